This design comes from an exercise in tuning for small area and few clock cycles on the open sky130 flow, not from production work. Where RTL was checked, it was by simulation tests only, not by an equivalence proof against the original. Order is by start time. A run may have started before the one above it ended, and the first run may already hold edits. Not every run is shown, and edits may drop behaviour that the tests do not exercise. The RTL of runs 1, 3 to 6, 20 and 22 was laid out without a check of its function. The flow treats the clock pin as an ideal source, which a real chip does not have. No activity file was given, so power comes from the tool's default toggle rates.

### flow/run.sh
#!/bin/bash
# synth_recipe.tcl (not shown) runs the flow's synth.tcl, then flattens the netlist and writes it again
# the make line also repeats each setting of config.mk as NAME=value (left out here)
make -C /OpenROAD-flow-scripts/flow DESIGN_CONFIG=/design/flow/config.mk WORK_HOME=/design/flow/orfs CLKGATE_MAP_FILE= SYNTH_SCRIPT=/design/flow/synth_recipe.tcl finish
### flow/config.mk
export PLATFORM = sky130hd
export DESIGN_NAME = hid_key_report_to_ascii_typematic
export DESIGN_NICKNAME = hid_key_report_to_ascii_typematic
export VERILOG_FILES = /design/flow/design.v
export SDC_FILE = /design/flow/constraint.sdc
export NUM_CORES = 4
export LEC_CHECK = 0
export CAP_MARGIN = 20
export CORE_MARGIN = 2
export CORE_UTILIZATION = 40
export SLEW_MARGIN = 20
### flow/constraint.sdc
create_clock -name core_clock -period 10.0 [get_ports {clk_i}]
set_input_delay 2.0000 -clock core_clock [delete_from_list [all_inputs] [get_ports {clk_i}]]
set_output_delay 2.0000 -clock core_clock [all_outputs]
set_load 0.01 [all_outputs]
### flow/design.v
package hkt_pkg;
  localparam int unsigned CFG_IDX_W = 2;
  localparam logic [CFG_IDX_W-1:0] REG_NEWLINE_MODE = 2'd0;
  localparam logic [CFG_IDX_W-1:0] REG_FIRST_REPEAT = 2'd1;
  localparam logic [CFG_IDX_W-1:0] REG_NEXT_REPEAT  = 2'd2;
  localparam int unsigned IN_SLOTS = 6;
  localparam logic [7:0] KEY_CAPS_LOCK = 8'h39;
  localparam logic [7:0] KEY_NUM_LOCK  = 8'h53;
  localparam logic [7:0] CTRL_LO       = 8'h40;
  localparam logic [7:0] CTRL_HI       = 8'h5F;
  localparam logic [7:0] FIRST_RESET   = 8'd60;
  localparam logic [7:0] NEXT_RESET    = 8'd6;
  function automatic logic [7:0] plain_tab(logic [4:0] n);
    logic [7:0] c;
    case (n)
      5'd0: c = 8'h31;
      5'd1: c = 8'h32;
      5'd2: c = 8'h33;
      5'd3: c = 8'h34;
      5'd4: c = 8'h35;
      5'd5: c = 8'h36;
      5'd6: c = 8'h37;
      5'd7: c = 8'h38;
      5'd8: c = 8'h39;
      5'd9: c = 8'h30;
      5'd10: c = 8'h00;
      5'd11: c = 8'h00;
      5'd12: c = 8'h08;
      5'd13: c = 8'h00;
      5'd14: c = 8'h20;
      5'd15: c = 8'h2D;
      5'd16: c = 8'h3D;
      5'd17: c = 8'h5B;
      5'd18: c = 8'h5D;
      5'd19: c = 8'h5C;
      5'd20: c = 8'h60;
      5'd21: c = 8'h3B;
      5'd22: c = 8'h27;
      5'd23: c = 8'h60;
      5'd24: c = 8'h2C;
      5'd25: c = 8'h2E;
      5'd26: c = 8'h2F;
      default: c = 8'h00;
    endcase
    plain_tab = c;
  endfunction
  function automatic logic [7:0] shift_tab(logic [4:0] n);
    logic [7:0] c;
    case (n)
      5'd0: c = 8'h21;
      5'd1: c = 8'h40;
      5'd2: c = 8'h23;
      5'd3: c = 8'h24;
      5'd4: c = 8'h25;
      5'd5: c = 8'h5E;
      5'd6: c = 8'h26;
      5'd7: c = 8'h2A;
      5'd8: c = 8'h28;
      5'd9: c = 8'h29;
      5'd10: c = 8'h00;
      5'd11: c = 8'h00;
      5'd12: c = 8'h08;
      5'd13: c = 8'h00;
      5'd14: c = 8'h20;
      5'd15: c = 8'h5F;
      5'd16: c = 8'h2B;
      5'd17: c = 8'h7B;
      5'd18: c = 8'h7D;
      5'd19: c = 8'h7C;
      5'd20: c = 8'h7E;
      5'd21: c = 8'h3A;
      5'd22: c = 8'h22;
      5'd23: c = 8'h7E;
      5'd24: c = 8'h3C;
      5'd25: c = 8'h3E;
      5'd26: c = 8'h3F;
      default: c = 8'h00;
    endcase
    shift_tab = c;
  endfunction
  function automatic logic [7:0] arrow_tab(logic [4:0] n);
    logic [7:0] c;
    case (n)
      5'd0: c = 8'h43;
      5'd1: c = 8'h44;
      5'd2: c = 8'h42;
      5'd3: c = 8'h41;
      default: c = 8'h00;
    endcase
    arrow_tab = c;
  endfunction
  typedef struct packed {
    logic [1:0]      len;
    logic [2:0][7:0] b;
  } xlat_t;
  typedef struct packed {
    logic            new_caps;
    logic            new_num;
    logic            xlat;
    logic [7:0]      key;
    logic [1:0]      len;
    logic [2:0][7:0] b;
  } hkt_lane_t;
  function automatic xlat_t key_lookup(logic [7:0] key, logic up, logic nl);
    xlat_t      r;
    logic [7:0] c;
    logic [7:0] n;
    r = '0;
    c = '0;
    n = '0;
    if (key >= 8'h04 && key <= 8'h1D) begin
      r.len  = 2'd1;
      r.b[0] = (up ? 8'h41 : 8'h61) + (key - 8'h04);
    end else if (key == 8'h28) begin
      r.b[0] = 8'h0D;
      if (nl) begin
        r.b[1] = 8'h0A;
        r.len  = 2'd2;
      end else begin
        r.len = 2'd1;
      end
    end else if (key >= 8'h1E && key <= 8'h38) begin
      n = key - 8'h1E;
      c = up ? shift_tab(n[4:0]) : plain_tab(n[4:0]);
      if (c != 8'h00) begin
        r.len  = 2'd1;
        r.b[0] = c;
      end
    end else if (key >= 8'h3A && key <= 8'h45) begin
      n      = key - 8'h3A;
      r.len  = 2'd3;
      r.b[0] = 8'h1B;
      r.b[1] = 8'h5B;
      if (up) begin
        r.b[2] = (n < 8'd2) ? 8'h59 + n : 8'h61 + (n - 8'd2);
      end else begin
        r.b[2] = 8'h4D + n;
      end
    end else if (key >= 8'h4F && key <= 8'h52) begin
      n      = key - 8'h4F;
      r.len  = 2'd3;
      r.b[0] = 8'h1B;
      r.b[1] = 8'h5B;
      r.b[2] = arrow_tab({3'b000, n[1:0]});
    end else if (key == 8'h4C) begin
      r.len  = 2'd1;
      r.b[0] = 8'h7F;
    end else if (key == 8'h63) begin
      r.len  = 2'd1;
      r.b[0] = up ? 8'h2E : 8'h7F;
    end
    key_lookup = r;
  endfunction
endpackage
module hkt_lane (
  input  logic [7:0] key_i,
  input  logic       up_i,
  input  logic       ctrl_i,
  input  logic       nl_i,
  input  logic [1:0] idx_i,
  output logic [1:0] len_o,
  output logic [7:0] byte_o
);
  hkt_pkg::xlat_t sb;
  hkt_pkg::xlat_t tb;
  always_comb begin
    sb = hkt_pkg::key_lookup(key_i, 1'b1, nl_i);
    if (ctrl_i && sb.len == 2'd1 && sb.b[0] >= hkt_pkg::CTRL_LO && sb.b[0] <= hkt_pkg::CTRL_HI) begin
      tb      = '0;
      tb.len  = 2'd1;
      tb.b[0] = sb.b[0] - hkt_pkg::CTRL_LO;
    end else begin
      tb = hkt_pkg::key_lookup(key_i, up_i, nl_i);
    end
    len_o  = tb.len;
    case (idx_i)
      2'd0: byte_o = tb.b[0];
      2'd1: byte_o = tb.b[1];
      2'd2: byte_o = tb.b[2];
      default: byte_o = 8'h00;
    endcase
  end
endmodule
module hid_key_report_to_ascii_typematic #(
  parameter int unsigned KEY_SLOTS = 6
) (
  input  logic                      clk_i,
  input  logic                      rst_ni,
  input  logic                      cfg_we_i,
  input  logic [hkt_pkg::CFG_IDX_W-1:0] cfg_idx_i,
  input  logic [7:0]                cfg_data_i,
  input  logic                      in_valid_i,
  output logic                      in_ready_o,
  input  logic                      op_i,
  input  logic [7:0]                modifier_bits_i,
  input  logic [7:0]                key_slot_0_i,
  input  logic [7:0]                key_slot_1_i,
  input  logic [7:0]                key_slot_2_i,
  input  logic [7:0]                key_slot_3_i,
  input  logic [7:0]                key_slot_4_i,
  input  logic [7:0]                key_slot_5_i,
  output logic                      out_valid_o,
  input  logic                      out_ready_i,
  output logic [7:0]                out_char_o,
  output logic                      char_valid_o,
  output logic                      last_o,
  output logic                      caps_lock_led_o,
  output logic                      num_lock_led_o,
  output logic                      led_report_changed_o
);
  localparam int unsigned N = 6;
  logic            nl_q;
  logic [7:0]      first_q, next_q;
  logic [N-1:0][7:0] prev_q;
  logic            pshift_q, pctrl_q, caps_q, num_q;
  logic            hv_q;
  logic [2:0]      h_q;
  logic            hup_q, hctrl_q, hnl_q;
  logic [7:0]      rem_q;
  logic            job_v_q, ofire_q, chg_q, onl_q;
  logic [N-1:0]    pend_q, oup_q;
  logic [1:0]      bidx_q, fcnt_q;
  logic [N-1:0][7:0] slots;
  logic            shift, ctrl;
  logic [N-1:0][N-1:0] eq;
  logic [N-1:0]    seen, ncaps, nnum, xl, up, match, ev;
  logic            capsv, numv, changed;
  logic            hv0, present;
  logic [2:0]      h1;
  logic            ev_any, ev_xl;
  logic [2:0]      ev_last;
  logic            fire_c;
  logic            acc, acc_rep, acc_tick, acc_fire;
  logic            out_xfer, finishing, slot_free;
  logic [2:0]      cur, kidx;
  logic [7:0]      okey;
  logic            oup, octrl, onl;
  logic [1:0]      olen;
  logic [7:0]      obyte;
  logic            lane_end, pend_one;
  function automatic logic has_xlat(logic [7:0] k);
    has_xlat = (k >= 8'h04 && k <= 8'h38 && k != 8'h29 && k != 8'h2B)
            || (k >= 8'h3A && k <= 8'h45) || (k >= 8'h4F && k <= 8'h52)
            || k == 8'h4C || k == 8'h63;
  endfunction
  assign slots = {key_slot_5_i, key_slot_4_i, key_slot_3_i, key_slot_2_i, key_slot_1_i,
                  key_slot_0_i};
  assign shift = modifier_bits_i[1] | modifier_bits_i[5];
  assign ctrl  = modifier_bits_i[0] | modifier_bits_i[4];
  always_comb begin
    for (int i = 0; i < N; i++) begin
      for (int j = 0; j < N; j++) eq[i][j] = (slots[i] == prev_q[j]);
      seen[i]  = |eq[i];
      ncaps[i] = !seen[i] && slots[i] == hkt_pkg::KEY_CAPS_LOCK;
      nnum[i]  = !seen[i] && slots[i] == hkt_pkg::KEY_NUM_LOCK;
      xl[i]    = !seen[i] && has_xlat(slots[i]);
      match[i] = eq[i][h_q];
    end
    capsv = caps_q;
    numv  = num_q;
    for (int i = 0; i < N; i++) begin
      up[i] = (capsv && slots[i] >= 8'h04 && slots[i] <= 8'h1D) != shift;
      if (ncaps[i]) capsv = ~capsv;
      if (nnum[i]) numv = ~numv;
    end
    changed = |(ncaps | nnum);
    ev      = ncaps | nnum | xl;
    ev_any  = |ev;
    ev_last = 3'd0;
    ev_xl   = 1'b0;
    for (int i = 0; i < N; i++) begin
      if (ev[i]) begin
        ev_last = 3'(i);
        ev_xl   = xl[i];
      end
    end
    hv0     = hv_q && !((ctrl && !pctrl_q) || (shift && !pshift_q));
    present = |match;
    h1      = 3'd0;
    for (int i = N - 1; i >= 0; i--) begin
      if (match[i]) h1 = 3'(i);
    end
  end
  always_comb begin
    cur = 3'd0;
    for (int i = N - 1; i >= 0; i--) begin
      if (pend_q[i]) cur = 3'(i);
    end
  end
  assign kidx  = ofire_q ? h_q : cur;
  assign okey  = prev_q[kidx];
  assign oup   = ofire_q ? hup_q : oup_q[cur];
  assign octrl = ofire_q ? hctrl_q : pctrl_q;
  assign onl   = ofire_q ? hnl_q : onl_q;
  hkt_lane u_xlat (
    .key_i  (okey),
    .up_i   (oup),
    .ctrl_i (octrl),
    .nl_i   (onl),
    .idx_i  (bidx_q),
    .len_o  (olen),
    .byte_o (obyte)
  );
  assign lane_end     = (bidx_q == olen - 2'd1);
  assign pend_one     = (pend_q & (pend_q - 1'b1)) == '0;
  assign out_valid_o  = job_v_q;
  assign char_valid_o = ofire_q || (|pend_q);
  assign out_char_o   = char_valid_o ? obyte : 8'h00;
  assign last_o       = ofire_q ? lane_end : (pend_q == '0 || (pend_one && lane_end));
  assign caps_lock_led_o      = caps_q;
  assign num_lock_led_o       = num_q;
  assign led_report_changed_o = chg_q;
  assign fire_c    = hv_q && (rem_q <= 8'd1);
  assign out_xfer  = job_v_q && out_ready_i;
  assign finishing = out_xfer && last_o;
  assign slot_free = !job_v_q || finishing;
  assign in_ready_o = op_i ? (!fire_c || fcnt_q != 2'd3) : (slot_free && fcnt_q == 2'd0);
  assign acc       = in_valid_i && in_ready_o;
  assign acc_rep   = acc && !op_i;
  assign acc_tick  = acc && op_i;
  assign acc_fire  = acc_tick && fire_c;
  always_ff @(posedge clk_i or negedge rst_ni) begin
    if (!rst_ni) begin
      nl_q     <= 1'b1;
      first_q  <= hkt_pkg::FIRST_RESET;
      next_q   <= hkt_pkg::NEXT_RESET;
      for (int i = 0; i < N; i++) prev_q[i] <= 8'h00;
      pshift_q <= 1'b0;
      pctrl_q  <= 1'b0;
      caps_q   <= 1'b0;
      num_q    <= 1'b0;
      hv_q     <= 1'b0;
      h_q      <= 3'd0;
      rem_q    <= 8'h00;
      job_v_q  <= 1'b0;
      ofire_q  <= 1'b0;
      fcnt_q   <= 2'd0;
      bidx_q   <= 2'd0;
      pend_q   <= '0;
    end else begin
      if (cfg_we_i) begin
        unique case (cfg_idx_i)
          hkt_pkg::REG_NEWLINE_MODE: nl_q    <= cfg_data_i[0];
          hkt_pkg::REG_FIRST_REPEAT: first_q <= cfg_data_i;
          hkt_pkg::REG_NEXT_REPEAT:  next_q  <= cfg_data_i;
          default: ;
        endcase
      end
      if (acc_rep) begin
        prev_q   <= slots;
        pshift_q <= shift;
        pctrl_q  <= ctrl;
        caps_q   <= capsv;
        num_q    <= numv;
        if (ev_any) begin
          hv_q <= ev_xl;
          h_q  <= ev_last;
        end else begin
          hv_q <= hv0 && present;
          h_q  <= h1;
        end
        if (|xl) rem_q <= first_q;
      end
      if (acc_tick && hv_q) begin
        rem_q <= fire_c ? next_q : rem_q - 8'd1;
      end
      if (slot_free) begin
        bidx_q <= 2'd0;
        if (acc_rep) begin
          job_v_q <= 1'b1;
          ofire_q <= 1'b0;
          pend_q  <= xl;
        end else if (fcnt_q != 2'd0 || acc_fire) begin
          job_v_q <= 1'b1;
          ofire_q <= 1'b1;
          pend_q  <= '0;
          fcnt_q  <= fcnt_q - 2'd1 + {1'b0, acc_fire};
        end else begin
          job_v_q <= 1'b0;
        end
      end else begin
        fcnt_q <= fcnt_q + {1'b0, acc_fire};
        if (out_xfer) begin
          if (!ofire_q && lane_end) begin
            pend_q[cur] <= 1'b0;
            bidx_q      <= 2'd0;
          end else begin
            bidx_q <= bidx_q + 2'd1;
          end
        end
      end
    end
  end
  always_ff @(posedge clk_i) begin
    if (acc_rep) begin
      if (ev_any && ev_xl) begin
        hup_q   <= up[ev_last];
        hctrl_q <= ctrl;
        hnl_q   <= nl_q;
      end
      oup_q <= up;
      onl_q <= nl_q;
    end
    if (slot_free) chg_q <= acc_rep && changed;
  end
endmodule
==> flow_metrics.py, run 1 <==
metrics = {
    "setup_path": {
        "worstReg2RegStart": "pend_q[3]",
        "cp-endpoint": "in_ready_o",
        "timing.rr.end": "prev_q[47]",
        "critPathLaunchType": "register",
        "reg2reg_slack_ns": 2.08,
        "cp-end-kind": "output pin",
        "cp.required_ns": 8.00,
        "worstSetupPathType": "register to output pin",
        "critPathMaxFanout": 13,
        "crit_arrival_ns": 7.53,
        "setup.worst_path.start": "pend_q[3]",
        "r2r_cells": 24,
    },
    "global_route": {
        "grt_max_degree": 65,
        "grt_pass1_wl_um": 76000,
        "antenna_found_initial": 0,
        "grt_pass1_vias": 12600,
        "grt_overflow": 0,
        "grtUsageTotal": 0.271,
    },
    "logic_synthesis": {
        "async_flop_share": 0.894,
        "synthCells": 1737,
        "yosysUniqueCellTypes": 101,
        "synth_xor_area_frac": 0.213,
        "yosys.area_share.adder": 0.0316,
        "synth_flop_cell": "dfrtp_1",
        "synth.avg_cell_area_um2": 7.97,
        "syn_area_um2": 13900,
        "synth_simple_gate_area_frac": 0.204,
        "synth_comb_area_leader": "XOR/XNOR gates",
        "synth_edf_count": 11,
        "muxShareOfSynthArea": 0.105,
        "yosysWarnings": 2,
        "synth_compound_area_frac": 0.186,
        "synth-seq-cells": 104,
        "syn_nets": 1844,
        "synth_sequential_area_ratio": 0.192,
    },
    "sta": {
        "slew_violations": 0,
        "relSlewSlack": 0.272,
        "fmax_mhz": 105,
        "grt_setup_unrepaired": "false",
        "hold_viol": 0,
        "fin_tns_setup_ns": 0,
        "tightest_slew_ns": 1.08,
        "setup_violations": 0,
        "worst_clock_skew_ns": 0.0135,
        "post-route-period-util": 0.953,
        "layout_min_cycle_time_ns": 9.53,
    },
    "cts": {
        "cts.clk_slew.worst_paths_ns": 0.08,
        "clkSinkCount": 104,
        "cts_buffer_depth": 2,
        "clock_latency_ns": 0.37,
        "numCtsBuffers": 9,
        "htreeDepth": 3,
        "cts_tree": "done",
        "clockRootBuffer": "clkbuf_16",
    },
    "floorplan": {
        "start_util": 0.404,
        "coreArea_um2": 34300,
        "die_x_um": 190,
        "rows": 68,
        "ioPinCount": 87,
        "fp.dieH_um": 190,
        "die-area_um2": 36100,
    },
    "status": {
        "outcome": "no timing/DRC/antenna violations",
    },
    "final_layout": {
        "area_growth_pct": 9.47,
        "antennaDiodeCount": 0,
        "final_cell_area_um2": 15200,
        "fin_nets": 1809,
        "layout-drive-gt1-share": 0.107,
    },
    "route": {
        "vias": 13300,
        "ant_nets": 0,
        "routedWlPerCell_um": 22.5,
        "drt_pass1_iterations": 5,
        "drc": 0,
        "drt_iter0_drc": 1370,
        "routed_wl_um": 48700,
        "via_per_inst": 6.13,
    },
    "place": {
        "post_dp_cell_area_um2": 14900,
        "gp_congestion": 1.01,
        "hpwlAfterDp_um": 35300,
        "place.port_buffers": 82,
    },
    "worst_hold_path": {
        "worstHoldPathType": "register to register",
        "holdPathStages": 1,
    },
    "flow_run": {
        "maxCapViolations": 0,
    },
}
[registers in the layout (all words and copies together) (netlist names), 2 cells and up]
name and flops:
prev_q 48, first_q 8, next_q 8, rem_q 8
oup_q 6, pend_q 6, h_q 3, bidx_q 2
fcnt_q 2
[synth_stat cells, types with 35 or more instances]
cell,number,area (um^2)
o21ai_0,67,335
xor2_1,181,1590
inv_1,40,150
nor3_1,44,220
nor4_1,59,369
xnor2_1,152,1330
ha_1,35,438
a21oi_1,67,335
nand2_1,111,417
mux2_4,43,646
nand4_1,48,300
dfrtp_1,86,2150
clkbuf_1,132,495
nor2_1,155,582
nand3_1,39,195
mux2i_1,38,380
[what timing repair did]
item	in CTS	in global routing
hold buffers	0	0
setup buffers	0	0
setup endpoints to repair	0	5
endpoints found under the hold margin	0	0
gates resized for setup	0	2
[kinds of logic (layout without fill, tap and decap cells)]
group / after synthesis / count (layout)
adders and majority gates: 35 / 35
AOI/OAI and AO/OA: 364 / 364
muxes: 117 / 117
and+or+nand+nor: 559 / 559
DFF: 104 / 104
xor gates and xnor gates: 335 / 335
buffers and inverters: 223 / 193
[worst max-delay path, cell delays in order, from the launching register on]
cell             delay, ns
dfrtp_1               0.48
or4_4                 0.61
o31ai_4               0.34
nand2_2               0.23
a21o_1                0.25
and2_1                0.16
buf_4                 0.17
inv_2                 0.16
ha_1                  0.33
inv_1                 0.22
o41ai_4               0.64
o21a_1                0.21
buf_4                 0.16
a22o_1                0.22
ha_1                  0.18
inv_1                 0.05
or4_1                 0.51
o41a_1                0.41
nor4b_2               0.24
buf_4                 0.19
o21ai_1               0.14
a21o_1                0.35
a21oi_1               0.19
a2bb2oi_1             0.18
clkdlybuf4s50_1       0.55
[cell usage in the layout, fill, tap and decap left out, types with 19 or more instances in the layout]
cell type,netlist,routed
inv_1,40,40
nand2b_1,19,19
buf_4,2,51
dfrtp_1,86,86
nand3_1,39,39
nor2_1,155,155
o21ai_0,67,67
a211oi_1,20,20
nor3_1,44,44
a31oi_1,21,21
ha_1,35,34
mux2i_1,38,38
mux2_2,28,28
xor2_1,181,181
nor4_1,59,59
mux2_4,43,43
xnor2_1,152,152
clkdlybuf4s50_1,0,81
nand2_1,111,111
nand4_1,48,48
a21oi_1,67,67
[worst min path at each step]
stage                     startpoint  slack (ns)         end
after floorplan           first_q[0]        0.47  first_q[0]
after global placement         num_q        0.46       num_q
after detailed placement       num_q        0.46       num_q
after CTS                      num_q        0.48       num_q
after global routing           num_q        0.48       num_q
final                          num_q        0.47       num_q
[per-layer routing]
layer,global-route usage,wire length [um],up-vias
li1,-,-,6141
met1,0.375,21500,6401
met2,0.421,21400,573
met3,0.0301,3410,140
met4,0.127,2420,0
met5,0,0,-
[area by class of cell]
type | count | area (um^2)
repair buffers | 132 | 1190
well taps | 455 | 569
clock inverters | 7 | 73.8
fillers | 3431 | 19100
flip-flops and latches | 104 | 2670
multi-input cells | 1410 | 10300
inverters | 45 | 171
clock buffers | 9 | 225
[metrics by stage]
step | utilization | setup slack [ns] | hold slack, ns | cells
6_report | 0.442 | 0.466 | 0.474 | 2162
3_5_place_dp | 0.433 | 0.635 | 0.460 | 2146
5_1_grt | 0.442 | 0.0227 | 0.482 | 2162
3_3_place_gp | 0.433 | 0.716 | 0.459 | 2146
4_1_cts | 0.442 | 0.233 | 0.477 | 2162
2_1_floorplan | - | 1.54 | 0.475 | 1737
Power of run 1 is not shown: default switching activity piles up to over one toggle a cycle in this logic, so the estimate is an artifact.
==> run 2: changes to the inputs <==
--- a/flow/design.v
+++ b/flow/design.v
@@ -163,20 +163,79 @@
 );
-  hkt_pkg::xlat_t sb;
-  hkt_pkg::xlat_t tb;
+  logic [7:0] plain, shifted, pb;
+  logic       letter, punct, fkey, arrow, enter;
+  logic [3:0] fn;
+  assign letter = key_i[7:5] == 3'b000 && key_i >= 8'h04 && key_i <= 8'h1D;
+  assign punct  = key_i >= 8'h1E && key_i <= 8'h38;
+  assign fkey   = key_i >= 8'h3A && key_i <= 8'h45;
+  assign arrow  = key_i >= 8'h4F && key_i <= 8'h52;
+  assign enter  = key_i == 8'h28;
+  assign fn     = 4'(key_i - 8'h3A);
   always_comb begin
-    sb = hkt_pkg::key_lookup(key_i, 1'b1, nl_i);
-    if (ctrl_i && sb.len == 2'd1 && sb.b[0] >= hkt_pkg::CTRL_LO && sb.b[0] <= hkt_pkg::CTRL_HI) begin
-      tb      = '0;
-      tb.len  = 2'd1;
-      tb.b[0] = sb.b[0] - hkt_pkg::CTRL_LO;
+    plain   = 8'hxx;
+    shifted = 8'hxx;
+    case (key_i[5:0])
+      6'h1E: begin plain = 8'h31; shifted = 8'h21; end
+      6'h1F: begin plain = 8'h32; shifted = 8'h40; end
+      6'h20: begin plain = 8'h33; shifted = 8'h23; end
+      6'h21: begin plain = 8'h34; shifted = 8'h24; end
+      6'h22: begin plain = 8'h35; shifted = 8'h25; end
+      6'h23: begin plain = 8'h36; shifted = 8'h5E; end
+      6'h24: begin plain = 8'h37; shifted = 8'h26; end
+      6'h25: begin plain = 8'h38; shifted = 8'h2A; end
+      6'h26: begin plain = 8'h39; shifted = 8'h28; end
+      6'h27: begin plain = 8'h30; shifted = 8'h29; end
+      6'h2A: begin plain = 8'h08; shifted = 8'h08; end
+      6'h2C: begin plain = 8'h20; shifted = 8'h20; end
+      6'h2D: begin plain = 8'h2D; shifted = 8'h5F; end
+      6'h2E: begin plain = 8'h3D; shifted = 8'h2B; end
+      6'h2F: begin plain = 8'h5B; shifted = 8'h7B; end
+      6'h30: begin plain = 8'h5D; shifted = 8'h7D; end
+      6'h31: begin plain = 8'h5C; shifted = 8'h7C; end
+      6'h32: begin plain = 8'h60; shifted = 8'h7E; end
+      6'h33: begin plain = 8'h3B; shifted = 8'h3A; end
+      6'h34: begin plain = 8'h27; shifted = 8'h22; end
+      6'h35: begin plain = 8'h60; shifted = 8'h7E; end
+      6'h36: begin plain = 8'h2C; shifted = 8'h3C; end
+      6'h37: begin plain = 8'h2E; shifted = 8'h3E; end
+      6'h38: begin plain = 8'h2F; shifted = 8'h3F; end
+      default: ;
+    endcase
+    if (ctrl_i && (key_i[5:0] == 6'h1F || key_i[5:0] == 6'h23 || key_i[5:0] == 6'h2D))
+      pb = {3'b000, shifted[4:0]};
+    else
+      pb = up_i ? shifted : plain;
+  end
+  always_comb begin
+    byte_o = 8'hxx;
+    len_o  = 2'd1;
+    if (fkey || arrow) begin
+      len_o = 2'd3;
+      case (idx_i)
+        2'd0: byte_o = 8'h1B;
+        2'd1: byte_o = 8'h5B;
+        default: begin
+          if (arrow) begin
+            case (key_i[1:0])
+              2'b11: byte_o = 8'h43;
+              2'b00: byte_o = 8'h44;
+              2'b01: byte_o = 8'h42;
+              default: byte_o = 8'h41;
+            endcase
+          end else if (up_i) begin
+            byte_o = (fn < 4'd2) ? 8'h59 + {4'd0, fn} : 8'h5F + {4'd0, fn};
+          end else begin
+            byte_o = 8'h4D + {4'd0, fn};
+          end
+        end
+      endcase
+    end else if (enter) begin
+      len_o  = nl_i ? 2'd2 : 2'd1;
+      byte_o = idx_i[0] ? 8'h0A : 8'h0D;
+    end else if (letter) begin
+      byte_o = {ctrl_i ? 3'b000 : up_i ? 3'b010 : 3'b011, 5'(key_i[4:0] - 5'd3)};
+    end else if (punct) begin
+      byte_o = pb;
     end else begin
-      tb = hkt_pkg::key_lookup(key_i, up_i, nl_i);
+      byte_o = (up_i && key_i[5]) ? 8'h2E : 8'h7F;
     end
-    len_o  = tb.len;
-    case (idx_i)
-      2'd0: byte_o = tb.b[0];
-      2'd1: byte_o = tb.b[1];
-      2'd2: byte_o = tb.b[2];
-      default: byte_o = 8'h00;
-    endcase
   end
==> run 2 against run 1 <==
  * Wire length fell by 13%
  * Critical path type unchanged
  * Synthesized area fell by 9.4%
  * Clock skew fell by 0.0035 ns
  * Non-clock buffer count fell by 26
  * Critical endpoint is now out_char_o[5]
  * Still clean on timing, DRC and antenna
==> flow_metrics.py, run 2 <==
metrics = {
    "worst_hold_path": {
        "min-delay-start": "num_q",
        "hold_end": "num_q",
        "worstHoldPathType": "register to register",
        "holdPathStages": 1,
    },
    "sta": {
        "fmax_mhz": 125,
        "layout_min_cycle_time_ns": 7.98,
        "post-route-period-util": 0.798,
        "hold_viol": 0,
        "slew_violations": 0,
        "relSlewSlack": 0.248,
        "worst_clock_skew_ns": 0.00998,
        "tightest_slew_ns": 1.11,
        "grt_setup_unrepaired": "false",
        "setup_violations": 0,
        "fin_tns_setup_ns": 0,
    },
    "final_layout": {
        "regArea_um2": 2670,
        "layout_common_cells": "xor2_1 (177), xnor2_1 (137), nand2_1 (110), nor2_1 (105), dfrtp_1 (86)",
        "largest_register": "prev_q",
        "num-fill-cells": 3077,
        "layout-drive-gt1-share": 0.0904,
        "multiInputGateArea_um2": 8920,
        "area_growth_pct": 8.15,
        "fin_nets": 1619,
        "final_common_cell": "xor2_1",
        "antennaDiodeCount": 0,
        "largest_register_ffs": 48,
    },
    "logic_synthesis": {
        "synthTopCellsByArea": "dfrtp_1 (17%), xor2_1 (12%), xnor2_1 (9.6%)",
        "synth-seq-cells": 104,
        "synthCells": 1572,
        "syn_nets": 1669,
        "synth_top_area_frac": 0.172,
        "async_flop_share": 0.894,
        "yosysTopAreaCell": "dfrtp_1",
        "yosysWarnings": 2,
        "synth_flop_cell": "dfrtp_1",
        "syn_area_um2": 12500,
        "synth_sequential_area_ratio": 0.213,
        "synth_common_cells": "xor2_1 (177), xnor2_1 (137), nand2_1 (110), nor2_1 (105), dfrtp_1 (86)",
        "synth.avg_cell_area_um2": 7.98,
        "synth_edf_count": 11,
        "yosysMostFrequentCell": "xor2_1",
        "yosysUniqueCellTypes": 93,
    },
    "status": {
        "outcome": "no timing/DRC/antenna violations",
    },
    "setup_path": {
        "cp.required_ns": 8.00,
        "crit_buf_inv": 2,
        "timing.rr.end": "oup_q[3]",
        "critical-path-slowest-cell": "o31ai_4",
        "cp_top_family": "compound AO/OA/AOI/OAI gates",
        "worstReg2RegStart": "ofire_q",
        "critPathLaunchType": "register",
        "crit_arrival_ns": 5.98,
        "worstSetupPathType": "register to output pin",
        "slowest_delay_ns": 0.83,
        "reg2reg_slack_ns": 3.92,
        "crit_chain": "or2_1 -> o31ai_4 -> mux2i_1 -> mux2_2 -> o22a_1 -> clkinv_2 -> ha_1 -> o31ai_1 -> o311ai_0 -> a2bb2oi_1 -> a21oi_2 -> nand2_1 -> o32ai_1 -> clkdlybuf4s50_1",
        "r2r_cells": 13,
        "critPathMaxFanout": 18,
        "cp-end-kind": "output pin",
    },
    "route": {
        "routedWlPerCell_um": 22.1,
        "ant_nets": 0,
        "routed_wl_um": 42600,
        "drt_iter0_drc": 1068,
        "drc": 0,
        "vias": 11800,
        "via_per_inst": 6.16,
        "drt_pass1_iterations": 7,
    },
    "global_route": {
        "grt_pass1_wl_um": 66100,
        "grt_pass1_vias": 11100,
        "antenna_found_initial": 0,
        "grt_max_degree": 79,
        "grt_overflow": 0,
        "grtUsageTotal": 0.258,
    },
    "cts": {
        "clockRootBuffer": "clkbuf_16",
        "clock_latency_ns": 0.37,
        "htreeDepth": 3,
        "post_cts_resized": 0,
        "postCtsSetupRepairBufs": 0,
        "numCtsBuffers": 9,
        "cts.clk_slew.worst_paths_ns": 0.08,
        "postCtsHoldBufs": 0,
        "clkSinkCount": 104,
        "cts_tree": "done",
        "cts_buffer_depth": 2,
    },
    "floorplan": {
        "die_x_um": 181,
        "die-area_um2": 32800,
        "coreArea_um2": 30700,
        "fp.dieH_um": 181,
        "rows": 64,
        "start_util": 0.408,
        "ioPinCount": 87,
    },
    "flow_run": {
        "maxCapViolations": 0,
    },
    "place": {
        "place.port_buffers": 81,
        "hpwlAfterDp_um": 29800,
        "gp_congestion": 0.993,
    },
}
-- run 2: routing by layer --
layer,share of wire,wire [um],track usage,vias up
met5,0,0,0,-
met4,0.052,2210,0.124,0
met3,0.082,3480,0.0450,122
met2,0.44,18700,0.396,535
met1,0.43,18200,0.350,5706
li1,-,-,-,5479
-- run 2: cell type report --
class,count,share of cell area
clock inverters,7,0.00470
multi-input cells,1247,0.657
clock buffers,9,0.0166
repair buffers,106,0.0734
flip-flops and latches,104,0.197
inverters,54,0.0150
well taps,396,0.0365
-- run 2: through the flow --
stage / std cells / setup WS [ns] / utilization / cell area [um^2] / hold slack (ns)
5_1_grt: 1923 / 1.60 / 0.441 / 13600 / 0.528
2_1_floorplan: 1572 / 3.94 / - / 12500 / 0.456
3_5_place_dp: 1907 / 2.47 / 0.432 / 13300 / 0.463
3_3_place_gp: 1907 / 2.52 / 0.432 / 13300 / 0.465
4_1_cts: 1923 / 2.02 / 0.441 / 13600 / 0.484
6_report: 1923 / 2.02 / 0.441 / 13600 / 0.481
-- run 2: cells by family (layout without fill, tap and decap cells) --
kind of cell | after synthesis | count (layout) | synth area share
mux | 93 | 93 | 0.0834
buf+inv | 221 | 176 | 0.0779
other cells | 1 | 1 | 0.000299
simple gates | 506 | 506 | 0.209
xor+xnor | 315 | 315 | 0.221
fa+ha+maj | 26 | 26 | 0.0257
flops | 104 | 104 | 0.213
compound gates | 306 | 306 | 0.170
-- run 2: how the worst max path moves through the flow --
stage               startpoint            end  slack (ns)  cells past startpoint
finish               pend_q[1]  out_char_o[5]        2.02                     14
detailed placement   pend_q[1]  out_char_o[5]        2.47                     14
global route         pend_q[1]  out_char_o[5]        1.60                     14
floorplan            pend_q[1]  out_char_o[2]        3.94                     21
CTS                  pend_q[1]  out_char_o[5]        2.02                     14
global placement     pend_q[1]  out_char_o[5]        2.52                     14
Testbench counts for the RTL of run 2, summed over its fixed seeds: cycles 24,608.
Power of run 2 is not shown: the default activity estimate is doubtful for this run.
==> run 3: changes to the inputs <==
--- a/flow/design.v
+++ b/flow/design.v
@@ -280,3 +280,3 @@
   logic [N-1:0]    pend_q, oup_q;
-  logic [1:0]      bidx_q, fcnt_q;
+  logic [1:0]      bidx_q;
   logic [N-1:0][7:0] slots;
@@ -284,2 +284,8 @@
   logic [N-1:0][N-1:0] eq;
+  logic [N-1:0]    diag, cand, todo, row, col;
+  logic [2:0]      s;
+  logic            more, sseen;
+  logic [7:0]      skey, hkey;
+  logic            pvalid_q;
+  logic [N-1:0]    done_q, seen_q;
   logic [N-1:0]    seen, ncaps, nnum, xl, up, match, ev;
@@ -304,2 +310,5 @@
   endfunction
+  function automatic logic interesting(logic [7:0] k);
+    interesting = has_xlat(k) || k == hkt_pkg::KEY_CAPS_LOCK || k == hkt_pkg::KEY_NUM_LOCK;
+  endfunction
   assign slots = {key_slot_5_i, key_slot_4_i, key_slot_3_i, key_slot_2_i, key_slot_1_i,
@@ -310,4 +319,20 @@
     for (int i = 0; i < N; i++) begin
-      for (int j = 0; j < N; j++) eq[i][j] = (slots[i] == prev_q[j]);
-      seen[i]  = |eq[i];
+      diag[i] = pvalid_q && (slots[i] == prev_q[i]);
+      cand[i] = !diag[i] && interesting(slots[i]);
+    end
+    todo = cand & ~done_q;
+    s    = 3'd0;
+    for (int i = N - 1; i >= 0; i--) begin
+      if (todo[i]) s = 3'(i);
+    end
+    more = |(todo & ~(N'(1) << s));
+    skey = slots[s];
+    hkey = prev_q[h_q];
+    for (int j = 0; j < N; j++) begin
+      row[j] = skey == prev_q[j];
+      col[j] = slots[j] == hkey;
+    end
+    sseen = pvalid_q && (|row);
+    for (int i = 0; i < N; i++) begin
+      seen[i]  = !cand[i] || (done_q[i] ? seen_q[i] : sseen);
       ncaps[i] = !seen[i] && slots[i] == hkt_pkg::KEY_CAPS_LOCK;
@@ -315,3 +340,3 @@
       xl[i]    = !seen[i] && has_xlat(slots[i]);
-      match[i] = eq[i][h_q];
+      match[i] = col[i];
     end
@@ -375,3 +400,3 @@
   assign slot_free = !job_v_q || finishing;
-  assign in_ready_o = op_i ? (!fire_c || fcnt_q != 2'd3) : (slot_free && fcnt_q == 2'd0);
+  assign in_ready_o = op_i ? (!fire_c || slot_free) : (slot_free && !more);
   assign acc       = in_valid_i && in_ready_o;
@@ -385,3 +410,4 @@
       next_q   <= hkt_pkg::NEXT_RESET;
-      for (int i = 0; i < N; i++) prev_q[i] <= 8'h00;
+      pvalid_q <= 1'b0;
+      done_q   <= '0;
       pshift_q <= 1'b0;
@@ -391,9 +417,3 @@
       hv_q     <= 1'b0;
-      h_q      <= 3'd0;
-      rem_q    <= 8'h00;
       job_v_q  <= 1'b0;
-      ofire_q  <= 1'b0;
-      fcnt_q   <= 2'd0;
-      bidx_q   <= 2'd0;
-      pend_q   <= '0;
     end else begin
@@ -407,4 +427,6 @@
       end
+      if (in_valid_i && !op_i && !acc_rep) done_q <= done_q | (N'(1) << s);
+      else                                 done_q <= '0;
       if (acc_rep) begin
-        prev_q   <= slots;
+        pvalid_q <= 1'b1;
         pshift_q <= shift;
@@ -413,39 +435,5 @@
         num_q    <= numv;
-        if (ev_any) begin
-          hv_q <= ev_xl;
-          h_q  <= ev_last;
-        end else begin
-          hv_q <= hv0 && present;
-          h_q  <= h1;
-        end
-        if (|xl) rem_q <= first_q;
-      end
-      if (acc_tick && hv_q) begin
-        rem_q <= fire_c ? next_q : rem_q - 8'd1;
-      end
-      if (slot_free) begin
-        bidx_q <= 2'd0;
-        if (acc_rep) begin
-          job_v_q <= 1'b1;
-          ofire_q <= 1'b0;
-          pend_q  <= xl;
-        end else if (fcnt_q != 2'd0 || acc_fire) begin
-          job_v_q <= 1'b1;
-          ofire_q <= 1'b1;
-          pend_q  <= '0;
-          fcnt_q  <= fcnt_q - 2'd1 + {1'b0, acc_fire};
-        end else begin
-          job_v_q <= 1'b0;
-        end
-      end else begin
-        fcnt_q <= fcnt_q + {1'b0, acc_fire};
-        if (out_xfer) begin
-          if (!ofire_q && lane_end) begin
-            pend_q[cur] <= 1'b0;
-            bidx_q      <= 2'd0;
-          end else begin
-            bidx_q <= bidx_q + 2'd1;
-          end
-        end
+        hv_q     <= ev_any ? ev_xl : (hv0 && present);
       end
+      if (slot_free) job_v_q <= acc_rep || acc_fire;
     end
@@ -453,3 +441,7 @@
   always_ff @(posedge clk_i) begin
+    if (in_valid_i && !op_i && !acc_rep) seen_q[s] <= sseen;
     if (acc_rep) begin
+      prev_q <= slots;
+      h_q    <= ev_any ? ev_last : h1;
+      if (|xl) rem_q <= first_q;
       if (ev_any && ev_xl) begin
@@ -462,3 +454,16 @@
     end
-    if (slot_free) chg_q <= acc_rep && changed;
+    if (acc_tick && hv_q) rem_q <= fire_c ? next_q : rem_q - 8'd1;
+    if (slot_free) begin
+      bidx_q  <= 2'd0;
+      ofire_q <= !acc_rep;
+      pend_q  <= acc_rep ? xl : '0;
+      chg_q   <= acc_rep && changed;
+    end else if (out_xfer) begin
+      if (!ofire_q && lane_end) begin
+        pend_q[cur] <= 1'b0;
+        bidx_q      <= 2'd0;
+      end else begin
+        bidx_q <= bidx_q + 2'd1;
+      end
+    end
   end
==> run 3 against run 2 <==
  * Wire length about the same
  * Global-route usage grew 1.3 points
  * Clock skew increased by 0.0033 ns
  * Critical endpoint is now out_char_o[2]
==> flow_metrics.py, run 3 <==
metrics = {
    "power": {
        "vdd_drop_max_v": 0.0000815,
        "p_leak_uw": 0.00495,
        "power_density_nw_per_um2": 168,
    },
    "logic_synthesis": {
        "synthCells": 1395,
        "syn_area_um2": 12000,
        "async_flop_share": 0.261,
        "yosysUniqueCellTypes": 116,
        "syn_nets": 1495,
        "synth-seq-cells": 115,
        "synth_edf_count": 83,
        "synth_sequential_area_ratio": 0.274,
        "synth.avg_cell_area_um2": 8.62,
        "synth_top_area_frac": 0.207,
        "yosysMostFrequentCell": "xnor2_1",
        "synthTopCellsByArea": "edfxtp_1 (21%), xnor2_1 (10%), dfrtp_1 (4.8%)",
        "yosysWarnings": 2,
        "yosysTopAreaCell": "edfxtp_1",
        "synth_common_cells": "xnor2_1 (141), nor2_1 (125), nand2_1 (118), o21ai_0 (87), edfxtp_1 (83)",
        "synth_flop_cell": "edfxtp_1",
    },
    "route": {
        "routedWlPerCell_um": 22.8,
        "drt_pass1_iterations": 7,
        "ant_nets": 0,
        "drt_iter0_drc": 1184,
        "drc": 0,
        "routed_wl_um": 42600,
        "vias": 11500,
        "via_per_inst": 6.16,
    },
    "global_route": {
        "grt_overflow": 0,
        "grt_max_degree": 34,
        "gr-usage-met2": 0.414,
        "gr-usage-met3": 0.0467,
        "grt_pass1_wl_um": 64900,
        "antenna_found_initial": 0,
        "grt_pass1_vias": 10800,
        "grt-busiest-layer": "met2",
        "grtUsageTotal": 0.271,
        "met1_usage": 0.380,
    },
    "sta": {
        "finalWorstSetupSlack_ns": 1.03,
        "tightest_slew_ns": 1.14,
        "relSlewSlack": 0.243,
        "setup_violations": 0,
        "layout_min_cycle_time_ns": 8.97,
        "hold_viol": 0,
        "fmax_mhz": 111,
        "post-route-period-util": 0.897,
        "worst_clock_skew_ns": 0.0133,
        "fin_tns_setup_ns": 0,
        "slew_violations": 0,
        "grt_setup_unrepaired": "false",
    },
    "worst_hold_path": {
        "holdPathStages": 1,
        "min-delay-start": "num_q",
        "worstHoldPathType": "register to register",
        "hold_end": "num_q",
    },
    "setup_path": {
        "cp-end-kind": "output pin",
        "timing.rr.end": "hv_q",
        "critPathMaxFanout": 9,
        "reg2reg_slack_ns": 2.42,
        "worstSetupPathType": "register to output pin",
        "cp.required_ns": 8.00,
        "critPathLaunchType": "register",
        "crit_arrival_ns": 6.97,
        "r2r_cells": 23,
        "worstReg2RegStart": "pend_q[0]",
    },
    "cts": {
        "clkSinkCount": 115,
        "cts.clk_slew.worst_paths_ns": 0.06,
        "htreeDepth": 4,
        "post_cts_resized": 0,
        "cts_tree": "done",
        "postCtsSetupRepairBufs": 0,
        "numCtsBuffers": 17,
        "cts_buffer_depth": 2,
        "clockRootBuffer": "clkbuf_16",
        "clock_latency_ns": 0.43,
        "postCtsHoldBufs": 0,
    },
    "final_layout": {
        "num-fill-cells": 2927,
        "area_growth_pct": 15.4,
        "layout_common_cells": "xnor2_1 (141), nor2_1 (125), nand2_1 (118), o21ai_0 (87), edfxtp_1 (83)",
        "largest_register": "prev_q",
        "final_common_cell": "xnor2_1",
        "regArea_um2": 3290,
        "fin_nets": 1563,
        "multiInputGateArea_um2": 8100,
        "largest_register_ffs": 48,
        "final_core_util": 0.468,
        "layout-drive-gt1-share": 0.134,
        "finalNonFillerCells": 1867,
        "final_cell_area_um2": 13900,
    },
    "place": {
        "post-place-ws_ns": 1.03,
        "post_dp_cell_area_um2": 13300,
        "place.port_buffers": 81,
        "dp_cells": 1834,
        "hpwlAfterDp_um": 31600,
        "gp_congestion": 0.943,
    },
    "floorplan": {
        "coreArea_um2": 29600,
        "start_util": 0.406,
        "rows": 63,
        "die_x_um": 177,
        "fp.dieH_um": 177,
        "ioPinCount": 87,
        "die-area_um2": 31500,
    },
    "flow_run": {
        "maxCapViolations": 0,
    },
    "status": {
        "outcome": "no timing/DRC/antenna violations",
    },
}
-- run 3: cell type report --
type	count	area share
repair buffers	136	0.0882
clock inverters	15	0.00956
inverters	55	0.0152
clock buffers	17	0.0307
diodes	1	0.000180
multi-input cells	1138	0.584
flip-flops and latches	115	0.237
well taps	390	0.0352
-- run 3: per-stage QoR --
| step | hold WS (ns) | total power, uW |
|---|---|---|
| 2_1_floorplan | 0.450 | 1370 |
| 3_3_place_gp | 0.465 | 1700 |
| 3_5_place_dp | 0.462 | 1700 |
| 4_1_cts | 0.483 | 2310 |
| 5_1_grt | 0.496 | 2450 |
| 6_report | 0.483 | 2330 |
-- run 3: per-layer routing --
metal / share of wire / vias up / wire, um
li1: - / 5330 / -
met1: 0.44 / 5580 / 18800
met2: 0.44 / 520 / 18800
met3: 0.085 / 75 / 3610
met4: 0.032 / 0 / 1380
met5: 0 / - / 0
-- run 3: how the worst max path moves through the flow --
stage | start | depth (start not counted) | end | slack [ns]
final | pend_q[0] | 21 | out_char_o[2] | 1.03
after global routing | pend_q[0] | 21 | out_char_o[2] | 0.61
after CTS | pend_q[0] | 21 | out_char_o[2] | 1.20
after detailed placement | key_slot_1_i[2] | 22 | hup_q | 1.03
after global placement | key_slot_1_i[2] | 22 | hup_q | 1.04
after floorplan | key_slot_3_i[6] | 23 | hup_q | 2.76
-- run 3: kinds of logic (layout without fill, tap and decap cells) --
group | after synthesis | count (layout) | share of synthesized area
compound gates | 368 | 368 | 0.212
xor+xnor | 176 | 176 | 0.130
fa+ha+maj | 29 | 29 | 0.0300
buf+inv | 142 | 223 | 0.0550
flops | 115 | 115 | 0.274
mux | 87 | 87 | 0.0921
other cells | 1 | 2 | 0.000312
simple gates | 477 | 477 | 0.206
-- run 3: critical path, stage by stage, from the launching register on --
cell and delay, ns:
edfxtp_1 0.49, nor2_1 0.20, o21ai_0 0.26, o21ai_1 0.81
mux2_2 0.42, o21ai_0 0.41, o22a_1 0.49, clkinv_1 0.32
buf_4 0.26, ha_1 0.32, nand4_1 0.11, a21oi_1 0.12
nor2b_1 0.37, buf_4 0.24, nor2_1 0.05, a2111oi_0 0.62
nor2_1 0.10, nor3_1 0.18, a21oi_1 0.06, nor2_1 0.10
a211oi_1 0.07, clkdlybuf4s50_1 0.53
-- run 3: power by group --
group	internal, uW	switching [uW]	total (uW)
Clock	329	279	609
Sequential	578	63.2	641
Combinational	457	622	1080
==> run 4: changes to the inputs <==
--- a/flow/config.mk
+++ b/flow/config.mk
@@ -9,3 +9,5 @@
 export CORE_MARGIN = 2
-export CORE_UTILIZATION = 40
+export CORE_UTILIZATION = 65
+export CTS_BUF_LIST = sky130_fd_sc_hd__clkbuf_8
+export PLACE_DENSITY = 0.75
 export SLEW_MARGIN = 20
==> run 4 against run 3 <==
  * Still clean
  * Critical path depth unchanged
  * Synthesized area unchanged
  * Clock skew decreased by 0.00084 ns
  * Cell count decreased by 9.2%
  * Final area decreased by 3.2%
  * Total power decreased by 7.8%
  * Wire length decreased by 7.7%
  * First-iteration DRC count increased by 43%
  * Largest cell class unchanged
==> flow_metrics.py, run 4 <==
metrics = {
    "logic_synthesis": {
        "synth_top_area_frac": 0.207,
        "synth_flop_cell": "edfxtp_1",
        "synth.avg_cell_area_um2": 8.62,
        "synthTopCellsByArea": "edfxtp_1 (21%), xnor2_1 (10%), dfrtp_1 (4.8%)",
        "async_flop_share": 0.261,
        "yosysUniqueCellTypes": 116,
        "yosysMostFrequentCell": "xnor2_1",
        "yosysWarnings": 2,
        "synth-seq-cells": 115,
        "synthCells": 1395,
        "syn_area_um2": 12000,
        "synth_sequential_area_ratio": 0.274,
        "synth_common_cells": "xnor2_1 (141), nor2_1 (125), nand2_1 (118), o21ai_0 (87), edfxtp_1 (83)",
        "yosysTopAreaCell": "edfxtp_1",
        "syn_nets": 1495,
        "synth_edf_count": 83,
    },
    "route": {
        "drt_pass1_iterations": 17,
        "drt_iter0_drc": 1698,
        "via_per_inst": 6.97,
        "drc": 0,
        "routedWlPerCell_um": 23.2,
        "vias": 11800,
        "routed_wl_um": 39300,
        "ant_nets": 0,
    },
    "cts": {
        "htreeDepth": 4,
        "cts_buffer_depth": 2,
        "numCtsBuffers": 17,
        "clkSinkCount": 115,
        "postCtsHoldBufs": 0,
        "cts.clk_slew.worst_paths_ns": 0.09,
        "clockRootBuffer": "clkbuf_8",
        "postCtsSetupRepairBufs": 0,
        "clock_latency_ns": 0.46,
        "cts_tree": "done",
        "post_cts_resized": 0,
    },
    "floorplan": {
        "die-area_um2": 19600,
        "rows": 49,
        "start_util": 0.665,
        "fp.dieH_um": 140,
        "ioPinCount": 87,
        "coreArea_um2": 18100,
        "die_x_um": 140,
    },
    "setup_path": {
        "critPathLaunchType": "register",
        "crit_chain": "o21bai_1 -> a21oi_1 -> mux2i_2 -> buf_4 -> mux2_2 -> o22ai_2 -> clkinv_1 -> nand2_1 -> nor3_1 -> o21ai_0 -> a21oi_1 -> nor2b_1 -> o22ai_1 -> a211oi_1 -> a31oi_1 -> o21ai_0 -> a21oi_1 -> a211o_1 -> a21oi_1 -> nor3_1 -> clkdlybuf4s50_1",
        "critPathMaxFanout": 20,
        "crit_top_cell": "a21oi_1",
        "cp-end-kind": "output pin",
        "crit_arrival_ns": 7.11,
        "critical-path-slowest-cell": "nor2b_1",
        "worstSetupPathType": "register to output pin",
        "slowest_delay_ns": 0.73,
        "cp.required_ns": 8.00,
    },
    "sta": {
        "fmax_mhz": 110,
        "post-route-period-util": 0.911,
        "tightest_slew_ns": 1.11,
        "hold_viol": 0,
        "fin_tns_setup_ns": 0,
        "setup_violations": 0,
        "finalWorstSetupSlack_ns": 0.887,
        "worst_clock_skew_ns": 0.0124,
        "grt_setup_unrepaired": "false",
        "slew_violations": 0,
        "relSlewSlack": 0.257,
        "layout_min_cycle_time_ns": 9.11,
    },
    "status": {
        "outcome": "no timing/DRC/antenna violations",
    },
    "global_route": {
        "grt_max_degree": 37,
        "antenna_found_initial": 0,
        "grtUsageTotal": 0.401,
        "grt_pass1_vias": 10900,
        "grt_pass1_wl_um": 61200,
        "grt_overflow": 0,
    },
    "final_layout": {
        "finalNonFillerCells": 1695,
        "final_common_cell": "xnor2_1",
        "largest_register_ffs": 48,
        "num-fill-cells": 1398,
        "layout_common_cells": "xnor2_1 (141), nor2_1 (125), nand2_1 (118), o21ai_0 (86), edfxtp_1 (83)",
        "largest_register": "prev_q",
        "fin_nets": 1553,
        "final_cell_area_um2": 13400,
        "antennaDiodeCount": 0,
        "area_growth_pct": 11.7,
        "layout-drive-gt1-share": 0.128,
    },
    "power": {
        "vdd_drop_max_v": 0.000101,
        "p_leak_uw": 0.00482,
        "finalPower_uw": 2150,
        "power_density_nw_per_um2": 160,
    },
    "place": {
        "place.port_buffers": 81,
        "post_dp_cell_area_um2": 13000,
        "post-place-ws_ns": 0.827,
        "hpwlAfterDp_um": 29000,
        "dp_cells": 1662,
        "gp_congestion": 1.05,
    },
    "worst_hold_path": {
        "worstHoldPathType": "register to register",
    },
    "flow_run": {
        "maxCapViolations": 0,
    },
}
-- run 4: final cells by class --
cell class	count	area, um^2	area share
clock buffers	17	234	0.0174
clock inverters	15	158	0.0117
inverters	55	211	0.0157
multi-input cells	1138	8090	0.602
flip-flops and latches	115	3290	0.245
well taps	229	287	0.0213
repair buffers	126	1160	0.0864
-- run 4: logic make-up after synthesis --
logic type,synth area share
AND/OR/NAND/NOR,0.206
adder cells (fa/ha/maj),0.0300
other,0.000312
flip-flops,0.274
XOR/XNOR,0.130
AO/OA/AOI/OAI,0.212
multiplexers,0.0921
buffers and inverters,0.0550
-- run 4: routing by layer --
metal | vias up | wire length, um | GRT usage
met4 | 0 | 1520 | 0.144
met1 | 5558 | 15100 | 0.553
met3 | 131 | 5470 | 0.104
met5 | - | 0 | 0
li1 | 5313 | - | -
met2 | 820 | 17200 | 0.613
-- run 4: final timing paths --
path,from,end,slack (ns),cells after the start
min reg2reg,num_q,num_q,0.49,1
max,pend_q[2],out_char_o[0],0.89,21
max in group asynchronous,rst_ni,first_q[5],7.76,2
min in group asynchronous,rst_ni,next_q[3],1.92,2
max reg2reg,pend_q[2],prev_q[17],2.71,20
min,num_q,num_q,0.49,1
-- run 4: power by group --
group          switching [uW]  leakage [uW]  total (uW)  internal, uW
Clock                     256      0.000200         445           189
Combinational             615       0.00347        1060           446
Sequential               64.1       0.00115         641           577
-- run 4: through the flow --
step | hold slack [ns] | util
floorplan | 0.450 | -
global placement | 0.458 | 0.720
detailed placement | 0.476 | 0.720
CTS | 0.498 | 0.742
global route | 0.514 | 0.743
finish | 0.493 | 0.743
-- run 4: critical path, delay by kind of cell (launching register included) --
family | cells | cell delay (ns)
DFF | 1 | 0.51
buffers and inverters | 3 | 1.41
muxes | 2 | 0.49
AOI/OAI and AO/OA | 12 | 3.02
and+or+nand+nor | 4 | 1.19
==> run 5: changes to the inputs <==
--- a/flow/design.v
+++ b/flow/design.v
@@ -289,3 +289,5 @@
   logic            pvalid_q;
-  logic [N-1:0]    done_q, seen_q;
+  logic            scan_q;
+  logic [N-1:0]    done;
+  logic            scan;
   logic [N-1:0]    seen, ncaps, nnum, xl, up, match, ev;
@@ -322,3 +324,4 @@
     end
-    todo = cand & ~done_q;
+    done = scan_q ? oup_q : '0;
+    todo = cand & ~done;
     s    = 3'd0;
@@ -336,3 +339,3 @@
     for (int i = 0; i < N; i++) begin
-      seen[i]  = !cand[i] || (done_q[i] ? seen_q[i] : sseen);
+      seen[i]  = !cand[i] || (done[i] ? pend_q[i] : sseen);
       ncaps[i] = !seen[i] && slots[i] == hkt_pkg::KEY_CAPS_LOCK;
@@ -405,2 +408,3 @@
   assign acc_fire  = acc_tick && fire_c;
+  assign scan      = in_valid_i && !op_i && !job_v_q && more;
   always_ff @(posedge clk_i or negedge rst_ni) begin
@@ -411,3 +415,3 @@
       pvalid_q <= 1'b0;
-      done_q   <= '0;
+      scan_q   <= 1'b0;
       pshift_q <= 1'b0;
@@ -427,4 +431,3 @@
       end
-      if (in_valid_i && !op_i && !acc_rep) done_q <= done_q | (N'(1) << s);
-      else                                 done_q <= '0;
+      scan_q <= scan;
       if (acc_rep) begin
@@ -441,3 +444,2 @@
   always_ff @(posedge clk_i) begin
-    if (in_valid_i && !op_i && !acc_rep) seen_q[s] <= sseen;
     if (acc_rep) begin
@@ -451,7 +453,10 @@
       end
-      oup_q <= up;
       onl_q <= nl_q;
     end
+    if (acc_rep) oup_q <= up;
     if (acc_tick && hv_q) rem_q <= fire_c ? next_q : rem_q - 8'd1;
-    if (slot_free) begin
+    if (scan) begin
+      oup_q     <= done | (N'(1) << s);
+      pend_q[s] <= sseen;
+    end else if (slot_free) begin
       bidx_q  <= 2'd0;
==> flow/flow/run.sh (new file) <==
#!/bin/bash
# The standard layout (standard.sh, standard synthesis included), with the port
# buffers that global placement inserts made the smallest buffer cell instead of
# the default choice. Every input and output port still gets its own buffer.
set -euo pipefail
export BUFFER_PORTS_ARGS="-buffer_cell sky130_fd_sc_hd__buf_1"
bash standard.sh > standard.log 2>&1
==> flow/standard.sh (new file) <==
#!/bin/bash
# synth_recipe.tcl (not shown) runs the flow's synth.tcl, then flattens the netlist and writes it again
# the make line also repeats each setting of config.mk as NAME=value (left out here)
make -C /OpenROAD-flow-scripts/flow DESIGN_CONFIG=/design/flow/config.mk WORK_HOME=/design/flow/orfs CLKGATE_MAP_FILE= SYNTH_SCRIPT=/design/flow/synth_recipe.tcl "${@:-finish}"
--- a/flow/config.mk
+++ b/flow/config.mk
@@ -9,5 +9,3 @@
 export CORE_MARGIN = 2
-export CORE_UTILIZATION = 65
-export CTS_BUF_LIST = sky130_fd_sc_hd__clkbuf_8
-export PLACE_DENSITY = 0.75
+export CORE_UTILIZATION = 40
 export SLEW_MARGIN = 20
removed: flow/run.sh
==> run 5 against run 4 <==
  * Critical path depth decreased by 4
  * Critical path type is now primary input to output pin
  * Sequential share of layout area decreased by 0.11 points
  * Largest cell class unchanged
  * Combinational power is 28% higher
  * Still clean on timing, DRC and antenna
==> flow_metrics.py, run 5 <==
metrics = {
    "logic_synthesis": {
        "synth_flop_cell": "edfxtp_1",
        "synth_top_area_frac": 0.206,
        "yosysWarnings": 2,
        "async_flop_share": 0.240,
        "yosysTopAreaCell": "edfxtp_1",
        "yosysUniqueCellTypes": 118,
        "synth-seq-cells": 104,
        "yosysMostFrequentCell": "nand2_1",
        "synth_sequential_area_ratio": 0.261,
        "synth.avg_cell_area_um2": 8.54,
        "synth_edf_count": 79,
        "syn_nets": 1449,
        "synthCells": 1348,
        "synth_common_cells": "nand2_1 (136), xnor2_1 (127), nor2_1 (82), edfxtp_1 (79), o21ai_0 (65)",
        "syn_area_um2": 11500,
        "synthTopCellsByArea": "edfxtp_1 (21%), xnor2_1 (9.7%), nand2_1 (4.4%)",
    },
    "place": {
        "post_dp_cell_area_um2": 12000,
        "gp_congestion": 0.953,
        "place.port_buffers": 81,
        "hpwlAfterDp_um": 29700,
    },
    "sta": {
        "relSlewSlack": 0.207,
        "setup_violations": 0,
        "post-route-period-util": 0.928,
        "layout_min_cycle_time_ns": 9.28,
        "worst_clock_skew_ns": 0.0145,
        "fmax_mhz": 108,
        "tightest_slew_ns": 1.19,
        "grt_setup_unrepaired": "false",
        "hold_ws_ns": 0.490,
        "fin_tns_setup_ns": 0,
        "hold_viol": 0,
        "slew_violations": 0,
    },
    "cts": {
        "cts_tree": "done",
        "postCtsHoldBufs": 0,
        "post_cts_resized": 0,
        "clkSinkCount": 104,
        "postCtsSetupRepairBufs": 0,
        "cts.clk_slew.worst_paths_ns": 0.08,
        "cts_buffer_depth": 2,
        "htreeDepth": 3,
        "clock_latency_ns": 0.38,
        "numCtsBuffers": 9,
        "clockRootBuffer": "clkbuf_16",
    },
    "floorplan": {
        "die-area_um2": 30100,
        "fp.dieH_um": 174,
        "coreArea_um2": 28500,
        "start_util": 0.403,
        "die_x_um": 174,
        "rows": 62,
        "ioPinCount": 87,
    },
    "final_layout": {
        "antennaDiodeCount": 0,
        "largest_register_ffs": 48,
        "num-fill-cells": 2960,
        "layout-drive-gt1-share": 0.105,
        "final_common_cell": "nand2_1",
        "area_growth_pct": 7.10,
        "layout_common_cells": "nand2_1 (136), xnor2_1 (127), nor2_1 (82), buf_1 (81), edfxtp_1 (79)",
        "fin_nets": 1464,
        "final_core_util": 0.432,
        "largest_register": "prev_q",
        "final_cell_area_um2": 12300,
    },
    "setup_path": {
        "critPathMaxFanout": 17,
        "crit_chain": "buf_1 -> nand2_1 -> or4_1 -> a311oi_2 -> nor3b_2 -> nor2_1 -> or2_1 -> and2_4 -> ha_1 -> ha_1 -> nand2b_1 -> nor3_1 -> a2111oi_0 -> buf_4 -> nor2_1 -> a21oi_1 -> buf_1",
        "worstSetupPathType": "primary input to output pin",
        "critical-path-slowest-cell": "a2111oi_0",
        "critPathLaunchType": "primary input",
        "crit_buf_inv": 3,
        "slowest_delay_ns": 0.92,
        "cp-end-kind": "output pin",
        "crit_arrival_ns": 7.28,
        "cp.required_ns": 8.00,
        "cp_top_family": "simple AND/OR/NAND/NOR gates",
    },
    "worst_hold_path": {
        "worstHoldPathType": "register to register",
    },
    "global_route": {
        "grtUsageTotal": 0.256,
        "grt_overflow": 0,
        "grt_max_degree": 36,
        "grt_pass1_vias": 10100,
        "grt_pass1_wl_um": 59900,
        "antenna_found_initial": 0,
    },
    "route": {
        "drc": 0,
        "routedWlPerCell_um": 22.3,
        "ant_nets": 0,
        "routed_wl_um": 39000,
        "drt_iter0_drc": 1313,
        "drt_pass1_iterations": 7,
        "vias": 10900,
        "via_per_inst": 6.23,
    },
    "power": {
        "p_leak_uw": 0.00433,
        "vdd_drop_max_v": 0.000109,
        "power_density_nw_per_um2": 195,
    },
    "status": {
        "outcome": "no timing/DRC/antenna violations",
    },
    "flow_run": {
        "maxCapViolations": 0,
    },
}
-- run 5: cell types whose count changed after synthesis, sizes merged, moves of 8 or more --
| cell | before | now |
|---|---|---|
| a21oi | 75 | 61 |
| or4 | 5 | 17 |
| nand2 | 119 | 136 |
| o21ai | 92 | 75 |
| xor2 | 33 | 25 |
| and3 | 9 | 21 |
| nor2 | 126 | 83 |
| xnor2 | 142 | 128 |
| mux2 | 40 | 32 |
| a31oi | 16 | 7 |
| o211ai | 9 | 27 |
| a2bb2oi | 0 | 8 |
| clkbuf | 36 | 45 |
| o22ai | 21 | 12 |
-- run 5: worst paths after layout --
kind	endpoint	cells after the start	slack, ns	from
min in group asynchronous	job_v_q	2	1.62	rst_ni
setup reg to reg	oup_q[5]	21	2.50	pend_q[1]
max in group asynchronous	nl_q	2	8.08	rst_ni
hold reg to reg	num_q	1	0.49	num_q
setup / recovery	in_ready_o	17	0.72	key_slot_0_i[0]
hold / removal	num_q	1	0.49	num_q
-- run 5: through the flow --
stage,std cells,worst slack (ns),power (uW)
finish,1752,0.721,2410
global route,1752,0.393,2570
CTS,1751,0.785,2390
detailed placement,1735,0.800,2000
global placement,1735,0.809,1990
floorplan,1348,2.80,1640
-- run 5: cell families after synthesis --
group / after synthesis / synth area share
and+or+nand+nor: 489 / 0.227
AOI/OAI and AO/OA: 341 / 0.211
xor gates and xnor gates: 156 / 0.123
buffers and inverters: 149 / 0.0596
DFF: 104 / 0.261
muxes: 79 / 0.0862
adders and majority gates: 29 / 0.0322
other: 1 / 0.000326
-- run 5: final cells by class --
class / count / area (um^2) / area share
Timing Repair Buffer: 102 / 474 / 0.0385
Clock inverter: 7 / 91.3 / 0.00741
Clock buffer: 9 / 225 / 0.0183
Inverter: 51 / 194 / 0.0157
Sequential cell: 104 / 3010 / 0.244
Multi-Input combinational cell: 1095 / 7850 / 0.637
Tap cell: 384 / 480 / 0.0390
-- run 5: report_power, final --
group          switching (uW)  internal [uW]  leakage, uW
clock network             205            184     0.000153
logic                     829            530      0.00315
registers                 101            560      0.00102
-- run 5: per-layer routing --
| layer | vias up | GRT usage | wire [um] |
|---|---|---|---|
| met5 | - | 0 | 0 |
| met4 | 0 | 0.105 | 1610 |
| met3 | 92 | 0.0329 | 3000 |
| met2 | 473 | 0.398 | 17300 |
| met1 | 5283 | 0.360 | 17100 |
| li1 | 5061 | - | - |
==> run 6: changes to the inputs <==
==> flow/flow/run.sh (replaced) <==
#!/bin/bash
# The standard layout (standard.sh, standard synthesis included), with two changes:
# the port buffers that global placement inserts are the smallest buffer cell instead of
# the default choice (every input and output port still gets its own buffer), and after
# clock tree synthesis cells on paths with slack are sized down (flow/post_cts.tcl).
set -euo pipefail
export BUFFER_PORTS_ARGS="-buffer_cell sky130_fd_sc_hd__buf_1"
export POST_CTS_TCL="$PWD/flow/post_cts.tcl"
bash standard.sh > standard.log 2>&1
==> flow/flow/post_cts.tcl (new file) <==
# Size down cells on paths with slack, then legalize the placement again.
estimate_parasitics -placement
repair_timing -recover_power 100 -verbose
detailed_placement
check_placement -verbose
report_design_area
==> run 6 against run 5 <==
  * Highest routed layer unchanged
  * Sequential share of layout area is 0.12 points higher
  * Combinational power hardly changed
  * Maximum frequency is 3.8% lower
  * Utilization is 0.21 points lower
==> flow_metrics.py, run 6 <==
metrics = {
    "floorplan": {
        "start_util": 0.403,
        "fp.dieH_um": 174,
        "die_x_um": 174,
        "rows": 62,
        "coreArea_um2": 28500,
        "ioPinCount": 87,
        "die-area_um2": 30100,
    },
    "final_layout": {
        "layout_common_cells": "nand2_1 (136), xnor2_1 (128), nor2_1 (82), edfxtp_1 (79), o21ai_0 (67)",
        "layout-drive-gt1-share": 0.0936,
        "multiInputGateArea_um2": 7820,
        "final_common_cell": "nand2_1",
        "regArea_um2": 3010,
        "num-fill-cells": 2964,
        "antennaDiodeCount": 0,
        "area_growth_pct": 6.57,
        "largest_register": "prev_q",
        "fin_nets": 1464,
        "largest_register_ffs": 48,
        "finalNonFillerCells": 1752,
        "final_core_util": 0.430,
    },
    "logic_synthesis": {
        "synth-seq-cells": 104,
        "yosysWarnings": 2,
        "yosysMostFrequentCell": "nand2_1",
        "synth_sequential_area_ratio": 0.261,
        "synth_edf_count": 79,
        "synth_flop_cell": "edfxtp_1",
        "synthCells": 1348,
        "synth_comb_area_leader": "simple AND/OR/NAND/NOR gates",
        "yosysTopAreaCell": "edfxtp_1",
        "synth_simple_gate_area_frac": 0.227,
        "yosysUniqueCellTypes": 118,
        "async_flop_share": 0.240,
        "synth_xor_area_frac": 0.123,
        "syn_area_um2": 11500,
        "synth_common_cells": "nand2_1 (136), xnor2_1 (127), nor2_1 (82), edfxtp_1 (79), o21ai_0 (65)",
        "yosys.area_share.adder": 0.0322,
        "synth.avg_cell_area_um2": 8.54,
        "synth_compound_area_frac": 0.211,
        "synth_top_area_frac": 0.206,
        "synthTopCellsByArea": "edfxtp_1 (21%), xnor2_1 (9.7%), nand2_1 (4.4%)",
        "muxShareOfSynthArea": 0.0862,
        "syn_nets": 1449,
    },
    "global_route": {
        "grt_max_degree": 36,
        "grt_pass1_wl_um": 60000,
        "grtUsageTotal": 0.256,
        "grt_pass1_vias": 10100,
        "grt_overflow": 0,
        "antenna_found_initial": 0,
    },
    "setup_path": {
        "crit_chain": "clkbuf_1 -> nand2_1 -> or4_1 -> a311oi_1 -> nor3b_2 -> nor2_1 -> or2_0 -> and2_4 -> ha_1 -> ha_1 -> nand2b_1 -> nor3_1 -> a2111oi_0 -> buf_4 -> nor2_1 -> a21oi_1 -> buf_1",
        "worstSetupPathType": "primary input to output pin",
        "crit_arrival_ns": 7.64,
        "reg2reg_slack_ns": 1.76,
        "cp-end-kind": "output pin",
        "r2r_cells": 21,
        "critPathMaxFanout": 17,
        "critPathLaunchType": "primary input",
        "cp.required_ns": 8.00,
        "critical-path-slowest-cell": "a2111oi_0",
        "slowest_delay_ns": 0.92,
    },
    "cts": {
        "clock_latency_ns": 0.38,
        "cts_tree": "done",
        "cts.clk_slew.worst_paths_ns": 0.08,
        "clkSinkCount": 104,
    },
    "sta": {
        "finalWorstSetupSlack_ns": 0.358,
        "grt_setup_unrepaired": "false",
        "post-route-period-util": 0.964,
        "relSlewSlack": 0.186,
        "hold_viol": 0,
        "setup_violations": 0,
        "worst_clock_skew_ns": 0.0158,
        "fin_tns_setup_ns": 0,
        "fmax_mhz": 104,
        "slew_violations": 0,
        "tightest_slew_ns": 1.22,
        "layout_min_cycle_time_ns": 9.64,
    },
    "route": {
        "via_per_inst": 6.27,
        "routedWlPerCell_um": 22.3,
        "drt_iter0_drc": 1185,
        "drt_pass1_iterations": 5,
        "ant_nets": 0,
        "vias": 11000,
        "routed_wl_um": 39100,
        "drc": 0,
    },
    "place": {
        "hpwlAfterDp_um": 29700,
        "dp_cells": 1735,
        "gp_congestion": 0.953,
        "place.port_buffers": 81,
        "post-place-ws_ns": 0.800,
    },
    "power": {
        "finalPower_uw": 2400,
        "power_density_nw_per_um2": 196,
        "vdd_drop_max_v": 0.000110,
        "p_leak_uw": 0.00429,
    },
    "worst_hold_path": {
        "holdPathStages": 1,
        "worstHoldPathType": "register to register",
    },
    "flow_run": {
        "maxCapViolations": 0,
    },
    "status": {
        "outcome": "no timing/DRC/antenna violations",
    },
}
[run 6: path summary, 6_finish.rpt]
kind                                  from    endpoint
setup / recovery           key_slot_0_i[0]  in_ready_o
max in group asynchronous           rst_ni      caps_q
setup reg to reg                 pend_q[1]    oup_q[0]
min in group asynchronous           rst_ni  first_q[6]
hold reg to reg                      num_q       num_q
hold / removal                       num_q       num_q
[run 6: where the power goes]
part	leakage [uW]	total, uW	internal, uW	switching [uW]
Sequential	0.00102	661	560	101
Clock	0.000153	389	184	205
Combinational	0.00312	1350	523	828
Total	0.00429	2400	1270	1130
[run 6: cell type report]
type,count,area share
Clock buffer,9,0.0184
Inverter,51,0.0158
Sequential cell,104,0.245
Tap cell,384,0.0392
Clock inverter,7,0.00745
Multi-Input combinational cell,1095,0.637
Timing Repair Buffer,102,0.0366
[run 6: logic make-up after synthesis]
group | Yosys count
AOI/OAI and AO/OA | 341
xor gates and xnor gates | 156
adders and majority gates | 29
buffers and inverters | 149
DFF | 104
muxes | 79
other | 1
and+or+nand+nor | 489
[run 6: metal layers]
metal,wire [um],track usage,up-vias
met1,16900,0.361,5314
met4,1590,0.104,0
met5,0,0,-
li1,-,-,5065
met2,17400,0.397,528
met3,3200,0.0322,85
[run 6: critical path: cells and delay by family]
family	cells	cell delay, ns
adder cells (fa/ha/maj)	2	0.40
buffers and inverters	3	0.93
AND/OR/NAND/NOR	9	2.70
AO/OA/AOI/OAI	3	1.58
[run 6: stage by stage]
step	cell area, um^2	hold slack [ns]
after detailed placement	12000	0.481
after floorplan	11500	0.473
after global routing	12300	0.515
final	12300	0.490
after global placement	12000	0.463
==> run 7: changes to the inputs <==
--- a/flow/design.v
+++ b/flow/design.v
@@ -273,2 +273,3 @@
   logic [N-1:0][7:0] prev_q;
+  logic            pvalid_q;
   logic            pshift_q, pctrl_q, caps_q, num_q;
@@ -278,2 +279,4 @@
   logic [7:0]      rem_q;
+  logic            scan_q, evr_q;
+  logic [2:0]      p_q;
   logic            job_v_q, ofire_q, chg_q, onl_q;
@@ -283,17 +286,9 @@
   logic            shift, ctrl;
-  logic [N-1:0][N-1:0] eq;
-  logic [N-1:0]    diag, cand, todo, row, col;
-  logic [2:0]      s;
-  logic            more, sseen;
+  logic [N-1:0]    diag, cand, done, todo, row, col;
+  logic [2:0]      s, h1;
   logic [7:0]      skey, hkey;
-  logic            pvalid_q;
-  logic            scan_q;
-  logic [N-1:0]    done;
-  logic            scan;
-  logic [N-1:0]    seen, ncaps, nnum, xl, up, match, ev;
-  logic            capsv, numv, changed;
+  logic            xl_any;
+  logic            more, has_s, sseen, snew, sx, sc, sn, sup, ev_s, evr, chg_run;
   logic            hv0, present;
-  logic [2:0]      h1;
-  logic            ev_any, ev_xl;
-  logic [2:0]      ev_last;
+  logic            scan, step;
   logic            fire_c;
@@ -312,5 +307,2 @@
   endfunction
-  function automatic logic interesting(logic [7:0] k);
-    interesting = has_xlat(k) || k == hkt_pkg::KEY_CAPS_LOCK || k == hkt_pkg::KEY_NUM_LOCK;
-  endfunction
   assign slots = {key_slot_5_i, key_slot_4_i, key_slot_3_i, key_slot_2_i, key_slot_1_i,
@@ -322,5 +314,5 @@
       diag[i] = pvalid_q && (slots[i] == prev_q[i]);
-      cand[i] = !diag[i] && interesting(slots[i]);
+      cand[i] = !diag[i] && (slots[i] != 8'h00);
+      done[i] = scan_q && (3'(i) <= p_q);
     end
-    done = scan_q ? oup_q : '0;
     todo = cand & ~done;
@@ -330,5 +322,6 @@
     end
-    more = |(todo & ~(N'(1) << s));
-    skey = slots[s];
-    hkey = prev_q[h_q];
+    has_s = |todo;
+    more  = |(todo & ~(N'(1) << s));
+    skey  = slots[s];
+    hkey  = prev_q[h_q];
     for (int j = 0; j < N; j++) begin
@@ -337,33 +330,17 @@
     end
-    sseen = pvalid_q && (|row);
-    for (int i = 0; i < N; i++) begin
-      seen[i]  = !cand[i] || (done[i] ? pend_q[i] : sseen);
-      ncaps[i] = !seen[i] && slots[i] == hkt_pkg::KEY_CAPS_LOCK;
-      nnum[i]  = !seen[i] && slots[i] == hkt_pkg::KEY_NUM_LOCK;
-      xl[i]    = !seen[i] && has_xlat(slots[i]);
-      match[i] = col[i];
-    end
-    capsv = caps_q;
-    numv  = num_q;
-    for (int i = 0; i < N; i++) begin
-      up[i] = (capsv && slots[i] >= 8'h04 && slots[i] <= 8'h1D) != shift;
-      if (ncaps[i]) capsv = ~capsv;
-      if (nnum[i]) numv = ~numv;
-    end
-    changed = |(ncaps | nnum);
-    ev      = ncaps | nnum | xl;
-    ev_any  = |ev;
-    ev_last = 3'd0;
-    ev_xl   = 1'b0;
-    for (int i = 0; i < N; i++) begin
-      if (ev[i]) begin
-        ev_last = 3'(i);
-        ev_xl   = xl[i];
-      end
-    end
+    sseen   = pvalid_q && (|row);
+    snew    = has_s && !sseen;
+    sx      = snew && has_xlat(skey);
+    sc      = snew && skey == hkt_pkg::KEY_CAPS_LOCK;
+    sn      = snew && skey == hkt_pkg::KEY_NUM_LOCK;
+    sup     = (caps_q && skey >= 8'h04 && skey <= 8'h1D) != shift;
+    ev_s    = sx || sc || sn;
+    evr     = scan_q && evr_q;
+    chg_run = (scan_q && chg_q) || sc || sn;
+    xl_any  = (scan_q && (|pend_q)) || sx;
     hv0     = hv_q && !((ctrl && !pctrl_q) || (shift && !pshift_q));
-    present = |match;
+    present = |col;
     h1      = 3'd0;
     for (int i = N - 1; i >= 0; i--) begin
-      if (match[i]) h1 = 3'(i);
+      if (col[i]) h1 = 3'(i);
     end
@@ -409,2 +386,3 @@
   assign scan      = in_valid_i && !op_i && !job_v_q && more;
+  assign step      = scan || acc_rep;
   always_ff @(posedge clk_i or negedge rst_ni) begin
@@ -432,2 +410,8 @@
       scan_q <= scan;
+      if (step) begin
+        caps_q <= caps_q ^ sc;
+        num_q  <= num_q ^ sn;
+        if (ev_s)                  hv_q <= sx;
+        else if (acc_rep && !evr)  hv_q <= hv0 && present;
+      end
       if (acc_rep) begin
@@ -436,5 +420,2 @@
         pctrl_q  <= ctrl;
-        caps_q   <= capsv;
-        num_q    <= numv;
-        hv_q     <= ev_any ? ev_xl : (hv0 && present);
       end
@@ -444,18 +425,27 @@
   always_ff @(posedge clk_i) begin
-    if (acc_rep) begin
-      prev_q <= slots;
-      h_q    <= ev_any ? ev_last : h1;
-      if (|xl) rem_q <= first_q;
-      if (ev_any && ev_xl) begin
-        hup_q   <= up[ev_last];
+    if (scan) begin
+      p_q   <= s;
+      evr_q <= evr || ev_s;
+    end
+    if (step) begin
+      oup_q[s] <= sup;
+      if (sx) begin
+        h_q     <= s;
+        hup_q   <= sup;
         hctrl_q <= ctrl;
-        hnl_q   <= nl_q;
+      end else if (acc_rep && !ev_s && !evr) begin
+        h_q     <= h1;
       end
-      onl_q <= nl_q;
     end
-    if (acc_rep) oup_q <= up;
-    if (acc_tick && hv_q) rem_q <= fire_c ? next_q : rem_q - 8'd1;
+    if (acc_rep) begin
+      prev_q <= slots;
+      onl_q  <= nl_q;
+    end
+    if (acc_rep && xl_any) begin
+      hnl_q <= nl_q;
+      rem_q <= first_q;
+    end else if (acc_tick && hv_q) rem_q <= fire_c ? next_q : rem_q - 8'd1;
     if (scan) begin
-      oup_q     <= done | (N'(1) << s);
-      pend_q[s] <= sseen;
+      pend_q <= (scan_q ? pend_q : '0) | (sx ? (N'(1) << s) : '0);
+      chg_q  <= chg_run;
     end else if (slot_free) begin
@@ -463,4 +453,4 @@
       ofire_q <= !acc_rep;
-      pend_q  <= acc_rep ? xl : '0;
-      chg_q   <= acc_rep && changed;
+      pend_q  <= acc_rep ? ((scan_q ? pend_q : '0) | (sx ? (N'(1) << s) : '0)) : '0;
+      chg_q   <= acc_rep && chg_run;
     end else if (out_xfer) begin
==> flow/flow/run.sh (replaced) <==
#!/bin/bash
# The standard layout (standard.sh, standard synthesis included), with two changes:
# the port buffers that global placement inserts are the smallest buffer cell instead of
# the default choice (every input and output port still gets its own buffer), and clock
# tree synthesis adds no dummy loads.
set -euo pipefail
export BUFFER_PORTS_ARGS="-buffer_cell sky130_fd_sc_hd__buf_1"
export CTS_ARGS="-sink_clustering_enable -repair_clock_nets -dont_use_dummy_load"
bash standard.sh > standard.log 2>&1
removed: flow/flow/post_cts.tcl
==> run 7 against run 6 <==
  * Still clean
  * Combinational power is 6% higher
  * Clock power decreased by 19%
  * Worst setup slack improved by 1.4 ns
  * Wire length decreased by 11%
  * Synthesized cell count decreased by 19%
  * Clock-buffer cell count stayed put
  * Cell count decreased by 15%
  * Global-route usage increased by 0.19 points
  * Hold slack improved by 0.0034 ns
  * Final area down 7.5%
  * Maximum frequency up 17%
  * Largest power group unchanged
==> flow_metrics.py, run 7 <==
metrics = {
    "status": {
        "outcome": "no timing/DRC/antenna violations",
    },
    "cts": {
        "htreeDepth": 3,
        "numCtsBuffers": 9,
        "cts_tree": "done",
        "postCtsHoldBufs": 0,
        "cts.clk_slew.worst_paths_ns": 0.07,
        "post_cts_resized": 0,
        "clkSinkCount": 108,
        "clock_latency_ns": 0.37,
        "clockRootBuffer": "clkbuf_16",
        "postCtsSetupRepairBufs": 0,
        "cts_buffer_depth": 2,
    },
    "final_layout": {
        "largest_register_ffs": 48,
        "antennaDiodeCount": 0,
        "regArea_um2": 3130,
        "layout-drive-gt1-share": 0.130,
        "final_common_cell": "xnor2_1",
        "area_growth_pct": 8.62,
        "layout_common_cells": "xnor2_1 (113), edfxtp_1 (83), buf_1 (81), nand2_1 (80), o21ai_0 (65)",
        "multiInputGateArea_um2": 6950,
        "largest_register": "prev_q",
        "fin_nets": 1262,
        "final_cell_area_um2": 11300,
        "num-fill-cells": 2583,
    },
    "power": {
        "vdd_drop_max_v": 0.000115,
        "p_leak_uw": 0.00394,
        "p_sw_frac": 0.469,
        "pwr-share-comb": 0.587,
        "p_int_uw": 1290,
        "power_density_nw_per_um2": 215,
        "p_switching_uw": 1140,
        "p_clk_frac": 0.129,
        "p_seq_frac": 0.284,
    },
    "floorplan": {
        "ioPinCount": 87,
        "fp.dieH_um": 166,
        "rows": 59,
        "die_x_um": 166,
        "die-area_um2": 27400,
        "start_util": 0.404,
        "coreArea_um2": 25800,
    },
    "global_route": {
        "grt_overflow": 0,
        "antenna_found_initial": 0,
        "grt_pass1_wl_um": 52800,
        "grt_pass1_vias": 8565,
        "grtUsageTotal": 0.257,
        "grt_max_degree": 51,
    },
    "sta": {
        "fin_tns_setup_ns": 0,
        "setup_violations": 0,
        "hold_viol": 0,
        "grt_setup_unrepaired": "false",
        "worst_clock_skew_ns": 0.0248,
        "layout_min_cycle_time_ns": 8.22,
        "relSlewSlack": 0.366,
        "slew_violations": 0,
        "post-route-period-util": 0.822,
        "tightest_slew_ns": 0.950,
        "fmax_mhz": 122,
    },
    "logic_synthesis": {
        "synth_sequential_area_ratio": 0.300,
        "synthTopCellsByArea": "edfxtp_1 (24%), xnor2_1 (9.5%), dfrtp_1 (4.3%)",
        "synth.avg_cell_area_um2": 9.52,
        "async_flop_share": 0.231,
        "synth_top_area_frac": 0.239,
        "yosysTopAreaCell": "edfxtp_1",
        "syn_area_um2": 10400,
        "syn_nets": 1199,
        "synthCells": 1097,
        "yosysUniqueCellTypes": 113,
        "synth_flop_cell": "edfxtp_1",
        "synth_common_cells": "xnor2_1 (113), edfxtp_1 (83), nand2_1 (80), o21ai_0 (66), nor2_1 (51)",
        "yosysWarnings": 2,
        "synth-seq-cells": 108,
        "synth_edf_count": 83,
        "yosysMostFrequentCell": "xnor2_1",
    },
    "place": {
        "post_dp_cell_area_um2": 11100,
        "hpwlAfterDp_um": 26300,
        "gp_congestion": 0.980,
        "place.port_buffers": 81,
    },
    "setup_path": {
        "worstReg2RegStart": "ofire_q",
        "crit_chain": "nor3_1 -> a21boi_1 -> o21ai_4 -> o22a_2 -> nand2_2 -> clkinv_1 -> ha_1 -> a211o_1 -> a32oi_2 -> a21boi_4 -> mux2i_2 -> o21ai_1 -> and2_1 -> a21oi_1 -> buf_1",
        "r2r_cells": 14,
        "timing.rr.end": "h_q[2]",
        "critical-path-slowest-cell": "clkinv_1",
        "reg2reg_slack_ns": 3.27,
        "cp-end-kind": "output pin",
        "setup.worst_path.start": "ofire_q",
        "path_depth": 15,
        "critPathMaxFanout": 27,
        "worstSetupPathType": "register to output pin",
        "cp_top_family": "compound AO/OA/AOI/OAI gates",
        "crit_arrival_ns": 6.22,
        "cp-endpoint": "in_ready_o",
        "cp.required_ns": 8.00,
        "crit_buf_inv": 2,
        "critPathLaunchType": "register",
        "slowest_delay_ns": 0.70,
    },
    "route": {
        "ant_nets": 0,
        "drt_iter0_drc": 938,
        "vias": 9282,
        "drc": 0,
        "routedWlPerCell_um": 23.2,
        "via_per_inst": 6.22,
        "routed_wl_um": 34700,
        "drt_pass1_iterations": 5,
    },
    "worst_hold_path": {
        "worstHoldPathType": "register to register",
    },
    "flow_run": {
        "maxCapViolations": 0,
    },
}
==> run 7: worst min path at each step <==
stage	start	to	depth (start not counted)
after detailed placement	num_q	num_q	1
after floorplan	pshift_q	pshift_q	2
after global routing	num_q	num_q	1
final	num_q	num_q	1
after CTS	num_q	num_q	1
after global placement	pshift_q	pshift_q	2
==> run 7: cells by family after synthesis <==
logic type	Yosys count	share of synthesized area
multiplexers	77	0.0928
buffers and inverters	91	0.0369
other	1	0.000359
XOR/XNOR	161	0.135
flip-flops	108	0.300
AND/OR/NAND/NOR	318	0.161
AO/OA/AOI/OAI	310	0.237
adder cells (fa/ha/maj)	31	0.0369
==> run 7: through the flow <==
stage          total power, uW  hold slack, ns   util  setup slack [ns]  cells
2_1_floorplan             1720           0.450      -              3.21   1097
3_5_place_dp              2100           0.475  0.430              2.10   1484
6_report                  2430           0.494  0.439              1.78   1493
3_3_place_gp              2090           0.482  0.430              2.11   1484
4_1_cts                   2420           0.495  0.439              1.86   1493
5_1_grt                   2600           0.529  0.439              1.40   1493
==> run 7: per-layer routing <==
layer  GRT usage  share of wire  vias to the layer above
met5           0              0                        -
met4      0.0901          0.038                        0
met3      0.0430          0.070                       85
met2       0.409           0.45                      413
met1       0.354           0.44                     4485
li1            -              -                     4299
==> run 7: layout make-up <==
class / count / area share
clock buffers: 9 / 0.0199
multi-input cells: 898 / 0.613
repair buffers: 103 / 0.0414
well taps: 335 / 0.0370
inverters: 40 / 0.0134
flip-flops and latches: 108 / 0.276
==> run 7: power by group through the flow <==
stage | clock network, uW | registers (uW) | logic (uW)
2_1_floorplan | 0 | 644 | 1070
3_3_place_gp | 0 | 696 | 1390
3_5_place_dp | 0 | 698 | 1400
4_1_cts | 320 | 689 | 1410
5_1_grt | 334 | 702 | 1570
6_report | 314 | 692 | 1430
Testbench counts for the RTL of run 7, summed over its fixed seeds: cycles 24,608.
==> run 8: changes to the inputs <==
==> flow/flow/run.sh (replaced) <==
#!/bin/bash
# The standard layout (standard.sh, standard synthesis included), with the port
# buffers that global placement inserts made the smallest buffer cell instead of
# the default choice. Every input and output port still gets its own buffer.
set -euo pipefail
export BUFFER_PORTS_ARGS="-buffer_cell sky130_fd_sc_hd__buf_1"
bash standard.sh > standard.log 2>&1
==> run 8 against run 7 <==
  * Still clean on timing, DRC and antenna
  * Combinational power about the same
  * Non-clock buffer count unchanged
  * Die area unchanged
  * Cell count up 0.47%
  * Sequential share of layout area down 0.21 points
  * Clock skew down 0.014 ns
  * Worst setup slack better by 0.0077 ns
  * Clock power up 21%
  * Synthesized area unchanged
  * Wire length down 0.10%
  * Flip-flop and latch count unchanged
  * Critical path type unchanged
==> flow_metrics.py, run 8 <==
metrics = {
    "final_layout": {
        "layout_common_cells": "xnor2_1 (113), edfxtp_1 (83), buf_1 (81), nand2_1 (80), o21ai_0 (65)",
        "largest_register": "prev_q",
        "final_common_cell": "xnor2_1",
        "antennaDiodeCount": 0,
        "fin_nets": 1262,
        "finalNonFillerCells": 1500,
        "layout-drive-gt1-share": 0.136,
        "area_growth_pct": 9.47,
        "largest_register_ffs": 48,
        "final_cell_area_um2": 11400,
    },
    "logic_synthesis": {
        "synth_flop_cell": "edfxtp_1",
        "synth_top_area_frac": 0.239,
        "synth.avg_cell_area_um2": 9.52,
        "yosysTopAreaCell": "edfxtp_1",
        "yosysWarnings": 2,
        "synth-seq-cells": 108,
        "synth_edf_count": 83,
        "yosysMostFrequentCell": "xnor2_1",
        "yosysUniqueCellTypes": 113,
        "synth_sequential_area_ratio": 0.300,
        "synth_common_cells": "xnor2_1 (113), edfxtp_1 (83), nand2_1 (80), o21ai_0 (66), nor2_1 (51)",
        "synthCells": 1097,
        "synthTopCellsByArea": "edfxtp_1 (24%), xnor2_1 (9.5%), dfrtp_1 (4.3%)",
        "syn_area_um2": 10400,
        "syn_nets": 1199,
        "async_flop_share": 0.231,
    },
    "cts": {
        "post_cts_resized": 0,
        "cts_buffer_depth": 2,
        "clockRootBuffer": "clkbuf_16",
        "clkSinkCount": 108,
        "numCtsBuffers": 9,
        "htreeDepth": 3,
        "postCtsSetupRepairBufs": 0,
        "cts.clk_slew.worst_paths_ns": 0.09,
        "clock_latency_ns": 0.37,
        "cts_tree": "done",
        "postCtsHoldBufs": 0,
    },
    "route": {
        "via_per_inst": 6.22,
        "met1_length_um": 15100,
        "routedWlPerCell_um": 23.1,
        "routed_wl_um": 34600,
        "vias": 9326,
        "wl_met2_um": 15900,
        "topRoutingLayerUsed": "met4",
        "drt_pass1_iterations": 8,
        "ant_nets": 0,
        "met3_wirelength_um": 2430,
        "drt_iter0_drc": 920,
        "drc": 0,
    },
    "global_route": {
        "grt_overflow": 0,
        "grt_pass1_vias": 8594,
        "grtUsageTotal": 0.258,
        "antenna_found_initial": 0,
        "grt_max_degree": 51,
        "grt_pass1_wl_um": 52900,
    },
    "floorplan": {
        "fp.dieH_um": 166,
        "coreArea_um2": 25800,
        "start_util": 0.404,
        "rows": 59,
        "die_x_um": 166,
        "ioPinCount": 87,
        "die-area_um2": 27400,
    },
    "place": {
        "gp_congestion": 0.980,
        "dp_cells": 1484,
        "post_dp_cell_area_um2": 11100,
        "hpwlAfterDp_um": 26300,
        "place.port_buffers": 81,
    },
    "power": {
        "power_density_nw_per_um2": 219,
        "vdd_drop_max_v": 0.000115,
        "p_leak_uw": 0.00398,
        "finalPower_uw": 2500,
    },
    "sta": {
        "relSlewSlack": 0.365,
        "tightest_slew_ns": 0.943,
        "slew_violations": 0,
        "worst_clock_skew_ns": 0.0105,
        "fmax_mhz": 122,
        "setup_violations": 0,
        "grt_setup_unrepaired": "false",
        "hold_viol": 0,
        "layout_min_cycle_time_ns": 8.21,
        "post-route-period-util": 0.821,
        "fin_tns_setup_ns": 0,
    },
    "setup_path": {
        "critical-path-slowest-cell": "clkinv_1",
        "critPathLaunchType": "register",
        "crit_chain": "nor3_1 -> a21boi_1 -> o21ai_4 -> o22a_2 -> nand2_2 -> clkinv_1 -> ha_1 -> a211o_1 -> a32oi_2 -> a21boi_4 -> mux2i_2 -> o21ai_1 -> and2_1 -> a21oi_1 -> buf_1",
        "worstSetupPathType": "register to output pin",
        "critPathMaxFanout": 27,
        "crit_arrival_ns": 6.21,
        "cp-end-kind": "output pin",
        "cp.required_ns": 8.00,
        "slowest_delay_ns": 0.70,
    },
    "status": {
        "outcome": "no timing/DRC/antenna violations",
    },
    "worst_hold_path": {
        "worstHoldPathType": "register to register",
    },
    "flow_run": {
        "maxCapViolations": 0,
    },
}
==> run 8: worst paths after layout <==
| kind | start | slack [ns] | endpoint | cells past startpoint |
|---|---|---|---|---|
| max in group asynchronous | rst_ni | 8.08 | nl_q | 2 |
| min in group asynchronous | rst_ni | 1.61 | next_q[5] | 2 |
| hold reg to reg | num_q | 0.49 | num_q | 1 |
| hold / removal | num_q | 0.49 | num_q | 1 |
| setup / recovery | ofire_q | 1.79 | in_ready_o | 15 |
| setup reg to reg | ofire_q | 3.30 | h_q[0] | 14 |
==> run 8: through the flow <==
| stage | worst slack [ns] | hold slack, ns | utilization |
|---|---|---|---|
| final | 1.79 | 0.490 | 0.442 |
| after global routing | 1.39 | 0.531 | 0.442 |
| after CTS | 1.85 | 0.497 | 0.442 |
| after detailed placement | 2.10 | 0.475 | 0.430 |
| after global placement | 2.11 | 0.482 | 0.430 |
| after floorplan | 3.21 | 0.450 | - |
==> run 8: critical path, delay by kind of cell, from the launching register on <==
kind | cells | cell delay, ns
flip-flops | 1 | 0.69
multiplexers | 1 | 0.40
AND/OR/NAND/NOR | 3 | 1.00
adder cells (fa/ha/maj) | 1 | 0.48
buffers and inverters | 2 | 0.86
AO/OA/AOI/OAI | 8 | 2.39
==> run 8: routing by layer <==
metal / vias to the layer above / global-route usage
li1: 4310 / -
met2: 401 / 0.412
met4: 0 / 0.0905
met3: 69 / 0.0430
met5: - / 0
met1: 4546 / 0.353
==> run 8: logic make-up after synthesis <==
logic type                 count (synthesis)  synth area share
xor gates and xnor gates                 161             0.135
DFF                                      108             0.300
buffers and inverters                     91            0.0369
and+or+nand+nor                          318             0.161
adders and majority gates                 31            0.0369
other                                      1          0.000359
AOI/OAI and AO/OA                        310             0.237
muxes                                     77            0.0928
==> run 8: cell type report <==
class                           count  area [um^2]
Clock buffer                        9          225
Clock inverter                      7         88.8
Fill cell                        2574        14400
Inverter                           40          151
Multi-Input combinational cell    898         6950
Sequential cell                   108         3130
Tap cell                          335          419
Timing Repair Buffer              103          469
==> run 8: where the power goes <==
| part | internal (uW) | switching [uW] |
|---|---|---|
| sequential | 586 | 106 |
| clock | 182 | 199 |
| combinational | 548 | 879 |
| total | 1320 | 1180 |
==> run 9: changes to the inputs <==
--- a/flow/design.v
+++ b/flow/design.v
@@ -163,11 +163,12 @@
 );
-  logic [7:0] plain, shifted, pb;
-  logic       letter, punct, fkey, arrow, enter;
-  logic [3:0] fn;
-  assign letter = key_i[7:5] == 3'b000 && key_i >= 8'h04 && key_i <= 8'h1D;
-  assign punct  = key_i >= 8'h1E && key_i <= 8'h38;
-  assign fkey   = key_i >= 8'h3A && key_i <= 8'h45;
-  assign arrow  = key_i >= 8'h4F && key_i <= 8'h52;
-  assign enter  = key_i == 8'h28;
-  assign fn     = 4'(key_i - 8'h3A);
+  logic [7:0] plain, shifted, pb, third;
+  logic [4:0] lo;
+  logic       letter, punct, three, enter;
+  assign letter = key_i[6:5] == 2'b00 && key_i[4:1] != 4'b1111;
+  assign punct  = (key_i[6:5] == 2'b00 && key_i[4:1] == 4'b1111)
+               || (key_i[6:5] == 2'b01 && key_i[4:3] != 2'b11)
+               || (key_i[6:3] == 4'b0111 && key_i[2:0] == 3'b000);
+  assign three  = !letter && !punct && key_i[6:0] != 7'h4C && key_i[6:0] != 7'h63;
+  assign enter  = key_i[6:0] == 7'h28;
+  assign lo = 5'(key_i[4:0] - 5'd3);
   always_comb begin
@@ -208,29 +209,34 @@
   always_comb begin
-    byte_o = 8'hxx;
-    len_o  = 2'd1;
-    if (fkey || arrow) begin
-      len_o = 2'd3;
+    case (key_i[5:0])
+      6'h3A: third = up_i ? 8'h59 : 8'h4D;
+      6'h3B: third = up_i ? 8'h5A : 8'h4E;
+      6'h3C: third = up_i ? 8'h61 : 8'h4F;
+      6'h3D: third = up_i ? 8'h62 : 8'h50;
+      6'h3E: third = up_i ? 8'h63 : 8'h51;
+      6'h3F: third = up_i ? 8'h64 : 8'h52;
+      6'h00: third = up_i ? 8'h65 : 8'h53;
+      6'h01: third = up_i ? 8'h66 : 8'h54;
+      6'h02: third = up_i ? 8'h67 : 8'h55;
+      6'h03: third = up_i ? 8'h68 : 8'h56;
+      6'h04: third = up_i ? 8'h69 : 8'h57;
+      6'h05: third = up_i ? 8'h6A : 8'h58;
+      6'h0F: third = 8'h43;
+      6'h10: third = 8'h44;
+      6'h11: third = 8'h42;
+      6'h12: third = 8'h41;
+      default: third = 8'hxx;
+    endcase
+  end
+  assign len_o = three ? 2'd3 : (enter && nl_i) ? 2'd2 : 2'd1;
+  always_comb begin
+    if (three) begin
       case (idx_i)
-        2'd0: byte_o = 8'h1B;
-        2'd1: byte_o = 8'h5B;
-        default: begin
-          if (arrow) begin
-            case (key_i[1:0])
-              2'b11: byte_o = 8'h43;
-              2'b00: byte_o = 8'h44;
-              2'b01: byte_o = 8'h42;
-              default: byte_o = 8'h41;
-            endcase
-          end else if (up_i) begin
-            byte_o = (fn < 4'd2) ? 8'h59 + {4'd0, fn} : 8'h5F + {4'd0, fn};
-          end else begin
-            byte_o = 8'h4D + {4'd0, fn};
-          end
-        end
+        2'd0:    byte_o = 8'h1B;
+        2'd1:    byte_o = 8'h5B;
+        default: byte_o = third;
       endcase
     end else if (enter) begin
-      len_o  = nl_i ? 2'd2 : 2'd1;
       byte_o = idx_i[0] ? 8'h0A : 8'h0D;
     end else if (letter) begin
-      byte_o = {ctrl_i ? 3'b000 : up_i ? 3'b010 : 3'b011, 5'(key_i[4:0] - 5'd3)};
+      byte_o = {ctrl_i ? 3'b000 : up_i ? 3'b010 : 3'b011, lo};
     end else if (punct) begin
@@ -242,2 +248,42 @@
 endmodule
+module hkt_match (
+  input  logic [5:0][7:0] slots_i,
+  input  logic [5:0][7:0] prev_i,
+  input  logic            pvalid_i,
+  input  logic            scan_i,
+  input  logic [2:0]      p_i,
+  input  logic [2:0]      h_i,
+  output logic [2:0]      s_o,
+  output logic            has_s_o,
+  output logic            more_o,
+  output logic [7:0]      skey_o,
+  output logic [5:0]      row_o,
+  output logic [5:0]      col_o
+);
+  logic [5:0] diag, cand, done, todo;
+  logic [7:0] hkey;
+  always_comb begin
+    for (int i = 0; i < 6; i++) begin
+      diag[i] = pvalid_i && (slots_i[i] == prev_i[i]);
+      cand[i] = !diag[i] && (slots_i[i] != 8'h00);
+      done[i] = scan_i && (3'(i) <= p_i);
+    end
+    todo = cand & ~done;
+    s_o  = 3'd0;
+    for (int i = 5; i >= 0; i--) begin
+      if (todo[i]) s_o = 3'(i);
+    end
+    has_s_o = |todo;
+    more_o  = |(todo & ~(6'd1 << s_o));
+    skey_o  = '0;
+    for (int i = 0; i < 6; i++) begin
+      if (todo[i] && (todo & ((6'd1 << i) - 6'd1)) == '0) skey_o = skey_o | slots_i[i];
+    end
+    hkey    = prev_i[h_i];
+    for (int j = 0; j < 6; j++) begin
+      row_o[j] = skey_o == prev_i[j];
+      col_o[j] = slots_i[j] == hkey;
+    end
+  end
+endmodule
 module hid_key_report_to_ascii_typematic #(
@@ -286,5 +332,5 @@
   logic            shift, ctrl;
-  logic [N-1:0]    diag, cand, done, todo, row, col;
+  logic [N-1:0]    row, col;
   logic [2:0]      s, h1;
-  logic [7:0]      skey, hkey;
+  logic [7:0]      skey;
   logic            xl_any;
@@ -311,21 +357,17 @@
   assign ctrl  = modifier_bits_i[0] | modifier_bits_i[4];
+  hkt_match u_match (
+    .slots_i  (slots),
+    .prev_i   (prev_q),
+    .pvalid_i (pvalid_q),
+    .scan_i   (scan_q),
+    .p_i      (p_q),
+    .h_i      (h_q),
+    .s_o      (s),
+    .has_s_o  (has_s),
+    .more_o   (more),
+    .skey_o   (skey),
+    .row_o    (row),
+    .col_o    (col)
+  );
   always_comb begin
-    for (int i = 0; i < N; i++) begin
-      diag[i] = pvalid_q && (slots[i] == prev_q[i]);
-      cand[i] = !diag[i] && (slots[i] != 8'h00);
-      done[i] = scan_q && (3'(i) <= p_q);
-    end
-    todo = cand & ~done;
-    s    = 3'd0;
-    for (int i = N - 1; i >= 0; i--) begin
-      if (todo[i]) s = 3'(i);
-    end
-    has_s = |todo;
-    more  = |(todo & ~(N'(1) << s));
-    skey  = slots[s];
-    hkey  = prev_q[h_q];
-    for (int j = 0; j < N; j++) begin
-      row[j] = skey == prev_q[j];
-      col[j] = slots[j] == hkey;
-    end
     sseen   = pvalid_q && (|row);
==> flow/flow/run.sh (replaced) <==
#!/bin/bash
# The standard layout (standard.sh, standard synthesis included), with two changes:
# the port buffers that global placement inserts are the smallest buffer cell instead of
# the default choice (every input and output port still gets its own buffer), and clock
# tree synthesis adds no dummy loads.
set -euo pipefail
export BUFFER_PORTS_ARGS="-buffer_cell sky130_fd_sc_hd__buf_1"
export CTS_ARGS="-sink_clustering_enable -repair_clock_nets -dont_use_dummy_load"
bash standard.sh > standard.log 2>&1
--- a/flow/config.mk
+++ b/flow/config.mk
@@ -10,2 +10,4 @@
 export CORE_UTILIZATION = 40
+export CTS_BUF_LIST = sky130_fd_sc_hd__clkbuf_8
 export SLEW_MARGIN = 20
+export SYNTH_HIERARCHICAL = 1
==> run 9 against run 8 <==
  * Still clean
  * Clock power is 15% lower
  * Non-clock buffer count shrank 6
  * Wire length down 10%
  * First-iteration DRC count decreased by 5.3%
  * Final area shrank 4.4%
  * Sequential power decreased by 11%
  * Maximum frequency down 7.4%
  * Utilization fell by 0.60 points
  * Critical path type unchanged
  * Largest power group is now sequential cells
  * Highest routed layer unchanged
==> flow_metrics.py, run 9 <==
metrics = {
    "final_layout": {
        "finalNonFillerCells": 1462,
        "area_growth_pct": 7.45,
        "largest_register": "prev_q",
        "layout-drive-gt1-share": 0.115,
        "antennaDiodeCount": 0,
        "final_core_util": 0.436,
        "layout_common_cells": "xor2_1 (86), edfxtp_1 (83), buf_1 (81), nand2_1 (74), nor2_1 (65)",
        "fin_nets": 1226,
        "largest_register_ffs": 48,
        "final_common_cell": "xor2_1",
    },
    "global_route": {
        "grt_max_degree": 56,
        "grt_pass1_vias": 8297,
        "grt_overflow": 0,
        "grt_pass1_wl_um": 48400,
        "grtUsageTotal": 0.235,
        "antenna_found_initial": 0,
    },
    "floorplan": {
        "die_x_um": 163,
        "rows": 58,
        "start_util": 0.406,
        "die-area_um2": 26700,
        "ioPinCount": 87,
        "coreArea_um2": 25000,
        "fp.dieH_um": 163,
    },
    "worst_hold_path": {
        "hold_end": "num_q",
        "min-delay-start": "num_q",
        "worstHoldPathType": "register to register",
        "holdPathStages": 1,
    },
    "cts": {
        "cts_tree": "done",
        "clkSinkCount": 108,
        "clockRootBuffer": "clkbuf_16",
        "cts.clk_slew.worst_paths_ns": 0.07,
        "postCtsHoldBufs": 0,
        "numCtsBuffers": 9,
        "postCtsSetupRepairBufs": 0,
        "cts_buffer_depth": 2,
        "post_cts_resized": 0,
        "clock_latency_ns": 0.37,
        "htreeDepth": 3,
    },
    "setup_path": {
        "worstReg2RegStart": "pend_q[1]",
        "worstSetupPathType": "register to output pin",
        "cp.required_ns": 8.00,
        "critPathLaunchType": "register",
        "r2r_cells": 18,
        "cp-end-kind": "output pin",
        "crit_arrival_ns": 6.87,
        "critPathMaxFanout": 15,
        "reg2reg_slack_ns": 3.03,
        "timing.rr.end": "rem_q[7]",
    },
    "route": {
        "drt_iter0_drc": 871,
        "routed_wl_um": 31000,
        "routedWlPerCell_um": 21.2,
        "vias": 9050,
        "drt_pass1_iterations": 7,
        "drc": 0,
        "via_per_inst": 6.19,
        "ant_nets": 0,
    },
    "sta": {
        "grt_setup_unrepaired": "false",
        "tightest_slew_ns": 1.18,
        "setup_violations": 0,
        "worst_clock_skew_ns": 0.0221,
        "post-route-period-util": 0.887,
        "finalWorstSetupSlack_ns": 1.13,
        "hold_viol": 0,
        "layout_min_cycle_time_ns": 8.87,
        "slew_violations": 0,
        "fin_tns_setup_ns": 0,
        "fmax_mhz": 113,
        "relSlewSlack": 0.216,
    },
    "place": {
        "post-place-ws_ns": 1.56,
        "hpwlAfterDp_um": 23400,
        "place.port_buffers": 81,
        "gp_congestion": 0.966,
        "dp_cells": 1451,
    },
    "power": {
        "power_density_nw_per_um2": 134,
        "p_leak_uw": 0.00378,
        "finalPower_uw": 1460,
        "vdd_drop_max_v": 0.0000868,
    },
    "status": {
        "outcome": "no timing/DRC/antenna violations",
    },
    "logic_synthesis": {
        "syn_area_um2": 10200,
        "yosysWarnings": 9,
        "synthCells": 1090,
        "synth.avg_cell_area_um2": 9.33,
        "syn_nets": 1182,
    },
    "flow_run": {
        "maxCapViolations": 0,
    },
}
[run 9: worst max path at each step]
| stage | from | end | slack (ns) | cells past startpoint |
|---|---|---|---|---|
| after floorplan | pend_q[0] | in_ready_o | 3.12 | 21 |
| after global placement | pend_q[1] | in_ready_o | 1.70 | 19 |
| after detailed placement | pend_q[1] | in_ready_o | 1.56 | 19 |
| after CTS | pend_q[1] | in_ready_o | 1.18 | 19 |
| after global routing | pend_q[3] | in_ready_o | 0.40 | 18 |
| final | pend_q[1] | in_ready_o | 1.13 | 19 |
[run 9: power breakdown]
| part | internal, uW | switching [uW] |
|---|---|---|
| Clock | 160 | 162 |
| Sequential | 552 | 63.6 |
| Combinational | 215 | 308 |
[run 9: per-layer routing]
layer  share of wire  up-vias  track usage
met5               0        -            0
met4           0.021        0       0.0547
met3           0.066       42       0.0312
met2            0.46      372        0.380
met1            0.45     4415        0.334
li1                -     4221            -
[run 9: stage by stage]
stage | area [um^2] | hold slack [ns]
finish | 10900 | 0.473
global route | 10900 | 0.497
CTS | 10900 | 0.472
detailed placement | 10700 | 0.463
global placement | 10700 | 0.459
floorplan | 10200 | 0.479
[run 9: critical path, cell delays in order (launching register included)]
cell and delay [ns]:
edfxtp_1 0.52, nor3_2 0.43, inv_1 0.20, o21ai_2 0.79
mux2i_1 0.17, mux2_2 0.31, o22ai_1 0.60, ha_1 0.58
nand4bb_1 0.14, a21oi_1 0.24, nand2b_1 0.16, o21a_1 0.21
nand2_1 0.08, xnor2_1 0.19, mux2i_1 0.17, a31oi_1 0.75
nand2_1 0.46, nand2_1 0.19, o2bb2ai_1 0.13, buf_1 0.17
[run 9: layout make-up]
| cell class | count | area, um^2 |
|---|---|---|
| fill | 2464 | 14100 |
| multi-input combinational | 866 | 6540 |
| sequential | 108 | 3130 |
| timing repair buffer | 97 | 424 |
| tap | 330 | 413 |
| clock buffer | 9 | 225 |
| inverter | 52 | 195 |
Testbench counts for the RTL of run 9, summed over its fixed seeds: cycles 24,608.
==> run 10: changes to the inputs <==
==> flow/design.v: back to that of run 7 <==
--- a/flow/config.mk
+++ b/flow/config.mk
@@ -7,7 +7,5 @@
 export LEC_CHECK = 0
-export CAP_MARGIN = 20
+export CAP_MARGIN = 5
 export CORE_MARGIN = 2
-export CORE_UTILIZATION = 40
-export CTS_BUF_LIST = sky130_fd_sc_hd__clkbuf_8
-export SLEW_MARGIN = 20
-export SYNTH_HIERARCHICAL = 1
+export CORE_UTILIZATION = 50
+export SLEW_MARGIN = 5
==> run 10 against run 9 <==
  * Clock skew grew 0.0071 ns
  * Clock-buffer cell count stayed put
  * Still clean on timing, DRC and antenna
  * First-iteration DRC count decreased by 0.80%
  * Via count increased by 2.9%
  * Hold slack improved by 0.0014 ns
  * Non-clock buffer count rose by 3
  * Highest routed layer unchanged
  * Largest cell class unchanged
==> flow_metrics.py, run 10 <==
metrics = {
    "status": {
        "outcome": "no timing/DRC/antenna violations",
    },
    "route": {
        "vias": 9315,
        "drc": 0,
        "routed_wl_um": 33600,
        "routedWlPerCell_um": 23.6,
        "drt_pass1_iterations": 5,
        "drt_iter0_drc": 864,
        "ant_nets": 0,
        "via_per_inst": 6.54,
    },
    "sta": {
        "hold_viol": 0,
        "slew_violations": 0,
        "setup_violations": 0,
        "grt_setup_unrepaired": "false",
        "worst_clock_skew_ns": 0.0292,
        "hold_ws_ns": 0.475,
        "relSlewSlack": 0.169,
        "fin_tns_setup_ns": 0,
        "tightest_slew_ns": 1.25,
        "finalWorstSetupSlack_ns": 1.75,
        "post-route-period-util": 0.825,
        "layout_min_cycle_time_ns": 8.25,
        "fmax_mhz": 121,
    },
    "power": {
        "power_density_nw_per_um2": 216,
        "p_sw_frac": 0.468,
        "p_leak_uw": 0.00392,
        "p_switching_uw": 1140,
        "p_seq_frac": 0.284,
        "pwr-share-comb": 0.585,
        "p_int_uw": 1290,
        "p_clk_frac": 0.130,
        "vdd_drop_max_v": 0.0000936,
    },
    "flow_run": {
        "maxCapViolations": 0,
    },
    "cts": {
        "clockRootBuffer": "clkbuf_16",
        "clock_latency_ns": 0.37,
        "postCtsSetupRepairBufs": 0,
        "htreeDepth": 3,
        "post_cts_resized": 0,
        "cts.clk_slew.worst_paths_ns": 0.06,
        "cts_tree": "done",
        "postCtsHoldBufs": 0,
        "cts_buffer_depth": 2,
        "clkSinkCount": 108,
        "numCtsBuffers": 9,
    },
    "logic_synthesis": {
        "yosysTopAreaCell": "edfxtp_1",
        "yosysWarnings": 2,
        "yosysMostFrequentCell": "xnor2_1",
        "synth.avg_cell_area_um2": 9.52,
        "synth-seq-cells": 108,
        "synth_sequential_area_ratio": 0.300,
        "synthTopCellsByArea": "edfxtp_1 (24%), xnor2_1 (9.5%), dfrtp_1 (4.3%)",
        "synth_top_area_frac": 0.239,
        "syn_area_um2": 10400,
        "synthCells": 1097,
        "async_flop_share": 0.231,
        "synth_flop_cell": "edfxtp_1",
        "yosysUniqueCellTypes": 113,
        "synth_common_cells": "xnor2_1 (113), edfxtp_1 (83), nand2_1 (80), o21ai_0 (66), nor2_1 (51)",
        "syn_nets": 1199,
        "synth_edf_count": 83,
    },
    "worst_hold_path": {
        "holdPathStages": 1,
        "hold_end": "num_q",
        "worstHoldPathType": "register to register",
        "min-delay-start": "num_q",
    },
    "global_route": {
        "antenna_found_initial": 0,
        "grt_pass1_wl_um": 51600,
        "grt_pass1_vias": 8612,
        "grt_overflow": 0,
        "grt_max_degree": 51,
        "grtUsageTotal": 0.307,
    },
    "final_layout": {
        "multiInputGateArea_um2": 6950,
        "final_common_cell": "xnor2_1",
        "layout-drive-gt1-share": 0.128,
        "antennaDiodeCount": 0,
        "layout_common_cells": "xnor2_1 (113), edfxtp_1 (83), buf_1 (81), nand2_1 (80), o21ai_0 (65)",
        "regArea_um2": 3130,
        "num-fill-cells": 1876,
        "fin_nets": 1259,
        "area_growth_pct": 7.61,
        "largest_register_ffs": 48,
        "largest_register": "prev_q",
    },
    "setup_path": {
        "worstReg2RegStart": "ofire_q",
        "cp-end-kind": "output pin",
        "cp.required_ns": 8.00,
        "timing.rr.end": "h_q[1]",
        "crit_arrival_ns": 6.25,
        "critPathMaxFanout": 19,
        "critPathLaunchType": "primary input",
        "reg2reg_slack_ns": 3.29,
        "worstSetupPathType": "primary input to output pin",
        "r2r_cells": 14,
    },
    "floorplan": {
        "die-area_um2": 22000,
        "start_util": 0.513,
        "die_x_um": 148,
        "fp.dieH_um": 148,
        "rows": 52,
        "coreArea_um2": 20400,
        "ioPinCount": 87,
    },
    "place": {
        "gp_congestion": 0.973,
        "hpwlAfterDp_um": 25800,
        "place.port_buffers": 81,
        "post-place-ws_ns": 1.83,
    },
}
## run 10: cell types whose count changed in the layout (fill, tap and decap cells not counted), sizes merged, moves of 12 or more
cell     delta
xor2       -38
or3        -12
a21oi      +27
nor2       -12
nand3      +21
inv        -13
o2bb2ai    -13
xnor2      +71
nor4       +13
## run 10: how the worst max path moves through the flow
stage | depth (start not counted) | from | slack [ns] | endpoint
after global placement | 15 | key_slot_4_i[3] | 1.90 | in_ready_o
after floorplan | 13 | key_slot_5_i[4] | 3.21 | in_ready_o
final | 15 | key_slot_4_i[7] | 1.75 | in_ready_o
after CTS | 15 | key_slot_4_i[7] | 1.79 | in_ready_o
after detailed placement | 15 | key_slot_4_i[7] | 1.83 | in_ready_o
after global routing | 15 | key_slot_4_i[7] | 1.33 | in_ready_o
## run 10: through the flow
stage,total power (uW),instance area [um^2],instances,utilization
6_report,2430,11200,1425,0.552
5_1_grt,2600,11200,1425,0.552
4_1_cts,2410,11200,1425,0.552
3_5_place_dp,2090,11000,1416,0.541
3_3_place_gp,2080,11000,1416,0.541
2_1_floorplan,1720,10400,1097,-
## run 10: critical path, cell delays in order
cell and delay, ns:
buf_1 0.30, xnor2_1 0.18, nand4_1 0.19, o31ai_1 0.71
o21ai_1 0.27, a21oi_1 0.38, o21ai_1 0.10, buf_4 0.25
inv_2 0.35, ha_1 0.28, o22ai_1 0.10, nor4_1 0.65
nor2_1 0.15, a21oi_1 0.15, buf_1 0.17
## run 10: logic make-up after synthesis
logic type,Yosys count,synth area share
compound gates,310,0.237
simple gates,318,0.161
xor+xnor,161,0.135
fa+ha+maj,31,0.0369
mux,77,0.0928
buf+inv,91,0.0369
other cells,1,0.000359
flops,108,0.300
## run 10: layer usage
metal | vias to the layer above | global-route usage | share of wire
met5 | - | 0 | 0
met4 | 0 | 0.0952 | 0.027
met3 | 58 | 0.0782 | 0.10
met2 | 455 | 0.459 | 0.43
met1 | 4508 | 0.437 | 0.43
li1 | 4294 | - | -
## run 10: power by group through the flow
stage               Clock, uW  Combinational [uW]  Sequential, uW
floorplan                   0                1070             644
global placement            0                1390             693
detailed placement          0                1390             694
CTS                       326                1400             685
global route              336                1560             700
finish                    316                1420             689
## run 10: cell type report
type,instances,share of cell area
Clock buffer,9,0.0200
Inverter,40,0.0134
Timing Repair Buffer,100,0.0398
Sequential cell,108,0.278
Multi-Input combinational cell,898,0.618
Tap cell,270,0.0301
Testbench counts for the RTL of run 10, summed over its fixed seeds: cycles 24,608.
==> run 11: changes to the inputs <==
==> flow/design.v: back to that of run 9 <==
--- a/flow/flow/run.sh
+++ b/flow/flow/run.sh
@@ -7,3 +7,3 @@
 export BUFFER_PORTS_ARGS="-buffer_cell sky130_fd_sc_hd__buf_1"
-export CTS_ARGS="-sink_clustering_enable -repair_clock_nets -dont_use_dummy_load"
+export CTS_ARGS="-sink_clustering_enable -repair_clock_nets -dont_use_dummy_load -buf_list sky130_fd_sc_hd__clkbuf_8"
 bash standard.sh > standard.log 2>&1
--- a/flow/config.mk
+++ b/flow/config.mk
@@ -7,5 +7,7 @@
 export LEC_CHECK = 0
-export CAP_MARGIN = 5
+export CAP_MARGIN = 20
 export CORE_MARGIN = 2
-export CORE_UTILIZATION = 50
-export SLEW_MARGIN = 5
+export CORE_UTILIZATION = 40
+export CTS_BUF_LIST = sky130_fd_sc_hd__clkbuf_8
+export SLEW_MARGIN = 20
+export SYNTH_HIERARCHICAL = 1
==> run 11 against run 10 <==
  * Synthesized cell count down 0.64%
  * Maximum frequency shrank 6.9%
  * First-iteration DRC count increased by 17%
  * Clock skew grew 0.0037 ns
  * Cell count up 2.6%
  * Critical path depth rose by 4
  * Worst setup slack lost 0.61 ns
  * Sequential share of layout area is 1.1 points higher
  * Die area is 21% higher
  * Via count fell by 2.8%
  * Utilization fell by 12 points
  * Wire length down 7.6%
  * Critical path type is now register to output pin
  * Largest cell class unchanged
==> flow_metrics.py, run 11 <==
metrics = {
    "cts": {
        "clockRootBuffer": "clkbuf_8",
        "clkSinkCount": 108,
        "cts.clk_slew.worst_paths_ns": 0.10,
        "htreeDepth": 3,
        "clock_latency_ns": 0.41,
        "numCtsBuffers": 9,
        "postCtsSetupRepairBufs": 0,
        "postCtsHoldBufs": 0,
        "post_cts_resized": 0,
        "cts_tree": "done",
        "cts_buffer_depth": 2,
    },
    "floorplan": {
        "ioPinCount": 87,
        "rows": 58,
        "coreArea_um2": 25000,
        "fp.dieH_um": 163,
        "die_x_um": 163,
        "start_util": 0.406,
        "die-area_um2": 26700,
    },
    "sta": {
        "worst_clock_skew_ns": 0.0329,
        "fmax_mhz": 113,
        "slew_violations": 0,
        "tightest_slew_ns": 1.17,
        "setup_violations": 0,
        "grt_setup_unrepaired": "false",
        "hold_viol": 0,
        "fin_tns_setup_ns": 0,
        "relSlewSlack": 0.218,
        "post-route-period-util": 0.886,
        "layout_min_cycle_time_ns": 8.86,
    },
    "final_layout": {
        "largest_register": "prev_q",
        "layout-drive-gt1-share": 0.115,
        "final_common_cell": "xor2_1",
        "area_growth_pct": 6.45,
        "fin_nets": 1226,
        "largest_register_ffs": 48,
        "multiInputGateArea_um2": 6540,
        "antennaDiodeCount": 0,
        "layout_common_cells": "xor2_1 (86), edfxtp_1 (83), buf_1 (81), nand2_1 (74), nor2_1 (65)",
        "regArea_um2": 3130,
        "num-fill-cells": 2487,
    },
    "power": {
        "p_switching_uw": 520,
        "p_int_uw": 848,
        "finalPower_uw": 1370,
        "p_seq_frac": 0.449,
        "vdd_drop_max_v": 0.0000820,
        "pwr-share-comb": 0.382,
        "power_density_nw_per_um2": 126,
        "p_clk_frac": 0.169,
        "p_leak_uw": 0.00373,
        "p_sw_frac": 0.380,
    },
    "setup_path": {
        "critPathLaunchType": "register",
        "cp-end-kind": "output pin",
        "worstSetupPathType": "register to output pin",
        "crit_arrival_ns": 6.86,
        "crit_chain": "nor3_2 -> inv_1 -> o21ai_2 -> mux2i_1 -> mux2_2 -> o22ai_1 -> ha_1 -> nand4bb_1 -> a21oi_1 -> nand2b_1 -> o21a_1 -> nand2_1 -> xnor2_1 -> mux2i_1 -> a31oi_1 -> nand2_1 -> nand2_1 -> o2bb2ai_1 -> buf_1",
        "critical-path-slowest-cell": "o21ai_2",
        "cp.required_ns": 8.00,
        "critPathMaxFanout": 15,
        "slowest_delay_ns": 0.79,
        "crit_top_cell": "nand2_1",
    },
    "global_route": {
        "grtUsageTotal": 0.235,
        "grt_max_degree": 56,
        "grt_pass1_vias": 8296,
        "grt_overflow": 0,
        "antenna_found_initial": 0,
        "grt_pass1_wl_um": 48400,
    },
    "place": {
        "place.port_buffers": 81,
        "gp_congestion": 0.966,
        "hpwlAfterDp_um": 23400,
    },
    "worst_hold_path": {
        "worstHoldPathType": "register to register",
    },
    "logic_synthesis": {
        "synth.avg_cell_area_um2": 9.33,
        "yosysWarnings": 9,
        "syn_area_um2": 10200,
        "syn_nets": 1182,
        "synthCells": 1090,
    },
    "route": {
        "routedWlPerCell_um": 21.2,
        "drt_iter0_drc": 1011,
        "drc": 0,
        "via_per_inst": 6.19,
        "ant_nets": 0,
        "drt_pass1_iterations": 6,
        "routed_wl_um": 31000,
        "vias": 9050,
    },
    "flow_run": {
        "maxCapViolations": 0,
    },
    "status": {
        "outcome": "no timing/DRC/antenna violations",
    },
}
-- run 11: cell type report --
type                    count  area share
repair buffers             97      0.0392
well taps                 330      0.0382
multi-input cells         866       0.604
flip-flops and latches    108       0.289
clock buffers               9      0.0114
inverters                  52      0.0180
-- run 11: routing by layer --
metal,wire length [um],vias up,track usage
li1,-,4224,-
met3,2130,32,0.0315
met5,0,-,0
met1,14000,4435,0.334
met2,14300,359,0.379
met4,536,0,0.0539
-- run 11: power groups by stage --
stage | clock network, uW | logic (uW) | registers, uW
after floorplan | 0 | 413 | 587
after global placement | 0 | 508 | 623
after detailed placement | 0 | 515 | 624
after CTS | 239 | 518 | 614
after global routing | 254 | 576 | 623
final | 231 | 522 | 615
-- run 11: worst max-delay path, delay by kind of cell (launching register included) --
family / cells / cell delay (ns)
xor+xnor: 1 / 0.19
flops: 1 / 0.53
fa+ha+maj: 1 / 0.58
simple gates: 6 / 1.46
buf+inv: 2 / 0.37
mux: 3 / 0.65
compound gates: 6 / 2.67
-- run 11: final timing paths --
kind                       startpoint    endpoint  slack, ns  cells past startpoint
max                         pend_q[1]  in_ready_o       1.14                     19
min                             num_q       num_q       0.48                      1
max reg2reg                 pend_q[1]    rem_q[7]       3.08                     18
min reg2reg                     num_q       num_q       0.48                      1
max in group asynchronous      rst_ni        nl_q       8.10                      2
min in group asynchronous      rst_ni   next_q[5]       1.56                      2
-- run 11: through the flow --
step                      cell area, um^2  worst slack [ns]  std cells  hold slack, ns   util
after floorplan                     10200              3.12       1090           0.479      -
after global placement              10700              1.70       1450           0.459  0.426
after detailed placement            10700              1.56       1451           0.463  0.427
after CTS                           10800              1.13       1460           0.476  0.432
after global routing                10800             0.451       1462           0.502  0.432
final                               10800              1.14       1462           0.477  0.432
Testbench counts for the RTL of run 11, summed over its fixed seeds: cycles 24,608.
==> run 12: changes to the inputs <==
--- a/flow/flow/run.sh
+++ b/flow/flow/run.sh
@@ -7,3 +7,3 @@
 export BUFFER_PORTS_ARGS="-buffer_cell sky130_fd_sc_hd__buf_1"
-export CTS_ARGS="-sink_clustering_enable -repair_clock_nets -dont_use_dummy_load -buf_list sky130_fd_sc_hd__clkbuf_8"
+export CTS_ARGS="-sink_clustering_enable -repair_clock_nets -dont_use_dummy_load -buf_list sky130_fd_sc_hd__clkbuf_8 -sink_clustering_size 10"
 bash standard.sh > standard.log 2>&1
==> run 12 against run 11 <==
  * Wire length stayed put
  * Combinational power hardly changed
  * Clock-buffer cell count stayed put
  * Die area stayed put
  * Highest routed layer unchanged
==> flow_metrics.py, run 12 <==
metrics = {
    "cts": {
        "numCtsBuffers": 9,
        "postCtsSetupRepairBufs": 0,
        "cts_buffer_depth": 2,
        "clkSinkCount": 108,
        "htreeDepth": 3,
        "post_cts_resized": 0,
        "cts.clk_slew.worst_paths_ns": 0.10,
        "cts_tree": "done",
        "postCtsHoldBufs": 0,
        "clock_latency_ns": 0.41,
        "clockRootBuffer": "clkbuf_8",
    },
    "power": {
        "pwr-share-comb": 0.382,
        "p_int_uw": 848,
        "power_density_nw_per_um2": 126,
        "p_switching_uw": 520,
        "p_clk_frac": 0.169,
        "p_sw_frac": 0.380,
        "p_seq_frac": 0.449,
        "vdd_drop_max_v": 0.0000820,
        "p_leak_uw": 0.00373,
    },
    "final_layout": {
        "layout-drive-gt1-share": 0.115,
        "final_common_cell": "xor2_1",
        "final_core_util": 0.432,
        "largest_register_ffs": 48,
        "layout_common_cells": "xor2_1 (86), edfxtp_1 (83), buf_1 (81), nand2_1 (74), nor2_1 (65)",
        "area_growth_pct": 6.45,
        "num-fill-cells": 2487,
        "antennaDiodeCount": 0,
        "fin_nets": 1226,
        "largest_register": "prev_q",
    },
    "setup_path": {
        "worstSetupPathType": "register to output pin",
        "critPathLaunchType": "register",
        "crit_chain": "nor3_2 -> inv_1 -> o21ai_2 -> mux2i_1 -> mux2_2 -> o22ai_1 -> ha_1 -> nand4bb_1 -> a21oi_1 -> nand2b_1 -> o21a_1 -> nand2_1 -> xnor2_1 -> mux2i_1 -> a31oi_1 -> nand2_1 -> nand2_1 -> o2bb2ai_1 -> buf_1",
        "path_depth": 19,
        "crit_buf_inv": 2,
        "r2r_cells": 18,
        "slowest_delay_ns": 0.79,
        "critPathMaxFanout": 15,
        "cp_top_family": "compound AO/OA/AOI/OAI gates",
        "crit_arrival_ns": 6.86,
        "crit_top_cell": "nand2_1",
        "critical-path-slowest-cell": "o21ai_2",
        "cp-end-kind": "output pin",
        "cp.required_ns": 8.00,
    },
    "sta": {
        "fmax_mhz": 113,
        "grt_setup_unrepaired": "false",
        "finalWorstSetupSlack_ns": 1.14,
        "layout_min_cycle_time_ns": 8.86,
        "tightest_slew_ns": 1.17,
        "post-route-period-util": 0.886,
        "fin_tns_setup_ns": 0,
        "worst_clock_skew_ns": 0.0329,
        "hold_viol": 0,
        "setup_violations": 0,
        "relSlewSlack": 0.218,
        "slew_violations": 0,
    },
    "place": {
        "hpwlAfterDp_um": 23400,
        "gp_congestion": 0.966,
        "post-place-ws_ns": 1.56,
        "place.port_buffers": 81,
    },
    "route": {
        "routedWlPerCell_um": 21.2,
        "routed_wl_um": 31000,
        "drt_pass1_iterations": 6,
        "ant_nets": 0,
        "drt_iter0_drc": 1011,
        "drc": 0,
        "via_per_inst": 6.19,
        "vias": 9050,
    },
    "floorplan": {
        "fp.dieH_um": 163,
        "coreArea_um2": 25000,
        "die-area_um2": 26700,
        "start_util": 0.406,
        "die_x_um": 163,
        "ioPinCount": 87,
        "rows": 58,
    },
    "logic_synthesis": {
        "synth.avg_cell_area_um2": 9.33,
        "syn_nets": 1182,
        "syn_area_um2": 10200,
        "synthCells": 1090,
        "yosysWarnings": 9,
    },
    "global_route": {
        "antenna_found_initial": 0,
        "grt_pass1_vias": 8296,
        "grt_overflow": 0,
        "grt_pass1_wl_um": 48400,
        "grt_max_degree": 56,
        "grtUsageTotal": 0.235,
    },
    "status": {
        "outcome": "no timing/DRC/antenna violations",
    },
    "flow_run": {
        "maxCapViolations": 0,
    },
    "worst_hold_path": {
        "holdPathStages": 1,
        "worstHoldPathType": "register to register",
    },
}
[run 12: worst paths after layout]
kind	from	to	slack, ns
setup / recovery	pend_q[1]	in_ready_o	1.14
setup reg to reg	pend_q[1]	rem_q[7]	3.08
min in group asynchronous	rst_ni	next_q[5]	1.56
hold reg to reg	num_q	num_q	0.48
max in group asynchronous	rst_ni	nl_q	8.10
hold / removal	num_q	num_q	0.48
[run 12: metal layers]
layer  share of wire  vias up  wire, um  track usage
met4           0.017        0       536       0.0539
met1            0.45     4435     14000        0.334
li1                -     4224         -            -
met2            0.46      359     14300        0.379
met5               0        -         0            0
met3           0.069       32      2130       0.0315
[run 12: final cells by class]
cell class,count,area [um^2],share of cell area
Inverter,52,195,0.0180
Multi-Input combinational cell,866,6540,0.604
Sequential cell,108,3130,0.289
Clock buffer,9,124,0.0114
Tap cell,330,413,0.0382
Timing Repair Buffer,97,424,0.0392
[run 12: per-stage QoR]
stage               cell area [um^2]  total power (uW)  hold slack, ns  cells
floorplan                      10200              1000           0.479   1090
global placement               10700              1130           0.459   1450
detailed placement             10700              1140           0.463   1451
CTS                            10800              1370           0.476   1460
global route                   10800              1450           0.502   1462
finish                         10800              1370           0.477   1462
[run 12: power groups by stage]
| stage | combinational (uW) | sequential, uW | clock, uW |
|---|---|---|---|
| 2_1_floorplan | 413 | 587 | 0 |
| 3_3_place_gp | 508 | 623 | 0 |
| 6_report | 522 | 615 | 231 |
| 3_5_place_dp | 515 | 624 | 0 |
| 4_1_cts | 518 | 614 | 239 |
| 5_1_grt | 576 | 623 | 254 |
==> run 13: changes to the inputs <==
==> flow/flow/run.sh (replaced) <==
#!/bin/bash
# The standard layout (standard.sh, standard synthesis included), with these changes:
# the port buffers that global placement inserts are the smallest buffer cell instead of
# the default choice (every input and output port still gets its own buffer); clock tree
# synthesis uses clkbuf_8 buffers and adds no dummy loads; and after clock tree synthesis,
# cells on paths with slack are sized down (flow/post_cts.tcl).
set -euo pipefail
export BUFFER_PORTS_ARGS="-buffer_cell sky130_fd_sc_hd__buf_1"
export CTS_ARGS="-sink_clustering_enable -repair_clock_nets -dont_use_dummy_load -buf_list sky130_fd_sc_hd__clkbuf_8"
export POST_CTS_TCL="$PWD/flow/post_cts.tcl"
bash standard.sh > standard.log 2>&1
==> flow/flow/post_cts.tcl (new file) <==
# Size down cells on paths with slack, then legalize the placement again.
estimate_parasitics -placement
repair_timing -recover_power 100 -verbose
detailed_placement
check_placement -verbose
report_design_area
==> run 13 against run 12 <==
  * Hold slack about the same
  * Clock-buffer cell count unchanged
  * Largest power group unchanged
  * Non-clock buffer count increased by 1
  * Final area decreased by 0.65%
  * Via count increased by 0.21%
  * Worst setup slack got worse by 0.32 ns
  * Largest cell class unchanged
  * Synthesized cell count unchanged
==> flow_metrics.py, run 13 <==
metrics = {
    "logic_synthesis": {
        "yosysWarnings": 9,
        "synthCells": 1090,
        "syn_area_um2": 10200,
        "syn_nets": 1182,
        "synth.avg_cell_area_um2": 9.33,
    },
    "global_route": {
        "grtUsageTotal": 0.235,
        "grt_max_degree": 56,
        "grt_overflow": 0,
        "antenna_found_initial": 0,
        "grt_pass1_wl_um": 48500,
        "grt_pass1_vias": 8329,
    },
    "setup_path": {
        "timing.rr.end": "rem_q[7]",
        "crit_top_cell": "nand2_1",
        "path_depth": 19,
        "cp-end-kind": "output pin",
        "reg2reg_slack_ns": 2.62,
        "r2r_cells": 18,
        "crit_buf_inv": 2,
        "critPathMaxFanout": 15,
        "slowest_delay_ns": 0.82,
        "critical-path-slowest-cell": "o21ai_2",
        "critPathLaunchType": "register",
        "crit_arrival_ns": 7.18,
        "crit_chain": "nor3_1 -> inv_1 -> o21ai_2 -> mux2i_1 -> mux2_2 -> o22ai_1 -> ha_1 -> nand4bb_1 -> a21oi_1 -> nand2b_1 -> o21a_1 -> nand2_1 -> xnor2_1 -> mux2i_1 -> a31oi_1 -> nand2_1 -> nand2_1 -> o2bb2ai_1 -> buf_1",
        "cp.required_ns": 8.00,
        "worstSetupPathType": "register to output pin",
        "cp-endpoint": "in_ready_o",
        "setup.worst_path.start": "pend_q[0]",
        "worstReg2RegStart": "pend_q[0]",
        "cp_top_family": "compound AO/OA/AOI/OAI gates",
    },
    "final_layout": {
        "final_common_cell": "xor2_1",
        "layout-drive-gt1-share": 0.0953,
        "multiInputGateArea_um2": 6450,
        "fin_nets": 1227,
        "antennaDiodeCount": 0,
        "layout_common_cells": "xor2_1 (86), edfxtp_1 (83), nand2_1 (74), nor2_1 (65)",
        "regArea_um2": 3130,
        "largest_register_ffs": 48,
        "num-fill-cells": 2505,
        "area_growth_pct": 5.76,
        "largest_register": "prev_q",
    },
    "route": {
        "drc": 0,
        "vias": 9069,
        "routed_wl_um": 31100,
        "drt_iter0_drc": 980,
        "routedWlPerCell_um": 21.3,
        "drt_pass1_iterations": 7,
        "via_per_inst": 6.20,
        "ant_nets": 0,
    },
    "floorplan": {
        "fp.dieH_um": 163,
        "ioPinCount": 87,
        "start_util": 0.406,
        "die_x_um": 163,
        "rows": 58,
        "die-area_um2": 26700,
        "coreArea_um2": 25000,
    },
    "cts": {
        "clkSinkCount": 108,
        "cts.clk_slew.worst_paths_ns": 0.11,
        "clock_latency_ns": 0.41,
        "cts_tree": "done",
    },
    "sta": {
        "grt_setup_unrepaired": "false",
        "relSlewSlack": 0.207,
        "fin_tns_setup_ns": 0,
        "fmax_mhz": 109,
        "setup_violations": 0,
        "worst_clock_skew_ns": 0.0336,
        "slew_violations": 0,
        "hold_viol": 0,
        "hold_ws_ns": 0.478,
        "post-route-period-util": 0.918,
        "tightest_slew_ns": 1.19,
        "layout_min_cycle_time_ns": 9.18,
    },
    "worst_hold_path": {
        "worstHoldPathType": "register to register",
    },
    "flow_run": {
        "maxCapViolations": 0,
    },
    "place": {
        "hpwlAfterDp_um": 23400,
        "place.port_buffers": 81,
        "gp_congestion": 0.966,
    },
    "power": {
        "vdd_drop_max_v": 0.0000811,
        "p_leak_uw": 0.00370,
        "power_density_nw_per_um2": 126,
    },
    "status": {
        "outcome": "no timing/DRC/antenna violations",
    },
}
==> run 13: cell count changes in the layout (fill, tap and decap cells not counted), moves of 4 or more <==
| cell | delta |
|---|---|
| clkbuf_1 | +25 |
| buf_1 | -23 |
| mux2_1 | +8 |
| mux2_4 | -8 |
| and2_0 | +4 |
| and2_1 | -4 |
| buf_4 | -4 |
==> run 13: worst min-delay path by stage <==
stage	startpoint	end	slack, ns	depth (start not counted)
2_1_floorplan	next_q[0]	next_q[0]	0.48	1
3_3_place_gp	num_q	num_q	0.46	1
3_5_place_dp	num_q	num_q	0.46	1
5_1_grt	num_q	num_q	0.50	1
6_report	num_q	num_q	0.48	1
==> run 13: area by class of cell <==
type / count / share of cell area
inverter: 52 / 0.0182
timing repair buffer: 98 / 0.0411
sequential: 108 / 0.291
multi-input combinational: 866 / 0.600
tap: 330 / 0.0384
clock buffer: 9 / 0.0115
==> run 13: power by group <==
part | switching, uW | total (uW) | internal, uW
registers | 63.1 | 615 | 551
clock network | 151 | 232 | 81.6
logic | 305 | 512 | 206
==> run 13: worst reg2reg max path, cell delays in order (launching register included) <==
cell and delay (ns):
edfxtp_1 0.53, nor3_1 0.60, inv_1 0.25, o21ai_2 0.82
mux2i_1 0.18, mux2_2 0.31, o22ai_1 0.59, ha_1 0.60
nand4bb_1 0.15, a21oi_1 0.25, nand2b_1 0.16, o21a_1 0.21
nand2_1 0.08, xnor2_1 0.19, mux2i_1 0.17, a31oi_1 0.77
and3_2 0.34, o21a_1 0.47, a41o_1 0.40
==> run 13: layer usage <==
layer,global-route usage,part of all wire,vias to the layer above
met5,0,0,-
met4,0.0539,0.018,0
met3,0.0315,0.071,38
met2,0.380,0.46,376
met1,0.335,0.45,4426
li1,-,-,4229
==> run 13: through the flow <==
step           utilization  std cells  power (uW)  setup slack (ns)  area, um^2
3_3_place_gp         0.426       1450        1130              1.70       10700
6_report             0.429       1463        1360             0.819       10800
3_5_place_dp         0.427       1451        1140              1.56       10700
2_1_floorplan            -       1090        1000              3.12       10200
5_1_grt              0.429       1463        1440             0.245       10800
==> run 14: changes to the inputs <==
--- a/flow/flow/run.sh
+++ b/flow/flow/run.sh
@@ -8,3 +8,3 @@
 export BUFFER_PORTS_ARGS="-buffer_cell sky130_fd_sc_hd__buf_1"
-export CTS_ARGS="-sink_clustering_enable -repair_clock_nets -dont_use_dummy_load -buf_list sky130_fd_sc_hd__clkbuf_8"
+export CTS_ARGS="-sink_clustering_enable -repair_clock_nets -dont_use_dummy_load -buf_list {sky130_fd_sc_hd__clkbuf_8 sky130_fd_sc_hd__clkbuf_16}"
 export POST_CTS_TCL="$PWD/flow/post_cts.tcl"
==> run 14 against run 13 <==
  * Still clean on timing, DRC and antenna
  * Maximum frequency increased by 0.55%
  * Hold slack got worse by 0.0043 ns
  * Via count decreased by 0.28%
  * Final area increased by 0.94%
  * First-iteration DRC count decreased by 14%
  * Cell count unchanged
  * Die area unchanged
  * Largest cell class unchanged
==> flow_metrics.py, run 14 <==
metrics = {
    "setup_path": {
        "timing.rr.end": "rem_q[7]",
        "worstSetupPathType": "register to output pin",
        "cp.required_ns": 8.00,
        "critPathLaunchType": "register",
        "worstReg2RegStart": "pend_q[0]",
        "r2r_cells": 18,
        "critPathMaxFanout": 15,
        "crit_arrival_ns": 7.13,
        "reg2reg_slack_ns": 2.63,
        "cp-end-kind": "output pin",
    },
    "route": {
        "routed_wl_um": 31100,
        "routedWlPerCell_um": 21.3,
        "drt_pass1_iterations": 5,
        "via_per_inst": 6.18,
        "vias": 9044,
        "ant_nets": 0,
        "drt_iter0_drc": 838,
        "drc": 0,
    },
    "status": {
        "outcome": "no timing/DRC/antenna violations",
    },
    "worst_hold_path": {
        "worstHoldPathType": "register to register",
        "min-delay-start": "num_q",
        "hold_end": "num_q",
        "holdPathStages": 1,
    },
    "sta": {
        "setup_violations": 0,
        "post-route-period-util": 0.913,
        "worst_clock_skew_ns": 0.0238,
        "layout_min_cycle_time_ns": 9.13,
        "hold_ws_ns": 0.473,
        "relSlewSlack": 0.206,
        "slew_violations": 0,
        "grt_setup_unrepaired": "false",
        "fmax_mhz": 110,
        "tightest_slew_ns": 1.19,
        "fin_tns_setup_ns": 0,
        "hold_viol": 0,
    },
    "place": {
        "hpwlAfterDp_um": 23400,
        "place.port_buffers": 81,
        "gp_congestion": 0.966,
        "post_dp_cell_area_um2": 10700,
    },
    "global_route": {
        "grt_max_degree": 56,
        "gr-usage-met2": 0.380,
        "grt_overflow": 0,
        "grtUsageTotal": 0.235,
        "gr-usage-met3": 0.0312,
        "met1_usage": 0.335,
        "grt_pass1_wl_um": 48500,
        "grt-busiest-layer": "met2",
        "grt_pass1_vias": 8332,
        "antenna_found_initial": 0,
    },
    "final_layout": {
        "area_growth_pct": 6.76,
        "layout_common_cells": "xor2_1 (86), edfxtp_1 (83), nand2_1 (74), nor2_1 (65)",
        "fin_nets": 1227,
        "layout-drive-gt1-share": 0.0953,
        "largest_register_ffs": 48,
        "antennaDiodeCount": 0,
        "final_cell_area_um2": 10900,
        "final_common_cell": "xor2_1",
        "largest_register": "prev_q",
    },
    "cts": {
        "clkSinkCount": 108,
        "clock_latency_ns": 0.37,
        "cts.clk_slew.worst_paths_ns": 0.08,
        "cts_tree": "done",
    },
    "floorplan": {
        "rows": 58,
        "die_x_um": 163,
        "fp.dieH_um": 163,
        "die-area_um2": 26700,
        "coreArea_um2": 25000,
        "ioPinCount": 87,
        "start_util": 0.406,
    },
    "logic_synthesis": {
        "synthCells": 1090,
        "synth.avg_cell_area_um2": 9.33,
        "yosysWarnings": 9,
        "syn_area_um2": 10200,
        "syn_nets": 1182,
    },
    "power": {
        "vdd_drop_max_v": 0.0000861,
        "power_density_nw_per_um2": 133,
        "finalPower_uw": 1450,
        "p_leak_uw": 0.00374,
    },
    "flow_run": {
        "maxCapViolations": 0,
    },
}
## run 14: worst max-delay path, cell delays in order (launching register included)
cell	delay (ns)
edfxtp_1	0.52
nor3_1	0.59
inv_1	0.25
o21ai_2	0.81
mux2i_1	0.17
mux2_2	0.31
o22ai_1	0.62
ha_1	0.59
nand4bb_1	0.15
a21oi_1	0.25
nand2b_1	0.16
o21a_1	0.21
nand2_1	0.08
xnor2_1	0.19
mux2i_1	0.17
a31oi_1	0.75
nand2_1	0.45
nand2_1	0.19
o2bb2ai_1	0.13
buf_1	0.17
## run 14: layer usage
metal / vias to the layer above / part of all wire / routed length (um)
met2: 379 / 0.46 / 14400
met3: 35 / 0.071 / 2210
met4: 0 / 0.018 / 563
li1: 4224 / - / -
met5: - / 0 / 0
met1: 4406 / 0.45 / 14000
## run 14: worst max path at each step
stage               from         end  slack (ns)  cells past startpoint
6_report       pend_q[0]  in_ready_o        0.87                     19
5_1_grt        pend_q[1]  in_ready_o        0.29                     19
2_1_floorplan  pend_q[0]  in_ready_o        3.12                     21
3_5_place_dp   pend_q[1]  in_ready_o        1.56                     19
3_3_place_gp   pend_q[1]  in_ready_o        1.70                     19
## run 14: metrics by stage
step                cells  setup slack [ns]  utilization
global route         1463             0.291        0.433
floorplan            1090              3.12            -
global placement     1450              1.70        0.426
finish               1463             0.869        0.433
detailed placement   1451              1.56        0.427
## run 14: power by group
part / switching [uW] / total [uW] / internal (uW)
registers: 62.8 / 615 / 552
logic: 305 / 512 / 206
clock network: 161 / 320 / 160
## run 14: area by class of cell
class                   count  area, um^2
clock buffers               9         225
fillers                  2482       14200
inverters                  52         195
multi-input cells         866        6450
flip-flops and latches    108        3130
well taps                 330         413
repair buffers             98         442
==> run 15: changes to the inputs <==
--- a/flow/flow/run.sh
+++ b/flow/flow/run.sh
@@ -8,3 +8,3 @@
 export BUFFER_PORTS_ARGS="-buffer_cell sky130_fd_sc_hd__buf_1"
-export CTS_ARGS="-sink_clustering_enable -repair_clock_nets -dont_use_dummy_load -buf_list {sky130_fd_sc_hd__clkbuf_8 sky130_fd_sc_hd__clkbuf_16}"
+export CTS_ARGS="-sink_clustering_enable -repair_clock_nets -dont_use_dummy_load -buf_list sky130_fd_sc_hd__clkbuf_8 -sink_clustering_max_diameter 40"
 export POST_CTS_TCL="$PWD/flow/post_cts.tcl"
==> run 15 against run 14 <==
  * Total power is 6.1% lower
  * Hold slack better by 0.0043 ns
  * Critical path type unchanged
  * Highest routed layer unchanged
  * Flip-flop and latch count stayed put
  * Combinational power hardly changed
  * Still clean on timing, DRC and antenna
==> flow_metrics.py, run 15 <==
metrics = {
    "global_route": {
        "grt_overflow": 0,
        "grtUsageTotal": 0.235,
        "grt_pass1_vias": 8329,
        "grt_max_degree": 56,
        "grt_pass1_wl_um": 48500,
        "antenna_found_initial": 0,
    },
    "route": {
        "routedWlPerCell_um": 21.3,
        "routed_wl_um": 31100,
        "drt_pass1_iterations": 7,
        "drc": 0,
        "ant_nets": 0,
        "via_per_inst": 6.20,
        "drt_iter0_drc": 980,
        "vias": 9069,
    },
    "sta": {
        "worst_clock_skew_ns": 0.0336,
        "relSlewSlack": 0.207,
        "finalWorstSetupSlack_ns": 0.819,
        "tightest_slew_ns": 1.19,
        "hold_viol": 0,
        "setup_violations": 0,
        "fin_tns_setup_ns": 0,
        "slew_violations": 0,
        "layout_min_cycle_time_ns": 9.18,
        "grt_setup_unrepaired": "false",
        "fmax_mhz": 109,
        "post-route-period-util": 0.918,
    },
    "power": {
        "vdd_drop_max_v": 0.0000811,
        "power_density_nw_per_um2": 126,
        "finalPower_uw": 1360,
        "p_leak_uw": 0.00370,
    },
    "logic_synthesis": {
        "syn_nets": 1182,
        "syn_area_um2": 10200,
        "yosysWarnings": 9,
        "synthCells": 1090,
        "synth.avg_cell_area_um2": 9.33,
    },
    "place": {
        "place.port_buffers": 81,
        "post_dp_cell_area_um2": 10700,
        "post-place-ws_ns": 1.56,
        "hpwlAfterDp_um": 23400,
        "gp_congestion": 0.966,
    },
    "final_layout": {
        "regArea_um2": 3130,
        "layout-drive-gt1-share": 0.0953,
        "largest_register": "prev_q",
        "antennaDiodeCount": 0,
        "largest_register_ffs": 48,
        "final_core_util": 0.429,
        "num-fill-cells": 2505,
        "fin_nets": 1227,
        "final_common_cell": "xor2_1",
        "area_growth_pct": 5.76,
        "multiInputGateArea_um2": 6450,
        "final_cell_area_um2": 10800,
        "layout_common_cells": "xor2_1 (86), edfxtp_1 (83), nand2_1 (74), nor2_1 (65)",
    },
    "setup_path": {
        "cp.required_ns": 8.00,
        "timing.rr.end": "rem_q[7]",
        "cp-end-kind": "output pin",
        "crit_arrival_ns": 7.18,
        "reg2reg_slack_ns": 2.62,
        "r2r_cells": 18,
        "critPathMaxFanout": 15,
        "worstReg2RegStart": "pend_q[0]",
        "critPathLaunchType": "register",
        "worstSetupPathType": "register to output pin",
    },
    "floorplan": {
        "start_util": 0.406,
        "coreArea_um2": 25000,
        "ioPinCount": 87,
        "fp.dieH_um": 163,
        "die-area_um2": 26700,
        "rows": 58,
        "die_x_um": 163,
    },
    "cts": {
        "clkSinkCount": 108,
        "clock_latency_ns": 0.41,
        "cts.clk_slew.worst_paths_ns": 0.11,
        "cts_tree": "done",
    },
    "worst_hold_path": {
        "holdPathStages": 1,
        "worstHoldPathType": "register to register",
        "hold_end": "num_q",
        "min-delay-start": "num_q",
    },
    "status": {
        "outcome": "no timing/DRC/antenna violations",
    },
    "flow_run": {
        "maxCapViolations": 0,
    },
}
-- run 15: final cells by class --
| type | count | area share |
|---|---|---|
| multi-input combinational | 866 | 0.600 |
| sequential | 108 | 0.291 |
| timing repair buffer | 98 | 0.0411 |
| tap | 330 | 0.0384 |
| inverter | 52 | 0.0182 |
| clock buffer | 9 | 0.0115 |
-- run 15: worst max-delay path by stage --
stage	startpoint	endpoint	slack, ns	cells past startpoint
6_report	pend_q[0]	in_ready_o	0.82	19
5_1_grt	pend_q[1]	in_ready_o	0.25	19
3_5_place_dp	pend_q[1]	in_ready_o	1.56	19
3_3_place_gp	pend_q[1]	in_ready_o	1.70	19
2_1_floorplan	pend_q[0]	in_ready_o	3.12	21
-- run 15: power breakdown --
part	internal (uW)	leakage, uW	switching [uW]
combinational	206	0.00258	305
clock	81.6	0.0000647	151
sequential	551	0.00106	63.1
total	840	0.00370	519
-- run 15: critical path, stage by stage, from the launching register on --
cell and delay, ns:
edfxtp_1 0.53, nor3_1 0.60, inv_1 0.25, o21ai_2 0.82, mux2i_1 0.17, mux2_2 0.31
o22ai_1 0.59, ha_1 0.59, nand4bb_1 0.15, a21oi_1 0.25, nand2b_1 0.16, o21a_1 0.21
nand2_1 0.08, xnor2_1 0.19, mux2i_1 0.17, a31oi_1 0.77, nand2_1 0.45, nand2_1 0.19
o2bb2ai_1 0.13, buf_1 0.17
-- run 15: stage by stage --
step / instances / hold WS (ns)
2_1_floorplan: 1090 / 0.479
5_1_grt: 1463 / 0.502
3_3_place_gp: 1450 / 0.459
6_report: 1463 / 0.478
3_5_place_dp: 1451 / 0.463
-- run 15: routing by layer --
layer	wire length [um]	global-route usage	vias to the layer above
li1	-	-	4229
met4	564	0.0539	0
met2	14300	0.380	376
met3	2220	0.0315	38
met5	0	0	-
met1	14100	0.335	4426
==> run 16: changes to the inputs <==
==> flow/flow/run.sh (replaced) <==
#!/bin/bash
# The standard layout (standard.sh, standard synthesis included), with these changes:
# the port buffers that global placement inserts are the smallest buffer cell instead of
# the default choice (every input and output port still gets its own buffer); clock tree
# synthesis may use clkbuf_8 as well as clkbuf_16 buffers and adds no dummy loads; and after
# clock tree synthesis, cells on paths with slack are sized down (flow/post_cts.tcl).
# standard.sh's output goes to standard.log; each ORFS step keeps its own log under orfs/logs.
set -euo pipefail
export BUFFER_PORTS_ARGS="-buffer_cell sky130_fd_sc_hd__buf_1"
export CTS_ARGS="-sink_clustering_enable -repair_clock_nets -dont_use_dummy_load -buf_list {sky130_fd_sc_hd__clkbuf_8 sky130_fd_sc_hd__clkbuf_16}"
export POST_CTS_TCL="$PWD/flow/post_cts.tcl"
bash standard.sh > standard.log 2>&1
==> run 16 against run 15 <==
  * First-iteration DRC count is 14% lower
  * Critical path depth stayed put
  * Critical path type unchanged
  * Combinational power hardly changed
  * Sequential share of layout area is 0.27 points lower
  * Flip-flop and latch count stayed put
  * Still clean on timing, DRC and antenna
  * Synthesized area stayed put
  * Total power is 6.5% higher
  * Sequential power hardly changed
  * Hold slack worse by 0.0043 ns
  * Highest routed layer unchanged
  * Non-clock buffer count stayed put
  * Worst setup slack better by 0.050 ns
  * Final area is 0.94% higher
  * Largest cell class unchanged
==> flow_metrics.py, run 16 <==
metrics = {
    "status": {
        "outcome": "no timing/DRC/antenna violations",
    },
    "global_route": {
        "grt_pass1_wl_um": 48500,
        "grt_overflow": 0,
        "antenna_found_initial": 0,
        "grt_max_degree": 56,
        "grtUsageTotal": 0.235,
        "grt_pass1_vias": 8332,
    },
    "sta": {
        "slew_violations": 0,
        "setup_violations": 0,
        "tightest_slew_ns": 1.19,
        "worst_clock_skew_ns": 0.0238,
        "relSlewSlack": 0.206,
        "hold_ws_ns": 0.473,
        "grt_setup_unrepaired": "false",
        "hold_viol": 0,
        "fmax_mhz": 110,
        "layout_min_cycle_time_ns": 9.13,
        "fin_tns_setup_ns": 0,
        "post-route-period-util": 0.913,
    },
    "route": {
        "vias": 9044,
        "drt_iter0_drc": 838,
        "ant_nets": 0,
        "via_per_inst": 6.18,
        "routed_wl_um": 31100,
        "routedWlPerCell_um": 21.3,
        "drt_pass1_iterations": 5,
        "drc": 0,
    },
    "flow_run": {
        "maxCapViolations": 0,
    },
    "floorplan": {
        "rows": 58,
        "start_util": 0.406,
        "coreArea_um2": 25000,
        "die_x_um": 163,
        "die-area_um2": 26700,
        "fp.dieH_um": 163,
        "ioPinCount": 87,
    },
    "power": {
        "pwr-share-comb": 0.354,
        "p_leak_uw": 0.00374,
        "p_switching_uw": 528,
        "finalPower_uw": 1450,
        "vdd_drop_max_v": 0.0000861,
        "p_seq_frac": 0.425,
        "power_density_nw_per_um2": 133,
        "p_clk_frac": 0.221,
        "p_int_uw": 918,
        "p_sw_frac": 0.365,
    },
    "setup_path": {
        "cp.required_ns": 8.00,
        "critPathLaunchType": "register",
        "crit_top_cell": "nand2_1",
        "worstSetupPathType": "register to output pin",
        "crit_arrival_ns": 7.13,
        "critPathMaxFanout": 15,
        "slowest_delay_ns": 0.81,
        "cp-end-kind": "output pin",
        "crit_chain": "nor3_1 -> inv_1 -> o21ai_2 -> mux2i_1 -> mux2_2 -> o22ai_1 -> ha_1 -> nand4bb_1 -> a21oi_1 -> nand2b_1 -> o21a_1 -> nand2_1 -> xnor2_1 -> mux2i_1 -> a31oi_1 -> nand2_1 -> nand2_1 -> o2bb2ai_1 -> buf_1",
        "critical-path-slowest-cell": "o21ai_2",
    },
    "final_layout": {
        "multiInputGateArea_um2": 6450,
        "antennaDiodeCount": 0,
        "area_growth_pct": 6.76,
        "final_cell_area_um2": 10900,
        "layout-drive-gt1-share": 0.0953,
        "layout_common_cells": "xor2_1 (86), edfxtp_1 (83), nand2_1 (74), nor2_1 (65)",
        "final_common_cell": "xor2_1",
        "num-fill-cells": 2482,
        "fin_nets": 1227,
        "regArea_um2": 3130,
        "largest_register_ffs": 48,
        "largest_register": "prev_q",
        "finalNonFillerCells": 1463,
    },
    "logic_synthesis": {
        "syn_nets": 1182,
        "syn_area_um2": 10200,
        "yosysWarnings": 9,
        "synth.avg_cell_area_um2": 9.33,
        "synthCells": 1090,
    },
    "worst_hold_path": {
        "worstHoldPathType": "register to register",
    },
    "place": {
        "dp_cells": 1451,
        "hpwlAfterDp_um": 23400,
        "post_dp_cell_area_um2": 10700,
        "place.port_buffers": 81,
        "gp_congestion": 0.966,
    },
    "cts": {
        "cts_tree": "done",
        "clkSinkCount": 108,
        "cts.clk_slew.worst_paths_ns": 0.08,
        "clock_latency_ns": 0.37,
    },
}
-- run 16: power groups by stage --
stage	clock network [uW]	registers, uW	logic [uW]
after floorplan	0	587	413
after global placement	0	623	508
after detailed placement	0	624	515
after global routing	344	623	565
final	320	615	512
-- run 16: stage by stage --
| stage | worst slack, ns | utilization |
|---|---|---|
| floorplan | 3.12 | - |
| global placement | 1.70 | 0.426 |
| detailed placement | 1.56 | 0.427 |
| global route | 0.291 | 0.433 |
| finish | 0.869 | 0.433 |
-- run 16: cell type report --
class,count,area share
Clock buffer,9,0.0208
Inverter,52,0.0180
Multi-Input combinational cell,866,0.594
Sequential cell,108,0.288
Tap cell,330,0.0380
Timing Repair Buffer,98,0.0407
-- run 16: metal layers --
layer	vias to the layer above	track usage	part of all wire
met1	4406	0.335	0.45
met3	35	0.0312	0.071
met5	-	0	0
met2	379	0.380	0.46
li1	4224	-	-
met4	0	0.0547	0.018
-- run 16: critical path, delay by kind of cell, from the launching register on --
kind	cells	cell delay [ns]
AOI/OAI and AO/OA	6	2.77
and+or+nand+nor	6	1.62
muxes	3	0.65
adders and majority gates	1	0.59
DFF	1	0.52
buffers and inverters	2	0.42
xor gates and xnor gates	1	0.19
-- run 16: final timing paths --
path                         endpoint  slack [ns]  cells past startpoint       from
max                        in_ready_o        0.87                     19  pend_q[0]
min                             num_q        0.47                      1      num_q
max reg2reg                  rem_q[7]        2.63                     18  pend_q[0]
min reg2reg                     num_q        0.47                      1      num_q
max in group asynchronous  first_q[7]        7.83                      2     rst_ni
min in group asynchronous   next_q[5]        1.72                      2     rst_ni
==> run 17: changes to the inputs <==
==> flow/flow/run.sh (replaced) <==
#!/bin/bash
# The standard layout (standard.sh, standard synthesis included), with these changes:
# the port buffers that global placement inserts are the smallest buffer cell instead of
# the default choice (every input and output port still gets its own buffer); clock tree
# synthesis uses clkbuf_8 buffers and adds no dummy loads; and after clock tree synthesis,
# cells on paths with slack are sized down (flow/post_cts.tcl).
set -euo pipefail
export BUFFER_PORTS_ARGS="-buffer_cell sky130_fd_sc_hd__buf_1"
export CTS_ARGS="-sink_clustering_enable -repair_clock_nets -dont_use_dummy_load -buf_list sky130_fd_sc_hd__clkbuf_8 -sink_buffer_max_cap_derate 0.6"
export POST_CTS_TCL="$PWD/flow/post_cts.tcl"
bash standard.sh > standard.log 2>&1
==> run 17 against run 16 <==
  * Hold slack improved by 0.0043 ns
  * Via count rose by 0.28%
  * Flip-flop and latch count did not move
  * Register-to-register slack barely moved
  * Critical endpoint unchanged
  * Combinational power barely moved
==> flow_metrics.py, run 17 <==
metrics = {
    "status": {
        "outcome": "no timing/DRC/antenna violations",
    },
    "floorplan": {
        "coreArea_um2": 25000,
        "start_util": 0.406,
        "rows": 58,
        "die-area_um2": 26700,
        "fp.dieH_um": 163,
        "ioPinCount": 87,
        "die_x_um": 163,
    },
    "global_route": {
        "gr-usage-met3": 0.0315,
        "gr-usage-met2": 0.380,
        "grt-busiest-layer": "met2",
        "grt_pass1_wl_um": 48500,
        "grt_max_degree": 56,
        "met1_usage": 0.335,
        "grt_pass1_vias": 8329,
        "antenna_found_initial": 0,
        "grt_overflow": 0,
        "grtUsageTotal": 0.235,
    },
    "worst_hold_path": {
        "min-delay-start": "num_q",
        "worstHoldPathType": "register to register",
        "holdPathStages": 1,
        "hold_end": "num_q",
    },
    "route": {
        "routedWlPerCell_um": 21.3,
        "drc": 0,
        "vias": 9069,
        "routed_wl_um": 31100,
        "drt_pass1_iterations": 7,
        "drt_iter0_drc": 980,
        "ant_nets": 0,
        "via_per_inst": 6.20,
    },
    "sta": {
        "fmax_mhz": 109,
        "fin_tns_setup_ns": 0,
        "setup_violations": 0,
        "worst_clock_skew_ns": 0.0336,
        "finalWorstSetupSlack_ns": 0.819,
        "tightest_slew_ns": 1.19,
        "grt_setup_unrepaired": "false",
        "slew_violations": 0,
        "relSlewSlack": 0.207,
        "post-route-period-util": 0.918,
        "hold_viol": 0,
        "layout_min_cycle_time_ns": 9.18,
        "hold_ws_ns": 0.478,
    },
    "setup_path": {
        "r2r_cells": 18,
        "worstReg2RegStart": "pend_q[0]",
        "critical-path-slowest-cell": "o21ai_2",
        "critPathMaxFanout": 15,
        "worstSetupPathType": "register to output pin",
        "critPathLaunchType": "register",
        "crit_top_cell": "nand2_1",
        "crit_chain": "nor3_1 -> inv_1 -> o21ai_2 -> mux2i_1 -> mux2_2 -> o22ai_1 -> ha_1 -> nand4bb_1 -> a21oi_1 -> nand2b_1 -> o21a_1 -> nand2_1 -> xnor2_1 -> mux2i_1 -> a31oi_1 -> nand2_1 -> nand2_1 -> o2bb2ai_1 -> buf_1",
        "crit_arrival_ns": 7.18,
        "cp-end-kind": "output pin",
        "cp.required_ns": 8.00,
        "slowest_delay_ns": 0.82,
        "timing.rr.end": "rem_q[7]",
        "reg2reg_slack_ns": 2.62,
    },
    "final_layout": {
        "final_core_util": 0.429,
        "final_common_cell": "xor2_1",
        "area_growth_pct": 5.76,
        "antennaDiodeCount": 0,
        "fin_nets": 1227,
        "layout_common_cells": "xor2_1 (86), edfxtp_1 (83), nand2_1 (74), nor2_1 (65)",
        "largest_register": "prev_q",
        "layout-drive-gt1-share": 0.0953,
        "largest_register_ffs": 48,
    },
    "cts": {
        "clock_latency_ns": 0.41,
        "cts.clk_slew.worst_paths_ns": 0.11,
        "cts_tree": "done",
        "clkSinkCount": 108,
    },
    "power": {
        "p_leak_uw": 0.00370,
        "power_density_nw_per_um2": 126,
        "vdd_drop_max_v": 0.0000811,
    },
    "logic_synthesis": {
        "syn_area_um2": 10200,
        "synth.avg_cell_area_um2": 9.33,
        "synthCells": 1090,
        "syn_nets": 1182,
        "yosysWarnings": 9,
    },
    "place": {
        "place.port_buffers": 81,
        "post-place-ws_ns": 1.56,
        "hpwlAfterDp_um": 23400,
        "gp_congestion": 0.966,
    },
    "flow_run": {
        "maxCapViolations": 0,
    },
}
run 17: how the worst max path moves through the flow:
stage,from,to,cells past startpoint
global route,pend_q[1],in_ready_o,19
global placement,pend_q[1],in_ready_o,19
detailed placement,pend_q[1],in_ready_o,19
floorplan,pend_q[0],in_ready_o,21
finish,pend_q[0],in_ready_o,19
run 17: final cells by class:
type | instances | area, um^2
flip-flops and latches | 108 | 3130
fillers | 2505 | 14300
multi-input cells | 866 | 6450
inverters | 52 | 195
clock buffers | 9 | 124
repair buffers | 98 | 442
well taps | 330 | 413
run 17: layer usage:
layer | wire length, um | vias to the layer above
met4 | 564 | 0
li1 | - | 4229
met2 | 14300 | 376
met3 | 2220 | 38
met5 | 0 | -
met1 | 14100 | 4426
run 17: report_power, final:
group | total, uW | leakage [uW] | switching [uW] | internal (uW)
clock | 232 | 0.0000647 | 151 | 81.6
combinational | 512 | 0.00258 | 305 | 206
sequential | 615 | 0.00106 | 63.1 | 551
total | 1360 | 0.00370 | 519 | 840
run 17: worst max-delay path, delay by kind of cell (launching register included):
family / cells / cell delay [ns]
buf+inv: 2 / 0.42
mux: 3 / 0.65
compound gates: 6 / 2.77
simple gates: 6 / 1.63
flops: 1 / 0.53
fa+ha+maj: 1 / 0.59
xor+xnor: 1 / 0.19
run 17: per-stage QoR:
stage                     cell area [um^2]  total power (uW)  instances
after global placement               10700              1130       1450
final                                10800              1360       1463
after detailed placement             10700              1140       1451
after floorplan                      10200              1000       1090
after global routing                 10800              1440       1463
==> run 18: changes to the inputs <==
--- a/flow/flow/run.sh
+++ b/flow/flow/run.sh
@@ -6,5 +6,6 @@
 # cells on paths with slack are sized down (flow/post_cts.tcl).
+# standard.sh's output goes to standard.log; each ORFS step keeps its own log under orfs/logs.
 set -euo pipefail
 export BUFFER_PORTS_ARGS="-buffer_cell sky130_fd_sc_hd__buf_1"
-export CTS_ARGS="-sink_clustering_enable -repair_clock_nets -dont_use_dummy_load -buf_list sky130_fd_sc_hd__clkbuf_8 -sink_buffer_max_cap_derate 0.6"
+export CTS_ARGS="-sink_clustering_enable -repair_clock_nets -dont_use_dummy_load -buf_list sky130_fd_sc_hd__clkbuf_8"
 export POST_CTS_TCL="$PWD/flow/post_cts.tcl"
--- a/flow/config.mk
+++ b/flow/config.mk
@@ -10,3 +10,2 @@
 export CORE_UTILIZATION = 40
-export CTS_BUF_LIST = sky130_fd_sc_hd__clkbuf_8
 export SLEW_MARGIN = 20
==> run 18 against run 17 <==
  * Largest power group unchanged
  * Global-route usage unchanged
  * Wire length unchanged
  * Maximum frequency unchanged
  * Clock skew unchanged
  * Via count unchanged
  * Total power stayed put
  * Critical path depth stayed put
  * Die area is the same
  * Flip-flop and latch count unchanged
==> flow_metrics.py, run 18 <==
metrics = {
    "status": {
        "outcome": "no timing/DRC/antenna violations",
    },
    "power": {
        "p_seq_frac": 0.452,
        "p_clk_frac": 0.171,
        "p_switching_uw": 519,
        "power_density_nw_per_um2": 126,
        "pwr-share-comb": 0.377,
        "p_int_uw": 840,
        "p_sw_frac": 0.382,
        "vdd_drop_max_v": 0.0000811,
        "p_leak_uw": 0.00370,
    },
    "sta": {
        "worst_clock_skew_ns": 0.0336,
        "hold_viol": 0,
        "tightest_slew_ns": 1.19,
        "fmax_mhz": 109,
        "fin_tns_setup_ns": 0,
        "layout_min_cycle_time_ns": 9.18,
        "setup_violations": 0,
        "grt_setup_unrepaired": "false",
        "post-route-period-util": 0.918,
        "finalWorstSetupSlack_ns": 0.819,
        "slew_violations": 0,
        "hold_ws_ns": 0.478,
        "relSlewSlack": 0.207,
    },
    "floorplan": {
        "die_x_um": 163,
        "fp.dieH_um": 163,
        "coreArea_um2": 25000,
        "ioPinCount": 87,
        "start_util": 0.406,
        "die-area_um2": 26700,
        "rows": 58,
    },
    "worst_hold_path": {
        "min-delay-start": "num_q",
        "worstHoldPathType": "register to register",
        "holdPathStages": 1,
        "hold_end": "num_q",
    },
    "setup_path": {
        "r2r_cells": 18,
        "worstSetupPathType": "register to output pin",
        "timing.rr.end": "rem_q[7]",
        "reg2reg_slack_ns": 2.62,
        "cp.required_ns": 8.00,
        "cp-end-kind": "output pin",
        "crit_arrival_ns": 7.18,
        "worstReg2RegStart": "pend_q[0]",
        "critPathLaunchType": "register",
        "critPathMaxFanout": 15,
    },
    "final_layout": {
        "area_growth_pct": 5.76,
        "largest_register_ffs": 48,
        "layout_common_cells": "xor2_1 (86), edfxtp_1 (83), nand2_1 (74), nor2_1 (65)",
        "largest_register": "prev_q",
        "layout-drive-gt1-share": 0.0953,
        "final_core_util": 0.429,
        "antennaDiodeCount": 0,
        "finalNonFillerCells": 1463,
        "fin_nets": 1227,
        "num-fill-cells": 2505,
        "final_common_cell": "xor2_1",
    },
    "logic_synthesis": {
        "synthCells": 1090,
        "syn_nets": 1182,
        "yosysWarnings": 9,
        "synth.avg_cell_area_um2": 9.33,
        "syn_area_um2": 10200,
    },
    "global_route": {
        "antenna_found_initial": 0,
        "grt_pass1_wl_um": 48500,
        "grt_max_degree": 56,
        "grt_pass1_vias": 8329,
        "grtUsageTotal": 0.235,
        "grt_overflow": 0,
    },
    "route": {
        "drt_iter0_drc": 980,
        "via_per_inst": 6.20,
        "routedWlPerCell_um": 21.3,
        "drt_pass1_iterations": 7,
        "routed_wl_um": 31100,
        "vias": 9069,
        "ant_nets": 0,
        "drc": 0,
    },
    "place": {
        "hpwlAfterDp_um": 23400,
        "post-place-ws_ns": 1.56,
        "gp_congestion": 0.966,
        "place.port_buffers": 81,
        "dp_cells": 1451,
    },
    "cts": {
        "cts_tree": "done",
        "clkSinkCount": 108,
        "cts.clk_slew.worst_paths_ns": 0.11,
        "clock_latency_ns": 0.41,
    },
    "flow_run": {
        "maxCapViolations": 0,
    },
}
==> run 18: worst max path at each step <==
stage	slack (ns)	depth (start not counted)	startpoint	endpoint
global route	0.25	19	pend_q[1]	in_ready_o
detailed placement	1.56	19	pend_q[1]	in_ready_o
global placement	1.70	19	pend_q[1]	in_ready_o
floorplan	3.12	21	pend_q[0]	in_ready_o
finish	0.82	19	pend_q[0]	in_ready_o
==> run 18: through the flow <==
stage                     power, uW  instance area [um^2]
final                          1360                 10800
after global routing           1440                 10800
after detailed placement       1140                 10700
after global placement         1130                 10700
after floorplan                1000                 10200
==> run 18: layout make-up <==
class | count | area, um^2 | share of cell area
Sequential cell | 108 | 3130 | 0.291
Timing Repair Buffer | 98 | 442 | 0.0411
Inverter | 52 | 195 | 0.0182
Tap cell | 330 | 413 | 0.0384
Multi-Input combinational cell | 866 | 6450 | 0.600
Clock buffer | 9 | 124 | 0.0115
==> run 18: layer usage <==
| metal | share of wire | vias up | track usage |
|---|---|---|---|
| met2 | 0.46 | 376 | 0.380 |
| met3 | 0.071 | 38 | 0.0315 |
| met4 | 0.018 | 0 | 0.0539 |
| met5 | 0 | - | 0 |
| met1 | 0.45 | 4426 | 0.335 |
| li1 | - | 4229 | - |
==> run 18: power by group through the flow <==
stage	Combinational, uW	Sequential [uW]	Clock (uW)
3_3_place_gp	508	623	0
5_1_grt	565	622	254
2_1_floorplan	413	587	0
3_5_place_dp	515	624	0
6_report	512	615	232
==> run 18: critical path: stages (launching register included) <==
cell and delay, ns:
edfxtp_1 0.53, nor3_1 0.60, inv_1 0.25, o21ai_2 0.82, mux2i_1 0.17, mux2_2 0.31, o22ai_1 0.59, ha_1 0.59
nand4bb_1 0.15, a21oi_1 0.25, nand2b_1 0.16, o21a_1 0.21, nand2_1 0.08, xnor2_1 0.19, mux2i_1 0.17, a31oi_1 0.77
nand2_1 0.45, nand2_1 0.19, o2bb2ai_1 0.13, buf_1 0.17
==> run 19: changes to the inputs <==
--- a/flow/config.mk
+++ b/flow/config.mk
@@ -9,3 +9,4 @@
 export CORE_MARGIN = 2
-export CORE_UTILIZATION = 40
+export CORE_UTILIZATION = 55
+export PLACE_DENSITY = 0.7
 export SLEW_MARGIN = 20
==> run 19 against run 18 <==
  * Clock power down 3%
  * Cell count down 6.9%
  * Maximum frequency down 0.25%
  * Clock-buffer cell count unchanged
  * Sequential power up 0.7%
  * Hold slack better by 0.0069 ns
  * Still clean on timing, DRC and antenna
  * Largest power group unchanged
  * Total power down 0.43%
  * Flip-flop and latch count unchanged
  * Utilization up 16 points
  * Critical path depth unchanged
  * Combinational power about the same
  * Register-to-register slack worse by 0.18 ns
  * Critical endpoint unchanged
==> flow_metrics.py, run 19 <==
metrics = {
    "status": {
        "outcome": "no timing/DRC/antenna violations",
    },
    "final_layout": {
        "regArea_um2": 3130,
        "layout_common_cells": "xor2_1 (86), edfxtp_1 (83), nand2_1 (74), nor2_1 (65), buf_1 (60)",
        "largest_register_ffs": 48,
        "fin_nets": 1227,
        "largest_register": "prev_q",
        "final_common_cell": "xor2_1",
        "area_growth_pct": 4.68,
        "layout-drive-gt1-share": 0.0980,
        "antennaDiodeCount": 0,
        "multiInputGateArea_um2": 6460,
        "num-fill-cells": 1660,
    },
    "cts": {
        "cts.clk_slew.worst_paths_ns": 0.10,
        "clkSinkCount": 108,
        "clock_latency_ns": 0.41,
        "cts_tree": "done",
    },
    "place": {
        "gp_congestion": 0.985,
        "hpwlAfterDp_um": 22200,
        "post-place-ws_ns": 1.60,
        "place.port_buffers": 81,
    },
    "sta": {
        "grt_setup_unrepaired": "false",
        "worst_clock_skew_ns": 0.0370,
        "tightest_slew_ns": 1.21,
        "relSlewSlack": 0.190,
        "fmax_mhz": 109,
        "slew_violations": 0,
        "setup_violations": 0,
        "post-route-period-util": 0.920,
        "fin_tns_setup_ns": 0,
        "hold_viol": 0,
        "layout_min_cycle_time_ns": 9.20,
        "finalWorstSetupSlack_ns": 0.796,
    },
    "global_route": {
        "grt_max_degree": 57,
        "grt_pass1_wl_um": 47800,
        "antenna_found_initial": 0,
        "grtUsageTotal": 0.306,
        "grt_overflow": 0,
        "grt_pass1_vias": 8519,
    },
    "floorplan": {
        "die-area_um2": 19600,
        "ioPinCount": 87,
        "fp.dieH_um": 140,
        "coreArea_um2": 18000,
        "start_util": 0.564,
        "rows": 49,
        "die_x_um": 140,
    },
    "route": {
        "topRoutingLayerUsed": "met4",
        "wl_met2_um": 13400,
        "via_per_inst": 6.78,
        "routed_wl_um": 30000,
        "drt_pass1_iterations": 10,
        "vias": 9235,
        "met3_wirelength_um": 3130,
        "met1_length_um": 12900,
        "ant_nets": 0,
        "drt_iter0_drc": 937,
        "routedWlPerCell_um": 22.0,
        "drc": 0,
    },
    "setup_path": {
        "r2r_cells": 14,
        "critPathMaxFanout": 15,
        "critPathLaunchType": "register",
        "cp.required_ns": 8.00,
        "worstSetupPathType": "register to output pin",
        "reg2reg_slack_ns": 2.44,
        "crit_arrival_ns": 7.20,
        "cp-end-kind": "output pin",
    },
    "logic_synthesis": {
        "syn_area_um2": 10200,
        "yosysWarnings": 9,
        "synthCells": 1090,
        "synth.avg_cell_area_um2": 9.33,
        "syn_nets": 1182,
    },
    "flow_run": {
        "maxCapViolations": 0,
    },
    "power": {
        "vdd_drop_max_v": 0.000114,
        "p_leak_uw": 0.00370,
        "power_density_nw_per_um2": 127,
    },
    "worst_hold_path": {
        "holdPathStages": 1,
        "worstHoldPathType": "register to register",
    },
}
[run 19: cell count changes in the layout (fill, tap and decap cells not counted), sizes merged]
cell    before  now
clkbuf      36   35
buf         71   72
[run 19: worst paths after layout]
path | startpoint | endpoint
worst max-delay path | pend_q[1] | in_ready_o
worst min-delay path | num_q | num_q
worst max register to register | prev_q[14] | h_q[1]
worst min register to register | num_q | num_q
max in group asynchronous | rst_ni | caps_q
min in group asynchronous | rst_ni | next_q[4]
[run 19: area by class of cell]
class,count,share of cell area
Inverter,52,0.0183
Sequential cell,108,0.294
Tap cell,229,0.0269
Clock buffer,9,0.0116
Timing Repair Buffer,98,0.0419
Multi-Input combinational cell,866,0.607
[run 19: worst max-delay path, cell delays in order, from the launching register on]
cell and delay [ns]:
edfxtp_1 0.54, nor3_1 0.61, inv_1 0.25, o21ai_2 0.82
mux2i_1 0.18, mux2_2 0.30, o22ai_1 0.60, ha_1 0.60
nand4bb_1 0.15, a21oi_1 0.24, nand2b_1 0.16, o21a_1 0.20
nand2_1 0.08, xnor2_1 0.19, mux2i_1 0.20, a31oi_1 0.69
nand2_1 0.45, nand2_1 0.19, o2bb2ai_1 0.15, buf_1 0.19
[run 19: layer usage]
metal  vias up  track usage
li1       4220            -
met1      4479        0.445
met2       474        0.468
met3        62       0.0660
met4         0       0.0779
met5         -            0
[run 19: report_power, final]
group	internal (uW)	switching (uW)
Sequential	551	67.3
Combinational	207	304
Clock	81.3	143
Total	840	513
[run 19: through the flow]
stage / total power (uW) / utilization / hold slack [ns] / instance area [um^2] / std cells
after floorplan: 1000 / - / 0.479 / 10200 / 1090
after global placement: 1120 / 0.585 / 0.465 / 10500 / 1348
after detailed placement: 1140 / 0.585 / 0.467 / 10500 / 1348
after global routing: 1430 / 0.590 / 0.522 / 10600 / 1362
final: 1350 / 0.590 / 0.484 / 10600 / 1362
==> run 20: changes to the inputs <==
--- a/flow/design.v
+++ b/flow/design.v
@@ -254,3 +254,3 @@
   input  logic [2:0]      p_i,
-  input  logic [2:0]      h_i,
+  input  logic [7:0]      k_i,
   output logic [2:0]      s_o,
@@ -263,3 +263,2 @@
   logic [5:0] diag, cand, done, todo;
-  logic [7:0] hkey;
   always_comb begin
@@ -281,6 +280,5 @@
     end
-    hkey    = prev_i[h_i];
     for (int j = 0; j < 6; j++) begin
       row_o[j] = skey_o == prev_i[j];
-      col_o[j] = slots_i[j] == hkey;
+      col_o[j] = slots_i[j] == k_i;
     end
@@ -322,3 +320,3 @@
   logic            hv_q;
-  logic [2:0]      h_q;
+  logic [7:0]      k_q;
   logic            hup_q, hctrl_q, hnl_q;
@@ -333,3 +331,3 @@
   logic [N-1:0]    row, col;
-  logic [2:0]      s, h1;
+  logic [2:0]      s;
   logic [7:0]      skey;
@@ -342,3 +340,3 @@
   logic            out_xfer, finishing, slot_free;
-  logic [2:0]      cur, kidx;
+  logic [2:0]      cur;
   logic [7:0]      okey;
@@ -363,3 +361,3 @@
     .p_i      (p_q),
-    .h_i      (h_q),
+    .k_i      (k_q),
     .s_o      (s),
@@ -384,6 +382,2 @@
     present = |col;
-    h1      = 3'd0;
-    for (int i = N - 1; i >= 0; i--) begin
-      if (col[i]) h1 = 3'(i);
-    end
   end
@@ -395,4 +389,3 @@
   end
-  assign kidx  = ofire_q ? h_q : cur;
-  assign okey  = prev_q[kidx];
+  assign okey  = ofire_q ? k_q : prev_q[cur];
   assign oup   = ofire_q ? hup_q : oup_q[cur];
@@ -474,7 +467,5 @@
       if (sx) begin
-        h_q     <= s;
+        k_q     <= skey;
         hup_q   <= sup;
         hctrl_q <= ctrl;
-      end else if (acc_rep && !ev_s && !evr) begin
-        h_q     <= h1;
       end
--- a/flow/config.mk
+++ b/flow/config.mk
@@ -9,4 +9,3 @@
 export CORE_MARGIN = 2
-export CORE_UTILIZATION = 55
-export PLACE_DENSITY = 0.7
+export CORE_UTILIZATION = 40
 export SLEW_MARGIN = 20
==> run 20 against run 19 <==
  * Sequential power down about 10%
  * Largest power group unchanged
  * Wire length rose by 6.2%
  * Clock power rose by 45%
  * Register-to-register slack improved by 0.31 ns
  * Global-route usage is 6.5 points lower
  * Sequential share of layout area is 1.0 points higher
==> flow_metrics.py, run 20 <==
metrics = {
    "floorplan": {
        "start_util": 0.405,
        "die-area_um2": 26600,
        "ioPinCount": 87,
        "die_x_um": 163,
        "coreArea_um2": 25000,
        "rows": 58,
        "fp.dieH_um": 163,
    },
    "global_route": {
        "gr-usage-met3": 0.0533,
        "grt_overflow": 0,
        "grtUsageTotal": 0.241,
        "grt_pass1_vias": 8498,
        "antenna_found_initial": 0,
        "gr-usage-met2": 0.369,
        "grt_max_degree": 45,
        "met1_usage": 0.337,
        "grt-busiest-layer": "met2",
        "grt_pass1_wl_um": 49300,
    },
    "final_layout": {
        "largest_register": "prev_q",
        "final_common_cell": "nand2_1",
        "num-fill-cells": 2478,
        "finalNonFillerCells": 1452,
        "antennaDiodeCount": 0,
        "area_growth_pct": 6.24,
        "layout-drive-gt1-share": 0.135,
        "largest_register_ffs": 48,
        "fin_nets": 1215,
        "layout_common_cells": "nand2_1 (93), xnor2_1 (88), edfxtp_1 (88), o21ai_0 (64), nor2_1 (47)",
    },
    "sta": {
        "hold_viol": 0,
        "grt_setup_unrepaired": "false",
        "slew_violations": 0,
        "tightest_slew_ns": 1.20,
        "layout_min_cycle_time_ns": 8.65,
        "relSlewSlack": 0.194,
        "worst_clock_skew_ns": 0.0452,
        "fin_tns_setup_ns": 0,
        "fmax_mhz": 116,
        "post-route-period-util": 0.865,
        "setup_violations": 0,
    },
    "logic_synthesis": {
        "yosysWarnings": 9,
        "synth.avg_cell_area_um2": 9.41,
        "syn_nets": 1169,
        "synthCells": 1078,
        "syn_area_um2": 10100,
    },
    "route": {
        "drc": 0,
        "ant_nets": 0,
        "drt_pass1_iterations": 6,
        "routed_wl_um": 31800,
        "drt_iter0_drc": 922,
        "vias": 9028,
        "routedWlPerCell_um": 21.9,
        "via_per_inst": 6.22,
    },
    "setup_path": {
        "cp-end-kind": "output pin",
        "r2r_cells": 21,
        "worstSetupPathType": "register to output pin",
        "critPathLaunchType": "register",
        "critPathMaxFanout": 17,
        "cp.required_ns": 8.00,
        "crit_arrival_ns": 6.65,
    },
    "status": {
        "outcome": "no timing/DRC/antenna violations",
    },
    "power": {
        "power_density_nw_per_um2": 107,
        "p_leak_uw": 0.00354,
        "vdd_drop_max_v": 0.0000817,
    },
    "worst_hold_path": {
        "worstHoldPathType": "register to register",
        "holdPathStages": 1,
    },
    "flow_run": {
        "maxCapViolations": 0,
    },
    "place": {
        "hpwlAfterDp_um": 23300,
        "dp_cells": 1434,
        "gp_congestion": 0.911,
        "place.port_buffers": 81,
    },
    "cts": {
        "clock_latency_ns": 0.47,
        "cts.clk_slew.worst_paths_ns": 0.07,
        "cts_tree": "done",
        "clkSinkCount": 113,
    },
}
[run 20: final timing paths]
check | start | to | slack [ns]
worst min-delay path | num_q | num_q | 0.48
worst max register to register | pend_q[1] | prev_q[17] | 2.75
worst min register to register | num_q | num_q | 0.48
worst max-delay path | pend_q[1] | in_ready_o | 1.35
max in group asynchronous | rst_ni | scan_q | 7.92
min in group asynchronous | rst_ni | next_q[3] | 1.62
[run 20: stage by stage]
stage	util	setup WS [ns]	total power, uW	hold WS [ns]	instance area (um^2)
after floorplan	-	3.76	754	0.475	10100
after detailed placement	0.424	2.49	833	0.456	10600
after global placement	0.424	2.53	829	0.460	10600
final	0.430	1.35	1150	0.476	10800
after global routing	0.430	0.917	1200	0.515	10800
[run 20: routing by layer]
layer | routed length, um | vias up
li1 | - | 4200
met1 | 14200 | 4335
met2 | 14000 | 423
met3 | 2850 | 70
met4 | 856 | 0
met5 | 0 | -
[run 20: where the power goes]
group          leakage, uW  switching [uW]  internal (uW)
logic              0.00230             161            107
registers          0.00112            21.7            535
clock network     0.000122             176            149
[run 20: layout make-up]
| cell class | instances | area (um^2) | share of cell area |
|---|---|---|---|
| timing repair buffer | 95 | 399 | 0.0370 |
| tap | 330 | 413 | 0.0383 |
| sequential | 113 | 3280 | 0.304 |
| multi-input combinational | 862 | 6310 | 0.586 |
| inverter | 35 | 138 | 0.0128 |
| clock buffer | 17 | 234 | 0.0217 |
[run 20: worst max-delay path: stages, from the launching register on]
cell and delay, ns:
edfxtp_1 0.48, or4_1 0.67, nor2_2 0.70, nor2_1 0.37, a211oi_1 0.39, a311oi_1 0.13, a21o_1 0.33, inv_1 0.23
ha_1 0.39, nand4b_1 0.13, a21oi_1 0.25, nand2b_1 0.16, o21a_1 0.20, nand2_1 0.08, xnor2_1 0.19, mux2i_1 0.17
o21ai_0 0.41, o21a_4 0.27, clkinv_4 0.11, o21ai_0 0.23, o21ai_0 0.15, buf_1 0.16
==> run 21: changes to the inputs <==
--- a/flow/design.v
+++ b/flow/design.v
@@ -254,3 +254,3 @@
   input  logic [2:0]      p_i,
-  input  logic [7:0]      k_i,
+  input  logic [2:0]      h_i,
   output logic [2:0]      s_o,
@@ -262,6 +262,13 @@
 );
-  logic [5:0] diag, cand, done, todo;
+  logic [5:0] diag, same, cand, done, todo;
+  logic [7:0] hkey;
+  assign hkey = prev_i[h_i];
+  for (genvar j = 0; j < 6; j++) begin : g_cmp
+    hkt_eq8 u_diag (.a_i(slots_i[j]), .b_i(prev_i[j]), .eq_o(same[j]));
+    hkt_eq8 u_row  (.a_i(skey_o),     .b_i(prev_i[j]), .eq_o(row_o[j]));
+    hkt_eq8 u_col  (.a_i(slots_i[j]), .b_i(hkey),      .eq_o(col_o[j]));
+  end
   always_comb begin
     for (int i = 0; i < 6; i++) begin
-      diag[i] = pvalid_i && (slots_i[i] == prev_i[i]);
+      diag[i] = pvalid_i && same[i];
       cand[i] = !diag[i] && (slots_i[i] != 8'h00);
@@ -280,8 +287,11 @@
     end
-    for (int j = 0; j < 6; j++) begin
-      row_o[j] = skey_o == prev_i[j];
-      col_o[j] = slots_i[j] == k_i;
-    end
   end
 endmodule
+module hkt_eq8 (
+  input  logic [7:0] a_i,
+  input  logic [7:0] b_i,
+  output logic       eq_o
+);
+  assign eq_o = a_i == b_i;
+endmodule
 module hid_key_report_to_ascii_typematic #(
@@ -320,3 +330,3 @@
   logic            hv_q;
-  logic [7:0]      k_q;
+  logic [2:0]      h_q;
   logic            hup_q, hctrl_q, hnl_q;
@@ -331,3 +341,3 @@
   logic [N-1:0]    row, col;
-  logic [2:0]      s;
+  logic [2:0]      s, h1;
   logic [7:0]      skey;
@@ -340,3 +350,3 @@
   logic            out_xfer, finishing, slot_free;
-  logic [2:0]      cur;
+  logic [2:0]      cur, kidx;
   logic [7:0]      okey;
@@ -361,3 +371,3 @@
     .p_i      (p_q),
-    .k_i      (k_q),
+    .h_i      (h_q),
     .s_o      (s),
@@ -382,2 +392,6 @@
     present = |col;
+    h1      = 3'd0;
+    for (int i = N - 1; i >= 0; i--) begin
+      if (col[i]) h1 = 3'(i);
+    end
   end
@@ -389,3 +403,4 @@
   end
-  assign okey  = ofire_q ? k_q : prev_q[cur];
+  assign kidx  = ofire_q ? h_q : cur;
+  assign okey  = prev_q[kidx];
   assign oup   = ofire_q ? hup_q : oup_q[cur];
@@ -467,5 +482,7 @@
       if (sx) begin
-        k_q     <= skey;
+        h_q     <= s;
         hup_q   <= sup;
         hctrl_q <= ctrl;
+      end else if (acc_rep && !ev_s && !evr) begin
+        h_q     <= h1;
       end
==> run 21 against run 20 <==
  * Final area shrank 6.2%
  * Total power grew 17%
  * First-iteration DRC count shrank 20%
  * Critical endpoint unchanged
  * Wire length shrank 12%
==> flow_metrics.py, run 21 <==
metrics = {
    "final_layout": {
        "regArea_um2": 3130,
        "final_common_cell": "xnor2_1",
        "layout_common_cells": "xnor2_1 (152), edfxtp_1 (83), nand2_1 (76), nor2_1 (58), clkbuf_1 (47)",
        "antennaDiodeCount": 0,
        "fin_nets": 1130,
        "final_core_util": 0.433,
        "largest_register": "prev_q",
        "multiInputGateArea_um2": 5870,
        "area_growth_pct": 6.87,
        "num-fill-cells": 2279,
        "final_cell_area_um2": 10100,
        "layout-drive-gt1-share": 0.102,
        "largest_register_ffs": 48,
    },
    "route": {
        "ant_nets": 0,
        "drt_pass1_iterations": 5,
        "routedWlPerCell_um": 20.6,
        "vias": 8078,
        "drt_iter0_drc": 733,
        "via_per_inst": 5.96,
        "drc": 0,
        "routed_wl_um": 27900,
    },
    "sta": {
        "worst_clock_skew_ns": 0.0453,
        "relSlewSlack": 0.245,
        "layout_min_cycle_time_ns": 8.81,
        "fin_tns_setup_ns": 0,
        "fmax_mhz": 114,
        "setup_violations": 0,
        "slew_violations": 0,
        "post-route-period-util": 0.881,
        "tightest_slew_ns": 1.13,
        "hold_viol": 0,
        "grt_setup_unrepaired": "false",
    },
    "cts": {
        "cts.clk_slew.worst_paths_ns": 0.10,
        "cts_tree": "done",
        "clkSinkCount": 108,
        "clock_latency_ns": 0.40,
    },
    "floorplan": {
        "die-area_um2": 24900,
        "rows": 56,
        "die_x_um": 158,
        "fp.dieH_um": 158,
        "coreArea_um2": 23300,
        "start_util": 0.405,
        "ioPinCount": 87,
    },
    "worst_hold_path": {
        "hold_end": "num_q",
        "worstHoldPathType": "register to register",
        "min-delay-start": "num_q",
        "holdPathStages": 1,
    },
    "global_route": {
        "grt_overflow": 0,
        "grt_pass1_wl_um": 43600,
        "grtUsageTotal": 0.228,
        "antenna_found_initial": 0,
        "grt_max_degree": 57,
        "grt_pass1_vias": 7584,
    },
    "power": {
        "finalPower_uw": 1340,
        "p_switching_uw": 498,
        "p_clk_frac": 0.166,
        "vdd_drop_max_v": 0.0000840,
        "pwr-share-comb": 0.376,
        "power_density_nw_per_um2": 133,
        "p_leak_uw": 0.00324,
        "p_sw_frac": 0.371,
        "p_seq_frac": 0.458,
        "p_int_uw": 844,
    },
    "setup_path": {
        "crit_chain": "nor2b_1 -> o21bai_1 -> a21oi_1 -> mux2i_2 -> clkbuf_1 -> mux2_2 -> o22ai_1 -> inv_1 -> ha_1 -> and2b_1 -> and4_1 -> nand2_1 -> nand2_1 -> xnor2_1 -> mux2i_1 -> a31oi_1 -> nand2_1 -> nand2_1 -> o2bb2ai_1 -> buf_1",
        "critical-path-slowest-cell": "clkbuf_1",
        "slowest_delay_ns": 0.75,
        "critPathLaunchType": "register",
        "cp_top_family": "compound AO/OA/AOI/OAI gates",
        "crit_arrival_ns": 6.81,
        "cp.required_ns": 8.00,
        "timing.rr.end": "rem_q[1]",
        "worstSetupPathType": "register to output pin",
        "crit_buf_inv": 3,
        "reg2reg_slack_ns": 2.38,
        "r2r_cells": 20,
        "cp-end-kind": "output pin",
        "crit_top_cell": "nand2_1",
        "path_depth": 20,
        "worstReg2RegStart": "pend_q[5]",
        "critPathMaxFanout": 14,
    },
    "status": {
        "outcome": "no timing/DRC/antenna violations",
    },
    "logic_synthesis": {
        "syn_area_um2": 9450,
        "synthCells": 976,
        "synth.avg_cell_area_um2": 9.69,
        "yosysWarnings": 9,
        "syn_nets": 1068,
    },
    "flow_run": {
        "maxCapViolations": 0,
    },
    "place": {
        "place.port_buffers": 81,
        "gp_congestion": 0.929,
        "post_dp_cell_area_um2": 10100,
        "hpwlAfterDp_um": 21100,
    },
}
-- run 21: power by group through the flow --
stage	combinational [uW]	clock, uW	sequential (uW)
after global placement	504	0	622
final	505	222	615
after floorplan	403	0	587
after detailed placement	511	0	624
after global routing	556	245	623
-- run 21: worst max path at each step --
stage                   start         end  slack [ns]
floorplan           pend_q[0]  in_ready_o        3.12
global placement    pend_q[4]  in_ready_o        2.10
detailed placement  pend_q[4]  in_ready_o        1.98
global route        pend_q[5]  in_ready_o        0.54
finish              pend_q[5]  in_ready_o        1.19
-- run 21: final cells by class --
class | instances | area share
multi-input cells | 781 | 0.581
flip-flops and latches | 108 | 0.309
repair buffers | 102 | 0.0443
well taps | 319 | 0.0395
inverters | 36 | 0.0134
clock buffers | 9 | 0.0123
-- run 21: metal layers --
| metal | up-vias | routed length [um] | global-route usage | part of all wire |
|---|---|---|---|---|
| met5 | - | 0 | 0 | 0 |
| met4 | 0 | 811 | 0.0749 | 0.029 |
| met3 | 63 | 2110 | 0.0422 | 0.076 |
| met2 | 360 | 12700 | 0.358 | 0.45 |
| met1 | 3882 | 12300 | 0.316 | 0.44 |
| li1 | 3773 | - | - | - |
-- run 21: per-stage QoR --
stage / std cells / hold WS [ns] / setup WS (ns)
floorplan: 976 / 0.479 / 3.12
global placement: 1346 / 0.463 / 2.10
detailed placement: 1346 / 0.472 / 1.98
global route: 1355 / 0.532 / 0.540
finish: 1355 / 0.482 / 1.19
Testbench counts for the RTL of run 21, summed over its fixed seeds: cycles 24,608.
==> run 22: changes to the inputs <==
--- a/flow/design.v
+++ b/flow/design.v
@@ -350,3 +350,4 @@
   logic            out_xfer, finishing, slot_free;
-  logic [2:0]      cur, kidx;
+  logic [2:0]      cur;
+  logic [N-1:0]    ksel;
   logic [7:0]      okey;
@@ -403,4 +404,7 @@
   end
-  assign kidx  = ofire_q ? h_q : cur;
-  assign okey  = prev_q[kidx];
+  always_comb begin
+    ksel = ofire_q ? (N'(1) << h_q) : (pend_q & ~(pend_q - 1'b1));
+    okey = '0;
+    for (int i = 0; i < N; i++) okey = okey | (ksel[i] ? prev_q[i] : 8'h00);
+  end
   assign oup   = ofire_q ? hup_q : oup_q[cur];
==> run 22 against run 21 <==
  * Still clean on timing, DRC and antenna
  * Non-clock buffer count did not move
  * Clock skew fell by 0.012 ns
  * Critical path depth fell by 2
  * Register-to-register slack improved by 1.1 ns
  * Sequential share of layout area rose by 0.71 points
  * Wire length rose by 1.2%
  * Clock power barely moved
  * Via count fell by 0.19%
  * Critical path type unchanged
  * Critical endpoint unchanged
==> flow_metrics.py, run 22 <==
metrics = {
    "sta": {
        "grt_setup_unrepaired": "false",
        "worst_clock_skew_ns": 0.0338,
        "setup_violations": 0,
        "post-route-period-util": 0.820,
        "finalWorstSetupSlack_ns": 1.80,
        "fin_tns_setup_ns": 0,
        "fmax_mhz": 122,
        "slew_violations": 0,
        "hold_ws_ns": 0.482,
        "hold_viol": 0,
        "relSlewSlack": 0.140,
        "tightest_slew_ns": 1.29,
        "layout_min_cycle_time_ns": 8.20,
    },
    "logic_synthesis": {
        "syn_area_um2": 9290,
        "synth.avg_cell_area_um2": 9.59,
        "syn_nets": 1060,
        "yosysWarnings": 9,
        "synthCells": 969,
    },
    "floorplan": {
        "coreArea_um2": 22700,
        "ioPinCount": 87,
        "die_x_um": 156,
        "rows": 55,
        "fp.dieH_um": 156,
        "start_util": 0.409,
        "die-area_um2": 24500,
    },
    "final_layout": {
        "largest_register_ffs": 48,
        "num-fill-cells": 2239,
        "antennaDiodeCount": 0,
        "fin_nets": 1123,
        "layout_common_cells": "xnor2_1 (153), edfxtp_1 (83), nand2_1 (73), nor2_1 (52), clkbuf_1 (51)",
        "largest_register": "prev_q",
        "finalNonFillerCells": 1315,
        "layout-drive-gt1-share": 0.0854,
        "final_common_cell": "xnor2_1",
        "area_growth_pct": 6.32,
    },
    "power": {
        "p_seq_frac": 0.520,
        "p_sw_frac": 0.310,
        "p_clk_frac": 0.219,
        "power_density_nw_per_um2": 103,
        "vdd_drop_max_v": 0.0000567,
        "p_int_uw": 699,
        "pwr-share-comb": 0.261,
        "p_leak_uw": 0.00317,
        "p_switching_uw": 314,
    },
    "setup_path": {
        "cp-end-kind": "output pin",
        "critical-path-slowest-cell": "edfxtp_1",
        "slowest_delay_ns": 1.00,
        "critPathLaunchType": "register",
        "worstSetupPathType": "register to output pin",
        "critPathMaxFanout": 19,
        "cp_top_family": "compound AO/OA/AOI/OAI gates",
        "cp.required_ns": 8.00,
        "crit_chain": "nand2_1 -> o32ai_1 -> a22oi_1 -> nand3_1 -> inv_1 -> ha_1 -> and2b_1 -> and4_1 -> nand2_1 -> nand2_1 -> xor2_1 -> mux2i_1 -> a21bo_2 -> o21a_1 -> inv_1 -> o21ai_0 -> o21ai_0 -> buf_1",
        "reg2reg_slack_ns": 3.43,
        "crit_buf_inv": 3,
        "crit_arrival_ns": 6.20,
        "crit_top_cell": "nand2_1",
    },
    "route": {
        "ant_nets": 0,
        "routed_wl_um": 28300,
        "drt_pass1_iterations": 5,
        "routedWlPerCell_um": 21.5,
        "vias": 8063,
        "drc": 0,
        "via_per_inst": 6.13,
        "drt_iter0_drc": 934,
    },
    "place": {
        "place.port_buffers": 81,
        "dp_cells": 1305,
        "post-place-ws_ns": 2.29,
        "hpwlAfterDp_um": 21200,
        "gp_congestion": 0.931,
    },
    "global_route": {
        "grt_pass1_wl_um": 43600,
        "grt_max_degree": 52,
        "grt_pass1_vias": 7413,
        "antenna_found_initial": 0,
        "grtUsageTotal": 0.231,
        "grt_overflow": 0,
    },
    "worst_hold_path": {
        "worstHoldPathType": "register to register",
    },
    "status": {
        "outcome": "no timing/DRC/antenna violations",
    },
    "cts": {
        "clkSinkCount": 108,
        "clock_latency_ns": 0.41,
        "cts.clk_slew.worst_paths_ns": 0.12,
        "cts_tree": "done",
    },
    "flow_run": {
        "maxCapViolations": 0,
    },
}
## run 22: metrics by stage
stage	instance area [um^2]	util	power, uW
final	9880	0.435	1010
after detailed placement	9840	0.433	804
after global routing	9880	0.435	1060
after global placement	9830	0.433	800
after floorplan	9290	-	720
## run 22: path summary, 6_finish.rpt
check,start,endpoint,cells past startpoint
worst min-delay path,num_q,num_q,1
min in group asynchronous,rst_ni,num_q,2
worst max register to register,h_q[0],pend_q[3],17
worst min register to register,num_q,num_q,1
worst max-delay path,h_q[0],in_ready_o,18
max in group asynchronous,rst_ni,pvalid_q,2
## run 22: power by group through the flow
stage | clock [uW] | combinational (uW) | sequential [uW]
2_1_floorplan | 0 | 190 | 530
3_3_place_gp | 0 | 263 | 537
3_5_place_dp | 0 | 267 | 537
5_1_grt | 243 | 288 | 530
6_report | 222 | 264 | 527
## run 22: layer usage
metal | vias to the layer above | global-route usage | wire length (um)
li1 | 3754 | - | -
met1 | 3924 | 0.338 | 12700
met2 | 346 | 0.365 | 12900
met3 | 39 | 0.0244 | 2120
met4 | 0 | 0.0603 | 515
met5 | - | 0 | 0
## run 22: layout make-up
| class | instances | area (um^2) | area share |
|---|---|---|---|
| multi-input cells | 771 | 5680 | 0.575 |
| flip-flops and latches | 108 | 3130 | 0.317 |
| inverters | 40 | 150 | 0.0152 |
| clock buffers | 9 | 124 | 0.0125 |
| repair buffers | 102 | 438 | 0.0443 |
| well taps | 285 | 357 | 0.0361 |
==> run 23: changes to the inputs <==
--- a/flow/design.v
+++ b/flow/design.v
@@ -256,2 +256,3 @@
   output logic [2:0]      s_o,
+  output logic [5:0]      ssel_o,
   output logic            has_s_o,
@@ -281,8 +282,7 @@
     end
+    ssel_o  = todo & ~(todo - 6'd1);
     has_s_o = |todo;
-    more_o  = |(todo & ~(6'd1 << s_o));
+    more_o  = |(todo & ~ssel_o);
     skey_o  = '0;
-    for (int i = 0; i < 6; i++) begin
-      if (todo[i] && (todo & ((6'd1 << i) - 6'd1)) == '0) skey_o = skey_o | slots_i[i];
-    end
+    for (int i = 0; i < 6; i++) skey_o = skey_o | (ssel_o[i] ? slots_i[i] : 8'h00);
   end
@@ -350,4 +350,3 @@
   logic            out_xfer, finishing, slot_free;
-  logic [2:0]      cur;
-  logic [N-1:0]    ksel;
+  logic [N-1:0]    first, ksel, ssel;
   logic [7:0]      okey;
@@ -374,2 +373,3 @@
     .s_o      (s),
+    .ssel_o   (ssel),
     .has_s_o  (has_s),
@@ -399,9 +399,4 @@
   always_comb begin
-    cur = 3'd0;
-    for (int i = N - 1; i >= 0; i--) begin
-      if (pend_q[i]) cur = 3'(i);
-    end
-  end
-  always_comb begin
-    ksel = ofire_q ? (N'(1) << h_q) : (pend_q & ~(pend_q - 1'b1));
+    first = pend_q & ~(pend_q - 1'b1);
+    ksel  = ofire_q ? (N'(1) << h_q) : first;
     okey = '0;
@@ -409,3 +404,3 @@
   end
-  assign oup   = ofire_q ? hup_q : oup_q[cur];
+  assign oup   = ofire_q ? hup_q : |(first & oup_q);
   assign octrl = ofire_q ? hctrl_q : pctrl_q;
@@ -422,3 +417,3 @@
   assign lane_end     = (bidx_q == olen - 2'd1);
-  assign pend_one     = (pend_q & (pend_q - 1'b1)) == '0;
+  assign pend_one     = (pend_q & ~first) == '0;
   assign out_valid_o  = job_v_q;
@@ -484,3 +479,3 @@
     if (step) begin
-      oup_q[s] <= sup;
+      oup_q <= (oup_q & ~ssel) | (sup ? ssel : '0);
       if (sx) begin
@@ -502,3 +497,3 @@
     if (scan) begin
-      pend_q <= (scan_q ? pend_q : '0) | (sx ? (N'(1) << s) : '0);
+      pend_q <= (scan_q ? pend_q : '0) | (sx ? ssel : '0);
       chg_q  <= chg_run;
@@ -507,3 +502,3 @@
       ofire_q <= !acc_rep;
-      pend_q  <= acc_rep ? ((scan_q ? pend_q : '0) | (sx ? (N'(1) << s) : '0)) : '0;
+      pend_q  <= acc_rep ? ((scan_q ? pend_q : '0) | (sx ? ssel : '0)) : '0;
       chg_q   <= acc_rep && chg_run;
@@ -511,3 +506,3 @@
       if (!ofire_q && lane_end) begin
-        pend_q[cur] <= 1'b0;
+        pend_q      <= pend_q & ~first;
         bidx_q      <= 2'd0;
==> run 23 against run 22 <==
  * Synthesized area decreased by 2.6%
  * Maximum frequency shrank 3.0%
  * Total power is 31% higher
==> flow_metrics.py, run 23 <==
metrics = {
    "status": {
        "outcome": "no timing/DRC/antenna violations",
    },
    "setup_path": {
        "timing.rr.end": "prev_q[21]",
        "setup.worst_path.start": "h_q[0]",
        "cp.required_ns": 8.00,
        "reg2reg_slack_ns": 2.19,
        "worstReg2RegStart": "h_q[0]",
        "critPathLaunchType": "register",
        "critPathMaxFanout": 18,
        "crit_arrival_ns": 6.45,
        "r2r_cells": 16,
        "worstSetupPathType": "register to output pin",
        "cp-end-kind": "output pin",
    },
    "sta": {
        "tightest_slew_ns": 1.10,
        "worst_clock_skew_ns": 0.0313,
        "post-route-period-util": 0.845,
        "layout_min_cycle_time_ns": 8.45,
        "grt_setup_unrepaired": "false",
        "hold_viol": 0,
        "relSlewSlack": 0.262,
        "fmax_mhz": 118,
        "setup_violations": 0,
        "fin_tns_setup_ns": 0,
        "slew_violations": 0,
    },
    "place": {
        "place.port_buffers": 81,
        "gp_congestion": 0.962,
        "hpwlAfterDp_um": 21000,
        "post_dp_cell_area_um2": 9580,
    },
    "final_layout": {
        "final_cell_area_um2": 9610,
        "final_core_util": 0.429,
        "final_common_cell": "xnor2_1",
        "layout-drive-gt1-share": 0.0770,
        "antennaDiodeCount": 0,
        "num-fill-cells": 2283,
        "largest_register_ffs": 48,
        "area_growth_pct": 6.25,
        "largest_register": "prev_q",
        "fin_nets": 1095,
        "layout_common_cells": "xnor2_1 (151), edfxtp_1 (83), nand2_1 (82), nor2_1 (57), clkbuf_1 (46)",
    },
    "logic_synthesis": {
        "synth.avg_cell_area_um2": 9.50,
        "syn_nets": 1032,
        "syn_area_um2": 9050,
        "synthCells": 952,
        "yosysWarnings": 9,
    },
    "worst_hold_path": {
        "holdPathStages": 2,
        "min-delay-start": "pshift_q",
        "hold_end": "pshift_q",
        "worstHoldPathType": "register to register",
    },
    "route": {
        "routedWlPerCell_um": 21.6,
        "routed_wl_um": 28100,
        "drt_iter0_drc": 1019,
        "via_per_inst": 6.20,
        "drc": 0,
        "vias": 8045,
        "ant_nets": 0,
        "drt_pass1_iterations": 7,
    },
    "floorplan": {
        "fp.dieH_um": 154,
        "start_util": 0.403,
        "die-area_um2": 23800,
        "die_x_um": 154,
        "coreArea_um2": 22400,
        "rows": 55,
        "ioPinCount": 87,
    },
    "global_route": {
        "grt_pass1_vias": 7675,
        "grt_max_degree": 35,
        "grtUsageTotal": 0.234,
        "antenna_found_initial": 0,
        "grt_pass1_wl_um": 43800,
        "grt_overflow": 0,
    },
    "cts": {
        "clock_latency_ns": 0.39,
        "cts.clk_slew.worst_paths_ns": 0.11,
        "cts_tree": "done",
        "clkSinkCount": 108,
    },
    "flow_run": {
        "maxCapViolations": 0,
    },
    "power": {
        "vdd_drop_max_v": 0.0000803,
        "finalPower_uw": 1330,
        "power_density_nw_per_um2": 138,
        "p_leak_uw": 0.00303,
    },
}
-- run 23: layout make-up --
cell class / count / area [um^2] / area share
repair buffers: 96 / 408 / 0.0424
multi-input cells: 770 / 5490 / 0.571
well taps: 285 / 357 / 0.0371
clock buffers: 9 / 124 / 0.0129
inverters: 30 / 113 / 0.0117
flip-flops and latches: 108 / 3130 / 0.325
-- run 23: worst max-delay path by stage --
stage / end / slack, ns / cells past startpoint
after detailed placement: in_ready_o / 2.32 / 17
after global placement: in_ready_o / 2.39 / 17
after floorplan: in_ready_o / 3.65 / 18
final: in_ready_o / 1.55 / 17
after global routing: in_ready_o / 0.99 / 17
-- run 23: routing by layer --
metal | GRT usage | share of wire | vias to the layer above
li1 | - | - | 3718
met1 | 0.330 | 0.44 | 3889
met2 | 0.366 | 0.45 | 386
met3 | 0.0426 | 0.081 | 52
met4 | 0.0732 | 0.021 | 0
met5 | 0 | 0 | -
-- run 23: power by group --
group	internal [uW]	switching [uW]
registers	547	63.7
logic	197	298
clock network	81.3	139
total	825	501
-- run 23: stage by stage --
| stage | hold slack (ns) | worst slack [ns] | cells |
|---|---|---|---|
| floorplan | 0.450 | 3.65 | 952 |
| global placement | 0.466 | 2.39 | 1288 |
| detailed placement | 0.471 | 2.32 | 1288 |
| global route | 0.533 | 0.993 | 1298 |
| finish | 0.500 | 1.55 | 1298 |
-- run 23: worst max-delay path, stage by stage (launching register included) --
cell and delay [ns]:
edfxtp_1 1.09, nand2_1 0.26, o32ai_1 0.95, a222oi_1 0.21, nand2_1 0.38, inv_1 0.22, ha_1 0.40, and2b_1 0.30
and4_1 0.26, nand2_1 0.11, nand2_1 0.07, xor2_1 0.17, mux2i_1 0.22, a31oi_1 0.71, nand2_1 0.25, nand2_1 0.13
o2bb2ai_1 0.13, buf_1 0.17
Testbench counts for the RTL of run 23, summed over its fixed seeds: cycles 24,608.
==> run 24: changes to the inputs <==
==> flow/flow/run.sh (replaced) <==
#!/bin/bash
# The standard layout (standard.sh, standard synthesis included), with these changes:
# the port buffers that global placement inserts are the smallest buffer cell instead of
# the default choice (every input and output port still gets its own buffer); clock tree
# synthesis may use clkbuf_8 as well as clkbuf_16 buffers and adds no dummy loads; and after
# clock tree synthesis, cells on paths with slack are sized down (flow/post_cts.tcl).
# standard.sh's output goes to standard.log; each ORFS step keeps its own log under orfs/logs.
set -euo pipefail
export BUFFER_PORTS_ARGS="-buffer_cell sky130_fd_sc_hd__buf_1"
export CTS_ARGS="-sink_clustering_enable -repair_clock_nets -dont_use_dummy_load -buf_list {sky130_fd_sc_hd__clkbuf_8 sky130_fd_sc_hd__clkbuf_16}"
export POST_CTS_TCL="$PWD/flow/post_cts.tcl"
bash standard.sh > standard.log 2>&1
==> run 24 against run 23 <==
  * Sequential power is essentially flat
  * Register-to-register slack gained 0.08 ns
  * Still clean on timing, DRC and antenna
  * Hold slack lost 0.0085 ns
  * Clock-buffer cell count is the same
  * Die area is the same
  * Maximum frequency grew 0.95%
  * Wire length shrank 0.15%
  * Sequential share of layout area shrank 0.34 points
  * Combinational power is essentially flat
==> flow_metrics.py, run 24 <==
metrics = {
    "sta": {
        "tightest_slew_ns": 1.13,
        "post-route-period-util": 0.837,
        "setup_violations": 0,
        "layout_min_cycle_time_ns": 8.37,
        "worst_clock_skew_ns": 0.0189,
        "hold_viol": 0,
        "relSlewSlack": 0.248,
        "finalWorstSetupSlack_ns": 1.63,
        "slew_violations": 0,
        "fin_tns_setup_ns": 0,
        "fmax_mhz": 119,
        "grt_setup_unrepaired": "false",
    },
    "final_layout": {
        "multiInputGateArea_um2": 5490,
        "antennaDiodeCount": 0,
        "fin_nets": 1095,
        "layout_common_cells": "xnor2_1 (151), edfxtp_1 (83), nand2_1 (82), nor2_1 (57), clkbuf_1 (46)",
        "area_growth_pct": 7.37,
        "regArea_um2": 3130,
        "final_cell_area_um2": 9720,
        "layout-drive-gt1-share": 0.0770,
        "largest_register_ffs": 48,
        "final_common_cell": "xnor2_1",
        "num-fill-cells": 2280,
        "largest_register": "prev_q",
    },
    "setup_path": {
        "crit_chain": "nand2_1 -> o32ai_1 -> a222oi_1 -> nand2_1 -> ha_1 -> nand4bb_1 -> a21oi_1 -> nand2b_1 -> o21a_1 -> nand2_1 -> xor2_1 -> mux2i_1 -> a31oi_1 -> nand2_1 -> nand2_1 -> o2bb2ai_1 -> buf_1",
        "timing.rr.end": "prev_q[21]",
        "worstSetupPathType": "register to output pin",
        "critPathLaunchType": "register",
        "cp-endpoint": "in_ready_o",
        "worstReg2RegStart": "h_q[0]",
        "setup.worst_path.start": "h_q[0]",
        "crit_top_cell": "nand2_1",
        "reg2reg_slack_ns": 2.27,
        "cp.required_ns": 8.00,
        "cp-end-kind": "output pin",
        "slowest_delay_ns": 1.10,
        "crit_arrival_ns": 6.37,
        "critical-path-slowest-cell": "edfxtp_1",
        "critPathMaxFanout": 18,
        "r2r_cells": 16,
    },
    "global_route": {
        "grtUsageTotal": 0.235,
        "grt_max_degree": 35,
        "grt_pass1_vias": 7723,
        "grt_pass1_wl_um": 43900,
        "antenna_found_initial": 0,
        "grt_overflow": 0,
    },
    "route": {
        "drt_iter0_drc": 990,
        "via_per_inst": 6.22,
        "ant_nets": 0,
        "vias": 8069,
        "routedWlPerCell_um": 21.6,
        "drt_pass1_iterations": 5,
        "routed_wl_um": 28000,
        "drc": 0,
    },
    "floorplan": {
        "die_x_um": 154,
        "coreArea_um2": 22400,
        "die-area_um2": 23800,
        "rows": 55,
        "start_util": 0.403,
        "ioPinCount": 87,
        "fp.dieH_um": 154,
    },
    "logic_synthesis": {
        "synthCells": 952,
        "yosysWarnings": 9,
        "syn_area_um2": 9050,
        "synth.avg_cell_area_um2": 9.50,
        "syn_nets": 1032,
    },
    "power": {
        "power_density_nw_per_um2": 146,
        "p_leak_uw": 0.00307,
        "vdd_drop_max_v": 0.0000844,
    },
    "worst_hold_path": {
        "worstHoldPathType": "register to register",
    },
    "cts": {
        "cts.clk_slew.worst_paths_ns": 0.08,
        "clkSinkCount": 108,
        "cts_tree": "done",
        "clock_latency_ns": 0.36,
    },
    "place": {
        "post-place-ws_ns": 2.32,
        "post_dp_cell_area_um2": 9580,
        "hpwlAfterDp_um": 21000,
        "gp_congestion": 0.962,
        "place.port_buffers": 81,
    },
    "status": {
        "outcome": "no timing/DRC/antenna violations",
    },
    "flow_run": {
        "maxCapViolations": 0,
    },
}
==> run 24: critical path, delay by kind of cell, from the launching register on <==
family          cells  cell delay, ns
flops               1            1.10
simple gates        7            1.47
fa+ha+maj           1            0.54
mux                 1            0.21
xor+xnor            1            0.17
buf+inv             1            0.17
compound gates      6            2.35
==> run 24: routing by layer <==
layer,vias to the layer above,global-route usage,wire [um]
met5,-,0,0
met2,435,0.365,12700
met1,3858,0.332,12200
li1,3716,-,-
met4,0,0.0758,668
met3,60,0.0440,2480
==> run 24: report_power, final <==
group | switching (uW) | total [uW] | leakage (uW) | internal [uW]
clock network | 150 | 309 | 0.000111 | 159
registers | 63.7 | 611 | 0.00105 | 548
logic | 298 | 495 | 0.00191 | 197
==> run 24: layout make-up <==
class | instances | share of cell area
Sequential cell | 108 | 0.322
Inverter | 30 | 0.0116
Timing Repair Buffer | 96 | 0.0420
Multi-Input combinational cell | 770 | 0.565
Clock buffer | 9 | 0.0232
Tap cell | 285 | 0.0367
==> run 24: metrics by stage <==
step	std cells	power (uW)	hold slack, ns	utilization
3_5_place_dp	1288	1120	0.471	0.427
6_report	1298	1420	0.491	0.433
5_1_grt	1298	1490	0.524	0.433
2_1_floorplan	952	974	0.450	-
3_3_place_gp	1288	1120	0.466	0.427
==> run 24: how the worst min path moves through the flow <==
| stage | startpoint | end | slack [ns] | cells after the start |
|---|---|---|---|---|
| after detailed placement | pshift_q | pshift_q | 0.47 | 2 |
| after floorplan | pshift_q | pshift_q | 0.45 | 2 |
| final | pshift_q | pshift_q | 0.49 | 2 |
| after global placement | pshift_q | pshift_q | 0.47 | 2 |
| after global routing | first_q[1] | first_q[1] | 0.52 | 1 |
==> run 25: changes to the inputs <==
--- a/flow/design.v
+++ b/flow/design.v
@@ -261,6 +261,6 @@
   output logic [5:0]      row_o,
-  output logic [5:0]      col_o
+  output logic [5:0]      diag_o
 );
   logic [5:0] diag, same, cand, done, todo;
-  logic [7:0] hkey;
+  logic [7:0] hkey, rkey;
   assign hkey = prev_i[h_i];
@@ -268,4 +268,3 @@
     hkt_eq8 u_diag (.a_i(slots_i[j]), .b_i(prev_i[j]), .eq_o(same[j]));
-    hkt_eq8 u_row  (.a_i(skey_o),     .b_i(prev_i[j]), .eq_o(row_o[j]));
-    hkt_eq8 u_col  (.a_i(slots_i[j]), .b_i(hkey),      .eq_o(col_o[j]));
+    hkt_eq8 u_row  (.a_i(rkey),       .b_i(prev_i[j]), .eq_o(row_o[j]));
   end
@@ -287,2 +286,4 @@
     for (int i = 0; i < 6; i++) skey_o = skey_o | (ssel_o[i] ? slots_i[i] : 8'h00);
+    rkey    = has_s_o ? skey_o : hkey;
+    diag_o  = diag;
   end
@@ -340,3 +341,3 @@
   logic            shift, ctrl;
-  logic [N-1:0]    row, col;
+  logic [N-1:0]    row, diag, kfound;
   logic [2:0]      s, h1;
@@ -345,3 +346,4 @@
   logic            more, has_s, sseen, snew, sx, sc, sn, sup, ev_s, evr, chg_run;
-  logic            hv0, present;
+  logic            hv0, present, need_k, kneed, kin_q;
+  logic [2:0]      kpos_q;
   logic            scan, step;
@@ -378,3 +380,3 @@
     .row_o    (row),
-    .col_o    (col)
+    .diag_o   (diag)
   );
@@ -392,7 +394,12 @@
     hv0     = hv_q && !((ctrl && !pctrl_q) || (shift && !pshift_q));
-    present = |col;
+    need_k  = hv0 && !diag[h_q] && !evr;
+    kneed   = has_s && need_k && !snew;
+    kfound  = row & diag;
+    present = has_s ? diag[h_q] : ((scan_q && kin_q) || (|kfound));
     h1      = 3'd0;
     for (int i = N - 1; i >= 0; i--) begin
-      if (col[i]) h1 = 3'(i);
+      if (kfound[i]) h1 = 3'(i);
     end
+    if (has_s)                h1 = h_q;
+    else if (scan_q && kin_q) h1 = kpos_q;
   end
@@ -429,3 +436,3 @@
   assign slot_free = !job_v_q || finishing;
-  assign in_ready_o = op_i ? (!fire_c || slot_free) : (slot_free && !more);
+  assign in_ready_o = op_i ? (!fire_c || slot_free) : (slot_free && !more && !kneed);
   assign acc       = in_valid_i && in_ready_o;
@@ -434,3 +441,3 @@
   assign acc_fire  = acc_tick && fire_c;
-  assign scan      = in_valid_i && !op_i && !job_v_q && more;
+  assign scan      = in_valid_i && !op_i && !job_v_q && (more || kneed);
   assign step      = scan || acc_rep;
@@ -477,2 +484,4 @@
       evr_q <= evr || ev_s;
+      kin_q <= (scan_q && kin_q) || row[h_q];
+      if (row[h_q]) kpos_q <= s;
     end
==> run 25 against run 24 <==
  * Still clean on timing, DRC and antenna
  * Clock skew is 0.025 ns higher
  * Synthesized area shrank 1.2%
  * Combinational power is about 60% lower
  * Hold slack lost 0.011 ns
  * First-iteration DRC count fell by 28%
  * Die area decreased by 1.2%
  * Register-to-register slack gained 0.42 ns
  * Maximum frequency fell by 13%
  * Total power shrank 26%
  * Worst setup slack worse by 1.2 ns
  * Largest cell class unchanged
  * Highest routed layer unchanged
==> flow_metrics.py, run 25 <==
metrics = {
    "place": {
        "hpwlAfterDp_um": 20400,
        "place.port_buffers": 81,
        "post-place-ws_ns": 0.787,
        "dp_cells": 1269,
        "gp_congestion": 0.918,
    },
    "global_route": {
        "grt_pass1_vias": 7225,
        "grt_overflow": 0,
        "antenna_found_initial": 0,
        "grtUsageTotal": 0.223,
        "grt_max_degree": 50,
        "grt_pass1_wl_um": 41400,
    },
    "final_layout": {
        "largest_register_ffs": 48,
        "largest_register": "prev_q",
        "layout-drive-gt1-share": 0.0911,
        "fin_nets": 1081,
        "final_common_cell": "nand2_1",
        "area_growth_pct": 7.73,
        "antennaDiodeCount": 0,
        "layout_common_cells": "nand2_1 (105), xnor2_1 (103), edfxtp_1 (87), buf_1 (76), nor2_1 (61)",
        "finalNonFillerCells": 1279,
    },
    "logic_synthesis": {
        "syn_nets": 1012,
        "synthCells": 932,
        "synth.avg_cell_area_um2": 9.59,
        "syn_area_um2": 8940,
        "yosysWarnings": 9,
    },
    "setup_path": {
        "worstSetupPathType": "primary input to output pin",
        "setup.worst_path.start": "key_slot_0_i[6]",
        "worstReg2RegStart": "ofire_q",
        "crit_chain": "buf_1 -> or4_1 -> o21ai_2 -> inv_1 -> a211oi_4 -> and3_1 -> a22oi_1 -> a31oi_1 -> clkbuf_1 -> xnor2_1 -> nand4_1 -> nor2_1 -> or4_1 -> o31ai_4 -> nor3b_1 -> a21oi_2 -> a21oi_1 -> a21oi_1 -> buf_1",
        "crit_arrival_ns": 7.59,
        "critical-path-slowest-cell": "or4_1",
        "critPathLaunchType": "primary input",
        "slowest_delay_ns": 0.59,
        "cp-end-kind": "output pin",
        "cp.required_ns": 8.00,
        "critPathMaxFanout": 13,
    },
    "floorplan": {
        "die-area_um2": 23600,
        "die_x_um": 153,
        "fp.dieH_um": 153,
        "ioPinCount": 87,
        "coreArea_um2": 21900,
        "rows": 54,
        "start_util": 0.408,
    },
    "sta": {
        "hold_ws_ns": 0.481,
        "grt_setup_unrepaired": "false",
        "slew_violations": 0,
        "worst_clock_skew_ns": 0.0441,
        "hold_viol": 0,
        "finalWorstSetupSlack_ns": 0.408,
        "relSlewSlack": 0.353,
        "layout_min_cycle_time_ns": 9.59,
        "fmax_mhz": 104,
        "fin_tns_setup_ns": 0,
        "tightest_slew_ns": 0.968,
        "post-route-period-util": 0.959,
        "setup_violations": 0,
    },
    "route": {
        "vias": 7829,
        "drt_iter0_drc": 709,
        "ant_nets": 0,
        "drc": 0,
        "routed_wl_um": 26700,
        "routedWlPerCell_um": 20.9,
        "drt_pass1_iterations": 8,
        "via_per_inst": 6.12,
    },
    "cts": {
        "clock_latency_ns": 0.38,
        "cts_tree": "done",
        "clkSinkCount": 112,
        "cts.clk_slew.worst_paths_ns": 0.07,
    },
    "flow_run": {
        "maxCapViolations": 0,
    },
    "status": {
        "outcome": "no timing/DRC/antenna violations",
    },
    "power": {
        "power_density_nw_per_um2": 109,
        "p_leak_uw": 0.00317,
        "vdd_drop_max_v": 0.0000920,
    },
    "worst_hold_path": {
        "min-delay-start": "num_q",
        "worstHoldPathType": "register to register",
    },
}
-- run 25: report_power, final --
group | total, uW | internal, uW | leakage [uW] | switching (uW)
Clock | 317 | 160 | 0.000111 | 158
Sequential | 539 | 525 | 0.00111 | 13.7
Combinational | 197 | 80.4 | 0.00195 | 117
Total | 1050 | 765 | 0.00317 | 288
-- run 25: worst paths after layout --
path                         endpoint  slack (ns)  depth (start not counted)
max                        in_ready_o        0.41                         19
min                             num_q        0.48                          1
max reg2reg                  rem_q[6]        2.69                         18
min reg2reg                     num_q        0.48                          1
max in group asynchronous      caps_q        7.86                          2
min in group asynchronous   next_q[5]        1.70                          2
-- run 25: area by class of cell --
cell class	instances	area, um^2
Inverter	28	106
Tap cell	280	350
Fill cell	2212	12300
Clock buffer	9	225
Timing Repair Buffer	102	457
Sequential cell	112	3250
Multi-Input combinational cell	748	5250
-- run 25: per-layer routing --
metal,vias up,wire [um],global-route usage
met5,-,0,0
met4,0,556,0.0638
met3,42,2040,0.0361
met2,368,12100,0.349
met1,3742,12000,0.319
li1,3677,-,-
-- run 25: worst max-delay path, delay by kind of cell --
family / cells / cell delay (ns)
xor gates and xnor gates: 1 / 0.10
AOI/OAI and AO/OA: 8 / 2.58
and+or+nand+nor: 6 / 1.96
buffers and inverters: 4 / 0.96
-- run 25: stage by stage --
step	power (uW)	cell area (um^2)	util
global route	1100	9630	0.440
detailed placement	749	9480	0.433
global placement	746	9480	0.433
floorplan	683	8940	-
finish	1050	9630	0.440
Testbench counts for the RTL of run 25, summed over its fixed seeds: cycles 24,616.

-- afterwards: timing with drivers on the ports --
How much do the figures lean on ideal ports? The routed layouts below were timed once more, with nothing changed but the port constraints.
Step 1, drivers: a clkbuf_16 drives clk_i and a buf_2 each remaining input, both assumed.
Step 2 adds t to the input delays and takes it off the output delays; t is the mean of the earliest and latest rising clock arrival at the registers after step 1. Input paths then give back, and output paths get back, about the clock's delay inside the block.
Slacks: ideal / step 1 / step 2; pairs: ideal / step 1.
| run | t (ns) | setup slack, ns | latest minus earliest clock arrival (ns) | worst data-port slew with drivers (ns) |
|---|---|---|---|---|
| run 1 | 0.419 | 0.466 / 0.415 / 0.834 | 0.013 / 0.014 | 0.04 |
| run 2 | 0.418 | 2.018 / 1.968 / 2.386 | 0.010 / 0.010 | 0.04 |
| run 3 | 0.477 | 1.030 / 0.977 / 0.963 | 0.013 / 0.013 | 0.07 |
| run 4 | 0.501 | 0.887 / 0.844 / 0.518 | 0.012 / 0.012 | 0.05 |
| run 5 | 0.426 | 0.721 / 0.698 / 0.698 | 0.015 / 0.014 | 0.06 |
| run 6 | 0.427 | 0.358 / 0.334 / 0.334 | 0.016 / 0.016 | 0.07 |
| run 7 | 0.402 | 1.782 / 1.738 / 2.016 | 0.026 / 0.026 | 0.04 |
| run 8 | 0.409 | 1.790 / 1.746 / 1.963 | 0.011 / 0.011 | 0.04 |
| run 9 | 0.404 | 1.135 / 1.091 / 1.495 | 0.022 / 0.022 | 0.04 |
| run 10 | 0.397 | 1.748 / 1.722 / 1.722 | 0.029 / 0.029 | 0.03 |
| run 11 | 0.429 | 1.141 / 1.100 / 1.529 | 0.033 / 0.033 | 0.04 |
| run 12 | 0.429 | 1.141 / 1.100 / 1.529 | 0.033 / 0.033 | 0.04 |
| run 13 | 0.432 | 0.819 / 0.777 / 1.066 | 0.033 / 0.034 | 0.04 |
| run 14 | 0.401 | 0.869 / 0.826 / 1.144 | 0.024 / 0.024 | 0.04 |
| run 15 | 0.432 | 0.819 / 0.777 / 1.066 | 0.033 / 0.034 | 0.04 |
| run 16 | 0.401 | 0.869 / 0.826 / 1.144 | 0.024 / 0.024 | 0.04 |
| run 17 | 0.432 | 0.819 / 0.777 / 1.066 | 0.033 / 0.034 | 0.04 |
| run 18 | 0.432 | 0.819 / 0.777 / 1.066 | 0.033 / 0.034 | 0.04 |
| run 19 | 0.431 | 0.796 / 0.755 / 0.769 | 0.037 / 0.037 | 0.05 |
| run 20 | 0.487 | 1.347 / 1.303 / 1.790 | 0.045 / 0.045 | 0.06 |
| run 21 | 0.416 | 1.191 / 1.150 / 1.224 | 0.046 / 0.046 | 0.05 |
| run 22 | 0.426 | 1.801 / 1.765 / 2.191 | 0.033 / 0.034 | 0.04 |
| run 23 | 0.419 | 1.552 / 1.511 / 1.813 | 0.031 / 0.032 | 0.04 |
| run 24 | 0.397 | 1.632 / 1.587 / 1.794 | 0.019 / 0.019 | 0.04 |
| run 25 | 0.404 | 0.408 / 0.383 / 0.383 | 0.045 / 0.045 | 0.04 |
After both steps setup and hold are still met in every run listed. For run 4, which loses most, drivers alone change the setup slack by -0.043 ns; drivers and shift together by -0.369 ns.
